Context: an optimization exercise on an open-source flow, tuned for small area, a short achievable clock period and few clock cycles per item. The choices shown serve that exercise and are no tape-out recipe. Where RTL was checked, it was by simulation tests only, not by an equivalence proof against the original. The runs stand in the order in which they began. Some may have run side by side, so a run need not build on the results above it, and the first need not be the original design. The series may have gaps, and a smaller design here may also do less where the tests do not look. Function not checked in run 3: the RTL went through the layout flow alone.

--- flow/design.v ---
`timescale 1ns/1ps
package cvt_types_pkg;
	typedef enum logic [2:0] {
		IDLE,
		CFG_READ,      
		STORE,         
		SORT,          
		OUTPUT,        
		CLEAR_CNT      
	} cvt_state_e;
	typedef enum logic [31:0] {
		MODE_CHANNEL_MAJOR = 32'd1,    
		MODE_ROW_MAJOR     = 32'd2     
	} cvt_mode_e;
endpackage
`timescale 1ns/1ps
package cvt_cfg_pkg;
	typedef logic [31:0] cfg_field_t;
	typedef struct packed {
		logic [31:0] mode;          
		cfg_field_t ch_step;         
		cfg_field_t chpart_step;     
		cfg_field_t ch_part_num;     
	} cvt_cfg_t;
endpackage
`timescale 1ns/1ps
module cvt_fsm (
	input logic                      clk,
	input logic                      reset,
	input logic                      din_empty_n,    
	output  cvt_types_pkg::cvt_state_e ctrl_state,
	output logic ctrl_clear,
	input logic ctrl_cfg_done,
	input logic ctrl_store_done,
	input logic ctrl_sort_done,
	input logic ctrl_out_done,
	output cvt_types_pkg::cvt_state_e state
);
	localparam int CLR_N = 3;
	cvt_types_pkg::cvt_state_e state_q;
	cvt_types_pkg::cvt_state_e state_d;
	logic [1:0]       sort_dly;    
	logic [CLR_N-2:0] clr_sh;      
	always_ff @(posedge clk or posedge reset) begin
		if (reset) begin
			state_q  <= cvt_types_pkg::IDLE;
			sort_dly <= '0;
			clr_sh   <= '0;
		end else begin
			state_q  <= state_d;
			sort_dly <= {sort_dly[0], ctrl_sort_done};    
			if (state_q == cvt_types_pkg::CLEAR_CNT) begin
				clr_sh <= {clr_sh[CLR_N-3:0], 1'b1};
			end else begin
				clr_sh <= '0;
			end
		end
	end
	always_comb begin
		state_d = state_q;
		case (state_q)
			cvt_types_pkg::IDLE:
				state_d = din_empty_n ? cvt_types_pkg::CFG_READ : state_q;
			cvt_types_pkg::CFG_READ:
				state_d = ctrl_cfg_done ? cvt_types_pkg::STORE : state_q;
			cvt_types_pkg::STORE:
				state_d = ctrl_store_done ? cvt_types_pkg::SORT : state_q;
			cvt_types_pkg::SORT:
				state_d = sort_dly[1] ? cvt_types_pkg::OUTPUT : state_q;    
			cvt_types_pkg::OUTPUT:
				state_d = ctrl_out_done ? cvt_types_pkg::CLEAR_CNT : state_q;
			cvt_types_pkg::CLEAR_CNT:
				state_d = clr_sh[CLR_N-2] ? cvt_types_pkg::IDLE : state_q;   
			default:
				state_d = cvt_types_pkg::IDLE;
		endcase
	end
	assign ctrl_state = state_q;
	assign ctrl_clear = (state_q == cvt_types_pkg::CLEAR_CNT);
	assign state      = state_q;    
endmodule
`timescale 1ns/1ps
module cvt_sort_counter (
	input logic                  clk,
	input logic                  reset,
	input  cvt_cfg_pkg::cvt_cfg_t cfg,
	input  cvt_types_pkg::cvt_state_e ctrl_state,
	input logic ctrl_clear,
	output logic ctrl_sort_done,
	output logic [$clog2(16)-1:0] sort_bank_addr,
	output logic sort_bank_sel,
	output logic [$clog2(8)-1:0] sort_byte_sel,
	output logic [$clog2(8):0] sort_lane,
	output logic [$clog2(32)-1:0] sort_sort_addr,
	output logic sort_step
);
	localparam int LANE_W  = $clog2(8);
	localparam int BANK_AW = $clog2(16);
	localparam int SORT_AW = $clog2(32);
	logic is_cm;        
	logic step;
	logic done;
	logic sort_fin;     
	logic lane_wrap;
	logic part_wrap;
	logic bank_wrap;
	logic byte_wrap;
	logic [LANE_W-1:0]  lane_cnt;     
	logic               part_cnt;     
	logic               bank_cnt;
	logic [LANE_W-1:0]  byte_cnt;
	logic [BANK_AW-1:0] col_part;     
	logic [SORT_AW-1:0] sort_addr;    
	cvt_cfg_pkg::cfg_field_t addr_sum;
	assign is_cm = (cfg.mode == cvt_types_pkg::MODE_CHANNEL_MAJOR);
	assign step  = (ctrl_state == cvt_types_pkg::SORT) & ~sort_fin;
	assign lane_wrap = (lane_cnt == '1);
	assign part_wrap = (cvt_cfg_pkg::cfg_field_t'(part_cnt) == cfg.ch_part_num - 1);
	assign bank_wrap = bank_cnt;
	assign byte_wrap = (byte_cnt == '1);
	assign done = step & (sort_addr == '1) & (~is_cm | lane_wrap);
	always_ff @(posedge clk or posedge reset) begin
		if (reset) begin
			lane_cnt  <= '0;
			part_cnt  <= 1'b0;
			bank_cnt  <= 1'b0;
			byte_cnt  <= '0;
			col_part  <= '0;
			sort_addr <= '0;
			sort_fin  <= 1'b0;
		end else if (ctrl_clear) begin
			lane_cnt  <= '0;
			part_cnt  <= 1'b0;
			bank_cnt  <= 1'b0;
			byte_cnt  <= '0;
			col_part  <= '0;
			sort_addr <= '0;
			sort_fin  <= 1'b0;
		end else if (step) begin
			if (is_cm) begin
				lane_cnt <= lane_cnt + 1'b1;
				if (lane_wrap) begin
					part_cnt <= part_wrap ? 1'b0 : ~part_cnt;
				end
				if (lane_wrap & part_wrap) begin
					bank_cnt <= ~bank_cnt;
				end
				if (lane_wrap & part_wrap & bank_wrap) begin
					byte_cnt <= byte_cnt + 1'b1;
				end
				if (lane_wrap & part_wrap & bank_wrap & byte_wrap) begin
					col_part <= col_part + 1'b1;
				end
			end
			if (~is_cm | lane_wrap) begin
				sort_addr <= sort_addr + 1'b1;    
			end
			sort_fin <= done;
		end
	end
	assign addr_sum = cvt_cfg_pkg::cfg_field_t'(lane_cnt) * cfg.ch_step
		+ cvt_cfg_pkg::cfg_field_t'(part_cnt) * cfg.chpart_step
		+ cvt_cfg_pkg::cfg_field_t'(col_part);
	assign sort_bank_sel  = is_cm ? bank_cnt : sort_addr[SORT_AW-1];
	assign sort_bank_addr = is_cm ? addr_sum[BANK_AW-1:0] : sort_addr[BANK_AW-1:0];
	assign sort_byte_sel  = byte_cnt;
	assign sort_lane      = is_cm ? {1'b0, lane_cnt} : (LANE_W+1)'(8);   
	assign sort_sort_addr = sort_addr;
	assign sort_step      = step;
	assign ctrl_sort_done = done;
endmodule
`timescale 1ns/1ps
module cvt_store (
	input logic                       clk,
	input logic                       reset,
	input logic [64-1:0]  din_data,
	input logic                       din_empty_n,
	output logic                       din_read,
	output cvt_cfg_pkg::cvt_cfg_t      cfg,
	output logic [64-1:0]  bank_data,    
	input  cvt_types_pkg::cvt_state_e ctrl_state,
	input logic ctrl_clear,
	output logic ctrl_cfg_done,
	output logic ctrl_store_done,
	input logic [$clog2(16)-1:0] sort_bank_addr,
	input logic sort_bank_sel,
	input logic sort_step
);
	localparam int HALF    = 64 / 2;
	localparam int BANK_AW = $clog2(16);
	localparam int ST_W    = BANK_AW + 1;               
	localparam int CFG_W   = $clog2(2);
	logic in_cfg;
	logic in_store;
	logic take;                  
	logic [CFG_W-1:0] cfg_cnt;
	logic [ST_W-1:0]  st_cnt;    
	logic [64-1:0] bank_mem [2][16];
	assign in_cfg   = (ctrl_state == cvt_types_pkg::CFG_READ);
	assign in_store = (ctrl_state == cvt_types_pkg::STORE);
	assign take     = din_read & din_empty_n;
	assign ctrl_cfg_done   = take & in_cfg & (cfg_cnt == CFG_W'(2 - 1));
	assign ctrl_store_done = take & in_store & (st_cnt == '1);
	always_ff @(posedge clk or posedge reset) begin
		if (reset) begin
			din_read <= 1'b0;
			cfg_cnt  <= '0;
			st_cnt   <= '0;
		end else begin
			din_read <= din_empty_n & (in_cfg | (in_store & ~ctrl_store_done));
			if (ctrl_clear) begin
				cfg_cnt <= '0;
				st_cnt  <= '0;
			end else begin
				if (take & in_cfg) begin
					cfg_cnt <= cfg_cnt + 1'b1;
				end
				if (take & in_store) begin
					st_cnt <= st_cnt + 1'b1;
				end
			end
		end
	end
	always_ff @(posedge clk or posedge reset) begin
		if (reset) begin
			cfg.mode        <= cvt_types_pkg::MODE_ROW_MAJOR;
			cfg.ch_step     <= '0;
			cfg.chpart_step <= '0;
			cfg.ch_part_num <= 32'd1;
		end else if (take & in_cfg) begin
			if (cfg_cnt == '0) begin
				cfg.mode    <= din_data[64-1 -: HALF];
				cfg.ch_step <= din_data[HALF-1:0];
			end else begin
				cfg.chpart_step <= din_data[64-1 -: HALF];
				cfg.ch_part_num <= din_data[HALF-1:0];
			end
		end
	end
	always_ff @(posedge clk) begin
		if (take & in_store) begin
			bank_mem[st_cnt[ST_W-1]][st_cnt[BANK_AW-1:0]] <= din_data;    
		end
		if (sort_step) begin
			bank_data <= bank_mem[sort_bank_sel][sort_bank_addr];
		end
	end
endmodule
`timescale 1ns/1ps
module cvt_sort_mem (
	input logic                      clk,
	input logic                      reset,
	input logic [64-1:0] bank_data,
	input logic                      dout_full_n,
	output logic [64-1:0] dout_data,
	output logic                      dout_last,
	output logic                      dout_write,
	input  cvt_types_pkg::cvt_state_e ctrl_state,
	input logic ctrl_clear,
	output logic ctrl_out_done,
	input logic [$clog2(8)-1:0] sort_byte_sel,
	input logic [$clog2(8):0] sort_lane,
	input logic [$clog2(32)-1:0] sort_sort_addr,
	input logic sort_step
);
	localparam int W       = 64;
	localparam int LANES   = 8;
	localparam int LANE_W  = $clog2(LANES);
	localparam int SORT_AW = $clog2(32);
	logic              s1_step;
	logic [LANE_W:0]   s1_lane;
	logic [LANE_W-1:0] s1_byte;
	logic [SORT_AW-1:0] s1_addr;
	logic [7:0]        pick;
	logic [W-1:0]      wr_data;
	logic [LANES-1:0]  wr_be;
	logic              s2_we;
	logic [SORT_AW-1:0] s2_addr;
	logic [W-1:0]      s2_data;
	logic [LANES-1:0]  s2_be;
	logic [W-1:0]      sort_mem [32];
	logic              adv;         
	logic              rd_issue;
	logic [SORT_AW:0]  rd_cnt;      
	logic              a_vld;
	logic              a_last;
	logic [W-1:0]      rd_data;
	assign pick = bank_data[W-1 - 8*s1_byte -: 8];
	always_comb begin
		if (s1_lane == (LANE_W+1)'(LANES)) begin
			wr_data = bank_data;    
			wr_be   = '1;
		end else begin
			wr_data = {LANES{pick}};
			wr_be   = {1'b1, {(LANES-1){1'b0}}} >> s1_lane[LANE_W-1:0];
		end
	end
	always_ff @(posedge clk or posedge reset) begin
		if (reset) begin
			s1_step <= 1'b0;
			s2_we   <= 1'b0;
		end else begin
			s1_step <= sort_step;
			s2_we   <= s1_step;
		end
	end
	always_ff @(posedge clk) begin
		s1_lane <= sort_lane;
		s1_byte <= sort_byte_sel;
		s1_addr <= sort_sort_addr;
		s2_addr <= s1_addr;
		s2_data <= wr_data;
		s2_be   <= wr_be;
		for (int i = 0; i < LANES; i++) begin
			if (s2_we & s2_be[i]) begin
				sort_mem[s2_addr][8*i +: 8] <= s2_data[8*i +: 8];
			end
		end
		if (rd_issue & adv) begin
			rd_data <= sort_mem[rd_cnt[SORT_AW-1:0]];
		end
		if (a_vld & adv) begin
			dout_data <= rd_data;
		end
	end
	assign adv      = dout_full_n;
	assign rd_issue = (ctrl_state == cvt_types_pkg::OUTPUT)
		& (rd_cnt < (SORT_AW+1)'(32));
	always_ff @(posedge clk or posedge reset) begin
		if (reset) begin
			rd_cnt     <= '0;
			a_vld      <= 1'b0;
			a_last     <= 1'b0;
			dout_write <= 1'b0;
			dout_last  <= 1'b0;
		end else if (ctrl_clear) begin
			rd_cnt <= '0;    
		end else if (adv) begin
			if (rd_issue) begin
				rd_cnt <= rd_cnt + 1'b1;
			end
			a_vld      <= rd_issue;
			a_last     <= rd_issue & (rd_cnt == (SORT_AW+1)'(32 - 1));
			dout_write <= a_vld;
			dout_last  <= a_last;
		end
	end
	assign ctrl_out_done = dout_write & dout_last & dout_full_n;    
endmodule
`timescale 1ns/1ps
module cvt_top (
	input  logic                      clk,
	input  logic                      reset,
	input  logic [64-1:0] din_data,
	input  logic                      din_empty_n,
	output logic                      din_read,
	input  logic                      dout_full_n,
	output logic [64-1:0] dout_data,
	output logic                      dout_last,
	output logic                      dout_write
);
	cvt_cfg_pkg::cvt_cfg_t     cfg;
	logic [64-1:0] bank_data;
	cvt_types_pkg::cvt_state_e ctrl_state;    
	logic ctrl_clear;                         
	logic ctrl_cfg_done;                      
	logic ctrl_store_done;
	logic ctrl_sort_done;
	logic ctrl_out_done;
	logic [$clog2(16)-1:0] sort_bank_addr;    
	logic                               sort_bank_sel;     
	logic [$clog2(8)-1:0]      sort_byte_sel;     
	logic [$clog2(8):0]        sort_lane;         
	logic [$clog2(32)-1:0] sort_sort_addr;    
	logic                               sort_step;         
	cvt_fsm i_fsm (
		.clk              (clk),
		.reset            (reset),
		.din_empty_n      (din_empty_n),
		.ctrl_state       (ctrl_state),
		.ctrl_clear       (ctrl_clear),
		.ctrl_cfg_done    (ctrl_cfg_done),
		.ctrl_store_done  (ctrl_store_done),
		.ctrl_sort_done   (ctrl_sort_done),
		.ctrl_out_done    (ctrl_out_done),
		.state            ()
	);
	cvt_store i_store (
		.clk              (clk),
		.reset            (reset),
		.din_data         (din_data),
		.din_empty_n      (din_empty_n),
		.din_read         (din_read),
		.cfg              (cfg),
		.bank_data        (bank_data),
		.ctrl_state       (ctrl_state),
		.ctrl_clear       (ctrl_clear),
		.ctrl_cfg_done    (ctrl_cfg_done),
		.ctrl_store_done  (ctrl_store_done),
		.sort_bank_addr   (sort_bank_addr),
		.sort_bank_sel    (sort_bank_sel),
		.sort_step        (sort_step)
	);
	cvt_sort_counter i_sort_counter (
		.clk              (clk),
		.reset            (reset),
		.cfg              (cfg),
		.ctrl_state       (ctrl_state),
		.ctrl_clear       (ctrl_clear),
		.ctrl_sort_done   (ctrl_sort_done),
		.sort_bank_addr   (sort_bank_addr),
		.sort_bank_sel    (sort_bank_sel),
		.sort_byte_sel    (sort_byte_sel),
		.sort_lane        (sort_lane),
		.sort_sort_addr   (sort_sort_addr),
		.sort_step        (sort_step)
	);
	cvt_sort_mem i_sort_mem (
		.clk              (clk),
		.reset            (reset),
		.bank_data        (bank_data),
		.dout_full_n      (dout_full_n),
		.dout_data        (dout_data),
		.dout_last        (dout_last),
		.dout_write       (dout_write),
		.ctrl_state       (ctrl_state),
		.ctrl_clear       (ctrl_clear),
		.ctrl_out_done    (ctrl_out_done),
		.sort_byte_sel    (sort_byte_sel),
		.sort_lane        (sort_lane),
		.sort_sort_addr   (sort_sort_addr),
		.sort_step        (sort_step)
	);
endmodule
--- flow/run.sh ---
#!/bin/bash
# synth_recipe.tcl (not shown) runs the flow's synth.tcl, then flattens the netlist and writes it again
# the make line also repeats each setting of config.mk as NAME=value (left out here)
make -C /OpenROAD-flow-scripts/flow DESIGN_CONFIG=/design/flow/config.mk WORK_HOME=/design/flow/orfs CLKGATE_MAP_FILE= SYNTH_SCRIPT=/design/flow/synth_recipe.tcl finish
--- flow/config.mk ---
export PLATFORM = sky130hd
export DESIGN_NAME = cvt_top
export DESIGN_NICKNAME = cvt_top
export VERILOG_FILES = /design/flow/design.v
export SDC_FILE = /design/flow/constraint.sdc
export NUM_CORES = 4
export LEC_CHECK = 0
export CAP_MARGIN = 20
export CORE_MARGIN = 2
export CORE_UTILIZATION = 40
export SLEW_MARGIN = 20
--- flow/constraint.sdc ---
create_clock -name core_clock -period 6.0 [get_ports {clk}]
set_input_delay 1.2000 -clock core_clock [delete_from_list [all_inputs] [get_ports {clk}]]
set_output_delay 1.2000 -clock core_clock [all_outputs]
set_load 0.01 [all_outputs]
==> flow_summary_export.csv, run 1 <==
group,metric,value,unit
clock_network,root_buffer,"sky130_fd_sc_hd__clkbuf_16",
clock_network,cts_repair_resize_count,0,
cells_and_area,areaGrowthSynthToFinish,14.4,%
drt,detailedRoute.firstIterationViolations,10400,
yosys,synth.ff_latch_count,4493,
setup_path,critical_path.startpoint_type,"flop",
setup_path,critPathMaxFanout,25,
placement,io_buffers,134,
setup_path,cp_data_required_time,6.74,ns
setup_path,arrival,6.06,ns
yosys,synth_seq_area_share,0.775,
clock_network,clock_tree_from_tritoncts,"built",
floorplan,die_width,660,um
drt,residual_antenna_violating_net_count_after_detailed_routing,0,
cells_and_area,drive_above_1_share,0.247,
grt,grt_pass1_wl,643000,um
setup_path,worst_path_largest_cell_delay,0.58,ns
floorplan,die_h,660,um
setup_path,timing.critical_path.cells,"and2_1 > fa_1 > inv_1 > fa_1 > fa_1 > inv_1 > fa_1 > xnor2_1 > xnor2_1 > xnor3_1 > mux2i_2 > nand2b_4 > buf_4 > or2_1 > nand4_1 > a222oi_1",
clock_network,clk-insertion-delay-late,1.00,ns
setup_path,timing.critical_path.mode_cell,"sky130_fd_sc_hd__fa_1",
yosys,synth-edff-count,4288,
drt,routed_wire_length_per_instance,30.9,um
floorplan,design.core.area,428000,um2
grt,groute.usage.overall,0.205,
floorplan,rows,240,
clock_network,postCtsSetupRepairBufs,0,
placement,gp_congestion,0.832,
timing,fin_worst_skew,0.0565,ns
yosys,synth.lib_cells_used.distinct,72,
setup_path,timing.setup.critical_path_class,"reg -> reg",
grt,grt_remaining_overflow,0,
setup_path,critical_path_capture_point_type,"flop",
clock_network,cts.reportedPaths.clkPinSlew,0.06,ns
drt,drt_drc_violations_left,0,
grt,top_usage_layer,"met2",
yosys,syn_avg_cell_area,21.1,um2
clock_network,cts_hold_buffers,0,
timing,post-route-min-period,5.31,ns
yosys,synthesis.area,172000,um2
drt,dr_total_vias,84600,
drt,drtPass1Iterations,6,
setup_path,cp.buffers_inverters,3,
clock_network,cts_made_buffers,453,
setup_path,critPathTopFamily,"adder cells",
timing,timing.max_slew.rel_slack,0.242,
run,drv_cap,0,
grt,grt_use_met1,0.276,
timing,unrepaired_setup_endpoints_after_global_routing,"no",
setup_path,cpMaxStageDelayCell,"sky130_fd_sc_hd__nand2b_4",
yosys,syn_nets,8248,
grt,grtUsageMet3,0.0334,
clock_network,clock_tree_sinks,4493,
yosys,yosys_most_used_dff,"sky130_fd_sc_hd__edfxtp_1",
setup_path,timing.reg2reg.setup_slack,0.69,ns
run_status,status,"timing/DRC/antenna clean",
yosys,synth_largest_type_area_fraction,0.748,
timing,setup-violations-final,0,
clock_network,htreeDepth,5,
yosys,yosys_warnings,4,
grt,pin_count_of_the_biggest_net_entering_global_routing,154,
drt,post_drt_via_cell_ratio,5.80,
cells_and_area,layout.nets,8590,
yosys,syn-instance-count,8156,
timing,max_clock_freq,188,MHz
timing,worst-slew-pin-transition,1.13,ns
grt,vias_in_the_first_global_route,85800,
floorplan,dieArea,435000,um2
timing,timing.setup.tns,0,ns
floorplan,start_util,0.402,
cells_and_area,most-common-layout-cells,"sky130_fd_sc_hd__edfxtp_1 (4288), sky130_fd_sc_hd__mux4_2 (979), sky130_fd_sc_hd__clkbuf_16 (464)",
clock_network,clock_path_buffers,4,
yosys,synth_top_area_cell,"sky130_fd_sc_hd__edfxtp_1",
placement,dpl.hpwl,265000,um
worst_hold_path,min_path_type,"reg -> reg",
yosys,synth.area.top_cells,"sky130_fd_sc_hd__edfxtp_1 (75%), sky130_fd_sc_hd__mux4_2 (13%), sky130_fd_sc_hd__dfrtp_1 (1.7%)",
yosys,async_flop_share,0.0258,
cells_and_area,layout.cells.most_common,"sky130_fd_sc_hd__edfxtp_1",
grt,groute.layer.met2.usage,0.338,
timing,final-hold-violation-count,0,
timing,finalCritPeriodShare,0.885,
timing,final_max_slew_violation_count,0,
grt,grt_antenna_before_repair,24,
drt,routed_wl,451000,um
floorplan,ports,135,
-- through the flow --
step	utilization	hold slack, ns	cell area, um2	instances	worst slack (ns)
3_5_place_dp	0.425	0.314	182000	13700	0.814
5_1_grt	0.460	0.340	197000	14600	0.474
4_1_cts	0.460	0.333	197000	14600	0.769
3_3_place_gp	0.426	0.316	182000	13700	0.968
2_1_floorplan	-	0.310	172000	8156	0.745
6_report	0.460	0.323	197000	14600	0.690
-- cells by family (layout without fill, tap and decap cells) --
group / count (synthesis) / after routing / synth area share
AOI/OAI and AO/OA: 761 / 761 / 0.0309
xor gates and xnor gates: 18 / 18 / 0.00108
adders and majority gates: 24 / 24 / 0.00196
buffers and inverters: 542 / 1279 / 0.0128
DFF: 4493 / 4493 / 0.775
muxes: 1255 / 1255 / 0.145
other: 0 / 8 / 0
and+or+nand+nor: 1063 / 1063 / 0.0326
-- synth_stat cells, types with 66 or more instances --
master,number
sky130_fd_sc_hd__nand2_1,99
sky130_fd_sc_hd__dfxtp_1,89
sky130_fd_sc_hd__mux4_2,979
sky130_fd_sc_hd__buf_2,100
sky130_fd_sc_hd__a211oi_1,373
sky130_fd_sc_hd__dfrtp_1,114
sky130_fd_sc_hd__clkbuf_1,333
sky130_fd_sc_hd__mux2i_1,140
sky130_fd_sc_hd__o21ai_0,193
sky130_fd_sc_hd__edfxtp_1,4288
sky130_fd_sc_hd__mux2_2,136
sky130_fd_sc_hd__nand4_1,68
sky130_fd_sc_hd__nor2_1,339
sky130_fd_sc_hd__and3_1,383
sky130_fd_sc_hd__buf_1,74
sky130_fd_sc_hd__a21o_1,66
-- path summary, 6_finish.rpt --
check / startpoint / depth (start not counted) / to
max in group asynchronous: reset / 3 / i_store.cfg[29]
min in group asynchronous: reset / 2 / i_sort_mem.dout_write
worst max register to register: i_sort_counter.lane_cnt[1] / 16 / i_store.bank_data[13]
worst min register to register: i_sort_mem.s1_addr[3] / 0 / i_sort_mem.s2_addr[3]
worst min-delay path: i_sort_mem.s1_addr[3] / 0 / i_sort_mem.s2_addr[3]
worst max-delay path: i_sort_counter.lane_cnt[1] / 16 / i_store.bank_data[13]
-- metal layers --
layer  vias up  share of wire
li1      34900              -
met1     45300           0.40
met2      3680           0.49
met3       797          0.077
met4        10          0.038
met5         -        0.00015
-- cell type report --
class	count	area [um2]
inverters	28	113
clock buffers	623	12600
clock inverters	227	2290
multi-input cells	3121	36900
flip-flops and latches	4493	134000
diodes	8	20.0
well taps	5687	7120
repair buffers	401	4400
fillers	35100	231000
-- sequential cells by signal, indices dropped and copies added (netlist names), 3 cells and up --
name / flops
i_fsm.state_q: 3
i_sort_counter.byte_cnt: 3
i_sort_counter.col_part: 4
i_sort_counter.lane_cnt: 3
i_sort_counter.sort_addr: 5
i_sort_mem.dout_data: 64
i_sort_mem.rd_cnt: 6
i_sort_mem.rd_data: 64
i_sort_mem.s1_addr: 5
i_sort_mem.s1_byte: 3
i_sort_mem.s1_lane: 4
i_sort_mem.s2_addr: 5
i_sort_mem.s2_be: 8
i_sort_mem.s2_data: 64
i_sort_mem.sort_mem: 2048
i_store.bank_data: 64
i_store.bank_mem: 2048
i_store.cfg: 72
i_store.st_cnt: 5
Testbench counts, summed over its fixed seeds: cycles 24,808, frames 96.
Power of run 1 is not shown: the default activity estimate is doubtful for this run.
==> inputs of run 2 (changes only) <==
==> flow/design.v (replaced) <==
`timescale 1ns/1ps
package cvt_types_pkg;
	typedef enum logic [2:0] {
		IDLE,
		CFG_READ,      
		STORE,         
		SORT,          
		OUTPUT,        
		CLEAR_CNT      
	} cvt_state_e;
	typedef enum logic [31:0] {
		MODE_CHANNEL_MAJOR = 32'd1,    
		MODE_ROW_MAJOR     = 32'd2     
	} cvt_mode_e;
endpackage
`timescale 1ns/1ps
package cvt_cfg_pkg;
	typedef logic [31:0] cfg_field_t;
	typedef struct packed {
		logic [31:0] mode;          
		cfg_field_t ch_step;         
		cfg_field_t chpart_step;     
		cfg_field_t ch_part_num;     
	} cvt_cfg_t;
endpackage
`timescale 1ns/1ps
module cvt_top (
	input  logic                      clk,
	input  logic                      reset,
	input  logic [64-1:0] din_data,
	input  logic                      din_empty_n,
	output logic                      din_read,
	input  logic                      dout_full_n,
	output logic [64-1:0] dout_data,
	output logic                      dout_last,
	output logic                      dout_write
);
	localparam int W = 64;
	localparam int N = 32;    
	typedef struct packed {
		logic       cm;     
		logic [3:0] cs;     
		logic [3:0] ps;     
		logic       p2;     
	} cfg_t;
	logic [W-1:0] din_q;        
	logic         tk_q;         
	logic         tk_c0_q;      
	logic         tk_c1_q;      
	logic         tk_last_q;    
	logic [5:0]   nxt;          
	logic [4:0]   ph;           
	logic [4:0]   base;         
	logic         a_busy;       
	logic         a_full;       
	logic         load;         
	logic         take;
	logic [5:0]   n_nxt;
	logic [4:0]   base_n;
	logic         rd_d;
	logic [4:0]   slot_want;    
	logic [4:0]   slot_head;    
	logic [5:0]   n_word;
	logic [W-1:0] ring [N];
	cfg_t         cfg_in;
	cfg_t         cfg_a;
	cfg_t         cfg_b;
	assign take  = din_read & din_empty_n;
	assign n_nxt = take ? ((nxt == 6'd33) ? 6'd0 : nxt + 6'd1) : nxt;
	assign base_n = (take & (nxt == 6'd2)) ? ph + 5'd1 : base;
	assign n_word    = n_nxt - 6'd2;
	assign slot_want = base_n + n_word[4:0];
	assign slot_head = ph + 5'd2;
	always_comb begin
		if (n_nxt < 6'd2) begin
			rd_d = 1'b1;                                     
		end else if (n_nxt == 6'd2) begin
			rd_d = ~a_busy | load;                           
		end else begin
			rd_d = (slot_head == slot_want);    
		end
	end
	always_ff @(posedge clk) begin
		din_q <= din_data;
	end
	always_ff @(posedge clk or posedge reset) begin
		if (reset) begin
			din_read  <= 1'b0;
			tk_q      <= 1'b0;
			tk_c0_q   <= 1'b0;
			tk_c1_q   <= 1'b0;
			tk_last_q <= 1'b0;
			nxt       <= '0;
			ph        <= '0;
			base      <= '0;
			a_busy    <= 1'b0;
			a_full    <= 1'b0;
		end else begin
			din_read  <= rd_d;
			tk_q      <= take & (nxt >= 6'd2);
			tk_c0_q   <= take & (nxt == 6'd0);
			tk_c1_q   <= take & (nxt == 6'd1);
			tk_last_q <= take & (nxt == 6'd33);
			nxt       <= n_nxt;
			ph        <= ph + 5'd1;
			base      <= base_n;
			if (load) begin
				a_busy <= 1'b0;
				a_full <= 1'b0;
			end else begin
				if (take & (nxt == 6'd2)) a_busy <= 1'b1;
				if (tk_last_q) a_full <= 1'b1;
			end
		end
	end
	always_ff @(posedge clk or posedge reset) begin
		if (reset) begin
			cfg_in <= '0;
			cfg_a  <= '0;
			cfg_b  <= '0;
		end else begin
			if (tk_c0_q) begin
				cfg_in.cm <= (din_q[W-1 -: 32] == 32'd1);
				cfg_in.cs <= din_q[3:0];
			end
			if (tk_c1_q) begin
				cfg_in.ps <= din_q[35:32];
				cfg_in.p2 <= (din_q[31:0] == 32'd2);
			end
			if (tk_last_q) cfg_a <= cfg_in;
			if (load)      cfg_b <= cfg_a;
		end
	end
	always_ff @(posedge clk) begin
		ring[0] <= tk_q ? din_q : ring[N-1];
		for (int p = 1; p < N; p++) begin
			ring[p] <= ring[p-1];
		end
	end
	logic [W-1:0] bmem [N];
	logic         b_full;
	logic         iss_done;
	logic [4:0]   e;
	logic         out_rdy;
	logic         s_adv;
	logic         issue;
	logic         s_vld;
	logic         s_last;
	logic         s_rm;
	logic         s_bank;
	logic [2:0]   s_b;
	logic [3:0]   s_row;
	logic [3:0]   s_addr [8];
	logic         part;
	logic         bank;
	logic [2:0]   bsel;
	logic         col;
	logic [3:0]   addr_n [8];
	logic [3:0]   kcs [8];
	assign load = a_full & (ph == base) & ~b_full;
	always_ff @(posedge clk) begin
		if (load) begin
			for (int j = 0; j < N; j++) begin
				bmem[j] <= ring[N-1-j];
			end
		end
	end
	assign out_rdy = ~dout_write | dout_full_n;
	assign s_adv   = ~s_vld | out_rdy;
	assign issue   = b_full & ~iss_done & s_adv;
	always_comb begin
		if (cfg_b.p2) begin
			part = e[0];
			bank = e[1];
			bsel = e[4:2];
			col  = 1'b0;
		end else begin
			part = 1'b0;
			bank = e[0];
			bsel = e[3:1];
			col  = e[4];
		end
		for (int k = 0; k < 8; k++) begin
			kcs[k]    = 4'(k * cfg_b.cs);
			addr_n[k] = kcs[k] + (part ? cfg_b.ps : 4'd0) + {3'd0, col};
		end
	end
	always_ff @(posedge clk or posedge reset) begin
		if (reset) begin
			b_full   <= 1'b0;
			iss_done <= 1'b0;
			e        <= '0;
			s_vld    <= 1'b0;
			s_last   <= 1'b0;
		end else begin
			if (load) begin
				b_full   <= 1'b1;
				iss_done <= 1'b0;
				e        <= '0;
			end else begin
				if (issue) begin
					e <= e + 5'd1;
					if (e == 5'd31) iss_done <= 1'b1;
				end
				if (s_vld & s_last & out_rdy) b_full <= 1'b0;
			end
			if (s_adv) begin
				s_vld  <= issue;
				s_last <= (e == 5'd31);
			end
		end
	end
	always_ff @(posedge clk) begin
		if (issue) begin
			s_rm   <= ~cfg_b.cm;
			s_bank <= cfg_b.cm ? bank : e[4];
			s_b    <= bsel;
			s_row  <= e[3:0];
			for (int k = 0; k < 8; k++) s_addr[k] <= addr_n[k];
		end
	end
	logic [W-1:0] wsel [16];    
	logic [7:0]   colb [16];    
	logic [W-1:0] g_cm;
	logic [W-1:0] g_rm;
	always_comb begin
		for (int a = 0; a < 16; a++) begin
			wsel[a] = s_bank ? bmem[16 + a] : bmem[a];
			colb[a] = wsel[a][W-1 - 8*s_b -: 8];
		end
		for (int k = 0; k < 8; k++) begin
			g_cm[W-1 - 8*k -: 8] = colb[s_addr[k]];
		end
		g_rm = wsel[s_row];
	end
	always_ff @(posedge clk or posedge reset) begin
		if (reset) begin
			dout_write <= 1'b0;
			dout_last  <= 1'b0;
		end else if (out_rdy) begin
			dout_write <= s_vld;
			dout_last  <= s_last;
		end
	end
	always_ff @(posedge clk) begin
		if (out_rdy & s_vld) begin
			dout_data <= s_rm ? g_rm : g_cm;
		end
	end
endmodule
==> run 2 against run 1 <==
Effect of this change: cell area fell by 6.8%; critical path type unchanged; critical path depth fell by 4; clock skew rose by 0.060 ns; flip-flop and latch count fell by 172; utilization rose by 1.6 points; non-clock buffer count rose by 649; count of clock-buffer cells in the layout fell by 45; largest cell class unchanged; worst hold slack got worse by 0.049 ns.
==> flow_summary_export.csv, run 2 <==
group,metric,value,unit
clock_network,clock_tree_sinks,4321,
yosys,syn_nets,10700,
setup_path,timing.reg2reg.setup_slack,0.48,ns
clock_network,cts_repair_resize_count,0,
placement,gp_congestion,1.15,
yosys,synth_compound_area_frac,0.0965,
drt,routed_wire_length_per_instance,47.3,um
drt,post_drt_via_cell_ratio,6.42,
yosys,synth_seq_area_share,0.699,
timing,worst-slew-pin-transition,1.38,ns
setup_path,arrival,6.29,ns
timing,setup-violations-final,0,
yosys,synth.ff_latch_count,4321,
yosys,synth.area.top_cells,"sky130_fd_sc_hd__edfxtp_1 (42%), sky130_fd_sc_hd__dfxtp_1 (27%), sky130_fd_sc_hd__mux2i_1 (6.7%)",
placement,io_buffers,134,
yosys,async_flop_share,0.0148,
setup_path,critical_path.reg2reg.startpoint,"s_b[0]",
clock_network,cts.reportedPaths.clkPinSlew,0.07,ns
setup_path,cp-startpoint,"s_b[0]",
drt,drt_drc_violations_left,0,
clock_network,root_buffer,"sky130_fd_sc_hd__clkbuf_16",
clock_network,htreeDepth,5,
grt,grt_antenna_before_repair,146,
cells_and_area,layout.nets,11500,
grt,vias_in_the_first_global_route,105000,
setup_path,worstReg2RegEnd,"dout_data[26]",
yosys,yosys_warnings,8,
yosys,syn_avg_cell_area,14.7,um2
timing,unrepaired_setup_endpoints_after_global_routing,"no",
cells_and_area,n_fill_cell,33500,
yosys,synth_fa_ha_area_frac,0.00425,
timing,post-route-min-period,5.52,ns
yosys,synth_top_area_cell,"sky130_fd_sc_hd__edfxtp_1",
cells_and_area,most-common-layout-cells,"sky130_fd_sc_hd__edfxtp_1 (2145), sky130_fd_sc_hd__dfxtp_1 (2111), sky130_fd_sc_hd__mux2i_1 (1010)",
floorplan,dieArea,392000,um2
placement,pre_cts_slack,0.725,ns
drt,dr_total_vias,109000,
timing,final-hold-violation-count,0,
drt,drtPass1Iterations,11,
drt,detailedRoute.firstIterationViolations,17700,
timing,post-route-worst-setup-slack,0.478,ns
yosys,synth_mux_area_frac,0.119,
placement,detailed_place.area,169000,um2
cells_and_area,layout.cells.most_common,"sky130_fd_sc_hd__edfxtp_1",
setup_path,cp_data_required_time,6.76,ns
yosys,synth.lib_cells_used.distinct,93,
clock_network,postCtsSetupRepairBufs,0,
clock_network,clock_tree_from_tritoncts,"built",
drt,routed_wl,806000,um
cells_and_area,fin_util,0.476,
yosys,synth_simple_gate_area_share,0.0564,
yosys,synth_comb_area_leader,"multiplexers",
floorplan,rows,228,
timing,final_max_slew_violation_count,0,
floorplan,start_util,0.402,
yosys,synthMostInstantiatedCell,"sky130_fd_sc_hd__edfxtp_1",
yosys,synthesis.area,155000,um2
run,drv_cap,0,
floorplan,die_width,626,um
placement,place.detailed.instances,16200,
floorplan,design.core.area,386000,um2
yosys,synth-edff-count,2145,
setup_path,endpoint,"dout_data[26]",
placement,dpl.hpwl,606000,um
grt,groute.usage.overall,0.402,
yosys,synthXorXnorAreaFrac,0.00311,
clock_network,clk-insertion-delay-late,1.06,ns
cells_and_area,drive_above_1_share,0.195,
grt,pin_count_of_the_biggest_net_entering_global_routing,189,
clock_network,cts_made_buffers,415,
setup_path,critical_path.startpoint_type,"flop",
yosys,yosys_most_used_dff,"sky130_fd_sc_hd__edfxtp_1",
clock_network,cts_hold_buffers,0,
clock_network,clock_path_buffers,4,
run_status,status,"timing/DRC/antenna clean",
grt,grt_remaining_overflow,0,
worst_hold_path,min_path_type,"reg -> reg",
drt,residual_antenna_violating_net_count_after_detailed_routing,0,
cells_and_area,finished_layout_cells,17000,
yosys,syn-instance-count,10600,
yosys,synth_largest_type_area_fraction,0.416,
setup_path,timing.setup.critical_path_class,"reg -> reg",
floorplan,ports,135,
setup_path,critPathMaxFanout,28,
timing,fin_worst_skew,0.117,ns
cells_and_area,final_design_area_no_fill,184000,um2
cells_and_area,areaGrowthSynthToFinish,18.4,%
timing,max_clock_freq,181,MHz
setup_path,timing.reg2reg.worst_path_depth,12,
timing,timing.max_slew.rel_slack,0.0730,
yosys,netlist_top_cells_count,"sky130_fd_sc_hd__edfxtp_1 (2145), sky130_fd_sc_hd__dfxtp_1 (2112), sky130_fd_sc_hd__mux2i_1 (1041)",
timing,finalCritPeriodShare,0.920,
grt,grt_pass1_wl,1040000,um
setup_path,critical_path_capture_point_type,"flop",
floorplan,die_h,626,um
-- run 2: cell count changes in the layout (fill, tap and decap cells not counted), sizes merged, moves of 611 or more --
cell,change
edfxtp,-2143
mux4,-744
o22ai,+793
buf,+611
dfxtp,+2023
mux2i,+937
-- run 2: final cells by class --
| cell class | count | area [um2] | area share |
|---|---|---|---|
| antenna | 73 | 183 | 0.000995 |
| clock buffer | 578 | 11900 | 0.0649 |
| clock inverter | 208 | 2730 | 0.0149 |
| inverter | 54 | 204 | 0.00111 |
| multi-input combinational | 5569 | 44400 | 0.242 |
| sequential | 4321 | 108000 | 0.590 |
| tap | 5175 | 6470 | 0.0353 |
| timing repair buffer | 1050 | 9340 | 0.0509 |
-- run 2: kinds of logic after synthesis --
logic type / count (synthesis)
flops: 4321
compound gates: 2178
xor+xnor: 55
mux: 1513
simple gates: 1777
buf+inv: 669
fa+ha+maj: 46
-- run 2: metal layers --
layer,part of all wire,GRT usage,vias to the layer above
li1,-,-,43100
met4,0.085,0.281,54
met5,0.00053,0,-
met1,0.39,0.521,56300
met3,0.10,0.114,2125
met2,0.42,0.579,7740
-- run 2: worst min path at each step --
stage,to,slack [ns],start,cells past startpoint
after floorplan,ring[10][0],0.33,ring[9][0],0
after global placement,ring[11][35],0.33,ring[10][35],0
after detailed placement,ring[20][19],0.33,ring[19][19],0
after CTS,ring[12][16],0.28,ring[11][16],0
after global routing,ring[10][17],0.27,ring[9][17],0
final,ring[19][63],0.27,ring[18][63],0
-- run 2: metrics by stage --
step	hold WS [ns]	TNS (ns)
2_1_floorplan	0.327	-1298.75
6_report	0.274	0
3_3_place_gp	0.328	0
4_1_cts	0.276	0
5_1_grt	0.274	0
3_5_place_dp	0.332	0
-- run 2: worst max-delay path, stage by stage, from the launching register on --
cell	delay, ns
sky130_fd_sc_hd__edfxtp_1	0.42
sky130_fd_sc_hd__clkinv_2	0.14
sky130_fd_sc_hd__ha_4	0.71
sky130_fd_sc_hd__nand2b_1	0.64
sky130_fd_sc_hd__nor2_4	0.18
sky130_fd_sc_hd__buf_4	0.33
sky130_fd_sc_hd__a41oi_1	0.68
sky130_fd_sc_hd__o221ai_1	0.31
sky130_fd_sc_hd__buf_4	0.23
sky130_fd_sc_hd__a2111oi_0	0.62
sky130_fd_sc_hd__and4_1	0.39
sky130_fd_sc_hd__nand4_1	0.26
sky130_fd_sc_hd__a32o_1	0.28
Testbench counts for the RTL of run 2, summed over its fixed seeds: cycles 3,560, frames 96.
Power of run 2 is not shown: the default activity estimate is doubtful for this run.
==> inputs of run 3 (changes only) <==
==> flow/design.v (replaced) <==
`timescale 1ns/1ps
package cvt_types_pkg;
	typedef enum logic [2:0] {
		IDLE,
		CFG_READ,      
		STORE,         
		SORT,          
		OUTPUT,        
		CLEAR_CNT      
	} cvt_state_e;
	typedef enum logic [31:0] {
		MODE_CHANNEL_MAJOR = 32'd1,    
		MODE_ROW_MAJOR     = 32'd2     
	} cvt_mode_e;
endpackage
`timescale 1ns/1ps
package cvt_cfg_pkg;
	typedef logic [31:0] cfg_field_t;
	typedef struct packed {
		logic [31:0] mode;          
		cfg_field_t ch_step;         
		cfg_field_t chpart_step;     
		cfg_field_t ch_part_num;     
	} cvt_cfg_t;
endpackage
`timescale 1ns/1ps
module cvt_top (
	input  logic                      clk,
	input  logic                      reset,
	input  logic [64-1:0] din_data,
	input  logic                      din_empty_n,
	output logic                      din_read,
	input  logic                      dout_full_n,
	output logic [64-1:0] dout_data,
	output logic                      dout_last,
	output logic                      dout_write
);
	localparam int W  = 64;
	localparam int N  = 32;    
	localparam int RP = 29;                 
	typedef struct packed {
		logic       cm;     
		logic [3:0] cs;     
		logic [3:0] ps;     
		logic       p2;     
	} cfg_t;
	logic [W-1:0] din_q;        
	logic         tk_q;         
	logic [4:0]   wq;           
	logic         tk_c0_q;      
	logic         tk_c1_q;      
	logic [5:0]   nxt;          
	logic [4:0]   ph;           
	logic [4:0]   in_base;      
	logic [5:0]   in_cnt;       
	logic         a_cm;         
	logic         load;         
	logic         take;
	logic         ins;          
	logic         ins0;         
	logic         ins31;        
	logic [4:0]   base_eff;
	logic         w0_ok;
	logic         ow_ok;
	logic         rd_if_take;
	logic         rd_if_not;
	logic [4:0]   slot_head;    
	logic [4:0]   slot_want;    
	logic [5:0]   nxt_w;
	logic [4:0]   ld_ph;        
	logic [4:0]   rd_ph;        
	logic [W-1:0] ring [N];
	cfg_t         cfg_in;
	cfg_t         cfg_a;
	cfg_t         cfg_b;
	cfg_t         cfg_ld;
	logic         rd_active;
	logic [4:0]   rd_base;
	logic [5:0]   rd_cnt;       
	logic         rd_is_in;     
	logic         rm_pend;      
	logic         rd_go;
	logic [4:0]   ow_word;      
	logic         b_full;
	logic [4:0]   e;
	logic         out_rdy;
	logic         s_adv;
	logic         issue;
	assign take  = din_read & din_empty_n;
	assign ins   = tk_q;
	assign ins0  = tk_q & (wq == 5'd0);
	assign ins31 = tk_q & (wq == 5'd31);
	assign base_eff = ins0 ? ph : in_base;
	assign slot_head = ph + 5'd2;
	assign nxt_w     = nxt - 6'd2;
	assign slot_want = base_eff + nxt_w[4:0];
	assign ow_word   = slot_head - rd_base;
	assign ow_ok   = ~rd_active | rd_is_in | ({1'b0, ow_word} < rd_cnt)
		| (({1'b0, ow_word} == rd_cnt) & rd_go);
	assign w0_ok   = (~a_cm | load) & ~rm_pend & ow_ok;
	always_comb begin
		if (nxt < 6'd2) begin
			rd_if_not = 1'b1;
		end else if (nxt == 6'd2) begin
			rd_if_not = w0_ok;
		end else begin
			rd_if_not = ow_ok & (slot_head == slot_want);
		end
		if (nxt == 6'd1) begin
			rd_if_take = w0_ok;
		end else if ((nxt >= 6'd2) && (nxt <= 6'd32)) begin
			rd_if_take = ow_ok;
		end else begin
			rd_if_take = 1'b1;
		end
	end
	always_ff @(posedge clk) begin
		din_q <= din_data;
	end
	always_ff @(posedge clk or posedge reset) begin
		if (reset) begin
			din_read <= 1'b0;
			tk_q     <= 1'b0;
			wq       <= '0;
			tk_c0_q  <= 1'b0;
			tk_c1_q  <= 1'b0;
			nxt      <= '0;
			ph       <= '0;
			in_base  <= '0;
			in_cnt   <= '0;
			a_cm     <= 1'b0;
		end else begin
			din_read <= take ? rd_if_take : rd_if_not;
			tk_q     <= take & (nxt >= 6'd2);
			wq       <= nxt_w[4:0];
			tk_c0_q  <= take & (nxt == 6'd0);
			tk_c1_q  <= take & (nxt == 6'd1);
			if (take) nxt <= (nxt == 6'd33) ? 6'd0 : nxt + 6'd1;
			ph       <= ph + 5'd1;
			if (ins0) in_base <= ph;
			if (ins)  in_cnt  <= {1'b0, wq} + 6'd1;
			if (load) begin
				a_cm <= 1'b0;
			end else if (take & (nxt == 6'd2) & cfg_in.cm) begin
				a_cm <= 1'b1;
			end
		end
	end
	always_ff @(posedge clk or posedge reset) begin
		if (reset) begin
			cfg_in <= '0;
			cfg_a  <= '0;
			cfg_b  <= '0;
		end else begin
			if (tk_c0_q) begin
				cfg_in.cm <= (din_q[W-1 -: 32] == 32'd1);
				cfg_in.cs <= din_q[3:0];
			end
			if (tk_c1_q) begin
				cfg_in.ps <= din_q[35:32];
				cfg_in.p2 <= (din_q[31:0] == 32'd2);
			end
			if (ins31) cfg_a <= cfg_in;
			if (load)  cfg_b <= cfg_ld;
		end
	end
	always_ff @(posedge clk) begin
		ring[0] <= ins ? din_q : ring[N-1];
		for (int p = 1; p < N; p++) begin
			ring[p] <= ring[p-1];
		end
	end
	assign rd_ph = rd_base + rd_cnt[4:0] + 5'd30;    
	assign rd_go = rd_active & s_adv & ~load & ~b_full
		& (ph == rd_ph)
		& (~rd_is_in | (rd_cnt < in_cnt));
	always_ff @(posedge clk or posedge reset) begin
		if (reset) begin
			rd_active <= 1'b0;
			rd_base   <= '0;
			rd_cnt    <= '0;
			rd_is_in  <= 1'b0;
			rm_pend   <= 1'b0;
		end else begin
			if (~rd_active & rm_pend) begin
				rd_active <= 1'b1;
				rd_base   <= in_base;
				rd_cnt    <= '0;
				rd_is_in  <= (in_cnt != 6'd32) & ~ins31;
				rm_pend   <= 1'b0;
			end else begin
				if (ins0 & ~cfg_in.cm) rm_pend <= 1'b1;
				if (rd_go) begin
					rd_cnt <= rd_cnt + 6'd1;
					if (rd_cnt == 6'd31) rd_active <= 1'b0;
				end
				if (ins31) rd_is_in <= 1'b0;
			end
		end
	end
	logic [W-1:0] bmem [N];
	logic [4:0]   e_iss;
	cfg_t         cfg_iss;
	logic         s_vld;
	logic         s_last;
	logic [7:0]   s_colb [16];  
	logic [3:0]   s_addr [8];
	logic         part;
	logic         bank;
	logic [2:0]   bsel;
	logic         col;
	logic [3:0]   addr_n [8];
	logic [3:0]   kcs [8];
	logic [7:0]   colb [16];    
	assign ld_ph  = in_base - 5'd1;
	assign load   = a_cm & (ins31 | (in_cnt == 6'd32)) & (ph == ld_ph) & ~b_full;
	assign cfg_ld = ins31 ? cfg_in : cfg_a;
	always_ff @(posedge clk) begin
		if (load) begin
			for (int j = 0; j < N-1; j++) begin
				bmem[j] <= ring[N-2-j];
			end
			bmem[N-1] <= ins ? din_q : ring[N-1];
		end
	end
	assign out_rdy = ~dout_write | dout_full_n;
	assign s_adv   = ~s_vld | out_rdy;
	assign issue   = s_adv & b_full;
	assign e_iss   = e;
	assign cfg_iss = cfg_b;
	always_comb begin
		if (cfg_iss.p2) begin
			part = e_iss[0];
			bank = e_iss[1];
			bsel = e_iss[4:2];
			col  = 1'b0;
		end else begin
			part = 1'b0;
			bank = e_iss[0];
			bsel = e_iss[3:1];
			col  = e_iss[4];
		end
		for (int a = 0; a < 16; a++) begin
			colb[a] = bmem[{bank, 4'(a)}][W-1 - 8*bsel -: 8];
		end
		for (int k = 0; k < 8; k++) begin
			kcs[k]    = 4'(k * cfg_iss.cs);
			addr_n[k] = kcs[k] + (part ? cfg_iss.ps : 4'd0) + {3'd0, col};
		end
	end
	always_ff @(posedge clk or posedge reset) begin
		if (reset) begin
			b_full   <= 1'b0;
			e        <= '0;
			s_vld    <= 1'b0;
			s_last   <= 1'b0;
		end else begin
			if (load) begin
				b_full <= 1'b1;
				e      <= '0;
			end else if (issue) begin
				e <= e + 5'd1;
				if (e == 5'd31) b_full <= 1'b0;    
			end
			if (issue) begin
				s_vld  <= 1'b1;
				s_last <= (e_iss == 5'd31);
			end else if (rd_go) begin
				s_vld  <= 1'b1;
				s_last <= (rd_cnt == 6'd31);
			end else if (s_adv) begin
				s_vld  <= 1'b0;
			end
		end
	end
	always_ff @(posedge clk) begin
		if (issue) begin
			for (int a = 0; a < 16; a++) s_colb[a] <= colb[a];
			for (int k = 0; k < 8; k++) s_addr[k] <= addr_n[k];
		end else if (rd_go) begin
			for (int a = 0; a < 8; a++) s_colb[a] <= ring[RP][W-1 - 8*a -: 8];
			for (int k = 0; k < 8; k++) s_addr[k] <= 4'(k);
		end
	end
	logic [W-1:0] g_cm;
	always_comb begin
		for (int k = 0; k < 8; k++) begin
			g_cm[W-1 - 8*k -: 8] = s_colb[s_addr[k]];
		end
	end
	always_ff @(posedge clk or posedge reset) begin
		if (reset) begin
			dout_write <= 1'b0;
			dout_last  <= 1'b0;
		end else if (out_rdy) begin
			dout_write <= s_vld;
			dout_last  <= s_last;
		end
	end
	always_ff @(posedge clk) begin
		if (out_rdy & s_vld) begin
			dout_data <= g_cm;
		end
	end
endmodule
--- a/flow/config.mk
+++ b/flow/config.mk
@@ -7,2 +7,3 @@
 export LEC_CHECK = 0
+export ABC_CLOCK_PERIOD_IN_PS = 2800
 export CAP_MARGIN = 20
@@ -10,2 +11,3 @@
 export CORE_UTILIZATION = 40
+export SETUP_SLACK_MARGIN = 3.2
 export SLEW_MARGIN = 20
==> run 3 against run 2 <==
Effect of this change: routed wire length decreased by 37%; register-to-register slack improved by 2.3 ns; global-route usage decreased by 15 points; critical path depth increased by 4; via count decreased by 17%; non-clock buffer count increased by 250; first-iteration DRC count decreased by 31%; utilization increased by 4.9 points; synthesized cell count decreased by 10%; cell area increased by 4.7%; highest routed layer unchanged.
==> flow_summary_export.csv, run 3 <==
group,metric,value,unit
setup_path,critical_path_capture_point_type,"flop",
setup_path,worstReg2RegEnd,"s_colb[3][5]",
timing,post-route-worst-setup-slack,2.77,ns
placement,dpl.hpwl,272000,um
timing,max_clock_freq,310,MHz
grt,grt_pass1_wl,668000,um
yosys,synth.ff_latch_count,4460,
drt,drt_drc_violations_left,0,
floorplan,die_width,611,um
run_status,status,"timing/DRC/antenna clean",
floorplan,design.core.area,366000,um2
setup_path,timing.reg2reg.worst_path_depth,16,
cells_and_area,drive_above_1_share,0.257,
yosys,yosys_warnings,8,
yosys,synthMostInstantiatedCell,"sky130_fd_sc_hd__edfxtp_1",
clock_network,htreeDepth,5,
grt,pin_count_of_the_biggest_net_entering_global_routing,159,
drt,post_drt_via_cell_ratio,5.74,
clock_network,clk-insertion-delay-late,1.00,ns
grt,grt_remaining_overflow,0,
timing,finalCritPeriodShare,0.538,
setup_path,arrival,3.89,ns
drt,drtPass1Iterations,7,
yosys,synth.lib_cells_used.distinct,86,
drt,route.top_layer_used,"met5",
setup_path,critical_path.reg2reg.startpoint,"rd_cnt[1]",
timing,post-route-min-period,3.23,ns
drt,routed_wl,507000,um
timing,final-hold-violation-count,0,
cells_and_area,n_fill_cell,28400,
drt,residual_antenna_violating_net_count_after_detailed_routing,0,
floorplan,rows,222,
timing,timing.max_slew.rel_slack,0.159,
clock_network,clock_path_buffers,4,
placement,gp_congestion,0.919,
clock_network,clock_tree_from_tritoncts,"built",
timing,unrepaired_setup_endpoints_after_global_routing,"yes",
drt,dr_total_vias,91100,
setup_path,endpoint,"s_colb[3][5]",
floorplan,start_util,0.403,
drt,wl_met3,50700,um
cells_and_area,layout.nets,10800,
clock_network,root_buffer,"sky130_fd_sc_hd__clkbuf_16",
drt,routed_wire_length_per_instance,32.0,um
worst_hold_path,min_delay_path_depth,0,
timing,final_max_slew_violation_count,0,
grt,grt_antenna_before_repair,51,
timing,timing.setup.tns,0,ns
cells_and_area,areaGrowthSynthToFinish,30.3,%
setup_path,timing.setup.critical_path_class,"reg -> reg",
yosys,netlist_top_cells_count,"sky130_fd_sc_hd__edfxtp_1 (2264), sky130_fd_sc_hd__dfxtp_1 (2112), sky130_fd_sc_hd__nand2_1 (851)",
setup_path,critical_path.startpoint_type,"flop",
timing,fin_worst_skew,0.0932,ns
grt,vias_in_the_first_global_route,87500,
cells_and_area,layout.cells.most_common,"sky130_fd_sc_hd__edfxtp_1",
clock_network,cts_made_buffers,425,
yosys,syn_nets,9599,
cells_and_area,layout.area.seq,112000,um2
setup_path,critPathMaxFanout,5,
setup_path,timing.reg2reg.setup_slack,2.77,ns
timing,worst-slew-pin-transition,1.26,ns
yosys,synth-edff-count,2264,
floorplan,ports,135,
cells_and_area,most-common-layout-cells,"sky130_fd_sc_hd__edfxtp_1 (2264), sky130_fd_sc_hd__dfxtp_1 (2108), sky130_fd_sc_hd__nand2_1 (829)",
clock_network,clock_tree_sinks,4460,
yosys,synth_largest_type_area_fraction,0.461,
setup_path,cp_data_required_time,6.66,ns
clock_network,cts_hold_buffers,0,
yosys,synth.area.top_cells,"sky130_fd_sc_hd__edfxtp_1 (46%), sky130_fd_sc_hd__dfxtp_1 (29%), sky130_fd_sc_hd__mux2i_1 (5.3%)",
timing,setup-violations-final,0,
drt,dr_wl_met2,232000,um
yosys,synth_seq_area_share,0.762,
placement,io_buffers,134,
grt,groute.usage.overall,0.251,
run,drv_cap,0,
setup_path,cp-startpoint,"rd_cnt[1]",
drt,wl_met1,195000,um
placement,pre_cts_slack,1.34,ns
worst_hold_path,min_path_type,"reg -> reg",
clock_network,cts.reportedPaths.clkPinSlew,0.06,ns
yosys,syn_avg_cell_area,15.6,um2
yosys,synth_top_area_cell,"sky130_fd_sc_hd__edfxtp_1",
floorplan,dieArea,374000,um2
cells_and_area,multi_input_area,36600,um2
yosys,synthesis.area,147000,um2
yosys,syn-instance-count,9457,
drt,detailedRoute.firstIterationViolations,12200,
floorplan,die_h,611,um
yosys,async_flop_share,0.0188,
yosys,yosys_most_used_dff,"sky130_fd_sc_hd__edfxtp_1",
## run 3: changes by cell type after synthesis, sizes merged, moves of 85 or more
cell    delta
nor2     -248
mux2i    -292
nor4     -147
nand2    +375
mux4      -85
o22ai    -693
a21oi    +102
o211ai    +88
edfxtp   +119
## run 3: stage by stage
step | std cells | instance area (um2) | utilization | hold WS, ns
2_1_floorplan | 9457 | 148000 | - | 0.327
3_3_place_gp | 14000 | 155000 | 0.422 | 0.329
3_5_place_dp | 14000 | 155000 | 0.422 | 0.332
4_1_cts | 15500 | 184000 | 0.502 | 0.268
5_1_grt | 15900 | 192000 | 0.524 | 0.289
6_report | 15900 | 192000 | 0.525 | 0.272
## run 3: cell type report
type	instances	area share
antenna	32	0.000417
tap	4816	0.0314
timing repair buffer	1300	0.116
timing repair inverter	6	0.000488
inverter	92	0.00216
clock buffer	638	0.0650
sequential	4460	0.585
clock inverter	165	0.00947
multi-input combinational	4359	0.190
## run 3: worst min-delay path by stage
stage                     slack, ns          from      endpoint
after floorplan                0.33    ring[9][0]   ring[10][0]
after global placement         0.33    ring[1][0]    ring[2][0]
after detailed placement       0.33   ring[21][9]   ring[22][9]
after CTS                      0.27  ring[23][26]  ring[24][26]
after global routing           0.29   ring[1][59]   ring[2][59]
final                          0.27   ring[1][59]   ring[2][59]
## run 3: logic make-up after synthesis
| logic type | after synthesis | synth area share |
|---|---|---|
| xor gates and xnor gates | 66 | 0.00401 |
| buffers and inverters | 654 | 0.0189 |
| adders and majority gates | 74 | 0.00699 |
| DFF | 4460 | 0.762 |
| muxes | 1077 | 0.0871 |
| and+or+nand+nor | 1601 | 0.0480 |
| AOI/OAI and AO/OA | 1525 | 0.0731 |
## run 3: critical path, cell delays in order (launching register included)
cell                      delay [ns]
sky130_fd_sc_hd__dfrtp_2        0.43
sky130_fd_sc_hd__inv_2          0.09
sky130_fd_sc_hd__ha_4           0.20
sky130_fd_sc_hd__inv_4          0.05
sky130_fd_sc_hd__ha_4           0.12
sky130_fd_sc_hd__inv_2          0.03
sky130_fd_sc_hd__fa_2           0.53
sky130_fd_sc_hd__xor2_1         0.14
sky130_fd_sc_hd__nand4_1        0.12
sky130_fd_sc_hd__nor3_2         0.16
sky130_fd_sc_hd__o211a_1        0.25
sky130_fd_sc_hd__nand2_4        0.09
sky130_fd_sc_hd__nand2_8        0.15
sky130_fd_sc_hd__buf_12         0.13
sky130_fd_sc_hd__buf_6          0.09
sky130_fd_sc_hd__buf_12         0.13
sky130_fd_sc_hd__buf_16         0.15
## run 3: per-layer routing
layer  vias to the layer above  global-route usage
met3                      1213              0.0487
met1                     46500               0.334
met4                        20               0.112
li1                      38100                   -
met2                      5230               0.399
met5                         -                   0
## run 3: repair_timing
item                       4_1_cts  5_1_grt
pin swaps                      196      232
setup endpoints to repair     2458     2137
resized for setup             1309      607
setup buffers                  399      185
gates cloned                   263      151
Power of run 3 is not shown: the default activity estimate is doubtful for this run.
==> inputs of run 4 (changes only) <==
--- a/flow/design.v
+++ b/flow/design.v
@@ -46,5 +46,38 @@
 	} cfg_t;
+	typedef struct packed {
+		logic        bank;
+		logic [2:0]  bsel;       
+		logic [31:0] addr;       
+	} bsel_t;
+	function automatic logic [35:0] beat_sel(input logic [4:0] e, input logic p2,
+		input logic [3:0] cs, input logic [3:0] ps);
+		logic       part;
+		logic       col;
+		logic       bank;
+		logic [2:0] bsel;
+		logic [3:0] kcs;
+		logic [31:0] addr;
+		if (p2) begin
+			part = e[0];
+			bank = e[1];
+			bsel = e[4:2];
+			col  = 1'b0;
+		end else begin
+			part = 1'b0;
+			bank = e[0];
+			bsel = e[3:1];
+			col  = e[4];
+		end
+		for (int k = 0; k < 8; k++) begin
+			kcs = 4'(k * cs);
+			addr[4*k +: 4] = kcs + (part ? ps : 4'd0) + {3'd0, col};
+		end
+		beat_sel = {bank, bsel, addr};
+	endfunction
 	logic [W-1:0] din_q;        
+	logic         din_is1;      
+	logic         din_is2;      
 	logic         tk_q;         
 	logic [4:0]   wq;           
+	logic         tl_q;         
 	logic         tk_c0_q;      
@@ -55,3 +88,5 @@
 	logic [5:0]   in_cnt;       
+	logic         in_full;      
 	logic         a_cm;         
+	logic         ld_hit;       
 	logic         load;         
@@ -60,3 +95,2 @@
 	logic         ins0;         
-	logic         ins31;        
 	logic [4:0]   base_eff;
@@ -69,4 +103,2 @@
 	logic [5:0]   nxt_w;
-	logic [4:0]   ld_ph;        
-	logic [4:0]   rd_ph;        
 	logic [W-1:0] ring [N];
@@ -78,2 +110,3 @@
 	logic [4:0]   rd_base;
+	logic [4:0]   rd_ph;        
 	logic [5:0]   rd_cnt;       
@@ -81,4 +114,12 @@
 	logic         rm_pend;      
+	logic         rd_hit;       
+	logic         rd_avail;     
 	logic         rd_go;
+	logic         pickup;
 	logic [4:0]   ow_word;      
+	logic [4:0]   ph1;          
+	logic [4:0]   ph2;          
+	logic [4:0]   rd_ph0;       
+	logic [5:0]   rd_cnt1;      
+	logic [5:0]   in_cnt_n;     
 	logic         b_full;
@@ -89,7 +130,11 @@
 	assign take  = din_read & din_empty_n;
+	assign ph1      = ph + 5'd1;
+	assign ph2      = ph + 5'd2;
+	assign rd_ph0   = in_base + 5'd30;    
+	assign rd_cnt1  = rd_cnt + 6'd1;
+	assign in_cnt_n = in_cnt + {5'd0, ins};
 	assign ins   = tk_q;
 	assign ins0  = tk_q & (wq == 5'd0);
-	assign ins31 = tk_q & (wq == 5'd31);
 	assign base_eff = ins0 ? ph : in_base;
-	assign slot_head = ph + 5'd2;
+	assign slot_head = ph2;
 	assign nxt_w     = nxt - 6'd2;
@@ -117,3 +162,5 @@
 	always_ff @(posedge clk) begin
-		din_q <= din_data;
+		din_q   <= din_data;
+		din_is1 <= (din_data[W-1 -: 32] == 32'd1);
+		din_is2 <= (din_data[31:0] == 32'd2);
 	end
@@ -124,2 +171,3 @@
 			wq       <= '0;
+			tl_q     <= 1'b0;
 			tk_c0_q  <= 1'b0;
@@ -130,3 +178,5 @@
 			in_cnt   <= '0;
+			in_full  <= 1'b0;
 			a_cm     <= 1'b0;
+			ld_hit   <= 1'b0;
 		end else begin
@@ -135,2 +185,3 @@
 			wq       <= nxt_w[4:0];
+			tl_q     <= take & (nxt == 6'd33);
 			tk_c0_q  <= take & (nxt == 6'd0);
@@ -141,2 +192,7 @@
 			if (ins)  in_cnt  <= {1'b0, wq} + 6'd1;
+			if (ins0) begin
+				in_full <= 1'b0;
+			end else if (tl_q) begin
+				in_full <= 1'b1;
+			end
 			if (load) begin
@@ -146,2 +202,3 @@
 			end
+			ld_hit <= (ph2 == in_base);
 		end
@@ -155,3 +212,3 @@
 			if (tk_c0_q) begin
-				cfg_in.cm <= (din_q[W-1 -: 32] == 32'd1);
+				cfg_in.cm <= din_is1;
 				cfg_in.cs <= din_q[3:0];
@@ -160,6 +217,6 @@
 				cfg_in.ps <= din_q[35:32];
-				cfg_in.p2 <= (din_q[31:0] == 32'd2);
+				cfg_in.p2 <= din_is2;
 			end
-			if (ins31) cfg_a <= cfg_in;
-			if (load)  cfg_b <= cfg_ld;
+			if (tl_q) cfg_a <= cfg_in;
+			if (load) cfg_b <= cfg_ld;
 		end
@@ -172,6 +229,4 @@
 	end
-	assign rd_ph = rd_base + rd_cnt[4:0] + 5'd30;    
-	assign rd_go = rd_active & s_adv & ~load & ~b_full
-		& (ph == rd_ph)
-		& (~rd_is_in | (rd_cnt < in_cnt));
+	assign rd_go  = rd_active & s_adv & ~b_full & rd_hit & rd_avail;
+	assign pickup = ~rd_active & rm_pend;
 	always_ff @(posedge clk or posedge reset) begin
@@ -180,2 +235,3 @@
 			rd_base   <= '0;
+			rd_ph     <= '0;
 			rd_cnt    <= '0;
@@ -183,16 +239,27 @@
 			rm_pend   <= 1'b0;
+			rd_hit    <= 1'b0;
+			rd_avail  <= 1'b0;
 		end else begin
-			if (~rd_active & rm_pend) begin
+			if (pickup) begin
 				rd_active <= 1'b1;
 				rd_base   <= in_base;
+				rd_ph     <= rd_ph0;
 				rd_cnt    <= '0;
-				rd_is_in  <= (in_cnt != 6'd32) & ~ins31;
+				rd_is_in  <= ~in_full & ~tl_q;
 				rm_pend   <= 1'b0;
+				rd_hit    <= (ph1 == rd_ph0);
+				rd_avail  <= in_full | tl_q | (in_cnt != 6'd0) | ins;
 			end else begin
 				if (ins0 & ~cfg_in.cm) rm_pend <= 1'b1;
+				if (tl_q) rd_is_in <= 1'b0;
 				if (rd_go) begin
-					rd_cnt <= rd_cnt + 6'd1;
+					rd_ph  <= rd_ph + 5'd1;
+					rd_cnt <= rd_cnt1;
 					if (rd_cnt == 6'd31) rd_active <= 1'b0;
+					rd_hit   <= (ph == rd_ph);
+					rd_avail <= ~rd_is_in | tl_q | (rd_cnt1 < in_cnt_n);
+				end else begin
+					rd_hit   <= (ph1 == rd_ph);
+					rd_avail <= ~rd_is_in | tl_q | (rd_cnt < in_cnt_n);
 				end
-				if (ins31) rd_is_in <= 1'b0;
 			end
@@ -201,18 +268,11 @@
 	logic [W-1:0] bmem [N];
-	logic [4:0]   e_iss;
-	cfg_t         cfg_iss;
+	bsel_t        nb;           
+	bsel_t        nb_n;
+	logic [7:0]   colb [16];    
 	logic         s_vld;
 	logic         s_last;
-	logic [7:0]   s_colb [16];  
-	logic [3:0]   s_addr [8];
-	logic         part;
-	logic         bank;
-	logic [2:0]   bsel;
-	logic         col;
-	logic [3:0]   addr_n [8];
-	logic [3:0]   kcs [8];
-	logic [7:0]   colb [16];    
-	assign ld_ph  = in_base - 5'd1;
-	assign load   = a_cm & (ins31 | (in_cnt == 6'd32)) & (ph == ld_ph) & ~b_full;
-	assign cfg_ld = ins31 ? cfg_in : cfg_a;
+	logic [7:0]   s_colb [16];
+	logic [31:0]  s_addr;
+	assign load   = a_cm & ld_hit & (tl_q | in_full) & ~b_full;
+	assign cfg_ld = tl_q ? cfg_in : cfg_a;
 	always_ff @(posedge clk) begin
@@ -228,22 +288,7 @@
 	assign issue   = s_adv & b_full;
-	assign e_iss   = e;
-	assign cfg_iss = cfg_b;
+	assign nb_n    = load ? beat_sel(5'd0, cfg_ld.p2, cfg_ld.cs, cfg_ld.ps)
+	                      : beat_sel(e + 5'd1, cfg_b.p2, cfg_b.cs, cfg_b.ps);
 	always_comb begin
-		if (cfg_iss.p2) begin
-			part = e_iss[0];
-			bank = e_iss[1];
-			bsel = e_iss[4:2];
-			col  = 1'b0;
-		end else begin
-			part = 1'b0;
-			bank = e_iss[0];
-			bsel = e_iss[3:1];
-			col  = e_iss[4];
-		end
 		for (int a = 0; a < 16; a++) begin
-			colb[a] = bmem[{bank, 4'(a)}][W-1 - 8*bsel -: 8];
-		end
-		for (int k = 0; k < 8; k++) begin
-			kcs[k]    = 4'(k * cfg_iss.cs);
-			addr_n[k] = kcs[k] + (part ? cfg_iss.ps : 4'd0) + {3'd0, col};
+			colb[a] = bmem[{nb.bank, 4'(a)}][W-1 - 8*nb.bsel -: 8];
 		end
@@ -252,6 +297,7 @@
 		if (reset) begin
-			b_full   <= 1'b0;
-			e        <= '0;
-			s_vld    <= 1'b0;
-			s_last   <= 1'b0;
+			b_full <= 1'b0;
+			e      <= '0;
+			s_vld  <= 1'b0;
+			s_last <= 1'b0;
+			nb     <= '0;
 		end else begin
@@ -264,5 +310,6 @@
 			end
+			if (load | issue) nb <= nb_n;
 			if (issue) begin
 				s_vld  <= 1'b1;
-				s_last <= (e_iss == 5'd31);
+				s_last <= (e == 5'd31);
 			end else if (rd_go) begin
@@ -278,6 +325,6 @@
 			for (int a = 0; a < 16; a++) s_colb[a] <= colb[a];
-			for (int k = 0; k < 8; k++) s_addr[k] <= addr_n[k];
+			s_addr <= nb.addr;
 		end else if (rd_go) begin
 			for (int a = 0; a < 8; a++) s_colb[a] <= ring[RP][W-1 - 8*a -: 8];
-			for (int k = 0; k < 8; k++) s_addr[k] <= 4'(k);
+			s_addr <= 32'h7654_3210;
 		end
@@ -287,3 +334,3 @@
 		for (int k = 0; k < 8; k++) begin
-			g_cm[W-1 - 8*k -: 8] = s_colb[s_addr[k]];
+			g_cm[W-1 - 8*k -: 8] = s_colb[s_addr[4*k +: 4]];
 		end
--- a/flow/config.mk
+++ b/flow/config.mk
@@ -7,7 +7,7 @@
 export LEC_CHECK = 0
-export ABC_CLOCK_PERIOD_IN_PS = 2800
+export ABC_CLOCK_PERIOD_IN_PS = 2700
 export CAP_MARGIN = 20
 export CORE_MARGIN = 2
-export CORE_UTILIZATION = 40
-export SETUP_SLACK_MARGIN = 3.2
+export CORE_UTILIZATION = 55
+export SETUP_SLACK_MARGIN = 3.3
 export SLEW_MARGIN = 20
==> run 4 against run 3 <==
Effect of this change: worst setup slack improved by 0.27 ns; die area decreased by 28%; critical path type is now reg -> out; still clean on timing, DRC and antenna; count of clock-buffer cells in the layout fell by 40; synthesized area fell by 1.7%; register-to-register slack better by 0.35 ns; sequential share of layout area is 7.9 points higher.
==> flow_summary_export.csv, run 4 <==
group,metric,value,unit
yosys,synth_largest_type_area_fraction,0.469,
yosys,synth_mux_area_frac,0.100,
floorplan,design.core.area,262000,um2
setup_path,cp_data_required_time,4.80,ns
cells_and_area,layout.nets,9107,
floorplan,die_h,517,um
yosys,synth.area.top_cells,"sky130_fd_sc_hd__edfxtp_1 (47%), sky130_fd_sc_hd__dfxtp_1 (29%), sky130_fd_sc_hd__mux4_2 (6.4%)",
setup_path,critPathMaxFanout,1,
yosys,synth.lib_cells_used.distinct,80,
worst_hold_path,min_delay_path_depth,0,
yosys,synthesis.area,145000,um2
yosys,synth_compound_area_frac,0.0549,
drt,residual_antenna_violating_net_count_after_detailed_routing,0,
cells_and_area,most-common-layout-cells,"sky130_fd_sc_hd__edfxtp_1 (2264), sky130_fd_sc_hd__dfxtp_1 (2114), sky130_fd_sc_hd__nand2_1 (510)",
cells_and_area,drive_above_1_share,0.228,
timing,final_max_slew_violation_count,0,
setup_path,cpMaxStageDelayCell,"sky130_fd_sc_hd__edfxtp_1",
clock_network,cts_made_buffers,427,
clock_network,cts.reportedPaths.clkPinSlew,0.07,ns
yosys,yosys_warnings,5,
run,drv_cap,0,
drt,drt_drc_violations_left,0,
cells_and_area,areaGrowthSynthToFinish,17.9,%
yosys,synth_fa_ha_area_frac,0.00746,
clock_network,clk-insertion-delay-late,0.97,ns
worst_hold_path,timing.hold.worst.start,"ring[29][61]",
grt,vias_in_the_first_global_route,75400,
cells_and_area,layout.cells.most_common,"sky130_fd_sc_hd__edfxtp_1",
drt,post_drt_via_cell_ratio,6.03,
yosys,synth_comb_area_leader,"multiplexers",
placement,pre_cts_slack,1.72,ns
setup_path,critPathTopFamily,"flip-flops",
yosys,synthXorXnorAreaFrac,0.00543,
setup_path,timing.critical_path.cells,"buf_2",
yosys,yosys_most_used_dff,"sky130_fd_sc_hd__edfxtp_1",
setup_path,critical_path_capture_point_type,"output pin",
yosys,synth_top_area_cell,"sky130_fd_sc_hd__edfxtp_1",
setup_path,timing.setup.critical_path_class,"reg -> out",
timing,timing.max_slew.rel_slack,0.178,
timing,timing.setup.tns,0,ns
clock_network,htreeDepth,5,
yosys,syn_nets,8577,
setup_path,worst_path_largest_cell_delay,0.61,ns
floorplan,die_width,517,um
timing,fin_worst_skew,0.0769,ns
floorplan,start_util,0.553,
floorplan,rows,188,
clock_network,clock_tree_from_tritoncts,"built",
clock_network,clock_tree_sinks,4500,
run_status,status,"timing/DRC/antenna clean",
setup_path,arrival,1.76,ns
timing,finalCritPeriodShare,0.493,
timing,unrepaired_setup_endpoints_after_global_routing,"yes",
yosys,syn-instance-count,8431,
floorplan,dieArea,268000,um2
clock_network,clock_path_buffers,4,
grt,grt_remaining_overflow,0,
timing,post-route-min-period,2.96,ns
timing,worst-slew-pin-transition,1.23,ns
yosys,synth_simple_gate_area_share,0.0345,
timing,setup-violations-final,0,
setup_path,timing.reg2reg.worst_path_depth,8,
yosys,synth-edff-count,2264,
drt,routed_wire_length_per_instance,31.4,um
placement,gp_congestion,1.00,
worst_hold_path,min_path_type,"reg -> reg",
timing,final-hold-violation-count,0,
cells_and_area,finished_layout_cells,12900,
timing,max_clock_freq,338,MHz
setup_path,critical_path.reg2reg.startpoint,"nb[35]",
yosys,synth.ff_latch_count,4500,
cells_and_area,fin_util,0.652,
yosys,netlist_top_cells_count,"sky130_fd_sc_hd__edfxtp_1 (2264), sky130_fd_sc_hd__dfxtp_1 (2114), sky130_fd_sc_hd__nand2_1 (599)",
timing,post-route-worst-setup-slack,3.04,ns
yosys,synthMostInstantiatedCell,"sky130_fd_sc_hd__edfxtp_1",
setup_path,critical_path.startpoint_type,"flop",
drt,dr_total_vias,77600,
setup_path,timing.reg2reg.setup_slack,3.12,ns
placement,dpl.hpwl,247000,um
placement,io_buffers,134,
grt,groute.usage.overall,0.296,
grt,grt_pass1_wl,561000,um
floorplan,ports,135,
drt,drtPass1Iterations,10,
grt,pin_count_of_the_biggest_net_entering_global_routing,157,
setup_path,cp.buffers_inverters,1,
clock_network,root_buffer,"sky130_fd_sc_hd__clkbuf_16",
clock_network,cts_hold_buffers,0,
grt,grt_antenna_before_repair,49,
drt,detailedRoute.firstIterationViolations,9927,
worst_hold_path,holdPathEnd,"ring[30][61]",
setup_path,worstReg2RegEnd,"s_colb[14][4]",
placement,place.detailed.instances,11800,
yosys,synth_seq_area_share,0.782,
drt,routed_wl,404000,um
yosys,syn_avg_cell_area,17.2,um2
yosys,async_flop_share,0.0271,
## run 4: cell families after synthesis
kind of cell	after synthesis
compound gates	1152
xor+xnor	89
fa+ha+maj	78
buf+inv	545
flops	4500
mux	906
simple gates	1161
## run 4: worst max-delay path by stage
stage / from / end / slack (ns) / cells after the start
CTS: dout_data[13] / dout_data[13] / 2.99 / 1
finish: dout_data[13] / dout_data[13] / 3.04 / 1
detailed placement: dout_full_n / s_colb[7][2] / 1.72 / 8
floorplan: tl_q / cfg_b[5] / -0.67 / 7
global route: dout_data[47] / dout_data[47] / 3.04 / 1
global placement: dout_full_n / s_colb[2][2] / 1.75 / 8
## run 4: layer usage
layer / share of wire / wire length, um / vias up / track usage
li1: - / - / 33100 / -
met1: 0.44 / 177000 / 40000 / 0.447
met2: 0.43 / 175000 / 3711 / 0.428
met3: 0.095 / 38200 / 727 / 0.0664
met4: 0.033 / 13500 / 22 / 0.0969
met5: 0.00046 / 185 / - / 0
## run 4: timing repair
item / CTS / global route
resized for setup: 552 / 275
pin swaps: 53 / 138
setup buffers: 102 / 123
cloned: 38 / 25
setup endpoints to repair: 2461 / 691
## run 4: final cells by class
| type | instances | area (um2) |
|---|---|---|
| Timing Repair Buffer | 558 | 7160 |
| Clock buffer | 598 | 12200 |
| Sequential cell | 4500 | 113000 |
| Tap cell | 3515 | 4400 |
| Clock inverter | 212 | 2500 |
| Fill cell | 18100 | 91400 |
| Multi-Input combinational cell | 3387 | 30800 |
| Timing Repair inverter | 3 | 48.8 |
| Inverter | 84 | 419 |
| Antenna cell | 13 | 32.5 |
## run 4: stage by stage
stage               hold WS, ns  cell area (um2)
floorplan                 0.327           145000
global placement          0.330           150000
detailed placement        0.332           151000
CTS                       0.305           168000
global route              0.315           171000
finish                    0.310           171000
Testbench counts for the RTL of run 4, summed over its fixed seeds: cycles 3,550, frames 96.
Power of run 4 is not shown: the default activity estimate is doubtful for this run.
==> inputs of run 5 (changes only) <==
--- a/flow/design.v
+++ b/flow/design.v
@@ -51,26 +51,11 @@
 	} bsel_t;
-	function automatic logic [35:0] beat_sel(input logic [4:0] e, input logic p2,
-		input logic [3:0] cs, input logic [3:0] ps);
-		logic       part;
-		logic       col;
-		logic       bank;
-		logic [2:0] bsel;
-		logic [3:0] kcs;
-		logic [31:0] addr;
-		if (p2) begin
-			part = e[0];
-			bank = e[1];
-			bsel = e[4:2];
-			col  = 1'b0;
-		end else begin
-			part = 1'b0;
-			bank = e[0];
-			bsel = e[3:1];
-			col  = e[4];
+	function automatic logic [31:0] lane_base(input logic [3:0] cs);
+		for (int k = 0; k < 8; k++) begin
+			lane_base[4*k +: 4] = 4'(k * cs);
 		end
+	endfunction
+	function automatic logic [31:0] lane_add(input logic [31:0] a, input logic [3:0] ps);
 		for (int k = 0; k < 8; k++) begin
-			kcs = 4'(k * cs);
-			addr[4*k +: 4] = kcs + (part ? ps : 4'd0) + {3'd0, col};
+			lane_add[4*k +: 4] = a[4*k +: 4] + ps;
 		end
-		beat_sel = {bank, bsel, addr};
 	endfunction
@@ -205,19 +190,13 @@
 	end
-	always_ff @(posedge clk or posedge reset) begin
-		if (reset) begin
-			cfg_in <= '0;
-			cfg_a  <= '0;
-			cfg_b  <= '0;
-		end else begin
-			if (tk_c0_q) begin
-				cfg_in.cm <= din_is1;
-				cfg_in.cs <= din_q[3:0];
-			end
-			if (tk_c1_q) begin
-				cfg_in.ps <= din_q[35:32];
-				cfg_in.p2 <= din_is2;
-			end
-			if (tl_q) cfg_a <= cfg_in;
-			if (load) cfg_b <= cfg_ld;
+	always_ff @(posedge clk) begin
+		if (tk_c0_q) begin
+			cfg_in.cm <= din_is1;
+			cfg_in.cs <= din_q[3:0];
+		end
+		if (tk_c1_q) begin
+			cfg_in.ps <= din_q[35:32];
+			cfg_in.p2 <= din_is2;
 		end
+		if (tl_q) cfg_a <= cfg_in;
+		if (load) cfg_b <= cfg_ld;
 	end
@@ -268,4 +247,8 @@
 	logic [W-1:0] bmem [N];
+	logic [7:0]   bbyte [N][8];    
 	bsel_t        nb;           
 	bsel_t        nb_n;
+	logic [4:0]   e1;
+	logic [31:0]  kc0;          
+	logic [31:0]  kc1;          
 	logic [7:0]   colb [16];    
@@ -288,7 +271,35 @@
 	assign issue   = s_adv & b_full;
-	assign nb_n    = load ? beat_sel(5'd0, cfg_ld.p2, cfg_ld.cs, cfg_ld.ps)
-	                      : beat_sel(e + 5'd1, cfg_b.p2, cfg_b.cs, cfg_b.ps);
+	assign e1 = e + 5'd1;
 	always_comb begin
+		logic part;
+		logic col;
+		part = 1'b0;
+		col  = 1'b0;
+		if (load) begin
+			nb_n.bank = 1'b0;
+			nb_n.bsel = 3'd0;
+			nb_n.addr = lane_base(cfg_ld.cs);
+		end else begin
+			if (cfg_b.p2) begin
+				part      = e1[0];
+				nb_n.bank = e1[1];
+				nb_n.bsel = e1[4:2];
+				col       = 1'b0;
+			end else begin
+				part      = 1'b0;
+				nb_n.bank = e1[0];
+				nb_n.bsel = e1[3:1];
+				col       = e1[4];
+			end
+			for (int k = 0; k < 8; k++) begin
+				nb_n.addr[4*k +: 4] = (part ? kc1[4*k +: 4] : kc0[4*k +: 4]) + {3'd0, col};
+			end
+		end
+	end
+	always_comb begin
+		for (int j = 0; j < N; j++) begin
+			for (int b = 0; b < 8; b++) bbyte[j][b] = bmem[j][W-1 - 8*b -: 8];
+		end
 		for (int a = 0; a < 16; a++) begin
-			colb[a] = bmem[{nb.bank, 4'(a)}][W-1 - 8*nb.bsel -: 8];
+			colb[a] = bbyte[{nb.bank, 4'(a)}][nb.bsel];
 		end
@@ -301,3 +312,2 @@
 			s_last <= 1'b0;
-			nb     <= '0;
 		end else begin
@@ -310,3 +320,2 @@
 			end
-			if (load | issue) nb <= nb_n;
 			if (issue) begin
@@ -323,2 +332,7 @@
 	always_ff @(posedge clk) begin
+		if (load | issue) nb <= nb_n;
+		if (load) begin
+			kc0 <= lane_base(cfg_ld.cs);
+			kc1 <= lane_add(lane_base(cfg_ld.cs), cfg_ld.ps);
+		end
 		if (issue) begin
@@ -346,4 +360,6 @@
 	end
-	always_ff @(posedge clk) begin
-		if (out_rdy & s_vld) begin
+	always_ff @(posedge clk or posedge reset) begin
+		if (reset) begin
+			dout_data <= '0;
+		end else if (out_rdy & s_vld) begin
 			dout_data <= g_cm;
--- a/flow/config.mk
+++ b/flow/config.mk
@@ -11,3 +11,5 @@
 export CORE_UTILIZATION = 55
-export SETUP_SLACK_MARGIN = 3.3
+export CTS_CLUSTER_DIAMETER = 80
+export CTS_CLUSTER_SIZE = 30
+export SETUP_SLACK_MARGIN = 3.4
 export SLEW_MARGIN = 20
==> run 5 against run 4 <==
Effect of this change: global-route usage grew 13 points; still clean on timing, DRC and antenna; utilization shrank 1.4 points; highest routed layer unchanged; non-clock buffer count grew 408; die area grew 0.49%; worst hold slack gained 0.016 ns; clock skew shrank 0.020 ns; first-iteration DRC count grew 83%.
==> flow_summary_export.csv, run 5 <==
group,metric,value,unit
timing,worst-slew-pin-transition,1.37,ns
setup_path,worstReg2RegEnd,"s_colb[9][6]",
setup_path,critPathMaxFanout,9,
clock_network,clock_tree_sinks,4521,
setup_path,arrival,3.58,ns
setup_path,endpoint,"s_colb[9][6]",
yosys,yosys_warnings,6,
grt,grt_antenna_before_repair,94,
yosys,syn_avg_cell_area,16.0,um2
clock_network,cts_made_buffers,184,
drt,post_drt_via_cell_ratio,6.93,
timing,timing.max_slew.rel_slack,0.0897,
timing,fin_worst_skew,0.0569,ns
timing,final_max_slew_violation_count,0,
setup_path,cp_data_required_time,6.70,ns
drt,dr_total_vias,93100,
setup_path,timing.critical_path.mode_cell,"sky130_fd_sc_hd__buf_12",
yosys,syn_nets,9223,
setup_path,timing.reg2reg.worst_path_depth,12,
timing,max_clock_freq,347,MHz
worst_hold_path,min_delay_path_depth,0,
cells_and_area,finished_layout_cells,13400,
floorplan,start_util,0.554,
cells_and_area,areaGrowthSynthToFinish,15.2,%
clock_network,cts.reportedPaths.clkPinSlew,0.12,ns
timing,finalCritPeriodShare,0.480,
timing,final-hold-violation-count,0,
setup_path,worst_path_largest_cell_delay,0.43,ns
floorplan,ports,135,
yosys,netlist_top_cells_count,"sky130_fd_sc_hd__edfxtp_1 (2268), sky130_fd_sc_hd__dfxtp_1 (2123), sky130_fd_sc_hd__a22oi_1 (490)",
run,drv_cap,0,
grt,vias_in_the_first_global_route,84600,
yosys,synth.area.top_cells,"sky130_fd_sc_hd__edfxtp_1 (47%), sky130_fd_sc_hd__dfxtp_1 (29%), sky130_fd_sc_hd__a22oi_1 (2.5%)",
placement,gp_congestion,0.986,
cells_and_area,most-common-layout-cells,"sky130_fd_sc_hd__edfxtp_1 (2268), sky130_fd_sc_hd__dfxtp_1 (2123), sky130_fd_sc_hd__buf_4 (490)",
yosys,synth.ff_latch_count,4521,
clock_network,cts_hold_buffers,0,
drt,drt_drc_violations_left,0,
setup_path,critical_path.reg2reg.startpoint,"nb[32]",
timing,post-route-min-period,2.88,ns
floorplan,rows,188,
floorplan,design.core.area,263000,um2
placement,dpl.hpwl,382000,um
clock_network,htreeDepth,4,
timing,setup-violations-final,0,
setup_path,critical_path_cell_count,12,
placement,io_buffers,134,
drt,residual_antenna_violating_net_count_after_detailed_routing,0,
yosys,synth_largest_type_area_fraction,0.467,
placement,place.detailed.instances,12500,
drt,routed_wl,604000,um
grt,groute.usage.overall,0.431,
floorplan,dieArea,269000,um2
drt,drtPass1Iterations,7,
yosys,synthMostInstantiatedCell,"sky130_fd_sc_hd__edfxtp_1",
grt,grt_pass1_wl,772000,um
setup_path,critical_path_capture_point_type,"flop",
setup_path,critPathTopFamily,"buffers and inverters",
cells_and_area,drive_above_1_share,0.188,
clock_network,root_buffer,"sky130_fd_sc_hd__clkbuf_16",
cells_and_area,layout.nets,9851,
setup_path,cpMaxStageDelayCell,"sky130_fd_sc_hd__edfxtp_1",
grt,grt_remaining_overflow,0,
timing,unrepaired_setup_endpoints_after_global_routing,"yes",
setup_path,timing.critical_path.cells,"buf_6 > buf_12 > buf_12 > buf_16 > and2_4 > buf_16 > buf_16 > buf_12 > buf_12 > a22oi_1 > o221ai_1 > a221o_1",
cells_and_area,final_design_area_no_fill,168000,um2
clock_network,clock_tree_from_tritoncts,"built",
grt,pin_count_of_the_biggest_net_entering_global_routing,140,
yosys,synth_top_area_cell,"sky130_fd_sc_hd__edfxtp_1",
placement,detailed_place.area,152000,um2
yosys,syn-instance-count,9088,
run_status,status,"timing/DRC/antenna clean",
setup_path,timing.reg2reg.setup_slack,3.12,ns
floorplan,die_h,519,um
yosys,synth.lib_cells_used.distinct,93,
setup_path,timing.setup.critical_path_class,"reg -> reg",
setup_path,critical_path.startpoint_type,"flop",
setup_path,cp-startpoint,"nb[32]",
clock_network,clock_path_buffers,4,
drt,routed_wire_length_per_instance,44.9,um
drt,detailedRoute.firstIterationViolations,18200,
yosys,synth_seq_area_share,0.781,
clock_network,clk-insertion-delay-late,0.97,ns
floorplan,die_width,519,um
yosys,synth-edff-count,2268,
timing,timing.setup.tns,0,ns
yosys,async_flop_share,0.0288,
worst_hold_path,min_path_type,"reg -> reg",
yosys,synthesis.area,146000,um2
yosys,yosys_most_used_dff,"sky130_fd_sc_hd__edfxtp_1",
setup_path,cp.buffers_inverters,8,
cells_and_area,layout.cells.most_common,"sky130_fd_sc_hd__edfxtp_1",
run 5: cell types whose count changed after synthesis, sizes merged, moves of 32 or more:
cell	before	now
a2111oi	1	41
a21oi	194	157
a221oi	56	151
a22o	40	150
a22oi	59	490
and2	6	38
buf	226	276
mux4	410	38
nand2	599	371
nor2b	27	88
o21a	51	5
o21ai	246	307
o22ai	94	184
run 5: repair_timing:
action | 4_1_cts | 5_1_grt
setup buffers | 265 | 163
resized for setup | 826 | 398
setup endpoints to repair | 2498 | 942
gates cloned | 53 | 19
pin swaps | 92 | 164
run 5: worst min-delay path by stage:
stage	start	endpoint	slack [ns]
after floorplan	ring[9][0]	ring[10][0]	0.33
after CTS	ring[8][10]	ring[9][10]	0.34
after global placement	ring[2][22]	ring[3][22]	0.33
after detailed placement	ring[4][48]	ring[5][48]	0.33
after global routing	ring[19][45]	ring[20][45]	0.34
final	ring[28][43]	ring[29][43]	0.33
run 5: worst reg2reg max path: cells and delay by family, from the launching register on:
family	cells	cell delay, ns
AOI/OAI and AO/OA	3	0.80
buffers and inverters	8	1.18
DFF	1	0.43
and+or+nand+nor	1	0.20
run 5: routing by layer:
metal,global-route usage,vias to the layer above,part of all wire
met2,0.614,7919,0.42
li1,-,36100,-
met3,0.145,2008,0.15
met5,0,-,0.0010
met1,0.561,47000,0.35
met4,0.287,80,0.084
run 5: final cells by class:
type,count,area (um2)
flip-flops and latches,4521,114000
clock buffers,299,5190
repair buffers,966,11600
clock inverters,36,514
diodes,53,133
multi-input cells,3956,31600
inverters,83,395
fillers,19000,95200
repair inverters,4,40.0
well taps,3515,4400
run 5: kinds of logic after synthesis:
logic type                 share of synthesized area
AOI/OAI and AO/OA                             0.0999
xor gates and xnor gates                     0.00580
adders and majority gates                    0.00617
buffers and inverters                         0.0193
DFF                                            0.781
muxes                                         0.0441
and+or+nand+nor                               0.0433
run 5: metrics by stage:
step                      hold WS (ns)  utilization  worst slack, ns
after floorplan                  0.327            -           -0.831
after global placement           0.328        0.579             2.00
after detailed placement         0.333        0.579             2.00
after CTS                        0.336        0.624             3.17
after global routing             0.338        0.638             3.12
final                            0.327        0.638             3.12
Testbench counts for the RTL of run 5, summed over its fixed seeds: cycles 3,550, frames 96.
Power of run 5 is not shown: the default activity estimate is doubtful for this run.
==> inputs of run 6 (changes only) <==
--- a/flow/design.v
+++ b/flow/design.v
@@ -39,3 +39,3 @@
 	localparam int N  = 32;    
-	localparam int RP = 29;                 
+	localparam int RP = 30;                 
 	typedef struct packed {
@@ -50,2 +50,3 @@
 		logic [31:0] addr;       
+		logic [15:0] csel;       
 	} bsel_t;
@@ -61,10 +62,2 @@
 	endfunction
-	logic [W-1:0] din_q;        
-	logic         din_is1;      
-	logic         din_is2;      
-	logic         tk_q;         
-	logic [4:0]   wq;           
-	logic         tl_q;         
-	logic         tk_c0_q;      
-	logic         tk_c1_q;      
 	logic [5:0]   nxt;          
@@ -80,3 +73,3 @@
 	logic         ins0;         
-	logic [4:0]   base_eff;
+	logic         tl;           
 	logic         w0_ok;
@@ -105,3 +98,2 @@
 	logic [4:0]   ph1;          
-	logic [4:0]   ph2;          
 	logic [4:0]   rd_ph0;       
@@ -116,12 +108,11 @@
 	assign ph1      = ph + 5'd1;
-	assign ph2      = ph + 5'd2;
-	assign rd_ph0   = in_base + 5'd30;    
+	assign rd_ph0   = in_base + 5'd31;    
 	assign rd_cnt1  = rd_cnt + 6'd1;
 	assign in_cnt_n = in_cnt + {5'd0, ins};
-	assign ins   = tk_q;
-	assign ins0  = tk_q & (wq == 5'd0);
-	assign base_eff = ins0 ? ph : in_base;
-	assign slot_head = ph2;
+	assign ins   = take & (nxt >= 6'd2);
+	assign ins0  = take & (nxt == 6'd2);
+	assign tl    = take & (nxt == 6'd33);
+	assign slot_head = ph1;
 	assign nxt_w     = nxt - 6'd2;
-	assign slot_want = base_eff + nxt_w[4:0];
+	assign slot_want = in_base + nxt_w[4:0];
 	assign ow_word   = slot_head - rd_base;
@@ -146,7 +137,2 @@
 	end
-	always_ff @(posedge clk) begin
-		din_q   <= din_data;
-		din_is1 <= (din_data[W-1 -: 32] == 32'd1);
-		din_is2 <= (din_data[31:0] == 32'd2);
-	end
 	always_ff @(posedge clk or posedge reset) begin
@@ -154,7 +140,2 @@
 			din_read <= 1'b0;
-			tk_q     <= 1'b0;
-			wq       <= '0;
-			tl_q     <= 1'b0;
-			tk_c0_q  <= 1'b0;
-			tk_c1_q  <= 1'b0;
 			nxt      <= '0;
@@ -168,7 +149,2 @@
 			din_read <= take ? rd_if_take : rd_if_not;
-			tk_q     <= take & (nxt >= 6'd2);
-			wq       <= nxt_w[4:0];
-			tl_q     <= take & (nxt == 6'd33);
-			tk_c0_q  <= take & (nxt == 6'd0);
-			tk_c1_q  <= take & (nxt == 6'd1);
 			if (take) nxt <= (nxt == 6'd33) ? 6'd0 : nxt + 6'd1;
@@ -176,6 +152,6 @@
 			if (ins0) in_base <= ph;
-			if (ins)  in_cnt  <= {1'b0, wq} + 6'd1;
+			if (ins)  in_cnt  <= nxt - 6'd1;
 			if (ins0) begin
 				in_full <= 1'b0;
-			end else if (tl_q) begin
+			end else if (tl) begin
 				in_full <= 1'b1;
@@ -187,3 +163,3 @@
 			end
-			ld_hit <= (ph2 == in_base);
+			ld_hit <= (ph1 == in_base);
 		end
@@ -191,11 +167,11 @@
 	always_ff @(posedge clk) begin
-		if (tk_c0_q) begin
-			cfg_in.cm <= din_is1;
-			cfg_in.cs <= din_q[3:0];
-		end
-		if (tk_c1_q) begin
-			cfg_in.ps <= din_q[35:32];
-			cfg_in.p2 <= din_is2;
+		if (take & (nxt == 6'd0)) begin
+			cfg_in.cm <= (din_data[W-1 -: 32] == 32'd1);
+			cfg_in.cs <= din_data[3:0];
+		end
+		if (take & (nxt == 6'd1)) begin
+			cfg_in.ps <= din_data[35:32];
+			cfg_in.p2 <= (din_data[31:0] == 32'd2);
 		end
-		if (tl_q) cfg_a <= cfg_in;
+		if (tl) cfg_a <= cfg_in;
 		if (load) cfg_b <= cfg_ld;
@@ -203,3 +179,3 @@
 	always_ff @(posedge clk) begin
-		ring[0] <= ins ? din_q : ring[N-1];
+		ring[0] <= ins ? din_data : ring[N-1];
 		for (int p = 1; p < N; p++) begin
@@ -226,9 +202,9 @@
 				rd_cnt    <= '0;
-				rd_is_in  <= ~in_full & ~tl_q;
+				rd_is_in  <= ~in_full & ~tl;
 				rm_pend   <= 1'b0;
 				rd_hit    <= (ph1 == rd_ph0);
-				rd_avail  <= in_full | tl_q | (in_cnt != 6'd0) | ins;
+				rd_avail  <= in_full | tl | (in_cnt != 6'd0) | ins;
 			end else begin
 				if (ins0 & ~cfg_in.cm) rm_pend <= 1'b1;
-				if (tl_q) rd_is_in <= 1'b0;
+				if (tl) rd_is_in <= 1'b0;
 				if (rd_go) begin
@@ -238,6 +214,6 @@
 					rd_hit   <= (ph == rd_ph);
-					rd_avail <= ~rd_is_in | tl_q | (rd_cnt1 < in_cnt_n);
+					rd_avail <= ~rd_is_in | tl | (rd_cnt1 < in_cnt_n);
 				end else begin
 					rd_hit   <= (ph1 == rd_ph);
-					rd_avail <= ~rd_is_in | tl_q | (rd_cnt < in_cnt_n);
+					rd_avail <= ~rd_is_in | tl | (rd_cnt < in_cnt_n);
 				end
@@ -258,10 +234,9 @@
 	logic [31:0]  s_addr;
-	assign load   = a_cm & ld_hit & (tl_q | in_full) & ~b_full;
-	assign cfg_ld = tl_q ? cfg_in : cfg_a;
+	assign load   = a_cm & ld_hit & in_full & ~b_full;
+	assign cfg_ld = cfg_a;
 	always_ff @(posedge clk) begin
 		if (load) begin
-			for (int j = 0; j < N-1; j++) begin
-				bmem[j] <= ring[N-2-j];
+			for (int j = 0; j < N; j++) begin
+				bmem[j] <= ring[N-1-j];
 			end
-			bmem[N-1] <= ins ? din_q : ring[N-1];
 		end
@@ -281,2 +256,3 @@
 			nb_n.addr = lane_base(cfg_ld.cs);
+			nb_n.csel = 16'd1;
 		end else begin
@@ -296,2 +272,3 @@
 			end
+			nb_n.csel = 16'd1 << {nb_n.bank, nb_n.bsel};
 		end
@@ -303,3 +280,6 @@
 		for (int a = 0; a < 16; a++) begin
-			colb[a] = bbyte[{nb.bank, 4'(a)}][nb.bsel];
+			colb[a] = '0;
+			for (int c = 0; c < 16; c++) begin
+				colb[a] = colb[a] | ({8{nb.csel[c]}} & bbyte[{c[3], 4'(a)}][c[2:0]]);
+			end
 		end
--- a/flow/config.mk
+++ b/flow/config.mk
@@ -10,6 +10,7 @@
 export CORE_MARGIN = 2
-export CORE_UTILIZATION = 55
-export CTS_CLUSTER_DIAMETER = 80
-export CTS_CLUSTER_SIZE = 30
-export SETUP_SLACK_MARGIN = 3.4
+export CORE_UTILIZATION = 60
+export CTS_CLUSTER_DIAMETER = 70
+export CTS_CLUSTER_SIZE = 25
+export SETUP_SLACK_MARGIN = 3.3
 export SLEW_MARGIN = 20
+export TNS_END_PERCENT = 20
==> run 6 against run 5 <==
Effect of this change: still clean on timing, DRC and antenna; register-to-register slack better by 0.03 ns; non-clock buffer count decreased by 523; global-route usage down 8.3 points; flip-flop and latch count decreased by 63; critical endpoint is now cfg_in[9]; largest cell class unchanged.
==> flow_summary_export.csv, run 6 <==
group,metric,value,unit
clock_network,root_buffer,"sky130_fd_sc_hd__clkbuf_16",
yosys,synth_top_area_cell,"sky130_fd_sc_hd__edfxtp_1",
cells_and_area,layout.nets,8755,
drt,routed_wl,420000,um
timing,worst_hold_slack,0.319,ns
yosys,synth.area.top_cells,"sky130_fd_sc_hd__edfxtp_1 (49%), sky130_fd_sc_hd__dfxtp_1 (29%), sky130_fd_sc_hd__a221oi_1 (2.5%)",
grt,vias_in_the_first_global_route,74500,
clock_network,clock_tree_sinks,4458,
cells_and_area,fin_util,0.662,
placement,gp_congestion,1.03,
setup_path,timing.critical_path.cells,"clkdlybuf4s50_1 > nor4_1 > nand4_1 > nor2_1",
floorplan,die_width,486,um
timing,finalCritPeriodShare,0.482,
setup_path,critPathMaxFanout,2,
drt,drt_drc_violations_left,0,
run,drv_cap,0,
timing,max_clock_freq,346,MHz
drt,detailedRoute.firstIterationViolations,10200,
run_status,status,"timing/DRC/antenna clean",
setup_path,critPathTopFamily,"simple AND/OR/NAND/NOR gates",
grt,grt_pass1_wl,575000,um
clock_network,clk-insertion-delay-late,0.92,ns
grt,grt_antenna_before_repair,34,
yosys,synth-edff-count,2289,
floorplan,dieArea,236000,um2
floorplan,die_h,486,um
timing,timing.max_slew.rel_slack,0.0713,
cells_and_area,areaGrowthSynthToFinish,9.99,%
yosys,yosys_most_used_dff,"sky130_fd_sc_hd__edfxtp_1",
timing,post-route-min-period,2.89,ns
cells_and_area,layout.area.seq,113000,um2
cells_and_area,drive_above_1_share,0.102,
yosys,synth_largest_type_area_fraction,0.493,
setup_path,timing.setup.critical_path_class,"in -> reg",
timing,unrepaired_setup_endpoints_after_global_routing,"yes",
cells_and_area,n_fill_cell,15800,
floorplan,ports,135,
timing,setup-violations-final,0,
timing,final-hold-violation-count,0,
setup_path,cpMaxStageDelayCell,"sky130_fd_sc_hd__nor4_1",
floorplan,design.core.area,232000,um2
setup_path,cp_data_required_time,6.58,ns
clock_network,cts.reportedPaths.clkPinSlew,0.09,ns
setup_path,critical_path.reg2reg.startpoint,"b_full",
grt,groute.usage.overall,0.347,
timing,final_max_slew_violation_count,0,
setup_path,worst_path_largest_cell_delay,0.84,ns
worst_hold_path,min_delay_path_depth,0,
drt,residual_antenna_violating_net_count_after_detailed_routing,0,
placement,io_buffers,134,
drt,wl_met1,169000,um
yosys,synthesis.area,140000,um2
yosys,yosys_warnings,6,
yosys,async_flop_share,0.0271,
grt,grt_remaining_overflow,0,
cells_and_area,multi_input_area,25100,um2
worst_hold_path,min_path_type,"reg -> reg",
clock_network,clock_tree_from_tritoncts,"built",
yosys,syn-instance-count,8444,
clock_network,clock_path_buffers,3,
placement,dpl.hpwl,274000,um
yosys,netlist_top_cells_count,"sky130_fd_sc_hd__edfxtp_1 (2289), sky130_fd_sc_hd__dfxtp_1 (2048), sky130_fd_sc_hd__a221oi_1 (405)",
clock_network,htreeDepth,4,
drt,routed_wire_length_per_instance,35.4,um
setup_path,critical_path.startpoint_type,"input pin",
yosys,syn_avg_cell_area,16.5,um2
drt,post_drt_via_cell_ratio,6.56,
placement,pre_cts_slack,1.61,ns
drt,drtPass1Iterations,10,
yosys,synth.lib_cells_used.distinct,85,
timing,post-route-worst-setup-slack,3.11,ns
drt,dr_wl_met2,189000,um
cells_and_area,layout.cells.most_common,"sky130_fd_sc_hd__edfxtp_1",
clock_network,cts_made_buffers,209,
worst_hold_path,holdPathEnd,"ring[21][59]",
setup_path,timing.reg2reg.worst_path_depth,4,
setup_path,cp.buffers_inverters,1,
yosys,syn_nets,8576,
setup_path,critical_path_capture_point_type,"flop",
worst_hold_path,timing.hold.worst.start,"ring[20][59]",
setup_path,worstReg2RegEnd,"bmem[28][47]",
cells_and_area,most-common-layout-cells,"sky130_fd_sc_hd__edfxtp_1 (2289), sky130_fd_sc_hd__dfxtp_1 (2048), sky130_fd_sc_hd__a221oi_1 (402)",
placement,place.detailed.instances,11300,
grt,pin_count_of_the_biggest_net_entering_global_routing,201,
timing,fin_worst_skew,0.0818,ns
setup_path,arrival,3.48,ns
drt,wl_met3,40200,um
drt,dr_total_vias,77800,
cells_and_area,finished_layout_cells,11900,
yosys,synthMostInstantiatedCell,"sky130_fd_sc_hd__edfxtp_1",
drt,route.top_layer_used,"met5",
clock_network,cts_hold_buffers,0,
setup_path,timing.reg2reg.setup_slack,3.15,ns
yosys,synth_seq_area_share,0.808,
floorplan,start_util,0.602,
timing,worst-slew-pin-transition,1.39,ns
yosys,synth.ff_latch_count,4458,
floorplan,rows,177,
run 6: repair_timing:
action,4_1_cts,5_1_grt
gates resized for setup,184,244
pin swaps,15,19
setup buffers,43,45
endpoints found under the setup margin,2176,1248
cloned,11,8
run 6: routing by layer:
metal / vias up / GRT usage
met2: 4191 / 0.529
met5: - / 0
met3: 905 / 0.0749
met1: 39900 / 0.489
met4: 14 / 0.148
li1: 32800 / -
run 6: how the worst max path moves through the flow:
stage	startpoint	endpoint	slack (ns)	cells past startpoint
detailed placement	din_empty_n	rd_avail	1.61	13
floorplan	b_full	nb[22]	-0.52	5
CTS	nxt[5]	rd_avail	2.95	12
finish	din_data[54]	cfg_in[9]	3.11	4
global placement	dout_full_n	s_colb[7][3]	1.67	5
global route	nxt[4]	rd_avail	3.03	12
run 6: through the flow:
stage	TNS (ns)	area [um2]
finish	0	153000
global route	0	153000
CTS	0	152000
detailed placement	0	145000
global placement	0	145000
floorplan	-891.97	140000
run 6: cells by family after synthesis:
kind of cell,Yosys count,synth area share
flip-flops,4458,0.808
adder cells (fa/ha/maj),65,0.00625
multiplexers,256,0.0207
AND/OR/NAND/NOR,1084,0.0380
XOR/XNOR,95,0.00618
AO/OA/AOI/OAI,1917,0.104
buffers and inverters,569,0.0165
run 6: area by class of cell:
| type | instances | share of cell area |
|---|---|---|
| diodes | 18 | 0.000293 |
| clock buffers | 352 | 0.0378 |
| clock inverters | 40 | 0.00511 |
| inverters | 89 | 0.00262 |
| multi-input cells | 3419 | 0.164 |
| flip-flops and latches | 4458 | 0.735 |
| well taps | 3043 | 0.0248 |
| repair buffers | 443 | 0.0307 |
| repair inverters | 3 | 0.000171 |
Testbench counts for the RTL of run 6, summed over its fixed seeds: cycles 3,550, frames 96.
Power of run 6 is not shown: the default activity estimate is doubtful for this run.
==> inputs of run 7 (changes only) <==
--- a/flow/design.v
+++ b/flow/design.v
@@ -94,2 +94,3 @@
 	logic         rd_avail;     
+	logic [5:0]   lead;         
 	logic         rd_go;
@@ -101,2 +102,6 @@
 	logic [5:0]   in_cnt_n;     
+	logic         din_is1;      
+	logic         din_is2;      
+	logic         tk_c0_q;      
+	logic         tk_c1_q;      
 	logic         b_full;
@@ -144,2 +149,4 @@
 			in_cnt   <= '0;
+			tk_c0_q  <= 1'b0;
+			tk_c1_q  <= 1'b0;
 			in_full  <= 1'b0;
@@ -153,2 +160,4 @@
 			if (ins)  in_cnt  <= nxt - 6'd1;
+			tk_c0_q <= take & (nxt == 6'd0);
+			tk_c1_q <= take & (nxt == 6'd1);
 			if (ins0) begin
@@ -167,10 +176,8 @@
 	always_ff @(posedge clk) begin
-		if (take & (nxt == 6'd0)) begin
-			cfg_in.cm <= (din_data[W-1 -: 32] == 32'd1);
-			cfg_in.cs <= din_data[3:0];
-		end
-		if (take & (nxt == 6'd1)) begin
-			cfg_in.ps <= din_data[35:32];
-			cfg_in.p2 <= (din_data[31:0] == 32'd2);
-		end
+		din_is1 <= (din_data[W-1 -: 32] == 32'd1);
+		din_is2 <= (din_data[31:0] == 32'd2);
+		if (take & (nxt == 6'd0)) cfg_in.cs <= din_data[3:0];
+		if (take & (nxt == 6'd1)) cfg_in.ps <= din_data[35:32];
+		if (tk_c0_q) cfg_in.cm <= din_is1;
+		if (tk_c1_q) cfg_in.p2 <= din_is2;
 		if (tl) cfg_a <= cfg_in;
@@ -184,3 +191,4 @@
 	end
-	assign rd_go  = rd_active & s_adv & ~b_full & rd_hit & rd_avail;
+	assign rd_avail = ~rd_is_in | (lead != 6'd0);
+	assign rd_go    = rd_active & s_adv & ~b_full & rd_hit & rd_avail;
 	assign pickup = ~rd_active & rm_pend;
@@ -195,3 +203,3 @@
 			rd_hit    <= 1'b0;
-			rd_avail  <= 1'b0;
+			lead      <= '0;
 		end else begin
@@ -205,3 +213,3 @@
 				rd_hit    <= (ph1 == rd_ph0);
-				rd_avail  <= in_full | tl | (in_cnt != 6'd0) | ins;
+				lead      <= in_cnt_n;
 			end else begin
@@ -214,7 +222,6 @@
 					rd_hit   <= (ph == rd_ph);
-					rd_avail <= ~rd_is_in | tl | (rd_cnt1 < in_cnt_n);
 				end else begin
 					rd_hit   <= (ph1 == rd_ph);
-					rd_avail <= ~rd_is_in | tl | (rd_cnt < in_cnt_n);
 				end
+				lead <= lead + {5'd0, ins} - {5'd0, rd_go};
 			end
==> run 7 against run 6 <==
Effect of this change: utilization down 0.15 points; clock skew down 0.0016 ns; count of clock-buffer cells in the layout up 6; flip-flop and latch count up 9; register-to-register slack worse by 0.07 ns; global-route usage down 0.37 points; worst setup slack worse by 0.025 ns; die area up 0.19%; sequential share of layout area up 0.22 points; synthesized area up 0.19%.
==> flow_summary_export.csv, run 7 <==
group,metric,value,unit
run_status,status,"timing/DRC/antenna clean",
yosys,syn_nets,8528,
clock_network,clock_tree_from_tritoncts,"built",
timing,worst_hold_slack,0.300,ns
setup_path,cp_data_required_time,6.65,ns
yosys,yosys_most_used_dff,"sky130_fd_sc_hd__edfxtp_1",
floorplan,design.core.area,232000,um2
floorplan,die_h,487,um
clock_network,cts_made_buffers,207,
grt,grt_pass1_wl,570000,um
yosys,yosys_warnings,6,
grt,grt_antenna_before_repair,35,
cells_and_area,layout.cells.most_common,"sky130_fd_sc_hd__edfxtp_1",
cells_and_area,layout.nets,8672,
clock_network,clock_path_buffers,3,
yosys,synth_top_area_cell,"sky130_fd_sc_hd__edfxtp_1",
cells_and_area,most-common-layout-cells,"sky130_fd_sc_hd__edfxtp_1 (2289), sky130_fd_sc_hd__dfxtp_1 (2050), sky130_fd_sc_hd__a221oi_1 (402)",
yosys,async_flop_share,0.0287,
yosys,synth_seq_area_share,0.808,
drt,detailedRoute.firstIterationViolations,10300,
drt,residual_antenna_violating_net_count_after_detailed_routing,0,
setup_path,timing.reg2reg.setup_slack,3.08,ns
grt,grt_remaining_overflow,0,
grt,vias_in_the_first_global_route,73600,
floorplan,ports,135,
drt,dr_total_vias,77200,
timing,finalCritPeriodShare,0.486,
yosys,syn-instance-count,8395,
timing,timing.max_slew.rel_slack,0.226,
setup_path,timing.critical_path.cells,"buf_4 > buf_12 > a221oi_1 > nand3_1 > o21ai_0 > nand2_1",
setup_path,critical_path_capture_point_type,"flop",
yosys,synth.ff_latch_count,4467,
clock_network,root_buffer,"sky130_fd_sc_hd__clkbuf_16",
yosys,synthesis.area,140000,um2
clock_network,clock_tree_sinks,4467,
yosys,synth.lib_cells_used.distinct,80,
drt,routed_wl,415000,um
drt,routed_wire_length_per_instance,35.2,um
cells_and_area,areaGrowthSynthToFinish,9.64,%
yosys,synth.area.top_cells,"sky130_fd_sc_hd__edfxtp_1 (49%), sky130_fd_sc_hd__dfxtp_1 (29%), sky130_fd_sc_hd__a221oi_1 (2.5%)",
timing,final-hold-violation-count,0,
setup_path,critPathMaxFanout,70,
setup_path,critical_path.reg2reg.startpoint,"nb[10]",
placement,io_buffers,134,
timing,max_clock_freq,343,MHz
setup_path,timing.setup.critical_path_class,"reg -> reg",
setup_path,worst_path_largest_cell_delay,0.59,ns
timing,worst-slew-pin-transition,1.16,ns
placement,gp_congestion,1.09,
floorplan,die_width,487,um
drt,drt_drc_violations_left,0,
clock_network,clk-insertion-delay-late,0.93,ns
setup_path,critical_path.startpoint_type,"flop",
yosys,synth-edff-count,2289,
floorplan,rows,177,
clock_network,htreeDepth,4,
floorplan,dieArea,237000,um2
yosys,synth_largest_type_area_fraction,0.492,
worst_hold_path,timing.hold.worst.start,"ring[7][40]",
drt,post_drt_via_cell_ratio,6.56,
timing,post-route-min-period,2.92,ns
yosys,syn_avg_cell_area,16.7,um2
setup_path,cp-startpoint,"nb[10]",
timing,setup-violations-final,0,
setup_path,cpMaxStageDelayCell,"sky130_fd_sc_hd__a221oi_1",
timing,unrepaired_setup_endpoints_after_global_routing,"yes",
yosys,synthMostInstantiatedCell,"sky130_fd_sc_hd__edfxtp_1",
setup_path,arrival,3.57,ns
clock_network,cts_hold_buffers,0,
drt,drtPass1Iterations,6,
cells_and_area,drive_above_1_share,0.102,
placement,dpl.hpwl,273000,um
worst_hold_path,min_path_type,"reg -> reg",
run,drv_cap,0,
grt,groute.usage.overall,0.344,
floorplan,start_util,0.602,
timing,final_max_slew_violation_count,0,
timing,fin_worst_skew,0.0801,ns
clock_network,cts.reportedPaths.clkPinSlew,0.10,ns
grt,pin_count_of_the_biggest_net_entering_global_routing,160,
yosys,netlist_top_cells_count,"sky130_fd_sc_hd__edfxtp_1 (2289), sky130_fd_sc_hd__dfxtp_1 (2050), sky130_fd_sc_hd__a221oi_1 (404)",
==> run 7: cell count changes after synthesis, moves of 12 or more <==
| cell | delta |
|---|---|
| sky130_fd_sc_hd__a22o_1 | +15 |
| sky130_fd_sc_hd__a311oi_1 | -12 |
| sky130_fd_sc_hd__a31oi_1 | -15 |
| sky130_fd_sc_hd__buf_1 | +19 |
| sky130_fd_sc_hd__buf_2 | -45 |
| sky130_fd_sc_hd__clkbuf_1 | +16 |
| sky130_fd_sc_hd__mux2_4 | +29 |
| sky130_fd_sc_hd__mux2i_1 | -13 |
| sky130_fd_sc_hd__nand3_1 | -35 |
| sky130_fd_sc_hd__nor2_1 | -14 |
| sky130_fd_sc_hd__o22ai_1 | -16 |
| sky130_fd_sc_hd__xor2_1 | +12 |
==> run 7: timing repair <==
action,in CTS,in global routing
cloned,6,7
pin swaps,6,31
gates resized for setup,320,162
setup endpoints to repair,2293,1059
setup buffers,25,46
==> run 7: final timing paths <==
| path | end | cells after the start |
|---|---|---|
| min reg2reg | ring[8][40] | 0 |
| min in group asynchronous | dout_last | 2 |
| max reg2reg | s_colb[6][5] | 6 |
| max | s_colb[6][5] | 6 |
| min | ring[8][40] | 0 |
| max in group asynchronous | nxt[1] | 3 |
==> run 7: worst max-delay path: cells and delay by family (launching register included) <==
kind	cells	cell delay (ns)
AOI/OAI and AO/OA	2	1.15
DFF	1	0.49
buffers and inverters	2	0.50
and+or+nand+nor	2	0.24
==> run 7: routing by layer <==
metal	wire, um	up-vias	global-route usage
met3	41800	671	0.0843
met4	16200	18	0.123
met5	111	-	0
li1	-	32500	-
met2	180000	4071	0.500
met1	176000	39900	0.508
==> run 7: kinds of logic (layout without fill, tap and decap cells) <==
group	count (synthesis)	in the layout	synth area share
muxes	273	273	0.0237
buffers and inverters	554	880	0.0157
DFF	4467	4467	0.808
AOI/OAI and AO/OA	1893	1893	0.103
other	0	8	0
xor gates and xnor gates	100	100	0.00626
and+or+nand+nor	1043	1044	0.0367
adders and majority gates	65	65	0.00630
==> run 7: through the flow <==
step            util  std cells  setup TNS, ns  worst slack (ns)  area, um2
2_1_floorplan      -       8395       -1127.39            -0.632     140000
3_3_place_gp   0.625      11300              0              1.95     145000
3_5_place_dp   0.625      11300              0              2.06     145000
4_1_cts        0.656      11700              0              3.03     152000
5_1_grt        0.660      11800              0              3.01     153000
6_report       0.660      11800              0              3.08     153000
==> run 7: area by class of cell <==
class / count / area (um2)
Timing Repair Buffer: 398 / 4170
Multi-Input combinational cell: 3375 / 25400
Inverter: 87 / 397
Clock buffer: 358 / 5840
Timing Repair inverter: 3 / 40.0
Tap cell: 3043 / 3810
Sequential cell: 4467 / 113000
Fill cell: 16000 / 78800
Clock inverter: 34 / 628
Antenna cell: 8 / 20.0
Testbench counts for the RTL of run 7, summed over its fixed seeds: cycles 3,550, frames 96.
Power of run 7 is not shown: the default activity estimate is doubtful for this run.
==> inputs of run 8 (changes only) <==
--- a/flow/design.v
+++ b/flow/design.v
@@ -68,4 +68,6 @@
 	logic         a_cm;         
-	logic         ld_hit;       
 	logic         load;         
+	logic         a_cm_n;
+	logic         in_full_n;
+	logic         b_full_n;
 	logic         take;
@@ -153,3 +155,3 @@
 			a_cm     <= 1'b0;
-			ld_hit   <= 1'b0;
+			load     <= 1'b0;
 		end else begin
@@ -162,13 +164,5 @@
 			tk_c1_q <= take & (nxt == 6'd1);
-			if (ins0) begin
-				in_full <= 1'b0;
-			end else if (tl) begin
-				in_full <= 1'b1;
-			end
-			if (load) begin
-				a_cm <= 1'b0;
-			end else if (take & (nxt == 6'd2) & cfg_in.cm) begin
-				a_cm <= 1'b1;
-			end
-			ld_hit <= (ph1 == in_base);
+			in_full  <= in_full_n;
+			a_cm     <= a_cm_n;
+			load     <= a_cm_n & in_full_n & (ph1 == in_base) & ~b_full_n;
 		end
@@ -241,3 +235,5 @@
 	logic [31:0]  s_addr;
-	assign load   = a_cm & ld_hit & in_full & ~b_full;
+	assign in_full_n = ins0 ? 1'b0 : (tl ? 1'b1 : in_full);
+	assign a_cm_n    = load ? 1'b0 : ((take & (nxt == 6'd2) & cfg_in.cm) ? 1'b1 : a_cm);
+	assign b_full_n  = load ? 1'b1 : ((issue & (e == 5'd31)) ? 1'b0 : b_full);
 	assign cfg_ld = cfg_a;
@@ -300,8 +296,7 @@
 		end else begin
+			b_full <= b_full_n;    
 			if (load) begin
-				b_full <= 1'b1;
-				e      <= '0;
+				e <= '0;
 			end else if (issue) begin
 				e <= e + 5'd1;
-				if (e == 5'd31) b_full <= 1'b0;    
 			end
==> run 8 against run 7 <==
Effect of this change: synthesized cell count rose by 1.9%; largest cell class unchanged; highest routed layer unchanged; critical path type unchanged; utilization fell by 0.19 points; die area hardly changed; critical endpoint is now dout_data[54].
==> flow_summary_export.csv, run 8 <==
group,metric,value,unit
run_status,status,"timing/DRC/antenna clean",
grt,vias_in_the_first_global_route,74900,
worst_hold_path,min_delay_path_depth,0,
cells_and_area,layout.area.seq,113000,um2
setup_path,cp.buffers_inverters,2,
clock_network,clock_tree_sinks,4467,
drt,post_drt_via_cell_ratio,6.53,
setup_path,timing.setup.critical_path_class,"reg -> reg",
clock_network,clock_path_buffers,3,
cells_and_area,multi_input_area,24900,um2
yosys,synthesis.area,140000,um2
cells_and_area,n_fill_cell,16100,
clock_network,htreeDepth,4,
yosys,synth_largest_type_area_fraction,0.492,
placement,dpl.hpwl,271000,um
timing,unrepaired_setup_endpoints_after_global_routing,"yes",
cells_and_area,layout.cells.most_common,"sky130_fd_sc_hd__edfxtp_1",
worst_hold_path,timing.hold.worst.start,"ring[10][35]",
yosys,synth_seq_area_share,0.809,
drt,drt_drc_violations_left,0,
yosys,syn_nets,8689,
setup_path,critical_path.reg2reg.startpoint,"s_addr[21]",
worst_hold_path,min_path_type,"reg -> reg",
yosys,yosys_warnings,6,
timing,timing.max_slew.rel_slack,0.223,
timing,setup-violations-final,0,
grt,grt_antenna_before_repair,27,
drt,residual_antenna_violating_net_count_after_detailed_routing,0,
placement,gp_congestion,1.04,
yosys,yosys_most_used_dff,"sky130_fd_sc_hd__edfxtp_1",
drt,dr_total_vias,78000,
floorplan,dieArea,237000,um2
clock_network,root_buffer,"sky130_fd_sc_hd__clkbuf_16",
run,drv_cap,0,
drt,routed_wl,419000,um
setup_path,timing.critical_path.mode_cell,"sky130_fd_sc_hd__o21ai_0",
floorplan,ports,135,
yosys,synth_top_area_cell,"sky130_fd_sc_hd__edfxtp_1",
timing,max_clock_freq,341,MHz
drt,drtPass1Iterations,8,
cells_and_area,most-common-layout-cells,"sky130_fd_sc_hd__edfxtp_1 (2289), sky130_fd_sc_hd__dfxtp_1 (2050), sky130_fd_sc_hd__nand2_1 (516)",
timing,finalCritPeriodShare,0.489,
setup_path,timing.reg2reg.setup_slack,3.07,ns
yosys,synth-edff-count,2289,
clock_network,cts_made_buffers,207,
setup_path,arrival,3.69,ns
clock_network,clk-insertion-delay-late,0.93,ns
setup_path,timing.reg2reg.worst_path_depth,7,
yosys,async_flop_share,0.0287,
yosys,syn-instance-count,8556,
yosys,synthMostInstantiatedCell,"sky130_fd_sc_hd__edfxtp_1",
yosys,synth.lib_cells_used.distinct,79,
cells_and_area,layout.nets,8836,
timing,fin_worst_skew,0.0806,ns
floorplan,design.core.area,232000,um2
setup_path,critical_path_capture_point_type,"flop",
timing,final_max_slew_violation_count,0,
cells_and_area,areaGrowthSynthToFinish,9.42,%
setup_path,critical_path.startpoint_type,"flop",
drt,detailedRoute.firstIterationViolations,10200,
yosys,synth.area.top_cells,"sky130_fd_sc_hd__edfxtp_1 (49%), sky130_fd_sc_hd__dfxtp_1 (29%), sky130_fd_sc_hd__a221oi_1 (2.5%)",
clock_network,clock_tree_from_tritoncts,"built",
timing,worst-slew-pin-transition,1.16,ns
setup_path,timing.critical_path.cells,"clkinvlp_4 > buf_4 > and2_1 > o21ai_0 > o221ai_1 > a211oi_2 > o21ai_0",
setup_path,worst_path_largest_cell_delay,0.59,ns
setup_path,worstReg2RegEnd,"dout_data[54]",
setup_path,critPathMaxFanout,13,
grt,grt_pass1_wl,579000,um
cells_and_area,drive_above_1_share,0.0911,
grt,grt_remaining_overflow,0,
grt,pin_count_of_the_biggest_net_entering_global_routing,172,
placement,io_buffers,134,
timing,final-hold-violation-count,0,
setup_path,critPathTopFamily,"compound AO/OA/AOI/OAI gates",
drt,routed_wire_length_per_instance,35.0,um
worst_hold_path,holdPathEnd,"ring[11][35]",
setup_path,cpMaxStageDelayCell,"sky130_fd_sc_hd__a211oi_2",
floorplan,rows,177,
yosys,netlist_top_cells_count,"sky130_fd_sc_hd__edfxtp_1 (2289), sky130_fd_sc_hd__dfxtp_1 (2050), sky130_fd_sc_hd__nand2_1 (523)",
yosys,synth.ff_latch_count,4467,
floorplan,die_width,487,um
timing,post-route-min-period,2.93,ns
grt,groute.usage.overall,0.349,
clock_network,cts.reportedPaths.clkPinSlew,0.10,ns
floorplan,die_h,487,um
yosys,syn_avg_cell_area,16.3,um2
setup_path,cp_data_required_time,6.76,ns
timing,timing.setup.tns,0,ns
floorplan,start_util,0.602,
==> run 8: changes by cell type after synthesis, sizes merged, moves of 17 or more <==
cell   delta
nand2   +190
a31oi    +20
o21ai    +22
mux2     -78
buf      +17
nand3    +30
==> run 8: worst reg2reg max path, cell delays in order (launching register included) <==
cell	delay [ns]
sky130_fd_sc_hd__edfxtp_1	0.50
sky130_fd_sc_hd__clkinvlp_4	0.50
sky130_fd_sc_hd__buf_4	0.35
sky130_fd_sc_hd__and2_1	0.34
sky130_fd_sc_hd__o21ai_0	0.17
sky130_fd_sc_hd__o221ai_1	0.15
sky130_fd_sc_hd__a211oi_2	0.59
sky130_fd_sc_hd__o21ai_0	0.19
==> run 8: metrics by stage <==
| stage | setup WS (ns) | util | area, um2 | std cells | hold WS (ns) |
|---|---|---|---|---|---|
| after floorplan | -18.64 | - | 140000 | 8556 | 0.327 |
| after global placement | 1.84 | 0.624 | 145000 | 11500 | 0.329 |
| after detailed placement | 1.86 | 0.625 | 145000 | 11500 | 0.333 |
| after CTS | 2.93 | 0.657 | 153000 | 11900 | 0.279 |
| after global routing | 3.10 | 0.658 | 153000 | 11900 | 0.297 |
| final | 3.07 | 0.659 | 153000 | 12000 | 0.299 |
==> run 8: timing repair <==
action / CTS / global route
pin swaps: 12 / 3
setup endpoints to repair: 1012 / 1005
hold buffers: 0 / 0
setup buffers: 75 / 7
gates cloned: 3 / 0
gates resized for setup: 458 / 33
==> run 8: per-layer routing <==
layer / track usage / up-vias / part of all wire
met5: 0 / - / 0.00017
met4: 0.142 / 10 / 0.048
met3: 0.0843 / 767 / 0.096
met2: 0.526 / 3962 / 0.45
met1: 0.492 / 40400 / 0.41
li1: - / 32900 / -
==> run 8: final cells by class <==
class,count,share of cell area
Multi-Input combinational cell,3522,0.163
Clock buffer,354,0.0382
Tap cell,3043,0.0249
Timing Repair inverter,2,0.000115
Inverter,90,0.00248
Sequential cell,4467,0.739
Timing Repair Buffer,413,0.0273
Clock inverter,36,0.00450
Antenna cell,24,0.000393
==> run 8: how the worst max path moves through the flow <==
stage	slack, ns	to	from	cells past startpoint
final	3.07	dout_data[54]	s_addr[21]	7
after CTS	2.93	din_read	ph[2]	11
after global routing	3.10	din_read	ph[0]	12
after floorplan	-18.64	nb[23]	load	6
after detailed placement	1.86	lead[4]	dout_full_n	16
after global placement	1.84	lead[4]	dout_full_n	16
==> run 8: cells by family (layout without fill, tap and decap cells) <==
family,after synthesis,after routing,synth area share
other,0,24,0
adder cells (fa/ha/maj),65,65,0.00631
buffers and inverters,567,895,0.0166
XOR/XNOR,106,106,0.00665
flip-flops,4467,4467,0.809
AO/OA/AOI/OAI,1886,1886,0.103
multiplexers,191,191,0.0161
AND/OR/NAND/NOR,1274,1274,0.0431
Testbench counts for the RTL of run 8, summed over its fixed seeds: cycles 3,550, frames 96.
Power of run 8 is not shown: the default activity estimate is doubtful for this run.
==> inputs of run 9 (changes only) <==
--- a/flow/design.v
+++ b/flow/design.v
@@ -313,4 +313,16 @@
 	end
+	always_ff @(posedge clk or posedge reset) begin
+		if (reset) begin
+			nb     <= '0;
+			s_addr <= '0;
+		end else begin
+			if (load | issue) nb <= nb_n;
+			if (issue) begin
+				s_addr <= nb.addr;
+			end else if (rd_go) begin
+				s_addr <= 32'h7654_3210;
+			end
+		end
+	end
 	always_ff @(posedge clk) begin
-		if (load | issue) nb <= nb_n;
 		if (load) begin
@@ -321,6 +333,4 @@
 			for (int a = 0; a < 16; a++) s_colb[a] <= colb[a];
-			s_addr <= nb.addr;
 		end else if (rd_go) begin
 			for (int a = 0; a < 8; a++) s_colb[a] <= ring[RP][W-1 - 8*a -: 8];
-			s_addr <= 32'h7654_3210;
 		end
==> run 9 against run 8 <==
Effect of this change: still clean on timing, DRC and antenna; count of clock-buffer cells in the layout fell by 5; synthesized cell count up 0.63%; clock skew rose by 0.0024 ns; non-clock buffer count up 19; critical endpoint is now dout_data[11]; largest cell class unchanged; highest routed layer unchanged.
==> flow_summary_export.csv, run 9 <==
group,metric,value,unit
drt,drtPass1Iterations,8,
drt,residual_antenna_violating_net_count_after_detailed_routing,0,
yosys,synth-edff-count,2229,
yosys,synth.area.top_cells,"sky130_fd_sc_hd__edfxtp_1 (48%), sky130_fd_sc_hd__dfxtp_1 (29%), sky130_fd_sc_hd__dfrtp_1 (3.4%)",
timing,setup-violations-final,0,
setup_path,timing.critical_path.cells,"buf_12 > buf_8 > nand2b_2 > nor2_2 > a32oi_1 > o211ai_1 > a22o_1",
timing,max_clock_freq,349,MHz
yosys,synth_seq_area_share,0.806,
placement,io_buffers,134,
yosys,synth.ff_latch_count,4467,
clock_network,clock_tree_from_tritoncts,"built",
worst_hold_path,min_path_type,"reg -> reg",
drt,post_drt_via_cell_ratio,6.60,
setup_path,arrival,3.72,ns
floorplan,ports,135,
timing,final-hold-violation-count,0,
setup_path,critical_path.reg2reg.startpoint,"s_addr[24]",
yosys,syn-instance-count,8610,
setup_path,critical_path.startpoint_type,"flop",
run,drv_cap,0,
yosys,syn_nets,8743,
cells_and_area,n_fill_cell,16100,
floorplan,design.core.area,232000,um2
floorplan,die_h,487,um
clock_network,cts_hold_buffers,0,
clock_network,cts.reportedPaths.clkPinSlew,0.10,ns
yosys,yosys_warnings,6,
setup_path,cp-startpoint,"s_addr[24]",
clock_network,clock_tree_sinks,4467,
floorplan,start_util,0.603,
yosys,synth_top_area_cell,"sky130_fd_sc_hd__edfxtp_1",
setup_path,worst_path_largest_cell_delay,0.56,ns
timing,worst_hold_slack,0.295,ns
timing,worst-slew-pin-transition,1.33,ns
drt,detailedRoute.firstIterationViolations,11100,
yosys,synth_largest_type_area_fraction,0.479,
timing,fin_worst_skew,0.0830,ns
yosys,syn_avg_cell_area,16.2,um2
clock_network,root_buffer,"sky130_fd_sc_hd__clkbuf_16",
timing,finalCritPeriodShare,0.478,
placement,dpl.hpwl,272000,um
grt,grt_antenna_before_repair,44,
worst_hold_path,timing.hold.worst.start,"ring[8][28]",
yosys,netlist_top_cells_count,"sky130_fd_sc_hd__edfxtp_1 (2229), sky130_fd_sc_hd__dfxtp_1 (2050), sky130_fd_sc_hd__nand2_1 (497)",
drt,routed_wl,423000,um
grt,groute.usage.overall,0.346,
cells_and_area,finished_layout_cells,12000,
timing,post-route-min-period,2.87,ns
placement,pre_cts_slack,1.56,ns
timing,post-route-worst-setup-slack,3.13,ns
setup_path,cpMaxStageDelayCell,"sky130_fd_sc_hd__dfrtp_4",
clock_network,clock_path_buffers,3,
setup_path,critPathMaxFanout,41,
yosys,synth.lib_cells_used.distinct,84,
drt,routed_wire_length_per_instance,35.2,um
floorplan,dieArea,237000,um2
timing,timing.max_slew.rel_slack,0.112,
grt,grt_remaining_overflow,0,
cells_and_area,layout.nets,8895,
yosys,synthMostInstantiatedCell,"sky130_fd_sc_hd__edfxtp_1",
yosys,yosys_most_used_dff,"sky130_fd_sc_hd__edfxtp_1",
grt,pin_count_of_the_biggest_net_entering_global_routing,168,
placement,gp_congestion,1.08,
yosys,async_flop_share,0.0421,
floorplan,die_width,487,um
clock_network,htreeDepth,4,
grt,grt_pass1_wl,577000,um
placement,place.detailed.instances,11500,
cells_and_area,most-common-layout-cells,"sky130_fd_sc_hd__edfxtp_1 (2229), sky130_fd_sc_hd__dfxtp_1 (2050), sky130_fd_sc_hd__nand2_1 (494)",
cells_and_area,drive_above_1_share,0.0968,
run_status,status,"timing/DRC/antenna clean",
timing,unrepaired_setup_endpoints_after_global_routing,"yes",
cells_and_area,layout.cells.most_common,"sky130_fd_sc_hd__edfxtp_1",
floorplan,rows,177,
timing,timing.setup.tns,0,ns
yosys,synthesis.area,140000,um2
timing,final_max_slew_violation_count,0,
drt,drt_drc_violations_left,0,
grt,vias_in_the_first_global_route,75500,
clock_network,cts_made_buffers,207,
cells_and_area,areaGrowthSynthToFinish,9.73,%
setup_path,timing.setup.critical_path_class,"reg -> reg",
clock_network,clk-insertion-delay-late,0.93,ns
setup_path,cp_data_required_time,6.85,ns
setup_path,critical_path_capture_point_type,"flop",
drt,dr_total_vias,79200,
run 9: changes by cell type in the layout (fill, tap and decap cells not counted), sizes merged, moves of 51 or more:
cell / previous run / this run
nor2: 187 / 249
dfrtp: 128 / 188
nand3: 137 / 86
a22o: 385 / 478
edfxtp: 2289 / 2229
a221oi: 406 / 477
a22oi: 360 / 188
run 9: area by class of cell:
class,count,area [um2],area share
clock inverters,37,744,0.00485
diodes,19,47.5,0.000310
flip-flops and latches,4467,113000,0.735
well taps,3043,3810,0.0248
multi-input cells,3549,25300,0.165
repair buffers,432,4540,0.0296
inverters,105,462,0.00301
clock buffers,349,5760,0.0375
run 9: metal layers:
metal | wire, um | share of wire | track usage
met5 | 220 | 0.00052 | 0
met4 | 21800 | 0.052 | 0.140
met2 | 186000 | 0.44 | 0.523
met3 | 42600 | 0.10 | 0.0773
met1 | 172000 | 0.41 | 0.492
run 9: critical path, delay by kind of cell (launching register included):
| kind | cells | cell delay (ns) |
|---|---|---|
| and+or+nand+nor | 2 | 0.85 |
| AOI/OAI and AO/OA | 3 | 1.00 |
| buffers and inverters | 2 | 0.38 |
| DFF | 1 | 0.56 |
run 9: kinds of logic after synthesis:
| logic type | synth area share |
|---|---|
| multiplexers | 0.0128 |
| adder cells (fa/ha/maj) | 0.00630 |
| flip-flops | 0.806 |
| AND/OR/NAND/NOR | 0.0416 |
| buffers and inverters | 0.0175 |
| AO/OA/AOI/OAI | 0.110 |
| XOR/XNOR | 0.00625 |
run 9: path summary, 6_finish.rpt:
check	endpoint	slack (ns)	cells after the start
min in group asynchronous	dout_data[42]	0.99	2
worst min register to register	ring[9][28]	0.30	0
worst min-delay path	ring[9][28]	0.30	0
max in group asynchronous	load	3.88	3
worst max register to register	dout_data[11]	3.13	7
worst max-delay path	dout_data[11]	3.13	7
run 9: timing repair:
item | CTS | global route
gates resized for setup | 471 | 84
pin swaps | 6 | 20
gates cloned | 0 | 3
setup buffers | 40 | 84
endpoints found under the hold margin | 0 | 0
endpoints found under the setup margin | 1475 | 592
run 9: per-stage QoR:
step	utilization	instance area [um2]
floorplan	-	140000
global placement	0.624	145000
detailed placement	0.624	145000
CTS	0.655	152000
global route	0.661	153000
finish	0.661	153000
Testbench counts for the RTL of run 9, summed over its fixed seeds: cycles 3,550, frames 96.
Power of run 9 is not shown: the default activity estimate is doubtful for this run.
==> inputs of run 10 (changes only) <==
--- a/flow/design.v
+++ b/flow/design.v
@@ -68,6 +68,4 @@
 	logic         a_cm;         
+	logic         ld_hit;       
 	logic         load;         
-	logic         a_cm_n;
-	logic         in_full_n;
-	logic         b_full_n;
 	logic         take;
@@ -155,3 +153,3 @@
 			a_cm     <= 1'b0;
-			load     <= 1'b0;
+			ld_hit   <= 1'b0;
 		end else begin
@@ -164,5 +162,13 @@
 			tk_c1_q <= take & (nxt == 6'd1);
-			in_full  <= in_full_n;
-			a_cm     <= a_cm_n;
-			load     <= a_cm_n & in_full_n & (ph1 == in_base) & ~b_full_n;
+			if (ins0) begin
+				in_full <= 1'b0;
+			end else if (tl) begin
+				in_full <= 1'b1;
+			end
+			if (load) begin
+				a_cm <= 1'b0;
+			end else if (take & (nxt == 6'd2) & cfg_in.cm) begin
+				a_cm <= 1'b1;
+			end
+			ld_hit <= (ph1 == in_base);
 		end
@@ -234,6 +240,4 @@
 	logic [7:0]   s_colb [16];
-	logic [31:0]  s_addr;
-	assign in_full_n = ins0 ? 1'b0 : (tl ? 1'b1 : in_full);
-	assign a_cm_n    = load ? 1'b0 : ((take & (nxt == 6'd2) & cfg_in.cm) ? 1'b1 : a_cm);
-	assign b_full_n  = load ? 1'b1 : ((issue & (e == 5'd31)) ? 1'b0 : b_full);
+	logic [15:0]  s_lsel [8];   
+	assign load   = a_cm & ld_hit & in_full & ~b_full;
 	assign cfg_ld = cfg_a;
@@ -296,7 +300,8 @@
 		end else begin
-			b_full <= b_full_n;    
 			if (load) begin
-				e <= '0;
+				b_full <= 1'b1;
+				e      <= '0;
 			end else if (issue) begin
 				e <= e + 5'd1;
+				if (e == 5'd31) b_full <= 1'b0;    
 			end
@@ -313,16 +318,4 @@
 	end
-	always_ff @(posedge clk or posedge reset) begin
-		if (reset) begin
-			nb     <= '0;
-			s_addr <= '0;
-		end else begin
-			if (load | issue) nb <= nb_n;
-			if (issue) begin
-				s_addr <= nb.addr;
-			end else if (rd_go) begin
-				s_addr <= 32'h7654_3210;
-			end
-		end
-	end
 	always_ff @(posedge clk) begin
+		if (load | issue) nb <= nb_n;
 		if (load) begin
@@ -333,4 +326,6 @@
 			for (int a = 0; a < 16; a++) s_colb[a] <= colb[a];
+			for (int k = 0; k < 8; k++) s_lsel[k] <= 16'd1 << nb.addr[4*k +: 4];
 		end else if (rd_go) begin
 			for (int a = 0; a < 8; a++) s_colb[a] <= ring[RP][W-1 - 8*a -: 8];
+			for (int k = 0; k < 8; k++) s_lsel[k] <= 16'd1 << k;
 		end
@@ -340,3 +335,6 @@
 		for (int k = 0; k < 8; k++) begin
-			g_cm[W-1 - 8*k -: 8] = s_colb[s_addr[4*k +: 4]];
+			g_cm[W-1 - 8*k -: 8] = '0;
+			for (int a = 0; a < 16; a++) begin
+				g_cm[W-1 - 8*k -: 8] = g_cm[W-1 - 8*k -: 8] | ({8{s_lsel[k][a]}} & s_colb[a]);
+			end
 		end
==> run 10 against run 9 <==
Effect of this change: largest cell class unchanged; highest routed layer unchanged; critical path type unchanged; maximum frequency decreased by 0.13%; clock skew fell by 0.0097 ns; cell area is 1.2% lower; count of clock-buffer cells in the layout is 13 higher; register-to-register slack about the same; synthesized cell count is 5.0% lower.
==> flow_summary_export.csv, run 10 <==
group,metric,value,unit
timing,unrepaired_setup_endpoints_after_global_routing,"yes",
yosys,synth.lib_cells_used.distinct,61,
worst_hold_path,timing.hold.worst.start,"ring[3][52]",
cells_and_area,drive_above_1_share,0.0805,
grt,grt_antenna_before_repair,41,
timing,worst-slew-pin-transition,1.26,ns
drt,residual_antenna_violating_net_count_after_detailed_routing,0,
yosys,syn-instance-count,8180,
clock_network,clock_path_buffers,3,
yosys,syn_avg_cell_area,17.1,um2
yosys,synth_top_area_cell,"sky130_fd_sc_hd__edfxtp_1",
timing,fin_worst_skew,0.0733,ns
setup_path,critical_path.startpoint_type,"flop",
worst_hold_path,holdPathEnd,"ring[4][52]",
grt,groute.usage.overall,0.341,
floorplan,die_h,487,um
floorplan,ports,135,
setup_path,critPathTopFamily,"simple AND/OR/NAND/NOR gates",
timing,final_max_slew_violation_count,0,
setup_path,worst_path_largest_cell_delay,0.58,ns
timing,post-route-min-period,2.87,ns
cells_and_area,layout.cells.most_common,"sky130_fd_sc_hd__edfxtp_1",
drt,routed_wire_length_per_instance,35.8,um
setup_path,timing.reg2reg.worst_path_depth,5,
clock_network,cts_made_buffers,208,
setup_path,cpMaxStageDelayCell,"sky130_fd_sc_hd__nand4_1",
setup_path,timing.critical_path.cells,"buf_4 > buf_12 > a22o_1 > a221oi_1 > nand4_1",
drt,detailedRoute.firstIterationViolations,10500,
yosys,yosys_most_used_dff,"sky130_fd_sc_hd__edfxtp_1",
clock_network,clock_tree_from_tritoncts,"built",
cells_and_area,areaGrowthSynthToFinish,8.45,%
placement,dpl.hpwl,261000,um
drt,drtPass1Iterations,11,
run_status,status,"timing/DRC/antenna clean",
yosys,synthMostInstantiatedCell,"sky130_fd_sc_hd__edfxtp_1",
grt,grt_remaining_overflow,0,
yosys,yosys_warnings,7,
yosys,synth.ff_latch_count,4573,
worst_hold_path,min_delay_path_depth,0,
grt,grt_pass1_wl,562000,um
clock_network,htreeDepth,4,
clock_network,cts.reportedPaths.clkPinSlew,0.10,ns
placement,io_buffers,134,
floorplan,start_util,0.602,
clock_network,clk-insertion-delay-late,0.93,ns
yosys,async_flop_share,0.0280,
timing,setup-violations-final,0,
setup_path,cp_data_required_time,6.44,ns
yosys,synth_largest_type_area_fraction,0.514,
yosys,netlist_top_cells_count,"sky130_fd_sc_hd__edfxtp_1 (2395), sky130_fd_sc_hd__dfxtp_1 (2050), sky130_fd_sc_hd__a22oi_1 (769)",
yosys,synth_seq_area_share,0.831,
timing,final-hold-violation-count,0,
drt,routed_wl,409000,um
grt,vias_in_the_first_global_route,72200,
cells_and_area,layout.nets,8326,
drt,post_drt_via_cell_ratio,6.55,
timing,max_clock_freq,348,MHz
setup_path,timing.setup.critical_path_class,"reg -> reg",
placement,pre_cts_slack,1.99,ns
drt,drt_drc_violations_left,0,
setup_path,critPathMaxFanout,60,
clock_network,clock_tree_sinks,4573,
cells_and_area,n_fill_cell,16100,
setup_path,timing.reg2reg.setup_slack,3.13,ns
setup_path,critical_path_capture_point_type,"flop",
worst_hold_path,min_path_type,"reg -> reg",
setup_path,cp.buffers_inverters,2,
grt,pin_count_of_the_biggest_net_entering_global_routing,185,
yosys,syn_nets,8313,
setup_path,arrival,3.31,ns
yosys,synth-edff-count,2395,
floorplan,design.core.area,232000,um2
floorplan,die_width,487,um
floorplan,dieArea,237000,um2
placement,gp_congestion,1.05,
clock_network,cts_hold_buffers,0,
timing,finalCritPeriodShare,0.479,
yosys,synth.area.top_cells,"sky130_fd_sc_hd__edfxtp_1 (51%), sky130_fd_sc_hd__dfxtp_1 (29%), sky130_fd_sc_hd__a22oi_1 (4.1%)",
timing,post-route-worst-setup-slack,3.13,ns
run,drv_cap,0,
yosys,synthesis.area,140000,um2
floorplan,rows,177,
setup_path,worstReg2RegEnd,"s_colb[9][2]",
timing,timing.max_slew.rel_slack,0.157,
clock_network,root_buffer,"sky130_fd_sc_hd__clkbuf_16",
cells_and_area,most-common-layout-cells,"sky130_fd_sc_hd__edfxtp_1 (2395), sky130_fd_sc_hd__dfxtp_1 (2050), sky130_fd_sc_hd__a22oi_1 (769)",
setup_path,critical_path.reg2reg.startpoint,"nb[7]",
drt,dr_total_vias,74900,
run 10: changes by cell type after synthesis, moves of 101 or more:
cell	before	now
sky130_fd_sc_hd__a22oi_1	188	769
sky130_fd_sc_hd__buf_2	111	10
sky130_fd_sc_hd__clkbuf_1	320	444
sky130_fd_sc_hd__edfxtp_1	2229	2395
sky130_fd_sc_hd__nand2_1	497	210
sky130_fd_sc_hd__nand4_1	87	202
sky130_fd_sc_hd__o21ai_0	240	99
run 10: cell type report:
type	instances	area, um2	area share
tap	3043	3810	0.0251
clock inverter	30	499	0.00329
clock buffer	362	5910	0.0390
multi-input combinational	3000	21600	0.142
sequential	4573	116000	0.766
timing repair inverter	2	17.5	0.000116
antenna	16	40.0	0.000264
inverter	56	241	0.00159
timing repair buffer	352	3360	0.0221
run 10: metal layers:
layer | share of wire | up-vias | global-route usage
met5 | 0.00082 | - | 0.00469
met1 | 0.40 | 38500 | 0.478
li1 | - | 31400 | -
met3 | 0.11 | 892 | 0.0944
met4 | 0.044 | 27 | 0.127
met2 | 0.45 | 4140 | 0.513
run 10: logic make-up after synthesis:
family,share of synthesized area
AO/OA/AOI/OAI,0.0985
XOR/XNOR,0.00639
adder cells (fa/ha/maj),0.00630
buffers and inverters,0.0169
flip-flops,0.831
multiplexers,0.00746
AND/OR/NAND/NOR,0.0336
run 10: metrics by stage:
step | area, um2 | setup TNS [ns] | util | hold WS, ns | std cells
6_report | 152000 | 0 | 0.653 | 0.296 | 11400
2_1_floorplan | 140000 | -713.44 | - | 0.327 | 8180
3_3_place_gp | 144000 | 0 | 0.621 | 0.330 | 10900
5_1_grt | 152000 | 0 | 0.653 | 0.311 | 11400
3_5_place_dp | 144000 | 0 | 0.622 | 0.332 | 10900
4_1_cts | 151000 | 0 | 0.651 | 0.305 | 11400
run 10: how the worst max path moves through the flow:
| stage | startpoint | end | slack [ns] | depth (start not counted) |
|---|---|---|---|---|
| finish | nb[7] | s_colb[9][2] | 3.13 | 5 |
| global route | b_full | bmem[4][21] | 3.18 | 4 |
| CTS | dout_data[48] | dout_data[48] | 3.19 | 1 |
| detailed placement | dout_full_n | lead[4] | 1.99 | 15 |
| global placement | din_data[49] | din_is1 | 1.64 | 4 |
| floorplan | b_full | nb[22] | -0.43 | 4 |
run 10: timing repair:
item,CTS,global route
cloned,3,4
pin swaps,9,24
resized for setup,390,41
setup endpoints to repair,1950,1629
setup buffers,48,23
Testbench counts for the RTL of run 10, summed over its fixed seeds: cycles 3,550, frames 96.
Power of run 10 is not shown: the default activity estimate is doubtful for this run.
==> inputs of run 11 (changes only) <==
--- a/flow/design.v
+++ b/flow/design.v
@@ -318,4 +318,10 @@
 	end
+	always_ff @(posedge clk or posedge reset) begin
+		if (reset) begin
+			nb <= '0;
+		end else if (load | issue) begin
+			nb <= nb_n;
+		end
+	end
 	always_ff @(posedge clk) begin
-		if (load | issue) nb <= nb_n;
 		if (load) begin
==> run 11 against run 10 <==
Effect of this change: maximum frequency fell by 0.39%; worst setup slack worse by 0.011 ns; count of clock-buffer cells in the layout up 1; highest routed layer unchanged; utilization about the same; critical path depth is 1 lower; still clean; synthesized area about the same.
==> flow_summary_export.csv, run 11 <==
group,metric,value,unit
clock_network,cts_made_buffers,211,
grt,vias_in_the_first_global_route,71600,
placement,detailed_place.area,144000,um2
drt,routed_wl,416000,um
yosys,synth_seq_area_share,0.830,
yosys,synth_simple_gate_area_share,0.0304,
timing,worst-slew-pin-transition,1.30,ns
grt,groute.usage.overall,0.348,
setup_path,cp_data_required_time,6.46,ns
yosys,synth_mux_area_frac,0.00738,
timing,final-hold-violation-count,0,
setup_path,timing.reg2reg.worst_path_depth,4,
grt,pin_count_of_the_biggest_net_entering_global_routing,152,
placement,gp_congestion,1.09,
timing,unrepaired_setup_endpoints_after_global_routing,"yes",
yosys,synth.ff_latch_count,4573,
setup_path,timing.setup.critical_path_class,"reg -> reg",
setup_path,timing.critical_path.cells,"buf_12 > a22o_1 > a221oi_1 > nand4_1",
yosys,syn_avg_cell_area,17.2,um2
timing,timing.max_slew.rel_slack,0.131,
setup_path,cp.buffers_inverters,1,
placement,dpl.hpwl,263000,um
floorplan,ports,135,
clock_network,clock_tree_from_tritoncts,"built",
placement,place.detailed.instances,10900,
drt,routed_wire_length_per_instance,36.7,um
timing,final_max_slew_violation_count,0,
setup_path,worst_path_largest_cell_delay,0.71,ns
cells_and_area,areaGrowthSynthToFinish,8.47,%
placement,io_buffers,134,
cells_and_area,finished_layout_cells,11300,
cells_and_area,layout.area.seq,116000,um2
clock_network,htreeDepth,4,
yosys,synthXorXnorAreaFrac,0.00602,
drt,drtPass1Iterations,17,
cells_and_area,most-common-layout-cells,"sky130_fd_sc_hd__edfxtp_1 (2357), sky130_fd_sc_hd__dfxtp_1 (2050), sky130_fd_sc_hd__a22oi_1 (625)",
floorplan,dieArea,237000,um2
yosys,syn-instance-count,8134,
cells_and_area,layout.cells.most_common,"sky130_fd_sc_hd__edfxtp_1",
floorplan,die_h,487,um
cells_and_area,final_design_area_no_fill,152000,um2
timing,setup-violations-final,0,
cells_and_area,layout.nets,8225,
yosys,synthesis.area,140000,um2
drt,detailedRoute.firstIterationViolations,11700,
setup_path,critPathMaxFanout,58,
yosys,yosys_most_used_dff,"sky130_fd_sc_hd__edfxtp_1",
setup_path,critical_path.startpoint_type,"flop",
timing,max_clock_freq,347,MHz
floorplan,die_width,487,um
grt,grt_antenna_before_repair,47,
yosys,synth_compound_area_frac,0.103,
timing,post-route-min-period,2.88,ns
setup_path,critPathTopFamily,"flip-flops",
yosys,yosys_warnings,7,
yosys,synthMostInstantiatedCell,"sky130_fd_sc_hd__edfxtp_1",
setup_path,worstReg2RegEnd,"s_colb[9][7]",
timing,finalCritPeriodShare,0.480,
yosys,synth.area.top_cells,"sky130_fd_sc_hd__edfxtp_1 (51%), sky130_fd_sc_hd__dfxtp_1 (29%), sky130_fd_sc_hd__a22oi_1 (3.4%)",
setup_path,critical_path_capture_point_type,"flop",
yosys,synth_top_area_cell,"sky130_fd_sc_hd__edfxtp_1",
run,drv_cap,0,
setup_path,timing.reg2reg.setup_slack,3.12,ns
setup_path,cpMaxStageDelayCell,"sky130_fd_sc_hd__dfrtp_4",
worst_hold_path,min_path_type,"reg -> reg",
cells_and_area,fin_util,0.653,
cells_and_area,drive_above_1_share,0.0748,
timing,timing.setup.tns,0,ns
drt,post_drt_via_cell_ratio,6.69,
floorplan,start_util,0.602,
setup_path,arrival,3.34,ns
yosys,synth_comb_area_leader,"compound AO/OA/AOI/OAI gates",
cells_and_area,n_fill_cell,16000,
drt,drt_drc_violations_left,0,
setup_path,critical_path_cell_count,4,
drt,residual_antenna_violating_net_count_after_detailed_routing,0,
yosys,async_flop_share,0.0363,
yosys,synth_fa_ha_area_frac,0.00630,
clock_network,clock_path_buffers,3,
run_status,status,"timing/DRC/antenna clean",
clock_network,clk-insertion-delay-late,0.89,ns
grt,grt_pass1_wl,570000,um
clock_network,clock_tree_sinks,4573,
yosys,synth_largest_type_area_fraction,0.506,
yosys,synth-edff-count,2357,
setup_path,critical_path.reg2reg.startpoint,"nb[2]",
grt,grt_remaining_overflow,0,
setup_path,cp-startpoint,"nb[2]",
clock_network,cts.reportedPaths.clkPinSlew,0.10,ns
cells_and_area,multi_input_area,21700,um2
clock_network,root_buffer,"sky130_fd_sc_hd__clkbuf_16",
yosys,netlist_top_cells_count,"sky130_fd_sc_hd__edfxtp_1 (2357), sky130_fd_sc_hd__dfxtp_1 (2050), sky130_fd_sc_hd__a22oi_1 (625)",
drt,dr_total_vias,75800,
yosys,syn_nets,8267,
timing,fin_worst_skew,0.0489,ns
floorplan,design.core.area,232000,um2
floorplan,rows,177,
yosys,synth.lib_cells_used.distinct,62,
setup_path,endpoint,"s_colb[9][7]",
-- run 11: worst register-to-register path, stage by stage, from the launching register on --
cell	delay, ns
sky130_fd_sc_hd__dfrtp_4	0.71
sky130_fd_sc_hd__buf_12	0.34
sky130_fd_sc_hd__a22o_1	0.49
sky130_fd_sc_hd__a221oi_1	0.36
sky130_fd_sc_hd__nand4_1	0.55
-- run 11: through the flow --
step / setup WS, ns / hold slack, ns
after detailed placement: 1.31 / 0.332
after global routing: 3.15 / 0.337
after floorplan: -0.589 / 0.327
after CTS: 3.10 / 0.322
after global placement: 1.19 / 0.329
final: 3.12 / 0.334
-- run 11: routing by layer --
metal	share of wire	vias to the layer above	global-route usage
li1	-	31100	-
met1	0.41	39200	0.509
met2	0.42	4444	0.496
met3	0.12	1000	0.105
met4	0.045	55	0.123
met5	0.0013	-	0.00286
-- run 11: how the worst min path moves through the flow --
stage            startpoint           end  cells past startpoint
6_report       ring[18][51]  ring[19][51]                      0
5_1_grt         ring[15][0]   ring[16][0]                      0
4_1_cts        ring[15][50]  ring[16][50]                      0
3_5_place_dp    ring[4][52]   ring[5][52]                      0
3_3_place_gp   ring[25][13]  ring[26][13]                      0
2_1_floorplan    ring[9][0]   ring[10][0]                      0
-- run 11: logic make-up (layout without fill, tap and decap cells) --
kind of cell	count (synthesis)	in the layout
other	0	13
multiplexers	83	83
flip-flops	4573	4573
XOR/XNOR	96	96
adder cells (fa/ha/maj)	65	65
AND/OR/NAND/NOR	893	896
buffers and inverters	613	752
AO/OA/AOI/OAI	1811	1811
-- run 11: final cells by class --
class | instances | area share
antenna | 13 | 0.000215
clock buffer | 363 | 0.0394
clock inverter | 34 | 0.00391
inverter | 54 | 0.00156
multi-input combinational | 2951 | 0.143
sequential | 4573 | 0.766
tap | 3043 | 0.0251
timing repair buffer | 299 | 0.0207
timing repair inverter | 2 | 0.000116
-- run 11: timing repair --
item                                    4_1_cts  5_1_grt
hold buffers                                  0        0
endpoints found under the setup margin     1471     1158
setup buffers                                24        9
cloned                                        6        3
pin swaps                                    22       20
resized for setup                           237       58
Testbench counts for the RTL of run 11, summed over its fixed seeds: cycles 3,550, frames 96.
Power of run 11 is not shown: the default activity estimate is doubtful for this run.

[re-timing with driven ports]
No port has a modelled driver above. Below, the same layouts with a new extraction and two added sets of constraints.
Step 1, drivers: a clkbuf_16 drives clk and a buf_2 each remaining input, both assumed.
Step 2 times the ports against the registers' clock, not the clock port: input delays grow and output delays shrink by t, the midpoint of the rising clock arrivals with the driver on.
Slacks: no drivers / after step 1 / after step 2; pairs: no drivers / after step 1.
| run | shift t [ns] | setup slack, ns | latest minus earliest clock arrival (ns) |
|---|---|---|---|
| run 1 | 1.079 | 0.690 / 0.690 / 0.690 | 0.063 / 0.063 |
| run 2 | 1.119 | 0.478 / 0.478 / 0.478 | 0.121 / 0.122 |
| run 3 | 1.067 | 2.770 / 2.770 / 2.186 | 0.110 / 0.110 |
| run 4 | 1.026 | 3.040 / 2.950 / 2.369 | 0.080 / 0.080 |
| run 5 | 1.046 | 3.118 / 3.118 / 2.337 | 0.075 / 0.075 |
| run 6 | 0.976 | 3.108 / 3.082 / 2.170 | 0.088 / 0.088 |
| run 7 | 0.986 | 3.084 / 3.074 / 2.392 | 0.085 / 0.085 |
| run 8 | 0.986 | 3.069 / 3.069 / 2.229 | 0.085 / 0.086 |
| run 9 | 0.982 | 3.133 / 3.133 / 2.444 | 0.089 / 0.089 |
| run 10 | 0.987 | 3.129 / 3.129 / 2.535 | 0.075 / 0.075 |
| run 11 | 0.967 | 3.118 / 3.110 / 2.464 | 0.073 / 0.072 |
After both steps every run listed still meets setup and hold. For run 6, which loses most, drivers alone change the setup slack by -0.026 ns; drivers and shift together by -0.938 ns.
